Source: an optimization exercise on an open RTL-to-GDS flow (aim: small area, a short achievable clock period and few clock cycles per item). Production flows keep margins and buffers that such runs may drop. RTL that was checked went through simulation tests only; none was proved equivalent to the original. Runs are listed by start time; runs that overlapped did not see each other's results, and the first one shown may already differ from the original design. The series may have gaps, and a smaller design here may also do less where the tests do not look. The RTL of runs 2 and 5 was laid out without a check of its function. Power is estimated from default activity; no workload was simulated.

**flow/design.v**
```verilog
package orq_pkg;
	localparam int MAX_ROWS      = 16;
	localparam int MAX_ROW_BYTES = 32;
	localparam int ROW_W         = $clog2(MAX_ROWS);
	localparam int COL_W         = $clog2(MAX_ROW_BYTES);
	localparam int LEN_W         = COL_W;
	localparam int STORE_DEPTH   = MAX_ROWS * MAX_ROW_BYTES;
	localparam int STORE_AW      = $clog2(STORE_DEPTH);
	localparam int BYTE_W        = 8;
	localparam int ROWS_CFG_W    = 5;
	localparam int BYTES_CFG_W   = 6;
	localparam int OCC_W         = 5;
	localparam int APB_AW        = 3;
	localparam int APB_DW        = 32;
	localparam int REG_IDX_LSB   = 2;
	localparam logic [ROWS_CFG_W-1:0]  ROWS_RESET  = ROWS_CFG_W'(16);
	localparam logic [BYTES_CFG_W-1:0] BYTES_RESET = BYTES_CFG_W'(32);
	localparam logic ST_IDLE = 1'b0;
	localparam logic ST_DEQ  = 1'b1;
	localparam logic OP_ENQ = 1'b0;
	localparam logic OP_DEQ = 1'b1;
	localparam logic REG_ROWS      = 1'b0;
	localparam logic REG_ROW_BYTES = 1'b1;
endpackage
module orq_ram #(
	parameter int WIDTH = 8,
	parameter int DEPTH = 16
) (
	input  logic                     clk,
	input  logic                     we,
	input  logic [$clog2(DEPTH)-1:0] waddr,
	input  logic [WIDTH-1:0]         wdata,
	input  logic                     re,
	input  logic [$clog2(DEPTH)-1:0] raddr,
	output logic [WIDTH-1:0]         rdata
);
	logic [WIDTH-1:0] mem [DEPTH];
	logic [WIDTH-1:0] rdata_q;
	always_ff @(posedge clk) begin
		if (we) begin
			mem[waddr] <= wdata;
		end
		if (re) begin
			rdata_q <= mem[raddr];
		end
	end
	assign rdata = rdata_q;
endmodule
import orq_pkg::*;
module overwrite_ring_queue_of_strings_unit (
	input  logic                        clk,
	input  logic                        arst_n,
	input  logic                        psel,
	input  logic                        penable,
	input  logic                        pwrite,
	input  logic [orq_pkg::APB_AW-1:0]  paddr,
	input  logic [orq_pkg::APB_DW-1:0]  pwdata,
	output logic [orq_pkg::APB_DW-1:0]  prdata,
	output logic                        pready,
	input  logic                        req_valid,
	output logic                        req_ready,
	input  logic                        req_op,
	input  logic [orq_pkg::BYTE_W-1:0]  req_in_byte,
	input  logic                        req_has_byte,
	input  logic                        req_is_last,
	output logic                        rsp_valid,
	input  logic                        rsp_ready,
	output logic [orq_pkg::BYTE_W-1:0]  rsp_out_byte,
	output logic                        rsp_byte_valid,
	output logic                        rsp_out_last,
	output logic                        rsp_was_empty,
	output logic [orq_pkg::OCC_W-1:0]   rsp_occupancy
);
	function automatic logic [OCC_W-1:0] eff_rows(input logic [ROWS_CFG_W-1:0] cfg);
		logic [OCC_W-1:0] r;
		if (cfg == '0) begin
			r = OCC_W'(1);
		end else if (OCC_W'(cfg) > OCC_W'(MAX_ROWS)) begin
			r = OCC_W'(MAX_ROWS);
		end else begin
			r = OCC_W'(cfg);
		end
		eff_rows = r;
	endfunction
	function automatic logic [COL_W-1:0] eff_limit(input logic [BYTES_CFG_W-1:0] cfg);
		logic [BYTES_CFG_W-1:0] c;
		c = cfg;
		if (c < BYTES_CFG_W'(2)) begin
			c = BYTES_CFG_W'(2);
		end else if (c > BYTES_CFG_W'(MAX_ROW_BYTES)) begin
			c = BYTES_CFG_W'(MAX_ROW_BYTES);
		end
		eff_limit = COL_W'(c - BYTES_CFG_W'(1));
	endfunction
	function automatic logic [ROW_W-1:0] advance(input logic [ROW_W-1:0] idx,
		input logic [OCC_W-1:0] rows);
		logic [OCC_W:0] nxt;
		nxt = (OCC_W+1)'(idx) + (OCC_W+1)'(1);
		advance = (nxt >= (OCC_W+1)'(rows)) ? '0 : ROW_W'(nxt);
	endfunction
	function automatic logic [STORE_AW-1:0] row_addr(input logic [ROW_W-1:0] row,
		input logic [COL_W-1:0] col);
		row_addr = STORE_AW'(row) * STORE_AW'(MAX_ROW_BYTES) + STORE_AW'(col);
	endfunction
	logic [ROWS_CFG_W-1:0]  rows_cfg_q;
	logic [BYTES_CFG_W-1:0] bytes_cfg_q;
	logic                   reg_sel;
	logic                   state_q, state_d;
	logic [ROW_W-1:0]       head_q, head_d, tail_q, tail_d, rd_row_q, rd_row_d;
	logic [OCC_W-1:0]       occ_q, occ_d;
	logic [COL_W-1:0]       fill_q, fill_d, fill_new, k_q, k_d;
	logic                   out_valid_q;
	logic [BYTE_W-1:0]      out_byte_q, out_byte_d;
	logic                   byte_valid_q, byte_valid_d;
	logic                   out_last_q, out_last_d;
	logic                   was_empty_q, was_empty_d;
	logic [OCC_W-1:0]       occupancy_q, occupancy_d;
	logic                   load_out;
	logic [OCC_W-1:0]       rows;
	logic [COL_W-1:0]       limit;
	logic                   out_free;
	logic                   acc;
	logic                   last_byte;
	logic                   store_we, store_re;
	logic [STORE_AW-1:0]    store_waddr, store_raddr;
	logic [BYTE_W-1:0]      store_rdata;
	logic                   len_we, len_re;
	logic [LEN_W-1:0]       len_wdata, len_rdata;
	assign pready  = 1'b1;
	assign reg_sel = paddr[REG_IDX_LSB];
	always_comb begin
		unique case (reg_sel)
			REG_ROWS:      prdata = APB_DW'(rows_cfg_q);
			REG_ROW_BYTES: prdata = APB_DW'(bytes_cfg_q);
			default:       prdata = '0;
		endcase
	end
	always_ff @(posedge clk or negedge arst_n) begin
		if (!arst_n) begin
			rows_cfg_q  <= ROWS_RESET;
			bytes_cfg_q <= BYTES_RESET;
		end else if (psel && penable && pwrite) begin
			unique case (reg_sel)
				REG_ROWS:      rows_cfg_q  <= pwdata[ROWS_CFG_W-1:0];
				REG_ROW_BYTES: bytes_cfg_q <= pwdata[BYTES_CFG_W-1:0];
				default:       ;
			endcase
		end
	end
	orq_ram #(
		.WIDTH(BYTE_W),
		.DEPTH(STORE_DEPTH)
	) u_store (
		.clk   (clk),
		.we    (store_we),
		.waddr (store_waddr),
		.wdata (req_in_byte),
		.re    (store_re),
		.raddr (store_raddr),
		.rdata (store_rdata)
	);
	orq_ram #(
		.WIDTH(LEN_W),
		.DEPTH(MAX_ROWS)
	) u_len (
		.clk   (clk),
		.we    (len_we),
		.waddr (tail_q),
		.wdata (len_wdata),
		.re    (len_re),
		.raddr (head_q),
		.rdata (len_rdata)
	);
	assign rows        = eff_rows(rows_cfg_q);
	assign limit       = eff_limit(bytes_cfg_q);
	assign out_free    = !out_valid_q || rsp_ready;
	assign req_ready   = (state_q == ST_IDLE) && out_free;
	assign acc         = req_valid && req_ready;
	assign store_waddr = row_addr(tail_q, fill_q);
	assign last_byte   = ((COL_W+1)'(k_q) + (COL_W+1)'(1)) == (COL_W+1)'(len_rdata);
	always_comb begin
		state_d      = state_q;
		head_d       = head_q;
		tail_d       = tail_q;
		occ_d        = occ_q;
		fill_d       = fill_q;
		fill_new     = fill_q;
		rd_row_d     = rd_row_q;
		k_d          = k_q;
		store_we     = 1'b0;
		store_re     = 1'b0;
		store_raddr  = row_addr(head_q, '0);
		len_we       = 1'b0;
		len_re       = 1'b0;
		len_wdata    = '0;
		load_out     = 1'b0;
		out_byte_d   = out_byte_q;
		byte_valid_d = byte_valid_q;
		out_last_d   = out_last_q;
		was_empty_d  = was_empty_q;
		occupancy_d  = occupancy_q;
		unique case (state_q)
			ST_IDLE: begin
				if (acc) begin
					if (req_op == OP_ENQ) begin
						if (req_has_byte && fill_q < limit) begin
							store_we = 1'b1;
							fill_new = fill_q + COL_W'(1);
						end
						if (req_is_last) begin
							len_we    = 1'b1;
							len_wdata = (fill_new < limit) ? fill_new : limit;
							if (occ_q >= rows) begin
								head_d = advance(head_q, rows);
								occ_d  = rows;
							end else begin
								occ_d = occ_q + OCC_W'(1);
							end
							tail_d = advance(tail_q, rows);
							fill_d = '0;
						end else begin
							fill_d = fill_new;
						end
					end else if (occ_q == '0) begin
						load_out     = 1'b1;
						out_byte_d   = '0;
						byte_valid_d = 1'b0;
						out_last_d   = 1'b1;
						was_empty_d  = 1'b1;
						occupancy_d  = '0;
					end else begin
						store_re = 1'b1;
						len_re   = 1'b1;
						rd_row_d = head_q;
						k_d      = '0;
						occ_d    = occ_q - OCC_W'(1);
						head_d   = advance(head_q, rows);
						state_d  = ST_DEQ;
					end
				end
			end
			ST_DEQ: begin
				if (out_free) begin
					load_out    = 1'b1;
					was_empty_d = 1'b0;
					occupancy_d = occ_q;
					if (len_rdata == '0) begin
						out_byte_d   = '0;
						byte_valid_d = 1'b0;
						out_last_d   = 1'b1;
						state_d      = ST_IDLE;
					end else begin
						out_byte_d   = store_rdata;
						byte_valid_d = 1'b1;
						out_last_d   = last_byte;
						if (last_byte) begin
							state_d = ST_IDLE;
						end else begin
							k_d         = k_q + COL_W'(1);
							store_re    = 1'b1;
							store_raddr = row_addr(rd_row_q, k_q + COL_W'(1));
						end
					end
				end
			end
			default: state_d = ST_IDLE;
		endcase
	end
	always_ff @(posedge clk or negedge arst_n) begin
		if (!arst_n) begin
			state_q     <= ST_IDLE;
			head_q      <= '0;
			tail_q      <= '0;
			occ_q       <= '0;
			fill_q      <= '0;
			out_valid_q <= 1'b0;
		end else begin
			state_q <= state_d;
			head_q  <= head_d;
			tail_q  <= tail_d;
			occ_q   <= occ_d;
			fill_q  <= fill_d;
			if (load_out) begin
				out_valid_q <= 1'b1;
			end else if (rsp_ready) begin
				out_valid_q <= 1'b0;
			end
		end
	end
	always_ff @(posedge clk) begin
		rd_row_q     <= rd_row_d;
		k_q          <= k_d;
		out_byte_q   <= out_byte_d;
		byte_valid_q <= byte_valid_d;
		out_last_q   <= out_last_d;
		was_empty_q  <= was_empty_d;
		occupancy_q  <= occupancy_d;
	end
	assign rsp_valid      = out_valid_q;
	assign rsp_out_byte   = out_byte_q;
	assign rsp_byte_valid = byte_valid_q;
	assign rsp_out_last   = out_last_q;
	assign rsp_was_empty  = was_empty_q;
	assign rsp_occupancy  = occupancy_q;
endmodule
```
**flow/run.sh**
```bash
#!/bin/bash
# synth_recipe.tcl (not shown) runs the flow's synth.tcl, then flattens the netlist and writes it again
# the make line also repeats each setting of config.mk as NAME=value (left out here)
make -C /OpenROAD-flow-scripts/flow DESIGN_CONFIG=/design/flow/config.mk WORK_HOME=/design/flow/orfs CLKGATE_MAP_FILE= SYNTH_SCRIPT=/design/flow/synth_recipe.tcl finish
```
**flow/config.mk**
```make
export PLATFORM = sky130hd
export DESIGN_NAME = overwrite_ring_queue_of_strings_unit
export DESIGN_NICKNAME = overwrite_ring_queue_of_strings_unit
export VERILOG_FILES = /design/flow/design.v
export SDC_FILE = /design/flow/constraint.sdc
export NUM_CORES = 4
export LEC_CHECK = 0
export CAP_MARGIN = 20
export CELL_PAD_IN_SITES_DETAIL_PLACEMENT = 1
export CELL_PAD_IN_SITES_GLOBAL_PLACEMENT = 2
export CORE_MARGIN = 2
export CORE_UTILIZATION = 28
export PLACE_DENSITY = 0.4
export SLEW_MARGIN = 20
```
**flow/constraint.sdc**
```tcl
create_clock -name core_clock -period 8.0 [get_ports {clk}]
set_input_delay 1.6000 -clock core_clock [delete_from_list [all_inputs] [get_ports {clk}]]
set_output_delay 1.6000 -clock core_clock [all_outputs]
set_load 0.01 [all_outputs]
```
==> flow_summary.yaml, run 1 <==
grt:
  grt_use_met3_pct: 3.20
  grt_start_max_net_pins: 136
  grt_use_met2_pct: 44.2
  top_usage_layer: "met2"
  grt_pass1_vias: 116000
  grt_pass1_wl_um: 1110000
  antenna_found_initial: 150
  grt_use_total_pct: 26.4
  grt_overflow: 0
  gr-usage-met1_pct: 36.6
setup_path:
  cp.arrival_ns: 8.37
  start_kind: "flop"
  critPathMaxFanout: 34
  endpoint_kind: "flop"
  r2r_slack_ns: 0.42
  cp_data_required_time_ns: 8.79
  criticalPathCategory: "flop to flop"
floorplanning:
  placementRows: 287
  die_w_um: 788
  dieArea_um2: 621000
  io-pin-count: 104
  coreArea_um2: 612000
  die_h_um: 788
  initial_utilization_pct: 28.1
layout:
  area_delta_synth_final_pct: 18.1
  drive_gt1_share_pct: 13.8
  layout_common_cells: "4214 x edfxtp_1, 1165 x nand2_1, 796 x nor2_1, 653 x a21oi_1, 615 x buf_4"
  num-nets-final: 12400
  fin_util_pct: 33.2
  mostFrequentLayoutCell: "edfxtp_1"
logic_synthesis:
  syn_area_per_cell_um2: 14.4
  yosys_register_bits: 4245
  synth.distinct_cells: 96
  synth_area_um2: 172000
  synth_edf_count: 4214
  async_flop_share_pct: 0.730
  synth-seq-area-share_pct: 74.0
  synthCells: 11900
  ys.flop_type: "edfxtp_1"
  yosysWarnings: 3
sta:
  skew_ns: 0.0448
  hold_viol_final: 0
  setup_viol: 0
  final-max-slew-violation-count: 0
  fmax_mhz: 132
  finalCriticalPeriod_ns: 7.58
  period_share_pct: 94.7
  max_slew_margin_pct: 17.0
  rsz0062_at_grt: "false"
  whs_ns: 0.553
  fin_ws_ns: 0.422
  worstMarginPinSlew_ns: 1.24
placed_design:
  portBuffers: 48
  post-dp-hpwl_um: 537000
  gp_congestion: 0.789
  dpl_worst_slack_ns: 0.271
routing:
  vias_per_cell: 5.43
  drc: 0
  vias: 113000
  dr.pass1.iters: 5
  drtAntennaViolNets: 0
  wl_per_cell_um: 40.4
  drtIter0Drc: 11100
  wl_um: 842000
cts:
  cts_buffers: 545
  clockBufferDepth: 4
  cts-resized-gates: 0
  cts_setup_buffers: 0
  cts.clk_slew.worst_paths_ns: 0.06
  root_buffer: "clkbuf_16"
  tritoncts: "done"
  cts_hold_buf: 0
  cts.sinks: 4245
  h-tree-depth: 6
  clk_latency_ns: 1.10
power:
  p_sw_mw: 36.2
  combPwrFrac_pct: 41.9
  power.internal_mw: 46.7
  leakagePower_nw: 64.3
  power.density_nw_per_um2: 408
  p_seq_share_pct: 30.0
  clockPowerShare_pct: 28.1
  ir_drop_mv: 0.351
  p_sw_share_pct: 43.7
run_status:
  outcome: "no timing/DRC/antenna violations"
job:
  max_cap_violations: 0
min_path:
  hold_class: "flop to flop"
-- worst max-delay path, stage by stage (launching register included) --
cell	delay, ns
edfxtp_1	0.45
ha_2	0.31
xnor2_4	0.84
xnor2_1	0.31
o41a_4	0.78
inv_8	0.47
nor2_4	0.13
buf_4	0.30
a21oi_4	0.84
buf_4	0.38
buf_4	0.24
nand2_1	0.07
a31oi_1	0.29
a31o_2	0.27
nor4_1	0.09
nor4_2	1.03
buf_4	0.29
a31oi_1	0.05
-- synth_stat cells (all sizes together) (95+ instances only) --
library cell | number | share of area (%)
a211oi | 98 | 0.43
a21oi | 656 | 1.9
a221oi | 135 | 0.69
a31oi | 145 | 0.53
and3 | 95 | 0.35
buf | 415 | 1.3
clkbuf | 575 | 1.3
edfxtp | 4214 | 74
mux2 | 102 | 0.67
mux2i | 407 | 2.4
nand2 | 1182 | 2.6
nand2b | 157 | 0.57
nand3 | 395 | 1.2
nand4 | 108 | 0.39
nor2 | 832 | 1.8
nor3 | 231 | 0.69
o211ai | 290 | 1.3
o21ai | 422 | 1.2
o221ai | 110 | 0.56
o311ai | 147 | 0.75
or3 | 266 | 0.97
-- power groups by stage --
stage               Clock, mW  Sequential [mW]  Combinational [mW]
floorplan                   0             25.2                14.2
global placement            0             25.3                35.0
detailed placement          0             25.3                35.2
CTS                      23.8             24.9                35.3
global route             24.5             24.9                36.0
finish                   23.3             24.9                34.7
-- metrics by stage --
step                std cells  TNS, ns  cell area (um^2)  total power, mW
finish                  20900        0            203000             82.9
global route            20800        0            203000             85.4
CTS                     20800        0            203000             83.9
detailed placement      19800        0            186000             60.5
global placement        19800   -0.255            186000             60.3
floorplan               11900        0            172000             39.3
-- flip-flops by register name, indices dropped and copies added, names as in the netlist, 6 cells and up --
register         count
out_byte_q           8
u_len.mem           80
u_store.mem       4096
u_store.rdata_q      8
bytes_cfg_q          6
-- final cells by class --
class / count / area, um^2
fillers: 62700 / 408000
flip-flops and latches: 4245 / 127000
multi-input cells: 6663 / 41100
clock buffers: 712 / 14600
well taps: 8092 / 10100
repair buffers: 797 / 7780
clock inverters: 245 / 1770
diodes: 66 / 165
inverters: 31 / 131
-- worst paths after layout --
check | from | to | depth (start not counted)
setup / recovery | k_q[0]$_SDFFCE_PN0P_ | u_store.rdata_q[0]$_DFFE_PP_ | 17
max in group asynchronous | arst_n | head_q[0]$_DFFE_PN0P_ | 1
hold reg to reg | rows_cfg_q[0]$_DFFE_PN0P_ | rows_cfg_q[0]$_DFFE_PN0P_ | 1
min in group asynchronous | arst_n | tail_q[2]$_DFFE_PN0P_ | 1
hold / removal | rows_cfg_q[0]$_DFFE_PN0P_ | rows_cfg_q[0]$_DFFE_PN0P_ | 1
setup reg to reg | k_q[0]$_SDFFCE_PN0P_ | u_store.rdata_q[0]$_DFFE_PP_ | 17
-- logic make-up after synthesis --
| family | share of synthesized area [%] |
|---|---|
| other | 0.00437 |
| and+or+nand+nor | 9.15 |
| adders and majority gates | 0.240 |
| DFF | 74.0 |
| AOI/OAI and AO/OA | 10.4 |
| muxes | 3.38 |
| buffers and inverters | 2.60 |
| xor gates and xnor gates | 0.138 |
-- per-layer routing --
| metal | vias up | part of all wire, % |
|---|---|---|
| met1 | 61500 | 45 |
| met4 | 6 | 2.3 |
| met2 | 3495 | 48 |
| met5 | - | 0.0044 |
| li1 | 47500 | - |
| met3 | 807 | 4.9 |
Testbench counts, summed over its fixed seeds: cycles 47,865, items 28,834.
==> run 2: changes to the inputs <==
==> flow/design.v (replaced) <==
package orq_pkg;
	localparam int MAX_ROWS      = 16;
	localparam int MAX_ROW_BYTES = 32;
	localparam int ROW_W         = $clog2(MAX_ROWS);
	localparam int COL_W         = $clog2(MAX_ROW_BYTES);
	localparam int LEN_W         = COL_W;
	localparam int STORE_DEPTH   = MAX_ROWS * MAX_ROW_BYTES;
	localparam int STORE_AW      = $clog2(STORE_DEPTH);
	localparam int BYTE_W        = 8;
	localparam int ROWS_CFG_W    = 5;
	localparam int BYTES_CFG_W   = 6;
	localparam int OCC_W         = 5;
	localparam int APB_AW        = 3;
	localparam int APB_DW        = 32;
	localparam int REG_IDX_LSB   = 2;
	localparam logic [ROWS_CFG_W-1:0]  ROWS_RESET  = ROWS_CFG_W'(16);
	localparam logic [BYTES_CFG_W-1:0] BYTES_RESET = BYTES_CFG_W'(32);
	localparam logic ST_IDLE = 1'b0;
	localparam logic ST_DEQ  = 1'b1;
	localparam logic OP_ENQ = 1'b0;
	localparam logic OP_DEQ = 1'b1;
	localparam logic REG_ROWS      = 1'b0;
	localparam logic REG_ROW_BYTES = 1'b1;
endpackage
module orq_ram #(
	parameter int WIDTH = 8,
	parameter int DEPTH = 16
) (
	input  logic                     clk,
	input  logic                     we,
	input  logic [$clog2(DEPTH)-1:0] waddr,
	input  logic [WIDTH-1:0]         wdata,
	input  logic                     re,
	input  logic [$clog2(DEPTH)-1:0] raddr,
	output logic [WIDTH-1:0]         rdata
);
	logic [WIDTH-1:0] mem [DEPTH];
	logic [WIDTH-1:0] rdata_q;
	always_ff @(posedge clk) begin
		if (we) begin
			mem[waddr] <= wdata;
		end
		if (re) begin
			rdata_q <= mem[raddr];
		end
	end
	assign rdata = rdata_q;
endmodule
import orq_pkg::*;
module overwrite_ring_queue_of_strings_unit (
	input  logic                        clk,
	input  logic                        arst_n,
	input  logic                        psel,
	input  logic                        penable,
	input  logic                        pwrite,
	input  logic [orq_pkg::APB_AW-1:0]  paddr,
	input  logic [orq_pkg::APB_DW-1:0]  pwdata,
	output logic [orq_pkg::APB_DW-1:0]  prdata,
	output logic                        pready,
	input  logic                        req_valid,
	output logic                        req_ready,
	input  logic                        req_op,
	input  logic [orq_pkg::BYTE_W-1:0]  req_in_byte,
	input  logic                        req_has_byte,
	input  logic                        req_is_last,
	output logic                        rsp_valid,
	input  logic                        rsp_ready,
	output logic [orq_pkg::BYTE_W-1:0]  rsp_out_byte,
	output logic                        rsp_byte_valid,
	output logic                        rsp_out_last,
	output logic                        rsp_was_empty,
	output logic [orq_pkg::OCC_W-1:0]   rsp_occupancy
);
	localparam int NCOL = MAX_ROW_BYTES - 1;    
	localparam int QD   = 4;                    
	localparam int QAW  = 2;
	function automatic logic [OCC_W-1:0] eff_rows(input logic [ROWS_CFG_W-1:0] cfg);
		logic [OCC_W-1:0] r;
		if (cfg == '0) begin
			r = OCC_W'(1);
		end else if (OCC_W'(cfg) > OCC_W'(MAX_ROWS)) begin
			r = OCC_W'(MAX_ROWS);
		end else begin
			r = OCC_W'(cfg);
		end
		eff_rows = r;
	endfunction
	function automatic logic [COL_W-1:0] eff_limit(input logic [BYTES_CFG_W-1:0] cfg);
		logic [BYTES_CFG_W-1:0] c;
		c = cfg;
		if (c < BYTES_CFG_W'(2)) begin
			c = BYTES_CFG_W'(2);
		end else if (c > BYTES_CFG_W'(MAX_ROW_BYTES)) begin
			c = BYTES_CFG_W'(MAX_ROW_BYTES);
		end
		eff_limit = COL_W'(c - BYTES_CFG_W'(1));
	endfunction
	function automatic logic [ROW_W-1:0] advance(input logic [ROW_W-1:0] idx,
		input logic [OCC_W-1:0] rows);
		logic [OCC_W:0] nxt;
		nxt = (OCC_W+1)'(idx) + (OCC_W+1)'(1);
		advance = (nxt >= (OCC_W+1)'(rows)) ? '0 : ROW_W'(nxt);
	endfunction
	logic [ROWS_CFG_W-1:0]  rows_cfg_q;
	logic [BYTES_CFG_W-1:0] bytes_cfg_q;
	logic                   reg_sel;
	assign pready  = 1'b1;
	assign reg_sel = paddr[REG_IDX_LSB];
	assign prdata  = reg_sel ? APB_DW'(bytes_cfg_q) : APB_DW'(rows_cfg_q);
	always_ff @(posedge clk or negedge arst_n) begin
		if (!arst_n) begin
			rows_cfg_q  <= ROWS_RESET;
			bytes_cfg_q <= BYTES_RESET;
		end else if (psel && penable && pwrite) begin
			if (reg_sel) bytes_cfg_q <= pwdata[BYTES_CFG_W-1:0];
			else         rows_cfg_q  <= pwdata[ROWS_CFG_W-1:0];
		end
	end
	logic [OCC_W-1:0] rows;
	logic [COL_W-1:0] limit;
	assign rows  = eff_rows(rows_cfg_q);
	assign limit = eff_limit(bytes_cfg_q);
	logic             m_v, s_v;
	logic             m_op, s_op, m_hb, s_hb, m_il, s_il;
	logic [BYTE_W-1:0] m_b, s_b;
	logic             acc, consume;
	assign req_ready = !s_v;
	assign acc       = req_valid && !s_v;
	always_ff @(posedge clk or negedge arst_n) begin
		if (!arst_n) begin
			m_v <= 1'b0;
			s_v <= 1'b0;
		end else begin
			if (consume) begin
				m_v <= s_v || acc;
				s_v <= 1'b0;
			end else if (acc) begin
				if (m_v) s_v <= 1'b1;
				else     m_v <= 1'b1;
			end
		end
	end
	always_ff @(posedge clk) begin
		if (consume || !m_v) begin
			if (s_v) begin
				m_op <= s_op;
				m_b  <= s_b;
				m_hb <= s_hb;
				m_il <= s_il;
			end else begin
				m_op <= req_op;
				m_b  <= req_in_byte;
				m_hb <= req_has_byte;
				m_il <= req_is_last;
			end
		end
		if (!s_v) begin
			s_op <= req_op;
			s_b  <= req_in_byte;
			s_hb <= req_has_byte;
			s_il <= req_is_last;
		end
	end
	logic [ROW_W-1:0] head_q, tail_q;
	logic [OCC_W-1:0] held_q;
	logic [COL_W-1:0] fill_q;
	logic [LEN_W-1:0] len_mem [MAX_ROWS];
	logic             act_v, act_rd, act_empty;
	logic [ROW_W-1:0] act_row;
	logic [MAX_ROWS-1:0] act_rowhot;
	logic [NCOL-1:0]  act_colhot;
	logic [COL_W-1:0] act_k, act_rem;
	logic [OCC_W-1:0] act_occ;
	logic             q_rd    [QD];
	logic             q_empty [QD];
	logic [ROW_W-1:0] q_row   [QD];
	logic [LEN_W-1:0] q_len   [QD];
	logic [OCC_W-1:0] q_occ   [QD];
	logic [QAW-1:0]   q_wp, q_rp;
	logic [QAW:0]     q_cnt;
	logic             is_enq, is_deq, do_write, hazard, push;
	logic [COL_W-1:0] fill_new;
	logic             e_rd, e_empty;
	logic [ROW_W-1:0] e_row;
	logic [LEN_W-1:0] e_len;
	logic [OCC_W-1:0] e_occ;
	assign is_enq   = m_v && (m_op == OP_ENQ);
	assign is_deq   = m_v && (m_op == OP_DEQ);
	assign do_write = is_enq && m_hb && (fill_q < limit);
	always_comb begin
		hazard = act_v && act_rd && (act_row == tail_q) && (fill_q >= act_k);
		for (int i = 0; i < QD; i++) begin
			if (QAW'(i) - q_rp < q_cnt[QAW-1:0] || q_cnt[QAW]) begin
				if (q_rd[i] && q_row[i] == tail_q) hazard = 1'b1;
			end
		end
		hazard = hazard && do_write;
	end
	assign consume  = m_v && !hazard && !(is_deq && q_cnt == (QAW+1)'(QD));
	assign fill_new = do_write ? fill_q + COL_W'(1) : fill_q;
	assign e_empty = (held_q == '0);
	assign e_row   = head_q;
	assign e_len   = len_mem[head_q];
	assign e_rd    = !e_empty && (e_len != '0);
	assign e_occ   = e_empty ? '0 : held_q - OCC_W'(1);
	assign push    = consume && is_deq;
	always_ff @(posedge clk or negedge arst_n) begin
		if (!arst_n) begin
			head_q <= '0;
			tail_q <= '0;
			held_q <= '0;
			fill_q <= '0;
		end else if (consume) begin
			if (m_op == OP_ENQ) begin
				if (m_il) begin
					if (held_q >= rows) begin
						head_q <= advance(head_q, rows);
						held_q <= rows;
					end else begin
						held_q <= held_q + OCC_W'(1);
					end
					tail_q <= advance(tail_q, rows);
					fill_q <= '0;
				end else begin
					fill_q <= fill_new;
				end
			end else if (!e_empty) begin
				held_q <= held_q - OCC_W'(1);
				head_q <= advance(head_q, rows);
			end
		end
	end
	always_ff @(posedge clk) begin
		if (consume && is_enq && m_il) begin
			len_mem[tail_q] <= (fill_new < limit) ? fill_new : limit;
		end
	end
	logic [MAX_ROWS-1:0]             wr_row_q;
	logic [COL_W-1:0]                wr_col_q;
	logic [BYTE_W-1:0]               wr_data_q;
	logic [MAX_ROWS-1:0][NCOL-1:0][BYTE_W-1:0] mem;
	always_ff @(posedge clk or negedge arst_n) begin
		if (!arst_n) begin
			wr_row_q <= '0;
		end else begin
			for (int r = 0; r < MAX_ROWS; r++) begin
				wr_row_q[r] <= consume && do_write && (tail_q == ROW_W'(r));
			end
		end
	end
	always_ff @(posedge clk) begin
		if (consume && do_write) begin
			wr_col_q  <= fill_q;
			wr_data_q <= m_b;
		end
	end
	always_ff @(posedge clk) begin
		for (int r = 0; r < MAX_ROWS; r++) begin
			for (int c = 0; c < NCOL; c++) begin
				if (wr_row_q[r] && wr_col_q == COL_W'(c)) begin
					mem[r][c] <= wr_data_q;
				end
			end
		end
	end
	logic [BYTE_W-1:0] rd_byte;
	always_comb begin
		logic [BYTE_W-1:0] rb;
		rd_byte = '0;
		for (int r = 0; r < MAX_ROWS; r++) begin
			rb = '0;
			for (int c = 0; c < NCOL; c++) begin
				rb = rb | (mem[r][c] & {BYTE_W{act_colhot[c]}});
			end
			rd_byte = rd_byte | (rb & {BYTE_W{act_rowhot[r]}});
		end
	end
	logic out_v;
	logic out_free, beat, beat_last, act_free;
	logic q_pop, q_push, load_from_q, load_from_e;
	assign out_free  = !out_v || rsp_ready;
	assign beat      = act_v && out_free;
	assign beat_last = !act_rd || (act_rem == COL_W'(1));
	assign act_free  = !act_v || (beat && beat_last);
	assign load_from_q = act_free && (q_cnt != '0);
	assign load_from_e = act_free && (q_cnt == '0) && push;
	assign q_pop       = load_from_q;
	assign q_push      = push && !load_from_e;
	always_ff @(posedge clk or negedge arst_n) begin
		if (!arst_n) begin
			act_v <= 1'b0;
			q_wp  <= '0;
			q_rp  <= '0;
			q_cnt <= '0;
			out_v <= 1'b0;
		end else begin
			if (load_from_q || load_from_e) act_v <= 1'b1;
			else if (act_free)              act_v <= 1'b0;
			if (q_push) q_wp <= q_wp + QAW'(1);
			if (q_pop)  q_rp <= q_rp + QAW'(1);
			q_cnt <= q_cnt + (QAW+1)'(q_push) - (QAW+1)'(q_pop);
			if (beat)          out_v <= 1'b1;
			else if (rsp_ready) out_v <= 1'b0;
		end
	end
	always_ff @(posedge clk) begin
		if (q_push) begin
			q_rd[q_wp]    <= e_rd;
			q_empty[q_wp] <= e_empty;
			q_row[q_wp]   <= e_row;
			q_len[q_wp]   <= e_len;
			q_occ[q_wp]   <= e_occ;
		end
		if (load_from_q) begin
			act_rd     <= q_rd[q_rp];
			act_empty  <= q_empty[q_rp];
			act_row    <= q_row[q_rp];
			act_rem    <= q_len[q_rp];
			act_occ    <= q_occ[q_rp];
			act_k      <= '0;
			act_colhot <= NCOL'(1);
			for (int r = 0; r < MAX_ROWS; r++) act_rowhot[r] <= (q_row[q_rp] == ROW_W'(r));
		end else if (load_from_e) begin
			act_rd     <= e_rd;
			act_empty  <= e_empty;
			act_row    <= e_row;
			act_rem    <= e_len;
			act_occ    <= e_occ;
			act_k      <= '0;
			act_colhot <= NCOL'(1);
			for (int r = 0; r < MAX_ROWS; r++) act_rowhot[r] <= (e_row == ROW_W'(r));
		end else if (beat) begin
			act_k      <= act_k + COL_W'(1);
			act_rem    <= act_rem - COL_W'(1);
			act_colhot <= {act_colhot[NCOL-2:0], 1'b0};
		end
	end
	logic [BYTE_W-1:0] out_byte_q;
	logic              out_bv_q, out_last_q, out_empty_q;
	logic [OCC_W-1:0]  out_occ_q;
	always_ff @(posedge clk) begin
		if (beat) begin
			out_byte_q  <= act_rd ? rd_byte : '0;
			out_bv_q    <= act_rd;
			out_last_q  <= beat_last;
			out_empty_q <= act_empty;
			out_occ_q   <= act_occ;
		end
	end
	assign rsp_valid      = out_v;
	assign rsp_out_byte   = out_byte_q;
	assign rsp_byte_valid = out_bv_q;
	assign rsp_out_last   = out_last_q;
	assign rsp_was_empty  = out_empty_q;
	assign rsp_occupancy  = out_occ_q;
endmodule
==> flow_summary.yaml, run 2 <==
run_status:
  outcome: "finished with violations"
  so_faults: "antenna violations"
setup_path:
  r2r-start: "bytes_cfg_q[2]$_DFFE_PN0P_"
  criticalPathCategory: "flop to flop"
  cp_slowest_stage_delay_ns: 0.73
  r2r_cells: 18
  critPathMaxFanout: 16
  cp.arrival_ns: 6.75
  cp_data_required_time_ns: 8.75
  rr_endpoint: "len_mem[8][1]$_DFFE_PP_"
  crit_top_cell: "ha_1"
  critPathTopFamily: "compound AO/OA/AOI/OAI gates"
  endpoint_kind: "flop"
  crit_chain: "or4_1 -> nand2_1 -> ha_1 -> nand2_1 -> a31oi_1 -> ha_1 -> o211ai_1 -> nor2_1 -> a21oi_2 -> and2_1 -> xnor2_1 -> inv_1 -> ha_1 -> o21ai_0 -> a31oi_1 -> o21ai_0 -> a21oi_1 -> mux2i_2"
  start_kind: "flop"
  r2r_slack_ns: 2.00
  cp_slowest_cell: "mux2i_2"
  cp.buffers_inverters: 1
cts:
  cts_setup_buffers: 0
  clockBufferDepth: 4
  cts.clk_slew.worst_paths_ns: 0.05
  cts.sinks: 4287
  h-tree-depth: 6
  cts-resized-gates: 0
  clk_latency_ns: 1.08
  cts_buffers: 528
  cts_hold_buf: 0
  tritoncts: "done"
  root_buffer: "clkbuf_16"
layout:
  drive_gt1_share_pct: 13.4
  largest_register_ffs: 3968
  mostFrequentLayoutCell: "edfxtp_1"
  fin_util_pct: 33.2
  stdcell_count: 16800
  design_area_um2: 186000
  n_fill_cell: 55600
  layout_common_cells: "4184 x edfxtp_1, 897 x a22o_1, 896 x a221oi_1, 543 x clkbuf_16, 505 x and2_1"
  reg_top3: "mem x3968, len_mem x80, act_colhot x31"
  regMostFlops: "mem"
  num-nets-final: 8854
  area_delta_synth_final_pct: 17.9
sta:
  final-max-slew-violation-count: 0
  period_share_pct: 75.0
  setup_viol: 0
  fmax_mhz: 167
  finalCriticalPeriod_ns: 6.00
  hold_viol_final: 0
  worstMarginPinSlew_ns: 1.34
  whs_ns: 0.415
  skew_ns: 0.0483
  rsz0062_at_grt: "false"
  fin_ws_ns: 2.00
  setup-tns-final_ns: 0
  max_slew_margin_pct: 9.98
power:
  power.internal_mw: 42.3
  leakagePower_nw: 58.0
  p_seq_share_pct: 44.9
  design_power_total_mw: 60.1
  ir_drop_mv: 0.217
  power.density_nw_per_um2: 323
  clockPowerShare_pct: 39.2
  p_sw_share_pct: 29.7
  combPwrFrac_pct: 16.0
  p_sw_mw: 17.8
logic_synthesis:
  syn_area_per_cell_um2: 18.8
  yosys_register_bits: 4287
  synth_top_area_cell: "edfxtp_1"
  synth_edf_count: 4184
  ys_top_cells_by_count: "4184 x edfxtp_1, 897 x a22o_1, 896 x a221oi_1"
  synth_top_area_share_pct: 79.5
  async_flop_share_pct: 1.31
  synth.most_common_cell: "edfxtp_1"
  ys.flop_type: "edfxtp_1"
  synth_area_leaders: "edfxtp_1 80%, a22o_1 5.0%, a221oi_1 5.0%"
  yosysWarnings: 1
  synth-seq-area-share_pct: 81.0
  synth_area_um2: 158000
  synthCells: 8392
  synth.distinct_cells: 66
grt:
  grt_pass1_wl_um: 946000
  grt_use_total_pct: 24.7
  grt_overflow: 0
  grt_start_max_net_pins: 179
  antenna_found_initial: 85
  grt_pass1_vias: 93600
routing:
  wl_um: 722000
  vias_per_cell: 5.49
  vias: 92100
  drtIter0Drc: 10700
  drc: 0
  wl_per_cell_um: 43.1
  drtAntennaViolNets: 2
  dr.pass1.iters: 8
placed_design:
  placed_cell_area_um2: 169000
  placed_cells: 15700
  dpl_worst_slack_ns: 1.76
  portBuffers: 48
  post-dp-hpwl_um: 427000
  gp_congestion: 0.788
floorplanning:
  coreArea_um2: 562000
  die_h_um: 755
  dieArea_um2: 570000
  initial_utilization_pct: 28.1
  io-pin-count: 104
  die_w_um: 755
  placementRows: 275
job:
  max_cap_violations: 0
min_path:
  min_to: "wr_data_q[7]$_DFFE_PP_"
  hp-start: "m_b[7]$_DFFE_PP_"
  worstHoldPathCells: 0
  hold_class: "flop to flop"
## run 2: cell count changes after synthesis, moves of 481 or more
cell | previous run | this run
a21oi_1 | 656 | 53
a221oi_1 | 134 | 896
a22o_1 | 11 | 897
and2_1 | 24 | 505
nand2_1 | 1178 | 111
nor2_1 | 832 | 69
## run 2: worst register-to-register path, stage by stage, from the launching register on
cell	delay, ns
dfrtp_1	0.43
or4_1	0.58
nand2_1	0.16
ha_1	0.23
nand2_1	0.08
a31oi_1	0.41
ha_1	0.34
o211ai_1	0.14
nor2_1	0.12
a21oi_2	0.61
and2_1	0.27
xnor2_1	0.19
inv_1	0.09
ha_1	0.30
o21ai_0	0.08
a31oi_1	0.18
o21ai_0	0.14
a21oi_1	0.62
mux2i_2	0.74
## run 2: logic make-up (layout without fill, tap and decap cells)
family / after synthesis / after routing / share of synthesized area [%]
simple gates: 1092 / 1092 / 4.03
flops: 4287 / 4287 / 81.0
mux: 98 / 98 / 0.980
buf+inv: 630 / 1364 / 1.59
xor+xnor: 45 / 45 / 0.249
other cells: 2 / 175 / 0.00475
fa+ha+maj: 53 / 53 / 0.425
compound gates: 2185 / 2185 / 11.7
## run 2: worst max path at each step
| stage | startpoint | end | slack, ns | cells after the start |
|---|---|---|---|---|
| after global routing | bytes_cfg_q[2]$_DFFE_PN0P_ | len_mem[6][4]$_DFFE_PP_ | 1.53 | 18 |
| final | bytes_cfg_q[2]$_DFFE_PN0P_ | len_mem[8][1]$_DFFE_PP_ | 2.00 | 18 |
| after CTS | bytes_cfg_q[2]$_DFFE_PN0P_ | len_mem[6][4]$_DFFE_PP_ | 1.74 | 18 |
| after global placement | bytes_cfg_q[2]$_DFFE_PN0P_ | len_mem[0][4]$_DFFE_PP_ | 1.67 | 18 |
| after floorplan | wr_data_q[0]$_DFFE_PP_ | mem[0]$_DFFE_PP_ | 0.63 | 0 |
| after detailed placement | bytes_cfg_q[2]$_DFFE_PN0P_ | len_mem[2][4]$_DFFE_PP_ | 1.76 | 18 |
## run 2: layout make-up
cell class                      instances  area, um^2  share of cell area (%)
Sequential cell                      4287      128000                    68.8
Multi-Input combinational cell       3500       27800                    14.9
Clock buffer                          655       14000                    7.54
Tap cell                             7479        9360                    5.03
Timing Repair Buffer                  388        3730                    2.00
Clock inverter                        278        2600                    1.40
Antenna cell                          148         370                   0.199
Inverter                               43         163                  0.0874
## run 2: routing by layer
layer  up-vias  GRT usage [%]  wire [um]
li1      36600              -          -
met1     51700           35.8     332000
met2      3101           40.3     340000
met3       641           2.66      36200
met4         6           4.89      14300
met5         -              0         43
## run 2: power groups by stage
stage	clock network (mW)	logic [mW]	registers [mW]
after floorplan	0	3.53	28.0
after global placement	0	9.61	27.4
after detailed placement	0	9.73	27.4
after CTS	24.0	9.75	27.0
after global routing	24.8	10.0	27.0
final	23.5	9.61	27.0
==> run 3: changes to the inputs <==
--- a/flow/design.v
+++ b/flow/design.v
@@ -107,19 +107,24 @@
 	assign pready  = 1'b1;
 	assign reg_sel = paddr[REG_IDX_LSB];
 	assign prdata  = reg_sel ? APB_DW'(bytes_cfg_q) : APB_DW'(rows_cfg_q);
+	logic [OCC_W-1:0] rows;
+	logic [COL_W-1:0] limit;
 	always_ff @(posedge clk or negedge arst_n) begin
 		if (!arst_n) begin
 			rows_cfg_q  <= ROWS_RESET;
 			bytes_cfg_q <= BYTES_RESET;
+			rows        <= eff_rows(ROWS_RESET);
+			limit       <= eff_limit(BYTES_RESET);
 		end else if (psel && penable && pwrite) begin
-			if (reg_sel) bytes_cfg_q <= pwdata[BYTES_CFG_W-1:0];
-			else         rows_cfg_q  <= pwdata[ROWS_CFG_W-1:0];
+			if (reg_sel) begin
+				bytes_cfg_q <= pwdata[BYTES_CFG_W-1:0];
+				limit       <= eff_limit(pwdata[BYTES_CFG_W-1:0]);
+			end else begin
+				rows_cfg_q  <= pwdata[ROWS_CFG_W-1:0];
+				rows        <= eff_rows(pwdata[ROWS_CFG_W-1:0]);
+			end
 		end
 	end
-	logic [OCC_W-1:0] rows;
-	logic [COL_W-1:0] limit;
-	assign rows  = eff_rows(rows_cfg_q);
-	assign limit = eff_limit(bytes_cfg_q);
 	logic             m_v, s_v;
 	logic             m_op, s_op, m_hb, s_hb, m_il, s_il;
 	logic [BYTE_W-1:0] m_b, s_b;
@@ -178,26 +183,28 @@
 	logic [OCC_W-1:0] q_occ   [QD];
 	logic [QAW-1:0]   q_wp, q_rp;
 	logic [QAW:0]     q_cnt;
+	logic [QD-1:0]    q_val;
 	logic             is_enq, is_deq, do_write, hazard, push;
-	logic [COL_W-1:0] fill_new;
+	logic [COL_W-1:0] fill_new, len_new;
+	logic             fill_lt;
 	logic             e_rd, e_empty;
 	logic [ROW_W-1:0] e_row;
 	logic [LEN_W-1:0] e_len;
 	logic [OCC_W-1:0] e_occ;
 	assign is_enq   = m_v && (m_op == OP_ENQ);
 	assign is_deq   = m_v && (m_op == OP_DEQ);
-	assign do_write = is_enq && m_hb && (fill_q < limit);
+	assign fill_lt  = fill_q < limit;
+	assign do_write = is_enq && m_hb && fill_lt;
 	always_comb begin
 		hazard = act_v && act_rd && (act_row == tail_q) && (fill_q >= act_k);
 		for (int i = 0; i < QD; i++) begin
-			if (QAW'(i) - q_rp < q_cnt[QAW-1:0] || q_cnt[QAW]) begin
-				if (q_rd[i] && q_row[i] == tail_q) hazard = 1'b1;
-			end
+			if (q_val[i] && q_rd[i] && q_row[i] == tail_q) hazard = 1'b1;
 		end
 		hazard = hazard && do_write;
 	end
 	assign consume  = m_v && !hazard && !(is_deq && q_cnt == (QAW+1)'(QD));
 	assign fill_new = do_write ? fill_q + COL_W'(1) : fill_q;
+	assign len_new  = do_write ? fill_q + COL_W'(1) : (fill_lt ? fill_q : limit);
 	assign e_empty = (held_q == '0);
 	assign e_row   = head_q;
 	assign e_len   = len_mem[head_q];
@@ -232,7 +239,7 @@
 	end
 	always_ff @(posedge clk) begin
 		if (consume && is_enq && m_il) begin
-			len_mem[tail_q] <= (fill_new < limit) ? fill_new : limit;
+			len_mem[tail_q] <= len_new;
 		end
 	end
 	logic [MAX_ROWS-1:0]             wr_row_q;
@@ -292,6 +299,7 @@
 			q_wp  <= '0;
 			q_rp  <= '0;
 			q_cnt <= '0;
+			q_val <= '0;
 			out_v <= 1'b0;
 		end else begin
 			if (load_from_q || load_from_e) act_v <= 1'b1;
@@ -299,6 +307,10 @@
 			if (q_push) q_wp <= q_wp + QAW'(1);
 			if (q_pop)  q_rp <= q_rp + QAW'(1);
 			q_cnt <= q_cnt + (QAW+1)'(q_push) - (QAW+1)'(q_pop);
+			for (int i = 0; i < QD; i++) begin
+				if (q_push && q_wp == QAW'(i))     q_val[i] <= 1'b1;
+				else if (q_pop && q_rp == QAW'(i)) q_val[i] <= 1'b0;
+			end
 			if (beat)          out_v <= 1'b1;
 			else if (rsp_ready) out_v <= 1'b0;
 		end
--- a/flow/config.mk
+++ b/flow/config.mk
@@ -5,10 +5,12 @@
 export SDC_FILE = /design/flow/constraint.sdc
 export NUM_CORES = 4
 export LEC_CHECK = 0
+export ABC_CLOCK_PERIOD_IN_PS = 3500
 export CAP_MARGIN = 20
 export CELL_PAD_IN_SITES_DETAIL_PLACEMENT = 1
 export CELL_PAD_IN_SITES_GLOBAL_PLACEMENT = 2
 export CORE_MARGIN = 2
-export CORE_UTILIZATION = 28
-export PLACE_DENSITY = 0.4
+export CORE_UTILIZATION = 45
+export PLACE_DENSITY = 0.6
+export SETUP_SLACK_MARGIN = 4.4
 export SLEW_MARGIN = 20
==> flow_summary.yaml, run 3 <==
routing:
  vias_per_cell: 6.92
  dr.pass1.iters: 8
  vias: 95500
  drtAntennaViolNets: 0
  wl_um: 637000
  drc: 0
  wl_per_cell_um: 46.1
  drtIter0Drc: 14600
setup_path:
  criticalPathCategory: "flop to flop"
  endpoint_kind: "flop"
  cp.arrival_ns: 4.49
  cp_data_required_time_ns: 8.74
  start_kind: "flop"
  critPathMaxFanout: 28
logic_synthesis:
  synth_top_area_share_pct: 79.4
  synth.distinct_cells: 71
  async_flop_share_pct: 1.63
  yosysWarnings: 1
  synthCells: 8411
  ys.flop_type: "edfxtp_1"
  synth-seq-area-share_pct: 81.1
  ys_top_cells_by_count: "4184 x edfxtp_1, 896 x a221oi_1, 896 x a22o_1"
  synth_area_leaders: "edfxtp_1 79%, a221oi_1 5.0%, a22o_1 5.0%"
  syn_area_per_cell_um2: 18.8
  synth_area_um2: 158000
  synth.most_common_cell: "edfxtp_1"
  synth_top_area_cell: "edfxtp_1"
  yosys_register_bits: 4301
  synth_edf_count: 4184
sta:
  fin_ws_ns: 4.25
  fmax_mhz: 267
  period_share_pct: 46.9
  max_slew_margin_pct: 12.4
  skew_ns: 0.0563
  worstMarginPinSlew_ns: 1.31
  finalCriticalPeriod_ns: 3.75
  setup_viol: 0
  setup-tns-final_ns: 0
  final-max-slew-violation-count: 0
  hold_viol_final: 0
  rsz0062_at_grt: "true"
power:
  leakagePower_nw: 57.4
  power.density_nw_per_um2: 323
  ir_drop_mv: 0.235
layout:
  largest_register_ffs: 3968
  reg_top3: "mem x3968, len_mem x80, act_colhot x31"
  area_delta_synth_final_pct: 14.7
  mostFrequentLayoutCell: "edfxtp_1"
  layout_common_cells: "4184 x edfxtp_1, 896 x a22o_1, 883 x a221oi_1, 505 x and2_1, 464 x clkbuf_16"
  drive_gt1_share_pct: 13.2
  regMostFlops: "mem"
  num-nets-final: 8805
placed_design:
  dpl_worst_slack_ns: 3.22
  gp_congestion: 0.880
  post-dp-hpwl_um: 361000
  portBuffers: 48
floorplanning:
  placementRows: 217
  dieArea_um2: 357000
  initial_utilization_pct: 45.3
  die_w_um: 597
  die_h_um: 597
  io-pin-count: 104
  coreArea_um2: 350000
cts:
  clk_latency_ns: 1.01
  cts.sinks: 4301
  clockBufferDepth: 4
  cts_buffers: 452
  root_buffer: "clkbuf_16"
  h-tree-depth: 5
  cts.clk_slew.worst_paths_ns: 0.06
  tritoncts: "done"
grt:
  grt_use_total_pct: 35.2
  antenna_found_initial: 71
  grt_start_max_net_pins: 210
  grt_pass1_vias: 92200
  grt_overflow: 0
  grt_pass1_wl_um: 846000
run_status:
  outcome: "no timing/DRC/antenna violations"
min_path:
  hold_class: "flop to flop"
job:
  max_cap_violations: 0
-- run 3: changes by cell type after synthesis, moves of 7 or more --
cell / delta
clkbuf_1: +21
mux4_1: +7
dfrtp_1: +8
buf_1: -18
mux4_2: -7
and3_1: -14
mux2i_1: -11
nor2_1: +10
a21o_1: +9
a21oi_1: -7
o21ai_1: +10
o21ai_0: -13
-- run 3: layout make-up --
cell class / instances / area [um^2]
inverter: 39 / 146
clock buffer: 583 / 12200
multi-input combinational: 3507 / 28200
fill: 31000 / 168000
antenna: 131 / 328
sequential: 4301 / 128000
timing repair buffer: 402 / 4430
clock inverter: 250 / 2090
tap: 4599 / 5750
-- run 3: worst max-delay path: stages (launching register included) --
cell      delay [ns]
dfxtp_4         0.56
buf_16          0.32
a22o_1          0.27
a221oi_1        0.28
nand4_1         0.21
o21ai_4         0.60
nand4_1         0.61
o41a_1          0.55
-- run 3: stage by stage --
step,hold WS [ns],area (um^2),instances,utilization [%],power [mW]
5_1_grt,0.420,181000,13700,51.9,59.8
6_report,0.416,182000,13800,51.9,58.6
3_5_place_dp,0.405,165000,12800,47.3,37.6
3_3_place_gp,0.403,165000,12800,47.3,37.4
2_1_floorplan,0.400,158000,8436,-,32.8
4_1_cts,0.421,181000,13700,51.7,58.5
-- run 3: logic make-up (layout without fill, tap and decap cells) --
kind of cell | count (synthesis) | after routing | share of synthesized area, %
flip-flops | 4301 | 4301 | 81.1
AO/OA/AOI/OAI | 2183 | 2183 | 11.7
AND/OR/NAND/NOR | 1114 | 1114 | 4.08
buffers and inverters | 628 | 1274 | 1.58
multiplexers | 90 | 90 | 0.946
adder cells (fa/ha/maj) | 49 | 49 | 0.392
XOR/XNOR | 44 | 44 | 0.243
other | 2 | 158 | 0.00474
-- run 3: routing by layer --
metal / track usage [%] / wire length (um) / up-vias
li1: - / - / 36400
met2: 54.9 / 294000 / 5868
met5: 0 / 56 / -
met1: 50.0 / 255000 / 52300
met3: 6.13 / 63000 / 986
met4: 12.5 / 24100 / 8
-- run 3: what timing repair did --
action | CTS | global route
cloned | 11 | 1
endpoints found under the setup margin | 393 | 105
hold buffers | 0 | 0
endpoints found under the hold margin | 0 | 0
setup buffers | 47 | 13
pin swaps | 25 | 16
gates resized for setup | 204 | 32
-- run 3: where the power goes --
group	internal, mW	switching, mW	leakage (nW)
sequential	27.0	0.646	38.9
clock	11.8	8.95	7.00
combinational	2.62	7.64	11.5
total	41.4	17.2	57.4
-- run 3: path summary, 6_finish.rpt --
kind                                            start                          end  slack [ns]  cells past startpoint
setup / recovery           act_colhot[6]$_SDFFE_PP0P_  out_byte_q[5]$_SDFFCE_PN0P_        4.25                      7
hold / removal                   act_occ[3]$_DFFE_PP_       out_occ_q[3]$_DFFE_PP_        0.42                      0
setup reg to reg           act_colhot[6]$_SDFFE_PP0P_  out_byte_q[5]$_SDFFCE_PN0P_        4.25                      7
hold reg to reg                  act_occ[3]$_DFFE_PP_       out_occ_q[3]$_DFFE_PP_        0.42                      0
max in group asynchronous                      arst_n        wr_row_q[2]$_DFF_PN0_        5.92                      2
min in group asynchronous                      arst_n          q_wp[0]$_DFFE_PN0P_        0.64                      1
Testbench counts for the RTL of run 3, summed over its fixed seeds: cycles 32,475, items 28,834.
==> run 4: changes to the inputs <==
--- a/flow/config.mk
+++ b/flow/config.mk
@@ -11,6 +11,8 @@
 export CELL_PAD_IN_SITES_GLOBAL_PLACEMENT = 2
 export CORE_MARGIN = 2
 export CORE_UTILIZATION = 45
+export CTS_CLUSTER_DIAMETER = 100
+export CTS_CLUSTER_SIZE = 25
 export PLACE_DENSITY = 0.6
 export SETUP_SLACK_MARGIN = 4.4
 export SLEW_MARGIN = 20
==> flow_summary.yaml, run 4 <==
routing:
  drtAntennaViolNets: 0
  dr.pass1.iters: 9
  vias_per_cell: 7.01
  wl_um: 628000
  wl_per_cell_um: 47.3
  drc: 0
  vias: 93100
  drtIter0Drc: 14900
min_path:
  hold_class: "flop to flop"
setup_path:
  cp_slowest_cell: "mux2_4"
  cp_slowest_stage_delay_ns: 0.29
  cp.arrival_ns: 2.14
  criticalPathCategory: "primary input to primary output"
  start_kind: "primary input"
  endpoint_kind: "primary output"
  cp_data_required_time_ns: 6.40
  crit_chain: "buf_12 -> mux2_4 -> clkbuf_2"
  critPathMaxFanout: 8
power:
  leakagePower_nw: 53.0
  ir_drop_mv: 0.179
  power.internal_mw: 34.2
  design_power_total_mw: 49.7
  p_sw_mw: 15.5
  p_sw_share_pct: 31.2
  power.density_nw_per_um2: 288
  combPwrFrac_pct: 20.6
  clockPowerShare_pct: 24.0
  p_seq_share_pct: 55.4
layout:
  area_delta_synth_final_pct: 9.12
  regMostFlops: "mem"
  num-nets-final: 8557
  fin_util_pct: 49.4
  design_area_um2: 173000
  drive_gt1_share_pct: 9.43
  largest_register_ffs: 3968
  layout_common_cells: "4184 x edfxtp_1, 896 x a22o_1, 883 x a221oi_1, 503 x and2_1, 292 x nand4_1"
  reg_top3: "mem x3968, len_mem x80, act_colhot x31"
  mostFrequentLayoutCell: "edfxtp_1"
sta:
  setup_viol: 0
  fmax_mhz: 267
  whs_ns: 0.423
  hold_viol_final: 0
  max_slew_margin_pct: 9.70
  period_share_pct: 46.8
  setup-tns-final_ns: 0
  worstMarginPinSlew_ns: 1.35
  finalCriticalPeriod_ns: 3.74
  final-max-slew-violation-count: 0
  skew_ns: 0.0531
  rsz0062_at_grt: "true"
logic_synthesis:
  syn_area_per_cell_um2: 18.8
  synth_top_area_cell: "edfxtp_1"
  yosys_register_bits: 4301
  synth_top_area_share_pct: 79.4
  synth.most_common_cell: "edfxtp_1"
  async_flop_share_pct: 1.63
  yosysWarnings: 1
  ys_top_cells_by_count: "4184 x edfxtp_1, 896 x a221oi_1, 896 x a22o_1"
  synth_edf_count: 4184
  ys.flop_type: "edfxtp_1"
  synth.distinct_cells: 71
  synth_area_leaders: "edfxtp_1 79%, a221oi_1 5.0%, a22o_1 5.0%"
  synth-seq-area-share_pct: 81.1
  synthCells: 8411
  synth_area_um2: 158000
cts:
  cts_buffers: 196
  cts.clk_slew.worst_paths_ns: 0.10
  clockBufferDepth: 4
  cts.sinks: 4301
  root_buffer: "clkbuf_16"
  clk_latency_ns: 0.99
  h-tree-depth: 4
  cts_hold_buf: 0
  tritoncts: "done"
grt:
  grt_pass1_vias: 89300
  grt_pass1_wl_um: 835000
  grt_start_max_net_pins: 210
  grt_overflow: 0
  antenna_found_initial: 75
  grt_use_total_pct: 34.8
placed_design:
  portBuffers: 48
  placed_cell_area_um2: 165000
  gp_congestion: 0.880
  post-dp-hpwl_um: 361000
job:
  max_cap_violations: 0
floorplanning:
  die_w_um: 597
  initial_utilization_pct: 45.3
  coreArea_um2: 350000
  dieArea_um2: 357000
  die_h_um: 597
  io-pin-count: 104
  placementRows: 217
run_status:
  outcome: "no timing/DRC/antenna violations"
run 4: path summary, 6_finish.rpt:
kind,slack [ns],cells past startpoint,from,end
worst max register to register,4.30,7,act_colhot[20]$_SDFFE_PP0P_,out_byte_q[3]$_SDFFCE_PN0P_
worst min-delay path,0.42,0,act_occ[3]$_DFFE_PP_,out_occ_q[3]$_DFFE_PP_
max in group asynchronous,5.93,2,arst_n,wr_row_q[2]$_DFF_PN0_
min in group asynchronous,0.64,1,arst_n,q_wp[1]$_DFFE_PN0P_
worst max-delay path,4.26,3,paddr[2],prdata[1]
worst min register to register,0.42,0,act_occ[3]$_DFFE_PP_,out_occ_q[3]$_DFFE_PP_
run 4: power by group through the flow:
stage | clock [mW] | combinational, mW | sequential (mW)
after global routing | 12.6 | 10.5 | 27.6
final | 11.9 | 10.2 | 27.5
after floorplan | 0 | 3.67 | 29.2
after global placement | 0 | 9.27 | 28.1
after CTS | 12.0 | 10.0 | 27.5
after detailed placement | 0 | 9.49 | 28.2
run 4: area by class of cell:
cell class	count	area (um^2)
antenna	130	325
tap	4599	5750
fill	31400	177000
multi-input combinational	3507	28200
clock buffer	293	5330
inverter	39	146
sequential	4301	128000
timing repair buffer	410	4380
clock inverter	10	144
run 4: repair_timing:
item	4_1_cts	5_1_grt
cloned	10	0
setup buffers	62	8
resized for setup	201	25
pin swaps	26	11
endpoints found under the hold margin	0	0
endpoints found under the setup margin	421	108
run 4: logic make-up after synthesis:
| family | count (synthesis) | synth area share, % |
|---|---|---|
| simple gates | 1114 | 4.08 |
| xor+xnor | 44 | 0.243 |
| flops | 4301 | 81.1 |
| mux | 90 | 0.946 |
| other cells | 2 | 0.00474 |
| buf+inv | 628 | 1.58 |
| compound gates | 2183 | 11.7 |
| fa+ha+maj | 49 | 0.392 |
run 4: metal layers:
| metal | wire (um) | GRT usage (%) | vias to the layer above |
|---|---|---|---|
| met5 | 97 | 0 | - |
| met4 | 22800 | 12.3 | 14 |
| met3 | 59500 | 5.14 | 812 |
| met2 | 291000 | 54.5 | 5414 |
| met1 | 255000 | 49.9 | 51400 |
| li1 | - | - | 35600 |
run 4: worst max-delay path: cells and delay by family:
family	cells	cell delay, ns
muxes	1	0.29
buffers and inverters	2	0.25
run 4: stage by stage:
stage               setup WS (ns)  instances
finish                       4.26      13300
detailed placement           3.22      12800
global placement             3.24      12800
global route                 4.24      13200
floorplan                   0.629       8436
CTS                          4.14      13200
==> run 5: changes to the inputs <==
--- a/flow/design.v
+++ b/flow/design.v
@@ -243,7 +243,7 @@
 		end
 	end
 	logic [MAX_ROWS-1:0]             wr_row_q;
-	logic [COL_W-1:0]                wr_col_q;
+	logic [NCOL-1:0]                 wr_colhot_q;
 	logic [BYTE_W-1:0]               wr_data_q;
 	logic [MAX_ROWS-1:0][NCOL-1:0][BYTE_W-1:0] mem;
 	always_ff @(posedge clk or negedge arst_n) begin
@@ -257,14 +257,14 @@
 	end
 	always_ff @(posedge clk) begin
 		if (consume && do_write) begin
-			wr_col_q  <= fill_q;
+			for (int c = 0; c < NCOL; c++) wr_colhot_q[c] <= (fill_q == COL_W'(c));
 			wr_data_q <= m_b;
 		end
 	end
 	always_ff @(posedge clk) begin
 		for (int r = 0; r < MAX_ROWS; r++) begin
 			for (int c = 0; c < NCOL; c++) begin
-				if (wr_row_q[r] && wr_col_q == COL_W'(c)) begin
+				if (wr_row_q[r] && wr_colhot_q[c]) begin
 					mem[r][c] <= wr_data_q;
 				end
 			end
@@ -331,7 +331,7 @@
 			act_occ    <= q_occ[q_rp];
 			act_k      <= '0;
 			act_colhot <= NCOL'(1);
-			for (int r = 0; r < MAX_ROWS; r++) act_rowhot[r] <= (q_row[q_rp] == ROW_W'(r));
+			for (int r = 0; r < MAX_ROWS; r++) act_rowhot[r] <= q_rd[q_rp] && (q_row[q_rp] == ROW_W'(r));
 		end else if (load_from_e) begin
 			act_rd     <= e_rd;
 			act_empty  <= e_empty;
@@ -340,7 +340,7 @@
 			act_occ    <= e_occ;
 			act_k      <= '0;
 			act_colhot <= NCOL'(1);
-			for (int r = 0; r < MAX_ROWS; r++) act_rowhot[r] <= (e_row == ROW_W'(r));
+			for (int r = 0; r < MAX_ROWS; r++) act_rowhot[r] <= e_rd && (e_row == ROW_W'(r));
 		end else if (beat) begin
 			act_k      <= act_k + COL_W'(1);
 			act_rem    <= act_rem - COL_W'(1);
@@ -352,7 +352,7 @@
 	logic [OCC_W-1:0]  out_occ_q;
 	always_ff @(posedge clk) begin
 		if (beat) begin
-			out_byte_q  <= act_rd ? rd_byte : '0;
+			out_byte_q  <= rd_byte;
 			out_bv_q    <= act_rd;
 			out_last_q  <= beat_last;
 			out_empty_q <= act_empty;
==> flow_summary.yaml, run 5 <==
run_status:
  outcome: "no timing/DRC/antenna violations"
logic_synthesis:
  synthCells: 8471
  synth-seq-area-share_pct: 81.1
  synth_area_um2: 159000
  synth_top_area_share_pct: 79.4
  synth.most_common_cell: "edfxtp_1"
  async_flop_share_pct: 1.62
  ys.flop_type: "edfxtp_1"
  ys_top_cells_by_count: "4210 x edfxtp_1, 901 x a22o_1, 897 x a221oi_1"
  yosysWarnings: 1
  synth_area_leaders: "edfxtp_1 79%, a22o_1 5.0%, a221oi_1 4.9%"
  syn_area_per_cell_um2: 18.8
  synth.distinct_cells: 63
  synth_top_area_cell: "edfxtp_1"
  synth_edf_count: 4210
  yosys_register_bits: 4327
power:
  power.internal_mw: 35.2
  p_sw_mw: 16.7
  power.density_nw_per_um2: 301
  leakagePower_nw: 52.9
  p_seq_share_pct: 55.8
  design_power_total_mw: 52.0
  ir_drop_mv: 0.242
  combPwrFrac_pct: 21.1
  p_sw_share_pct: 32.2
  clockPowerShare_pct: 23.0
routing:
  drtIter0Drc: 14000
  dr.pass1.iters: 8
  drtAntennaViolNets: 0
  vias: 91800
  wl_per_cell_um: 45.8
  wl_um: 610000
  drc: 0
  vias_per_cell: 6.89
cts:
  cts_hold_buf: 0
  root_buffer: "clkbuf_16"
  clockBufferDepth: 4
  tritoncts: "done"
  cts.sinks: 4327
  clk_latency_ns: 0.99
  cts.clk_slew.worst_paths_ns: 0.09
  h-tree-depth: 4
  cts_buffers: 197
grt:
  grt_start_max_net_pins: 218
  grt_use_total_pct: 33.5
  antenna_found_initial: 71
  grt_pass1_wl_um: 813000
  grt_pass1_vias: 89500
  grt_overflow: 0
setup_path:
  endpoint_kind: "primary output"
  cp.arrival_ns: 2.15
  r2r_cells: 7
  startpoint: "paddr[2]"
  start_kind: "primary input"
  endpoint: "prdata[2]"
  r2r_slack_ns: 4.26
  criticalPathCategory: "primary input to primary output"
  r2r-start: "act_colhot[24]$_SDFFE_PP0P_"
  critPathMaxFanout: 8
  cp_data_required_time_ns: 6.40
  rr_endpoint: "out_byte_q[0]$_DFFE_PP_"
sta:
  finalCriticalPeriod_ns: 3.75
  period_share_pct: 46.9
  setup_viol: 0
  hold_viol_final: 0
  max_slew_margin_pct: 9.43
  rsz0062_at_grt: "true"
  worstMarginPinSlew_ns: 1.36
  skew_ns: 0.0487
  setup-tns-final_ns: 0
  final-max-slew-violation-count: 0
  fmax_mhz: 267
placed_design:
  gp_congestion: 0.842
  post-dp-hpwl_um: 351000
  portBuffers: 48
floorplanning:
  die_w_um: 599
  io-pin-count: 104
  dieArea_um2: 358000
  die_h_um: 599
  initial_utilization_pct: 45.2
  placementRows: 218
  coreArea_um2: 352000
layout:
  drive_gt1_share_pct: 8.50
  reg_top3: "mem x3968, len_mem x80"
  regMostFlops: "mem"
  area_delta_synth_final_pct: 8.56
  layout_common_cells: "4210 x edfxtp_1, 901 x a22o_1, 876 x a221oi_1, 505 x and2_1, 297 x nand4_1"
  mostFrequentLayoutCell: "edfxtp_1"
  largest_register_ffs: 3968
  num-nets-final: 8540
job:
  max_cap_violations: 0
min_path:
  hold_class: "flop to flop"
==> run 5: cell types whose count changed after synthesis, moves of 8 or more <==
| cell | previous run | this run |
|---|---|---|
| edfxtp_1 | 4184 | 4210 |
| nand2_1 | 117 | 139 |
| clkbuf_1 | 444 | 462 |
| and3_1 | 19 | 2 |
| o21ai_1 | 13 | 28 |
| buf_1 | 105 | 92 |
| nor2_1 | 79 | 92 |
| nor3_1 | 26 | 16 |
| o21ai_0 | 144 | 134 |
| o22ai_1 | 4 | 14 |
| mux2i_1 | 3 | 12 |
| o41a_1 | 8 | 0 |
==> run 5: repair_timing <==
item | 4_1_cts | 5_1_grt
pin swaps | 30 | 17
gates cloned | 2 | 2
setup endpoints to repair | 68 | 123
setup buffers | 22 | 5
resized for setup | 202 | 42
==> run 5: cells by family after synthesis <==
family / Yosys count / synth area share [%]
adders and majority gates: 55 / 0.437
other: 2 / 0.00472
and+or+nand+nor: 1123 / 4.05
xor gates and xnor gates: 46 / 0.253
buffers and inverters: 639 / 1.60
AOI/OAI and AO/OA: 2191 / 11.6
DFF: 4327 / 81.1
muxes: 88 / 0.887
==> run 5: layout make-up <==
cell class / instances / area [um^2]
fill: 31800 / 180000
sequential: 4327 / 129000
multi-input combinational: 3530 / 28100
tap: 4730 / 5920
clock buffer: 259 / 5330
timing repair buffer: 329 / 3590
antenna: 88 / 220
inverter: 47 / 189
clock inverter: 14 / 156
==> run 5: worst min path at each step <==
stage | startpoint | end | slack, ns | cells after the start
floorplan | act_empty$_DFFE_PP_ | out_empty_q$_DFFE_PP_ | 0.40 | 0
global placement | m_b[1]$_DFFE_PP_ | wr_data_q[1]$_DFFE_PP_ | 0.40 | 0
detailed placement | act_occ[0]$_DFFE_PP_ | out_occ_q[0]$_DFFE_PP_ | 0.41 | 0
CTS | m_b[1]$_DFFE_PP_ | wr_data_q[1]$_DFFE_PP_ | 0.43 | 0
global route | m_b[1]$_DFFE_PP_ | wr_data_q[1]$_DFFE_PP_ | 0.44 | 0
finish | m_b[6]$_DFFE_PP_ | wr_data_q[6]$_DFFE_PP_ | 0.43 | 0
==> run 5: per-stage QoR <==
stage,worst slack (ns),cells,utilization (%),hold WS [ns],instance area (um^2)
2_1_floorplan,0.629,8496,-,0.400,159000
3_3_place_gp,3.24,12900,47.0,0.404,166000
3_5_place_dp,3.20,12900,47.1,0.406,166000
4_1_cts,4.23,13200,48.9,0.431,172000
5_1_grt,4.24,13300,49.0,0.439,173000
6_report,4.25,13300,49.0,0.432,173000
==> run 5: metal layers <==
metal  up-vias  part of all wire (%)  GRT usage [%]
met1     50500                    41           47.7
met3       723                   9.1           5.28
met4        18                   3.1           9.89
li1      35500                     -              -
met5         -                 0.021              0
met2      5092                    47           53.5
==> run 5: power groups by stage <==
stage / clock (mW) / sequential [mW] / combinational (mW)
6_report: 12.0 / 29.0 / 11.0
5_1_grt: 12.7 / 29.1 / 11.3
4_1_cts: 12.0 / 29.0 / 10.7
3_5_place_dp: 0 / 29.6 / 10.4
3_3_place_gp: 0 / 29.5 / 10.2
2_1_floorplan: 0 / 30.7 / 3.77
==> run 5: worst max-delay path: stages <==
cell    delay (ns)
buf_12        0.12
mux2_4        0.30
buf_6         0.12
==> run 6: changes to the inputs <==
--- a/flow/design.v
+++ b/flow/design.v
@@ -72,8 +72,8 @@
 	output logic [orq_pkg::OCC_W-1:0]   rsp_occupancy
 );
 	localparam int NCOL = MAX_ROW_BYTES - 1;    
-	localparam int QD   = 4;                    
-	localparam int QAW  = 2;
+	localparam int QD   = 8;                    
+	localparam int QAW  = 3;
 	function automatic logic [OCC_W-1:0] eff_rows(input logic [ROWS_CFG_W-1:0] cfg);
 		logic [OCC_W-1:0] r;
 		if (cfg == '0) begin
@@ -101,26 +101,28 @@
 		nxt = (OCC_W+1)'(idx) + (OCC_W+1)'(1);
 		advance = (nxt >= (OCC_W+1)'(rows)) ? '0 : ROW_W'(nxt);
 	endfunction
-	logic [ROWS_CFG_W-1:0]  rows_cfg_q;
-	logic [BYTES_CFG_W-1:0] bytes_cfg_q;
+	logic [ROWS_CFG_W-1:0]  rows_cfg_n;
+	logic [BYTES_CFG_W-1:0] bytes_cfg_n;
 	logic                   reg_sel;
 	assign pready  = 1'b1;
 	assign reg_sel = paddr[REG_IDX_LSB];
-	assign prdata  = reg_sel ? APB_DW'(bytes_cfg_q) : APB_DW'(rows_cfg_q);
+	logic [BYTES_CFG_W-1:0] rd_cfg_n;
+	assign rd_cfg_n = reg_sel ? bytes_cfg_n : {1'b1, rows_cfg_n};
+	assign prdata   = {{(APB_DW-BYTES_CFG_W){1'b0}}, ~rd_cfg_n};
 	logic [OCC_W-1:0] rows;
 	logic [COL_W-1:0] limit;
 	always_ff @(posedge clk or negedge arst_n) begin
 		if (!arst_n) begin
-			rows_cfg_q  <= ROWS_RESET;
-			bytes_cfg_q <= BYTES_RESET;
+			rows_cfg_n  <= ~ROWS_RESET;
+			bytes_cfg_n <= ~BYTES_RESET;
 			rows        <= eff_rows(ROWS_RESET);
 			limit       <= eff_limit(BYTES_RESET);
 		end else if (psel && penable && pwrite) begin
 			if (reg_sel) begin
-				bytes_cfg_q <= pwdata[BYTES_CFG_W-1:0];
+				bytes_cfg_n <= ~pwdata[BYTES_CFG_W-1:0];
 				limit       <= eff_limit(pwdata[BYTES_CFG_W-1:0]);
 			end else begin
-				rows_cfg_q  <= pwdata[ROWS_CFG_W-1:0];
+				rows_cfg_n  <= ~pwdata[ROWS_CFG_W-1:0];
 				rows        <= eff_rows(pwdata[ROWS_CFG_W-1:0]);
 			end
 		end
@@ -179,7 +181,6 @@
 	logic             q_rd    [QD];
 	logic             q_empty [QD];
 	logic [ROW_W-1:0] q_row   [QD];
-	logic [LEN_W-1:0] q_len   [QD];
 	logic [OCC_W-1:0] q_occ   [QD];
 	logic [QAW-1:0]   q_wp, q_rp;
 	logic [QAW:0]     q_cnt;
@@ -195,12 +196,14 @@
 	assign is_deq   = m_v && (m_op == OP_DEQ);
 	assign fill_lt  = fill_q < limit;
 	assign do_write = is_enq && m_hb && fill_lt;
+	logic q_hit;
 	always_comb begin
-		hazard = act_v && act_rd && (act_row == tail_q) && (fill_q >= act_k);
+		q_hit = 1'b0;
 		for (int i = 0; i < QD; i++) begin
-			if (q_val[i] && q_rd[i] && q_row[i] == tail_q) hazard = 1'b1;
+			if (q_val[i] && q_rd[i] && q_row[i] == tail_q) q_hit = 1'b1;
 		end
-		hazard = hazard && do_write;
+		hazard = (do_write && (q_hit || (act_v && act_rd && (act_row == tail_q) &&
+			(fill_q > act_k || (fill_q == act_k && !beat))))) || (is_enq && m_il && q_hit);
 	end
 	assign consume  = m_v && !hazard && !(is_deq && q_cnt == (QAW+1)'(QD));
 	assign fill_new = do_write ? fill_q + COL_W'(1) : fill_q;
@@ -320,14 +323,13 @@
 			q_rd[q_wp]    <= e_rd;
 			q_empty[q_wp] <= e_empty;
 			q_row[q_wp]   <= e_row;
-			q_len[q_wp]   <= e_len;
 			q_occ[q_wp]   <= e_occ;
 		end
 		if (load_from_q) begin
 			act_rd     <= q_rd[q_rp];
 			act_empty  <= q_empty[q_rp];
 			act_row    <= q_row[q_rp];
-			act_rem    <= q_len[q_rp];
+			act_rem    <= len_mem[q_row[q_rp]];
 			act_occ    <= q_occ[q_rp];
 			act_k      <= '0;
 			act_colhot <= NCOL'(1);
==> flow_summary.yaml, run 6 <==
sta:
  final-max-slew-violation-count: 0
  period_share_pct: 47.1
  finalCriticalPeriod_ns: 3.77
  setup-tns-final_ns: 0
  setup_viol: 0
  fmax_mhz: 265
  rsz0062_at_grt: "true"
  whs_ns: 0.401
  max_slew_margin_pct: 20.9
  hold_viol_final: 0
  worstMarginPinSlew_ns: 1.17
  skew_ns: 0.0713
  fin_ws_ns: 4.23
cts:
  clk_latency_ns: 1.00
  cts_buffers: 200
  root_buffer: "clkbuf_16"
  cts_hold_buf: 0
  clockBufferDepth: 4
  tritoncts: "done"
  h-tree-depth: 4
  cts.sinks: 4358
  cts.clk_slew.worst_paths_ns: 0.09
floorplanning:
  dieArea_um2: 363000
  die_w_um: 603
  io-pin-count: 104
  die_h_um: 603
  placementRows: 219
  coreArea_um2: 356000
  initial_utilization_pct: 45.3
grt:
  grt_pass1_vias: 91700
  grt_overflow: 0
  grt_start_max_net_pins: 195
  grt_pass1_wl_um: 834000
  grt_use_total_pct: 33.9
  antenna_found_initial: 79
routing:
  wl_um: 629000
  drtAntennaViolNets: 1
  drtIter0Drc: 15300
  wirelength_met1_um: 255000
  drc: 0
  routed-wl-met3_um: 58500
  vias: 94800
  met2_wirelength_um: 295000
  highest_layer: "met5"
  dr.pass1.iters: 8
  wl_per_cell_um: 45.9
  vias_per_cell: 6.92
placed_design:
  post-dp-hpwl_um: 358000
  dpl_worst_slack_ns: 2.99
  portBuffers: 48
  placed_cells: 13200
  gp_congestion: 0.846
setup_path:
  cp_data_required_time_ns: 6.40
  r2r_cells: 8
  rr_endpoint: "out_byte_q[6]$_DFFE_PP_"
  r2r_slack_ns: 4.23
  endpoint_kind: "primary output"
  cp.arrival_ns: 2.17
  criticalPathCategory: "primary input to primary output"
  critPathMaxFanout: 5
  start_kind: "primary input"
  r2r-start: "act_colhot[10]$_SDFFE_PP0P_"
logic_synthesis:
  synthCells: 8661
  yosys_register_bits: 4358
  async_flop_share_pct: 1.77
  syn_area_per_cell_um2: 18.6
  synth.most_common_cell: "edfxtp_1"
  yosysWarnings: 1
  synth.distinct_cells: 63
  synth_top_area_share_pct: 78.8
  synth_top_area_cell: "edfxtp_1"
  ys_top_cells_by_count: "4234 x edfxtp_1, 905 x a22o_1, 900 x a221oi_1"
  ys.flop_type: "edfxtp_1"
  synth_edf_count: 4234
  synth_area_um2: 161000
  synth-seq-area-share_pct: 80.6
  synth_area_leaders: "edfxtp_1 79%, a22o_1 4.9%, a221oi_1 4.9%"
layout:
  mostFrequentLayoutCell: "edfxtp_1"
  stdcell_count: 13700
  area_delta_synth_final_pct: 9.40
  reg_top3: "mem x3968, len_mem x80, q_occ x40"
  largest_register_ffs: 3968
  num-nets-final: 8834
  multi_input_area_um2: 29400
  layout_common_cells: "4234 x edfxtp_1, 905 x a22o_1, 871 x a221oi_1, 497 x and2_1, 305 x nand4_1"
  seq_area_um2: 130000
  drive_gt1_share_pct: 9.70
  fin_util_pct: 49.5
  regMostFlops: "mem"
  n_fill_cell: 31900
power:
  power.density_nw_per_um2: 287
  leakagePower_nw: 54.5
  ir_drop_mv: 0.227
min_path:
  worstHoldPathCells: 0
  min_to: "out_occ_q[2]$_DFFE_PP_"
  hold_class: "flop to flop"
  hp-start: "act_occ[2]$_DFFE_PP_"
run_status:
  outcome: "finished with violations"
  so_faults: "antenna violations"
job:
  max_cap_violations: 0
## run 6: changes by cell type in the layout (fill, tap and decap cells not counted), moves of 13 or more
cell and delta:
buf_4 +58, and3_1 +35, nand3_1 +13, nand2_1 +16
diode_2 +61, o21ai_0 +24, mux2i_1 +19, mux4_2 +20
edfxtp_1 +24
## run 6: kinds of logic after synthesis
group	Yosys count	synth area share (%)
AO/OA/AOI/OAI	2226	11.6
XOR/XNOR	58	0.315
adder cells (fa/ha/maj)	63	0.493
buffers and inverters	654	1.62
flip-flops	4358	80.6
multiplexers	120	1.18
other	2	0.00465
AND/OR/NAND/NOR	1180	4.19
## run 6: power by group
part	total (mW)	internal, mW	switching, mW
Clock	12.1	4.78	7.32
Combinational	10.4	2.60	7.83
Sequential	28.2	27.4	0.822
Total	50.7	34.8	16.0
## run 6: repair_timing
action,CTS,global route
cloned,11,3
setup endpoints to repair,221,106
pin swaps,24,16
resized for setup,245,38
setup buffers,49,28
## run 6: layer usage
| metal | track usage (%) | vias up |
|---|---|---|
| met4 | 11.1 | 14 |
| li1 | - | 36600 |
| met5 | 0 | - |
| met2 | 53.5 | 5497 |
| met1 | 48.5 | 51900 |
| met3 | 4.96 | 773 |
## run 6: worst max-delay path by stage
| stage | start | to | cells past startpoint |
|---|---|---|---|
| finish | paddr[2] | prdata[2] | 4 |
| global route | paddr[2] | prdata[2] | 4 |
| CTS | paddr[2] | prdata[0] | 3 |
| detailed placement | paddr[2] | prdata[0] | 3 |
| global placement | rsp_ready | len_mem[0][1]$_DFFE_PP_ | 8 |
| floorplan | wr_data_q[0]$_DFFE_PP_ | mem[0]$_DFFE_PP_ | 0 |
## run 6: metrics by stage
| step | power (mW) | instance area [um^2] |
|---|---|---|
| 3_5_place_dp | 38.5 | 168000 |
| 3_3_place_gp | 38.3 | 168000 |
| 4_1_cts | 50.5 | 176000 |
| 2_1_floorplan | 33.5 | 162000 |
| 5_1_grt | 51.8 | 176000 |
| 6_report | 50.7 | 177000 |
## run 6: critical path, stage by stage
cell	delay, ns
buf_12	0.11
buf_12	0.10
mux2i_4	0.20
buf_2	0.16
## run 6: final cells by class
cell class | count | area share (%)
Antenna cell | 149 | 0.211
Clock buffer | 257 | 3.02
Clock inverter | 19 | 0.133
Inverter | 53 | 0.116
Multi-Input combinational cell | 3675 | 16.6
Sequential cell | 4358 | 73.7
Tap cell | 4751 | 3.37
Timing Repair Buffer | 430 | 2.76
Testbench counts for the RTL of run 6, summed over its fixed seeds: cycles 31,319, items 28,834.
==> run 7: changes to the inputs <==
--- a/flow/design.v
+++ b/flow/design.v
@@ -245,51 +245,72 @@
 			len_mem[tail_q] <= len_new;
 		end
 	end
-	logic [MAX_ROWS-1:0]             wr_row_q;
-	logic [NCOL-1:0]                 wr_colhot_q;
+	logic [MAX_ROWS-1:0]             wr_row_n;
+	logic [NCOL-1:0]                 wr_col_n;
 	logic [BYTE_W-1:0]               wr_data_q;
 	logic [MAX_ROWS-1:0][NCOL-1:0][BYTE_W-1:0] mem;
 	always_ff @(posedge clk or negedge arst_n) begin
 		if (!arst_n) begin
-			wr_row_q <= '0;
+			wr_row_n <= '1;
 		end else begin
 			for (int r = 0; r < MAX_ROWS; r++) begin
-				wr_row_q[r] <= consume && do_write && (tail_q == ROW_W'(r));
+				wr_row_n[r] <= !(consume && do_write && (tail_q == ROW_W'(r)));
 			end
 		end
 	end
 	always_ff @(posedge clk) begin
-		if (consume && do_write) begin
-			for (int c = 0; c < NCOL; c++) wr_colhot_q[c] <= (fill_q == COL_W'(c));
-			wr_data_q <= m_b;
-		end
+		for (int c = 0; c < NCOL; c++) wr_col_n[c] <= (fill_q != COL_W'(c));
+		wr_data_q <= m_b;
 	end
 	always_ff @(posedge clk) begin
 		for (int r = 0; r < MAX_ROWS; r++) begin
 			for (int c = 0; c < NCOL; c++) begin
-				if (wr_row_q[r] && wr_colhot_q[c]) begin
+				if (!(wr_row_n[r] || wr_col_n[c])) begin
 					mem[r][c] <= wr_data_q;
 				end
 			end
 		end
 	end
-	logic [BYTE_W-1:0] rd_byte;
-	always_comb begin
-		logic [BYTE_W-1:0] rb;
-		rd_byte = '0;
-		for (int r = 0; r < MAX_ROWS; r++) begin
-			rb = '0;
-			for (int c = 0; c < NCOL; c++) begin
-				rb = rb | (mem[r][c] & {BYTE_W{act_colhot[c]}});
+	logic [MAX_ROWS-1:0][BYTE_W-1:0] rb;
+	for (genvar r = 0; r < MAX_ROWS; r++) begin : g_row
+		for (genvar b = 0; b < BYTE_W; b++) begin : g_bit
+			logic [NCOL/3-1:0] y;
+			for (genvar j = 0; j < NCOL/3; j++) begin : g_sl
+				orq_aoi222 u_sl (
+					.a0(act_colhot[3*j]),   .b0(mem[r][3*j][b]),
+					.a1(act_colhot[3*j+1]), .b1(mem[r][3*j+1][b]),
+					.a2(act_colhot[3*j+2]), .b2(mem[r][3*j+2][b]),
+					.y (y[j])
+				);
 			end
-			rd_byte = rd_byte | (rb & {BYTE_W{act_rowhot[r]}});
+			assign rb[r][b] = !(&y && !(act_colhot[NCOL-1] && mem[r][NCOL-1][b]));
 		end
 	end
-	logic out_v;
-	logic out_free, beat, beat_last, act_free;
+	localparam int NGRP = 4;
+	localparam int GRPR = MAX_ROWS / NGRP;
+	logic [NGRP-1:0][BYTE_W-1:0] rd_grp, p_grp_q;
+	for (genvar g = 0; g < NGRP; g++) begin : g_grp
+		for (genvar b = 0; b < BYTE_W; b++) begin : g_bit
+			logic y;
+			orq_aoi222 u_sl (
+				.a0(act_rowhot[GRPR*g]),   .b0(rb[GRPR*g][b]),
+				.a1(act_rowhot[GRPR*g+1]), .b1(rb[GRPR*g+1][b]),
+				.a2(act_rowhot[GRPR*g+2]), .b2(rb[GRPR*g+2][b]),
+				.y (y)
+			);
+			assign rd_grp[g][b] = !(y && !(act_rowhot[GRPR*g+3] && rb[GRPR*g+3][b]));
+		end
+	end
+	logic [BYTE_W-1:0] grp_byte;
+	always_comb begin
+		grp_byte = '0;
+		for (int g = 0; g < NGRP; g++) grp_byte = grp_byte | p_grp_q[g];
+	end
+	logic out_v, p_v;
+	logic o_load, beat, beat_last, act_free;
 	logic q_pop, q_push, load_from_q, load_from_e;
-	assign out_free  = !out_v || rsp_ready;
-	assign beat      = act_v && out_free;
+	assign o_load    = p_v && (!out_v || rsp_ready);
+	assign beat      = act_v && (!p_v || o_load);
 	assign beat_last = !act_rd || (act_rem == COL_W'(1));
 	assign act_free  = !act_v || (beat && beat_last);
 	assign load_from_q = act_free && (q_cnt != '0);
@@ -304,6 +325,7 @@
 			q_cnt <= '0;
 			q_val <= '0;
 			out_v <= 1'b0;
+			p_v   <= 1'b0;
 		end else begin
 			if (load_from_q || load_from_e) act_v <= 1'b1;
 			else if (act_free)              act_v <= 1'b0;
@@ -314,7 +336,9 @@
 				if (q_push && q_wp == QAW'(i))     q_val[i] <= 1'b1;
 				else if (q_pop && q_rp == QAW'(i)) q_val[i] <= 1'b0;
 			end
-			if (beat)          out_v <= 1'b1;
+			if (beat)        p_v <= 1'b1;
+			else if (o_load) p_v <= 1'b0;
+			if (o_load)         out_v <= 1'b1;
 			else if (rsp_ready) out_v <= 1'b0;
 		end
 	end
@@ -349,16 +373,25 @@
 			act_colhot <= {act_colhot[NCOL-2:0], 1'b0};
 		end
 	end
+	logic              p_bv_q, p_last_q, p_empty_q;
+	logic [OCC_W-1:0]  p_occ_q;
 	logic [BYTE_W-1:0] out_byte_q;
 	logic              out_bv_q, out_last_q, out_empty_q;
 	logic [OCC_W-1:0]  out_occ_q;
 	always_ff @(posedge clk) begin
 		if (beat) begin
-			out_byte_q  <= rd_byte;
-			out_bv_q    <= act_rd;
-			out_last_q  <= beat_last;
-			out_empty_q <= act_empty;
-			out_occ_q   <= act_occ;
+			p_grp_q   <= rd_grp;
+			p_bv_q    <= act_rd;
+			p_last_q  <= beat_last;
+			p_empty_q <= act_empty;
+			p_occ_q   <= act_occ;
+		end
+		if (o_load) begin
+			out_byte_q  <= grp_byte;
+			out_bv_q    <= p_bv_q;
+			out_last_q  <= p_last_q;
+			out_empty_q <= p_empty_q;
+			out_occ_q   <= p_occ_q;
 		end
 	end
 	assign rsp_valid      = out_v;
@@ -368,3 +401,14 @@
 	assign rsp_was_empty  = out_empty_q;
 	assign rsp_occupancy  = out_occ_q;
 endmodule
+module orq_aoi222 (
+	input  logic a0,
+	input  logic b0,
+	input  logic a1,
+	input  logic b1,
+	input  logic a2,
+	input  logic b2,
+	output logic y
+);
+	assign y = !((a0 && b0) || (a1 && b1) || (a2 && b2));
+endmodule
--- a/flow/config.mk
+++ b/flow/config.mk
@@ -16,3 +16,4 @@
 export PLACE_DENSITY = 0.6
 export SETUP_SLACK_MARGIN = 4.4
 export SLEW_MARGIN = 20
+export SYNTH_HIERARCHICAL = 1
==> flow_summary.yaml, run 7 <==
logic_synthesis:
  synth.most_common_cell: "edfxtp_1"
  synth_area_um2: 157000
  synth-seq-area-share_pct: 83.4
  synth_edf_count: 4235
  synth_top_area_share_pct: 81.0
  yosys_register_bits: 4399
  ys.flop_type: "edfxtp_1"
  ys_top_cells_by_count: "4235 x edfxtp_1, 1312 x a222oi_1, 562 x nor2_1"
  synth.distinct_cells: 66
  synthCells: 7898
  synth_area_leaders: "edfxtp_1 81%, a222oi_1 8.4%, nor2_1 1.3%"
  yosysWarnings: 7
  async_flop_share_pct: 1.77
  synth_top_area_cell: "edfxtp_1"
  syn_area_per_cell_um2: 19.9
sta:
  finalCriticalPeriod_ns: 3.68
  final-max-slew-violation-count: 0
  skew_ns: 0.0650
  period_share_pct: 46.0
  max_slew_margin_pct: 6.43
  rsz0062_at_grt: "true"
  setup_viol: 0
  fin_ws_ns: 4.32
  hold_viol_final: 0
  worstMarginPinSlew_ns: 1.40
  setup-tns-final_ns: 0
  fmax_mhz: 272
  whs_ns: 0.348
layout:
  drive_gt1_share_pct: 8.09
  largest_register_ffs: 3968
  reg_top3: "mem x3968, len_mem x80, q_occ x40"
  layout_common_cells: "4235 x edfxtp_1, 1312 x a222oi_1, 542 x nor2_1, 346 x nand2_1, 271 x nand4_1"
  mostFrequentLayoutCell: "edfxtp_1"
  area_delta_synth_final_pct: 8.77
  regMostFlops: "mem"
  num-nets-final: 8278
  design_area_um2: 171000
power:
  power.density_nw_per_um2: 298
  ir_drop_mv: 0.241
  design_power_total_mw: 50.9
  leakagePower_nw: 51.6
routing:
  vias_per_cell: 6.74
  vias: 86300
  wl_per_cell_um: 39.0
  wl_um: 499000
  drtAntennaViolNets: 0
  dr.pass1.iters: 9
  drtIter0Drc: 15300
  drc: 0
grt:
  grt_overflow: 0
  grt_use_total_pct: 27.6
  grt_start_max_net_pins: 185
  grt_pass1_wl_um: 686000
  grt_pass1_vias: 85300
  antenna_found_initial: 50
setup_path:
  cp_slowest_cell: "mux2i_4"
  cp_data_required_time_ns: 6.40
  crit_chain: "buf_12 -> mux2i_4 -> buf_2"
  critPathMaxFanout: 8
  cp.arrival_ns: 2.08
  criticalPathCategory: "primary input to primary output"
  startpoint: "paddr[2]"
  r2r-start: "act_colhot[27]$_SDFFE_PP0P_"
  cp_slowest_stage_delay_ns: 0.21
  endpoint_kind: "primary output"
  start_kind: "primary input"
job:
  max_cap_violations: 0
cts:
  cts_buffers: 202
  tritoncts: "done"
  root_buffer: "clkbuf_16"
  h-tree-depth: 4
  cts.sinks: 4399
  clockBufferDepth: 4
  cts.clk_slew.worst_paths_ns: 0.09
  clk_latency_ns: 0.99
floorplanning:
  io-pin-count: 104
  dieArea_um2: 353000
  die_h_um: 595
  die_w_um: 595
  coreArea_um2: 347000
  initial_utilization_pct: 45.3
  placementRows: 216
min_path:
  hold_class: "flop to flop"
  hp-start: "m_b[1]$_DFFE_PP_"
placed_design:
  gp_congestion: 0.807
  post-dp-hpwl_um: 295000
  dpl_worst_slack_ns: 2.50
  portBuffers: 48
  placed_cell_area_um2: 164000
run_status:
  outcome: "no timing/DRC/antenna violations"
run 7: changes by cell type in the layout (fill, tap and decap cells not counted), sizes merged, moves of 96 or more:
cell    delta
a2111o    +96
a221oi   -900
a222oi  +1181
a22o     -895
and2     -489
buf      -170
diode    -134
nand2    +200
nor2     +477
o21ai    -116
run 7: critical path, delay by kind of cell:
kind / cells / cell delay (ns)
buf+inv: 2 / 0.27
mux: 1 / 0.21
run 7: final timing paths:
path	cells past startpoint	slack, ns	endpoint
max	3	4.32	prdata[2]
min	0	0.35	wr_data_q[1]$_DFF_P_
max reg2reg	6	4.41	p_grp_q[3]$_DFFE_PP_
min reg2reg	0	0.35	wr_data_q[1]$_DFF_P_
max in group asynchronous	2	6.30	s_v$_DFFE_PN0P_
min in group asynchronous	1	0.53	q_val[5]$_DFFE_PN0P_
run 7: power by group:
part           switching, mW  total (mW)  internal [mW]  leakage [nW]
clock network           7.04        11.9           4.88          2.73
registers               1.02        29.2           28.2          39.7
logic                   7.30        9.71           2.41          9.12
run 7: metal layers:
metal | part of all wire (%) | GRT usage [%] | vias to the layer above
met5 | 0.0066 | 0 | -
met4 | 2.5 | 6.93 | 4
met3 | 8.3 | 3.52 | 454
met2 | 47 | 44.0 | 3948
met1 | 42 | 40.5 | 46600
li1 | - | - | 35300
run 7: repair_timing:
item / in CTS / in global routing
setup endpoints to repair: 186 / 130
hold buffers: 0 / 0
gates cloned: 3 / 1
pin swaps: 27 / 14
resized for setup: 97 / 31
setup buffers: 22 / 12
run 7: final cells by class:
class	instances	area, um^2
Tap cell	4578	5730
Inverter	49	199
Antenna cell	15	37.5
Clock inverter	15	230
Fill cell	31000	176000
Timing Repair Buffer	252	2690
Multi-Input combinational cell	3259	25400
Clock buffer	238	5360
Sequential cell	4399	131000
run 7: kinds of logic (layout without fill, tap and decap cells):
logic type / after synthesis / in the layout / share of synthesized area (%)
buffers and inverters: 265 / 554 / 0.729
adders and majority gates: 62 / 62 / 0.499
xor gates and xnor gates: 60 / 60 / 0.335
and+or+nand+nor: 1360 / 1360 / 3.92
AOI/OAI and AO/OA: 1633 / 1633 / 9.95
DFF: 4399 / 4399 / 83.4
muxes: 117 / 117 / 1.16
other: 2 / 42 / 0.00479
run 7: per-stage QoR:
step | utilization (%) | instances
global placement | 47.3 | 12500
finish | 49.2 | 12800
CTS | 49.1 | 12800
detailed placement | 47.4 | 12500
floorplan | - | 7923
global route | 49.2 | 12800
run 7: Yosys stat by module (local to each module, per instance):
module,cell area [um^2],copies in the design,cells inside
overwrite_ring_queue_of_strings_unit,144000,1,6586
orq_aoi222,10.0,1312,1
Testbench counts for the RTL of run 7, summed over its fixed seeds: cycles 31,335, items 28,834.
==> run 8: changes to the inputs <==
--- a/flow/design.v
+++ b/flow/design.v
@@ -172,13 +172,16 @@
 	logic [OCC_W-1:0] held_q;
 	logic [COL_W-1:0] fill_q;
 	logic [LEN_W-1:0] len_mem [MAX_ROWS];
-	logic             act_v, act_rd, act_empty;
+	logic [MAX_ROWS-1:0] dir_q;
+	logic             act_v, act_rd, act_empty, act_dir;
 	logic [ROW_W-1:0] act_row;
 	logic [MAX_ROWS-1:0] act_rowhot;
 	logic [NCOL-1:0]  act_colhot;
-	logic [COL_W-1:0] act_k, act_rem;
+	logic [COL_W-1:0] act_k, act_rem, act_len;
 	logic [OCC_W-1:0] act_occ;
 	logic             q_rd    [QD];
+	logic             q_dir   [QD];
+	logic [LEN_W-1:0] q_len   [QD];
 	logic             q_empty [QD];
 	logic [ROW_W-1:0] q_row   [QD];
 	logic [OCC_W-1:0] q_occ   [QD];
@@ -188,7 +191,7 @@
 	logic             is_enq, is_deq, do_write, hazard, push;
 	logic [COL_W-1:0] fill_new, len_new;
 	logic             fill_lt;
-	logic             e_rd, e_empty;
+	logic             e_rd, e_empty, e_dir;
 	logic [ROW_W-1:0] e_row;
 	logic [LEN_W-1:0] e_len;
 	logic [OCC_W-1:0] e_occ;
@@ -196,14 +199,17 @@
 	assign is_deq   = m_v && (m_op == OP_DEQ);
 	assign fill_lt  = fill_q < limit;
 	assign do_write = is_enq && m_hb && fill_lt;
-	logic q_hit;
+	logic wd, dir_t_q, fill0_q, held_t_q;
+	assign wd = dir_t_q ^ (fill0_q && !held_t_q);
 	always_comb begin
-		q_hit = 1'b0;
+		hazard = act_v && act_rd && (act_row == tail_q) &&
+			((act_dir == wd) ? (fill_q > act_k || (fill_q == act_k && !beat)) :
+			                   (fill_q >= ~act_len));
 		for (int i = 0; i < QD; i++) begin
-			if (q_val[i] && q_rd[i] && q_row[i] == tail_q) q_hit = 1'b1;
+			if (q_val[i] && q_rd[i] && q_row[i] == tail_q &&
+				(q_dir[i] == wd || fill_q >= ~q_len[i])) hazard = 1'b1;
 		end
-		hazard = (do_write && (q_hit || (act_v && act_rd && (act_row == tail_q) &&
-			(fill_q > act_k || (fill_q == act_k && !beat))))) || (is_enq && m_il && q_hit);
+		hazard = hazard && do_write;
 	end
 	assign consume  = m_v && !hazard && !(is_deq && q_cnt == (QAW+1)'(QD));
 	assign fill_new = do_write ? fill_q + COL_W'(1) : fill_q;
@@ -212,6 +218,7 @@
 	assign e_row   = head_q;
 	assign e_len   = len_mem[head_q];
 	assign e_rd    = !e_empty && (e_len != '0);
+	assign e_dir   = dir_q[head_q];
 	assign e_occ   = e_empty ? '0 : held_q - OCC_W'(1);
 	assign push    = consume && is_deq;
 	always_ff @(posedge clk or negedge arst_n) begin
@@ -220,7 +227,9 @@
 			tail_q <= '0;
 			held_q <= '0;
 			fill_q <= '0;
+			dir_q  <= '0;
 		end else if (consume) begin
+			if (do_write) dir_q[tail_q] <= wd;
 			if (m_op == OP_ENQ) begin
 				if (m_il) begin
 					if (held_q >= rows) begin
@@ -245,6 +254,29 @@
 			len_mem[tail_q] <= len_new;
 		end
 	end
+	logic [ROW_W-1:0] tail_adv, head_adv, head_nx, tail_nx;
+	logic [OCC_W-1:0] held_nx;
+	logic             close_c, deq_c;
+	assign tail_adv = advance(tail_q, rows);
+	assign head_adv = advance(head_q, rows);
+	assign close_c  = consume && is_enq && m_il;
+	assign deq_c    = consume && is_deq && !e_empty;
+	assign tail_nx  = close_c ? tail_adv : tail_q;
+	assign head_nx  = ((close_c && held_q >= rows) || deq_c) ? head_adv : head_q;
+	assign held_nx  = close_c ? ((held_q >= rows) ? rows : held_q + OCC_W'(1)) :
+	                  deq_c   ? held_q - OCC_W'(1) : held_q;
+	always_ff @(posedge clk or negedge arst_n) begin
+		if (!arst_n) begin
+			dir_t_q  <= 1'b0;
+			fill0_q  <= 1'b1;
+			held_t_q <= 1'b0;
+		end else begin
+			if (close_c && tail_adv != tail_q) dir_t_q <= dir_q[tail_adv];
+			else if (consume && do_write)      dir_t_q <= wd;
+			if (consume && is_enq) fill0_q <= m_il || (fill_new == '0);
+			held_t_q <= (held_nx != '0) && (tail_nx == head_nx);
+		end
+	end
 	logic [MAX_ROWS-1:0]             wr_row_n;
 	logic [NCOL-1:0]                 wr_col_n;
 	logic [BYTE_W-1:0]               wr_data_q;
@@ -259,7 +291,7 @@
 		end
 	end
 	always_ff @(posedge clk) begin
-		for (int c = 0; c < NCOL; c++) wr_col_n[c] <= (fill_q != COL_W'(c));
+		for (int c = 0; c < NCOL; c++) wr_col_n[c] <= (fill_q != (wd ? COL_W'(NCOL-1-c) : COL_W'(c)));
 		wr_data_q <= m_b;
 	end
 	always_ff @(posedge clk) begin
@@ -345,32 +377,38 @@
 	always_ff @(posedge clk) begin
 		if (q_push) begin
 			q_rd[q_wp]    <= e_rd;
+			q_dir[q_wp]   <= e_dir;
+			q_len[q_wp]   <= e_len;
 			q_empty[q_wp] <= e_empty;
 			q_row[q_wp]   <= e_row;
 			q_occ[q_wp]   <= e_occ;
 		end
 		if (load_from_q) begin
 			act_rd     <= q_rd[q_rp];
+			act_dir    <= q_dir[q_rp];
+			act_len    <= q_len[q_rp];
 			act_empty  <= q_empty[q_rp];
 			act_row    <= q_row[q_rp];
-			act_rem    <= len_mem[q_row[q_rp]];
+			act_rem    <= q_len[q_rp];
 			act_occ    <= q_occ[q_rp];
 			act_k      <= '0;
-			act_colhot <= NCOL'(1);
+			act_colhot <= q_dir[q_rp] ? {1'b1, {(NCOL-1){1'b0}}} : NCOL'(1);
 			for (int r = 0; r < MAX_ROWS; r++) act_rowhot[r] <= q_rd[q_rp] && (q_row[q_rp] == ROW_W'(r));
 		end else if (load_from_e) begin
 			act_rd     <= e_rd;
+			act_dir    <= e_dir;
+			act_len    <= e_len;
 			act_empty  <= e_empty;
 			act_row    <= e_row;
 			act_rem    <= e_len;
 			act_occ    <= e_occ;
 			act_k      <= '0;
-			act_colhot <= NCOL'(1);
+			act_colhot <= e_dir ? {1'b1, {(NCOL-1){1'b0}}} : NCOL'(1);
 			for (int r = 0; r < MAX_ROWS; r++) act_rowhot[r] <= e_rd && (e_row == ROW_W'(r));
 		end else if (beat) begin
 			act_k      <= act_k + COL_W'(1);
 			act_rem    <= act_rem - COL_W'(1);
-			act_colhot <= {act_colhot[NCOL-2:0], 1'b0};
+			act_colhot <= act_dir ? {1'b0, act_colhot[NCOL-1:1]} : {act_colhot[NCOL-2:0], 1'b0};
 		end
 	end
 	logic              p_bv_q, p_last_q, p_empty_q;
==> flow_summary.yaml, run 8 <==
setup_path:
  endpoint_kind: "flop"
  crit_chain: "clkdlybuf4s50_1 -> nand3b_1 -> and2_4 -> a32o_2 -> a221oi_4 -> nor4_4 -> a31oi_4 -> buf_6 -> o31ai_4 -> mux2_2 -> xor2_1 -> nor4_2"
  cp_data_required_time_ns: 8.85
  r2r-start: "act_dir$_DFFE_PP_"
  cp.arrival_ns: 4.56
  critPathTopFamily: "simple AND/OR/NAND/NOR gates"
  critPathMaxFanout: 9
  cp_slowest_cell: "clkdlybuf4s50_1"
  criticalPathCategory: "primary input to flop"
  startpoint: "rsp_ready"
  start_kind: "primary input"
  cp_slowest_stage_delay_ns: 0.46
  cp.buffers_inverters: 2
cts:
  clk_latency_ns: 0.97
  cts.sinks: 4472
  clockBufferDepth: 4
  root_buffer: "clkbuf_16"
  cts.clk_slew.worst_paths_ns: 0.11
  h-tree-depth: 4
  cts_buffers: 204
  tritoncts: "done"
logic_synthesis:
  synth_top_area_cell: "edfxtp_1"
  ys.flop_type: "edfxtp_1"
  async_flop_share_pct: 2.17
  synth.distinct_cells: 81
  synthCells: 8232
  yosys_register_bits: 4472
  yosysWarnings: 7
  synth.most_common_cell: "edfxtp_1"
  synth_area_um2: 162000
  synth_edf_count: 4320
  ys_top_cells_by_count: "4320 x edfxtp_1, 1312 x a222oi_1, 633 x nor2_1"
  synth_area_leaders: "edfxtp_1 80%, a222oi_1 8.1%, nor2_1 1.5%"
  syn_area_per_cell_um2: 19.6
  synth-seq-area-share_pct: 82.5
  synth_top_area_share_pct: 80.3
layout:
  fin_util_pct: 49.2
  regMostFlops: "mem"
  num-nets-final: 8712
  reg_top3: "mem x3968, len_mem x80"
  largest_register_ffs: 3968
  layout_common_cells: "4320 x edfxtp_1, 1312 x a222oi_1, 611 x nor2_1, 317 x nand2_1, 271 x nand4_1"
  stdcell_count: 13400
  design_area_um2: 176000
  multi_input_area_um2: 27700
  n_fill_cell: 32000
  mostFrequentLayoutCell: "edfxtp_1"
  drive_gt1_share_pct: 9.07
  seq_area_um2: 133000
  area_delta_synth_final_pct: 9.09
power:
  p_seq_share_pct: 50.1
  design_power_total_mw: 62.7
  ir_drop_mv: 0.366
  power.density_nw_per_um2: 356
  leakagePower_nw: 52.5
  p_sw_share_pct: 36.7
  clockPowerShare_pct: 19.2
  power.internal_mw: 39.7
  p_sw_mw: 23.0
  combPwrFrac_pct: 30.7
routing:
  wl_um: 506000
  vias_per_cell: 6.64
  dr.pass1.iters: 8
  drtIter0Drc: 14900
  drc: 0
  wl_per_cell_um: 37.8
  drtAntennaViolNets: 0
  vias: 89000
run_status:
  outcome: "no timing/DRC/antenna violations"
placed_design:
  placed_cells: 13100
  portBuffers: 48
  gp_congestion: 0.806
  dpl_worst_slack_ns: 2.67
  post-dp-hpwl_um: 304000
  placed_cell_area_um2: 169000
sta:
  setup_viol: 0
  fin_ws_ns: 4.29
  hold_viol_final: 0
  whs_ns: 0.350
  final-max-slew-violation-count: 0
  skew_ns: 0.0519
  period_share_pct: 46.3
  setup-tns-final_ns: 0
  max_slew_margin_pct: 23.2
  fmax_mhz: 270
  finalCriticalPeriod_ns: 3.71
  rsz0062_at_grt: "true"
  worstMarginPinSlew_ns: 1.15
job:
  max_cap_violations: 0
floorplanning:
  placementRows: 220
  initial_utilization_pct: 45.1
  coreArea_um2: 358000
  dieArea_um2: 364000
  die_w_um: 603
  die_h_um: 603
  io-pin-count: 104
grt:
  antenna_found_initial: 34
  grt_pass1_vias: 88400
  grt_pass1_wl_um: 701000
  grt_start_max_net_pins: 201
  grt_use_total_pct: 27.3
  grt_overflow: 0
min_path:
  hold_class: "flop to flop"
  hp-start: "m_b[1]$_DFFE_PP_"
-- run 8: changes by cell type after synthesis, sizes merged, moves of 31 or more --
cell    previous run  this run
ha                61       107
edfxtp          4235      4320
o21ai             54        97
nor2             564       633
nand2            357       323
dfxtp             86        55
-- run 8: cells by family (layout without fill, tap and decap cells) --
| group | Yosys count | count (layout) | share of synthesized area [%] |
|---|---|---|---|
| fa+ha+maj | 108 | 108 | 0.841 |
| xor+xnor | 75 | 75 | 0.461 |
| simple gates | 1430 | 1431 | 4.02 |
| buf+inv | 300 | 642 | 0.784 |
| other cells | 2 | 52 | 0.00465 |
| mux | 130 | 130 | 1.33 |
| flops | 4472 | 4472 | 82.5 |
| compound gates | 1715 | 1715 | 10.1 |
-- run 8: cell type report --
class                           count  share of cell area [%]
Sequential cell                  4472                    75.7
Multi-Input combinational cell   3486                    15.7
Tap cell                         4773                    3.39
Clock buffer                      239                    3.09
Timing Repair Buffer              322                    1.87
Inverter                           65                   0.142
Clock inverter                     16                   0.105
Antenna cell                       25                  0.0355
-- run 8: worst paths after layout --
check | slack (ns) | cells after the start | to
setup / recovery | 4.29 | 12 | held_t_q$_DFF_PN0_
hold / removal | 0.35 | 0 | wr_data_q[1]$_DFF_P_
setup reg to reg | 4.35 | 11 | held_t_q$_DFF_PN0_
hold reg to reg | 0.35 | 0 | wr_data_q[1]$_DFF_P_
max in group asynchronous | 6.15 | 2 | s_v$_DFFE_PN0P_
min in group asynchronous | 0.68 | 1 | tail_q[0]$_DFFE_PN0P_
-- run 8: power groups by stage --
stage	clock (mW)	sequential, mW	combinational (mW)
2_1_floorplan	0	34.4	6.51
3_3_place_gp	0	32.2	17.9
3_5_place_dp	0	32.2	18.3
4_1_cts	12.3	31.6	18.8
5_1_grt	13.0	31.5	20.3
6_report	12.1	31.4	19.2
-- run 8: timing repair --
item,4_1_cts,5_1_grt
hold buffers,0,0
cloned,2,3
endpoints found under the setup margin,441,210
setup buffers,33,18
resized for setup,125,52
pin swaps,46,31
-- run 8: modules after synthesis, one instance, submodules excluded --
module | cells inside | flops+latches | times used | cell area [um^2]
overwrite_ring_queue_of_strings_unit | 6920 | 4472 | 1 | 148000
orq_aoi222 | 1 | 0 | 1312 | 10.0
-- run 8: routing by layer --
layer / GRT usage, % / vias to the layer above / part of all wire, %
li1: - / 36800 / -
met1: 39.7 / 47900 / 42
met2: 43.3 / 3867 / 47
met3: 4.17 / 437 / 8.7
met4: 6.67 / 2 / 2.5
met5: 0 / - / 0.0028
Testbench counts for the RTL of run 8, summed over its fixed seeds: cycles 30,205, items 28,834.
==> run 9: changes to the inputs <==
--- a/flow/design.v
+++ b/flow/design.v
@@ -254,17 +254,14 @@
 			len_mem[tail_q] <= len_new;
 		end
 	end
-	logic [ROW_W-1:0] tail_adv, head_adv, head_nx, tail_nx;
-	logic [OCC_W-1:0] held_nx;
-	logic             close_c, deq_c;
-	assign tail_adv = advance(tail_q, rows);
-	assign head_adv = advance(head_q, rows);
-	assign close_c  = consume && is_enq && m_il;
-	assign deq_c    = consume && is_deq && !e_empty;
-	assign tail_nx  = close_c ? tail_adv : tail_q;
-	assign head_nx  = ((close_c && held_q >= rows) || deq_c) ? head_adv : head_q;
-	assign held_nx  = close_c ? ((held_q >= rows) ? rows : held_q + OCC_W'(1)) :
-	                  deq_c   ? held_q - OCC_W'(1) : held_q;
+	logic [ROW_W-1:0] tail_adv, head_adv;
+	logic             close_c, deq_c, held_t_close, held_t_deq;
+	assign tail_adv     = advance(tail_q, rows);
+	assign head_adv     = advance(head_q, rows);
+	assign close_c      = consume && is_enq && m_il;
+	assign deq_c        = consume && is_deq && !e_empty;
+	assign held_t_close = (held_q >= rows) ? (tail_adv == head_adv) : (tail_adv == head_q);
+	assign held_t_deq   = (held_q != OCC_W'(1)) && (tail_q == head_adv);
 	always_ff @(posedge clk or negedge arst_n) begin
 		if (!arst_n) begin
 			dir_t_q  <= 1'b0;
@@ -274,7 +271,8 @@
 			if (close_c && tail_adv != tail_q) dir_t_q <= dir_q[tail_adv];
 			else if (consume && do_write)      dir_t_q <= wd;
 			if (consume && is_enq) fill0_q <= m_il || (fill_new == '0);
-			held_t_q <= (held_nx != '0) && (tail_nx == head_nx);
+			if (close_c)    held_t_q <= held_t_close;
+			else if (deq_c) held_t_q <= held_t_deq;
 		end
 	end
 	logic [MAX_ROWS-1:0]             wr_row_n;
==> flow_summary.yaml, run 9 <==
layout:
  area_delta_synth_final_pct: 8.84
  regMostFlops: "mem"
  layout_common_cells: "4320 x edfxtp_1, 1314 x a222oi_1, 612 x nor2_1, 323 x nand2_1, 267 x nand4_1"
  reg_top3: "mem x3968, len_mem x80"
  stdcell_count: 13400
  largest_register_ffs: 3968
  n_fill_cell: 31900
  num-nets-final: 8696
  design_area_um2: 176000
  mostFrequentLayoutCell: "edfxtp_1"
  drive_gt1_share_pct: 8.73
  multi_input_area_um2: 27400
  seq_area_um2: 133000
cts:
  h-tree-depth: 4
  cts_buffers: 204
  clk_latency_ns: 0.97
  tritoncts: "done"
  root_buffer: "clkbuf_16"
  cts.clk_slew.worst_paths_ns: 0.09
  clockBufferDepth: 4
  cts.sinks: 4472
sta:
  finalCriticalPeriod_ns: 3.70
  worstMarginPinSlew_ns: 1.31
  period_share_pct: 46.3
  max_slew_margin_pct: 12.6
  setup-tns-final_ns: 0
  hold_viol_final: 0
  skew_ns: 0.0459
  fmax_mhz: 270
  whs_ns: 0.349
  setup_viol: 0
  final-max-slew-violation-count: 0
  rsz0062_at_grt: "true"
logic_synthesis:
  ys.flop_type: "edfxtp_1"
  synth_edf_count: 4320
  async_flop_share_pct: 2.17
  yosys_register_bits: 4472
  synth-seq-area-share_pct: 82.5
  synth_area_um2: 161000
  synth_top_area_cell: "edfxtp_1"
  synth_area_leaders: "edfxtp_1 80%, a222oi_1 8.1%, nor2_1 1.4%"
  synth.distinct_cells: 75
  ys_top_cells_by_count: "4320 x edfxtp_1, 1314 x a222oi_1, 620 x nor2_1"
  yosysWarnings: 7
  syn_area_per_cell_um2: 19.7
  synthCells: 8217
  synth.most_common_cell: "edfxtp_1"
  synth_top_area_share_pct: 80.3
floorplanning:
  die_w_um: 603
  coreArea_um2: 356000
  die_h_um: 603
  io-pin-count: 104
  placementRows: 219
  initial_utilization_pct: 45.3
  dieArea_um2: 364000
job:
  max_cap_violations: 0
routing:
  drc: 0
  wl_per_cell_um: 38.1
  drtIter0Drc: 14500
  drtAntennaViolNets: 0
  vias: 88300
  wl_um: 509000
  dr.pass1.iters: 10
  vias_per_cell: 6.61
power:
  ir_drop_mv: 0.407
  leakagePower_nw: 52.5
  power.density_nw_per_um2: 272
grt:
  antenna_found_initial: 23
  grt_pass1_wl_um: 705000
  grt_pass1_vias: 88300
  grt_overflow: 0
  grt_use_total_pct: 27.5
  grt_start_max_net_pins: 198
placed_design:
  post-dp-hpwl_um: 304000
  placed_cell_area_um2: 169000
  placed_cells: 13000
  portBuffers: 48
  gp_congestion: 0.797
setup_path:
  critPathMaxFanout: 8
  crit_chain: "buf_12 -> mux2i_4 -> buf_2"
  cp.buffers_inverters: 2
  criticalPathCategory: "primary input to primary output"
  cp_slowest_stage_delay_ns: 0.23
  endpoint_kind: "primary output"
  critPathTopFamily: "buffers and inverters"
  start_kind: "primary input"
  cp.arrival_ns: 2.10
  cp_data_required_time_ns: 6.40
  cp_slowest_cell: "mux2i_4"
min_path:
  hold_class: "flop to flop"
run_status:
  outcome: "no timing/DRC/antenna violations"
[run 9: area by class of cell]
class	count	share of cell area, %
flip-flops and latches	4472	75.9
multi-input cells	3464	15.6
well taps	4751	3.38
clock buffers	239	3.03
repair buffers	319	1.81
inverters	72	0.164
clock inverters	15	0.0940
diodes	18	0.0256
repair inverters	1	0.00498
[run 9: repair_timing]
item / in CTS / in global routing
hold buffers: 0 / 0
endpoints found under the setup margin: 366 / 247
gates resized for setup: 149 / 48
setup buffers: 34 / 15
gates cloned: 3 / 5
pin swaps: 17 / 19
[run 9: path summary, 6_finish.rpt]
path | to | cells after the start | slack (ns) | start
max | prdata[1] | 3 | 4.30 | paddr[2]
min in group asynchronous | dir_q[6]$_DFFE_PN0P_ | 1 | 0.66 | arst_n
min reg2reg | wr_data_q[4]$_DFF_P_ | 0 | 0.35 | m_b[4]$_DFFE_PP_
min | wr_data_q[4]$_DFF_P_ | 0 | 0.35 | m_b[4]$_DFFE_PP_
max in group asynchronous | head_q[2]$_DFFE_PN0P_ | 2 | 6.26 | arst_n
max reg2reg | p_grp_q[16]$_DFFE_PP_ | 7 | 4.32 | act_colhot[29]$_SDFFCE_PP0P_
[run 9: stage by stage]
stage,power (mW),worst slack [ns],util [%]
3_5_place_dp,36.1,2.81,47.4
3_3_place_gp,36.0,2.79,47.4
6_report,47.9,4.30,49.3
4_1_cts,48.0,4.27,49.2
2_1_floorplan,31.4,3.94,-
5_1_grt,49.2,4.27,49.3
[run 9: cells by family (layout without fill, tap and decap cells)]
group	after synthesis	after routing	synth area share [%]
AO/OA/AOI/OAI	1707	1707	10.0
XOR/XNOR	74	74	0.435
adder cells (fa/ha/maj)	109	109	0.849
buffers and inverters	306	646	0.796
flip-flops	4472	4472	82.5
multiplexers	138	138	1.38
other	2	45	0.00465
AND/OR/NAND/NOR	1409	1409	3.96
[run 9: per-module statistics from Yosys, one instance, submodules excluded]
module,flops+latches,area [um^2],times used
overwrite_ring_queue_of_strings_unit,4472,148000,1
orq_aoi222,0,10.0,1312
[run 9: per-layer routing]
| metal | track usage [%] | vias up | share of wire (%) |
|---|---|---|---|
| li1 | - | 36700 | - |
| met1 | 39.0 | 47800 | 42 |
| met2 | 45.7 | 3452 | 49 |
| met3 | 3.30 | 437 | 7.2 |
| met4 | 6.06 | 2 | 2.4 |
| met5 | 0 | - | 0.0026 |
[run 9: where the power goes]
group          switching, mW  internal [mW]  leakage (nW)
sequential             0.266           25.9          40.5
combinational           7.13           2.61          9.27
clock                   7.18           4.77          2.69
Testbench counts for the RTL of run 9, summed over its fixed seeds: cycles 30,205, items 28,834.
==> run 10: changes to the inputs <==
--- a/flow/design.v
+++ b/flow/design.v
@@ -106,9 +106,20 @@
 	logic                   reg_sel;
 	assign pready  = 1'b1;
 	assign reg_sel = paddr[REG_IDX_LSB];
-	logic [BYTES_CFG_W-1:0] rd_cfg_n;
-	assign rd_cfg_n = reg_sel ? bytes_cfg_n : {1'b1, rows_cfg_n};
-	assign prdata   = {{(APB_DW-BYTES_CFG_W){1'b0}}, ~rd_cfg_n};
+	logic                   sel_n;
+	logic [BYTES_CFG_W-1:0] rd_cfg, t_b, t_r;
+	orq_inv u_sel_n (.a(reg_sel), .y(sel_n));
+	for (genvar b = 0; b < BYTES_CFG_W; b++) begin : g_prd
+		orq_nand2 u_b (.a(reg_sel), .b(!bytes_cfg_n[b]), .y(t_b[b]));
+		if (b < ROWS_CFG_W) begin : g_rows
+			orq_nand2 u_r (.a(sel_n), .b(!rows_cfg_n[b]), .y(t_r[b]));
+			orq_nand2 u_o (.a(t_b[b]), .b(t_r[b]), .y(rd_cfg[b]));
+		end else begin : g_top
+			assign t_r[b] = 1'b1;
+			orq_inv u_o (.a(t_b[b]), .y(rd_cfg[b]));
+		end
+	end
+	assign prdata = {{(APB_DW-BYTES_CFG_W){1'b0}}, rd_cfg};
 	logic [OCC_W-1:0] rows;
 	logic [COL_W-1:0] limit;
 	always_ff @(posedge clk or negedge arst_n) begin
@@ -172,16 +183,13 @@
 	logic [OCC_W-1:0] held_q;
 	logic [COL_W-1:0] fill_q;
 	logic [LEN_W-1:0] len_mem [MAX_ROWS];
-	logic [MAX_ROWS-1:0] dir_q;
-	logic             act_v, act_rd, act_empty, act_dir;
+	logic             act_v, act_rd, act_empty;
 	logic [ROW_W-1:0] act_row;
 	logic [MAX_ROWS-1:0] act_rowhot;
 	logic [NCOL-1:0]  act_colhot;
-	logic [COL_W-1:0] act_k, act_rem, act_len;
+	logic [COL_W-1:0] act_k, act_rem;
 	logic [OCC_W-1:0] act_occ;
 	logic             q_rd    [QD];
-	logic             q_dir   [QD];
-	logic [LEN_W-1:0] q_len   [QD];
 	logic             q_empty [QD];
 	logic [ROW_W-1:0] q_row   [QD];
 	logic [OCC_W-1:0] q_occ   [QD];
@@ -191,7 +199,7 @@
 	logic             is_enq, is_deq, do_write, hazard, push;
 	logic [COL_W-1:0] fill_new, len_new;
 	logic             fill_lt;
-	logic             e_rd, e_empty, e_dir;
+	logic             e_rd, e_empty;
 	logic [ROW_W-1:0] e_row;
 	logic [LEN_W-1:0] e_len;
 	logic [OCC_W-1:0] e_occ;
@@ -199,17 +207,14 @@
 	assign is_deq   = m_v && (m_op == OP_DEQ);
 	assign fill_lt  = fill_q < limit;
 	assign do_write = is_enq && m_hb && fill_lt;
-	logic wd, dir_t_q, fill0_q, held_t_q;
-	assign wd = dir_t_q ^ (fill0_q && !held_t_q);
+	logic q_hit;
 	always_comb begin
-		hazard = act_v && act_rd && (act_row == tail_q) &&
-			((act_dir == wd) ? (fill_q > act_k || (fill_q == act_k && !beat)) :
-			                   (fill_q >= ~act_len));
+		q_hit = 1'b0;
 		for (int i = 0; i < QD; i++) begin
-			if (q_val[i] && q_rd[i] && q_row[i] == tail_q &&
-				(q_dir[i] == wd || fill_q >= ~q_len[i])) hazard = 1'b1;
+			if (q_val[i] && q_rd[i] && q_row[i] == tail_q) q_hit = 1'b1;
 		end
-		hazard = hazard && do_write;
+		hazard = (do_write && (q_hit || (act_v && act_rd && (act_row == tail_q) &&
+			(fill_q > act_k || (fill_q == act_k && !beat))))) || (is_enq && m_il && q_hit);
 	end
 	assign consume  = m_v && !hazard && !(is_deq && q_cnt == (QAW+1)'(QD));
 	assign fill_new = do_write ? fill_q + COL_W'(1) : fill_q;
@@ -218,7 +223,6 @@
 	assign e_row   = head_q;
 	assign e_len   = len_mem[head_q];
 	assign e_rd    = !e_empty && (e_len != '0);
-	assign e_dir   = dir_q[head_q];
 	assign e_occ   = e_empty ? '0 : held_q - OCC_W'(1);
 	assign push    = consume && is_deq;
 	always_ff @(posedge clk or negedge arst_n) begin
@@ -227,9 +231,7 @@
 			tail_q <= '0;
 			held_q <= '0;
 			fill_q <= '0;
-			dir_q  <= '0;
 		end else if (consume) begin
-			if (do_write) dir_q[tail_q] <= wd;
 			if (m_op == OP_ENQ) begin
 				if (m_il) begin
 					if (held_q >= rows) begin
@@ -254,27 +256,6 @@
 			len_mem[tail_q] <= len_new;
 		end
 	end
-	logic [ROW_W-1:0] tail_adv, head_adv;
-	logic             close_c, deq_c, held_t_close, held_t_deq;
-	assign tail_adv     = advance(tail_q, rows);
-	assign head_adv     = advance(head_q, rows);
-	assign close_c      = consume && is_enq && m_il;
-	assign deq_c        = consume && is_deq && !e_empty;
-	assign held_t_close = (held_q >= rows) ? (tail_adv == head_adv) : (tail_adv == head_q);
-	assign held_t_deq   = (held_q != OCC_W'(1)) && (tail_q == head_adv);
-	always_ff @(posedge clk or negedge arst_n) begin
-		if (!arst_n) begin
-			dir_t_q  <= 1'b0;
-			fill0_q  <= 1'b1;
-			held_t_q <= 1'b0;
-		end else begin
-			if (close_c && tail_adv != tail_q) dir_t_q <= dir_q[tail_adv];
-			else if (consume && do_write)      dir_t_q <= wd;
-			if (consume && is_enq) fill0_q <= m_il || (fill_new == '0);
-			if (close_c)    held_t_q <= held_t_close;
-			else if (deq_c) held_t_q <= held_t_deq;
-		end
-	end
 	logic [MAX_ROWS-1:0]             wr_row_n;
 	logic [NCOL-1:0]                 wr_col_n;
 	logic [BYTE_W-1:0]               wr_data_q;
@@ -289,7 +270,7 @@
 		end
 	end
 	always_ff @(posedge clk) begin
-		for (int c = 0; c < NCOL; c++) wr_col_n[c] <= (fill_q != (wd ? COL_W'(NCOL-1-c) : COL_W'(c)));
+		for (int c = 0; c < NCOL; c++) wr_col_n[c] <= (fill_q != COL_W'(c));
 		wr_data_q <= m_b;
 	end
 	always_ff @(posedge clk) begin
@@ -375,38 +356,32 @@
 	always_ff @(posedge clk) begin
 		if (q_push) begin
 			q_rd[q_wp]    <= e_rd;
-			q_dir[q_wp]   <= e_dir;
-			q_len[q_wp]   <= e_len;
 			q_empty[q_wp] <= e_empty;
 			q_row[q_wp]   <= e_row;
 			q_occ[q_wp]   <= e_occ;
 		end
 		if (load_from_q) begin
 			act_rd     <= q_rd[q_rp];
-			act_dir    <= q_dir[q_rp];
-			act_len    <= q_len[q_rp];
 			act_empty  <= q_empty[q_rp];
 			act_row    <= q_row[q_rp];
-			act_rem    <= q_len[q_rp];
+			act_rem    <= len_mem[q_row[q_rp]];
 			act_occ    <= q_occ[q_rp];
 			act_k      <= '0;
-			act_colhot <= q_dir[q_rp] ? {1'b1, {(NCOL-1){1'b0}}} : NCOL'(1);
+			act_colhot <= NCOL'(1);
 			for (int r = 0; r < MAX_ROWS; r++) act_rowhot[r] <= q_rd[q_rp] && (q_row[q_rp] == ROW_W'(r));
 		end else if (load_from_e) begin
 			act_rd     <= e_rd;
-			act_dir    <= e_dir;
-			act_len    <= e_len;
 			act_empty  <= e_empty;
 			act_row    <= e_row;
 			act_rem    <= e_len;
 			act_occ    <= e_occ;
 			act_k      <= '0;
-			act_colhot <= e_dir ? {1'b1, {(NCOL-1){1'b0}}} : NCOL'(1);
+			act_colhot <= NCOL'(1);
 			for (int r = 0; r < MAX_ROWS; r++) act_rowhot[r] <= e_rd && (e_row == ROW_W'(r));
 		end else if (beat) begin
 			act_k      <= act_k + COL_W'(1);
 			act_rem    <= act_rem - COL_W'(1);
-			act_colhot <= act_dir ? {1'b0, act_colhot[NCOL-1:1]} : {act_colhot[NCOL-2:0], 1'b0};
+			act_colhot <= {act_colhot[NCOL-2:0], 1'b0};
 		end
 	end
 	logic              p_bv_q, p_last_q, p_empty_q;
@@ -448,3 +423,16 @@
 );
 	assign y = !((a0 && b0) || (a1 && b1) || (a2 && b2));
 endmodule
+module orq_nand2 (
+	input  logic a,
+	input  logic b,
+	output logic y
+);
+	assign y = !(a && b);
+endmodule
+module orq_inv (
+	input  logic a,
+	output logic y
+);
+	assign y = !a;
+endmodule
==> flow_summary.yaml, run 10 <==
setup_path:
  criticalPathCategory: "flop to flop"
  cp_data_required_time_ns: 8.65
  cp.arrival_ns: 4.32
  endpoint_kind: "flop"
  start_kind: "flop"
  r2r_slack_ns: 4.33
  critPathMaxFanout: 42
floorplanning:
  coreArea_um2: 347000
  die_w_um: 595
  die_h_um: 595
  io-pin-count: 104
  placementRows: 216
  initial_utilization_pct: 45.3
  dieArea_um2: 354000
placed_design:
  placed_cells: 12500
  post-dp-hpwl_um: 298000
  portBuffers: 48
  gp_congestion: 0.806
logic_synthesis:
  synth_area_um2: 157000
  ys.flop_type: "edfxtp_1"
  syn_area_per_cell_um2: 19.8
  synth-seq-area-share_pct: 83.3
  synth_edf_count: 4235
  synthCells: 7918
  synth_top_area_cell: "edfxtp_1"
  synth.distinct_cells: 70
  synth_top_area_share_pct: 81.0
  yosys_register_bits: 4399
  ys_top_cells_by_count: "4235 x edfxtp_1, 1312 x a222oi_1, 559 x nor2_1"
  yosysWarnings: 7
  synth_area_leaders: "edfxtp_1 81%, a222oi_1 8.4%, nor2_1 1.3%"
  synth.most_common_cell: "edfxtp_1"
  async_flop_share_pct: 1.77
grt:
  grt_pass1_wl_um: 692000
  antenna_found_initial: 30
  grt_use_met3_pct: 3.37
  grt_overflow: 0
  top_usage_layer: "met2"
  grt_pass1_vias: 84800
  grt_start_max_net_pins: 192
  grt_use_met2_pct: 45.9
  grt_use_total_pct: 27.9
  gr-usage-met1_pct: 40.2
cts:
  cts_hold_buf: 0
  clk_latency_ns: 0.97
  cts.clk_slew.worst_paths_ns: 0.10
  root_buffer: "clkbuf_16"
  tritoncts: "done"
  cts_buffers: 199
  clockBufferDepth: 4
  cts.sinks: 4399
  h-tree-depth: 4
sta:
  max_slew_margin_pct: 20.3
  setup_viol: 0
  period_share_pct: 45.9
  hold_viol_final: 0
  rsz0062_at_grt: "true"
  setup-tns-final_ns: 0
  fmax_mhz: 273
  skew_ns: 0.0608
  finalCriticalPeriod_ns: 3.67
  final-max-slew-violation-count: 0
  worstMarginPinSlew_ns: 1.20
job:
  max_cap_violations: 0
layout:
  n_fill_cell: 31000
  drive_gt1_share_pct: 8.09
  reg_top3: "mem x3968, len_mem x80, q_occ x40"
  layout_common_cells: "4235 x edfxtp_1, 1312 x a222oi_1, 544 x nor2_1, 348 x nand2_1, 272 x nand4_1"
  regMostFlops: "mem"
  stdcell_count: 12800
  num-nets-final: 8309
  largest_register_ffs: 3968
  area_delta_synth_final_pct: 8.84
  mostFrequentLayoutCell: "edfxtp_1"
power:
  clockPowerShare_pct: 22.2
  combPwrFrac_pct: 20.3
  p_sw_share_pct: 31.2
  power.density_nw_per_um2: 311
  power.internal_mw: 36.5
  ir_drop_mv: 0.268
  p_sw_mw: 16.6
  leakagePower_nw: 51.8
  p_seq_share_pct: 57.6
routing:
  drc: 0
  vias_per_cell: 6.71
  wl_um: 507000
  dr.pass1.iters: 9
  drtIter0Drc: 14600
  drtAntennaViolNets: 0
  wl_per_cell_um: 39.5
  vias: 86100
run_status:
  outcome: "no timing/DRC/antenna violations"
min_path:
  hold_class: "flop to flop"
==> run 10: changes by cell type after synthesis, sizes merged, moves of 31 or more <==
cell and change:
o21ai -54, edfxtp -85, dfxtp +31, nor2 -60
ha -47, nand2 +36
==> run 10: worst paths after layout <==
| path | start | end | cells past startpoint |
|---|---|---|---|
| worst max-delay path | act_colhot[26]$_SDFFE_PP0P_ | p_grp_q[8]$_DFFE_PP_ | 7 |
| worst min-delay path | m_b[4]$_DFFE_PP_ | wr_data_q[4]$_DFF_P_ | 0 |
| worst max register to register | act_colhot[26]$_SDFFE_PP0P_ | p_grp_q[8]$_DFFE_PP_ | 7 |
| worst min register to register | m_b[4]$_DFFE_PP_ | wr_data_q[4]$_DFF_P_ | 0 |
| max in group asynchronous | arst_n | head_q[3]$_DFFE_PN0P_ | 2 |
| min in group asynchronous | arst_n | bytes_cfg_n[5]$_DFFE_PN0P_ | 1 |
==> run 10: cell families (layout without fill, tap and decap cells) <==
logic type	count (synthesis)	count (layout)	synth area share, %
fa+ha+maj	62	62	0.499
simple gates	1365	1367	3.91
flops	4399	4399	83.3
compound gates	1624	1624	9.95
buf+inv	285	589	0.786
other cells	2	44	0.00478
mux	121	121	1.17
xor+xnor	60	60	0.335
==> run 10: modules after synthesis, one instance, submodules excluded <==
module	cells inside	flip-flops and latches	copies in the design	cell area, um^2
orq_nand2	1	0	16	3.75
orq_inv	1	0	2	3.75
overwrite_ring_queue_of_strings_unit	6588	4399	1	144000
orq_aoi222	1	0	1312	10.0
==> run 10: timing repair <==
item,CTS,global route
pin swaps,36,20
resized for setup,144,21
gates cloned,6,1
setup endpoints to repair,289,70
setup buffers,29,16
==> run 10: through the flow <==
stage                     setup WS [ns]  power (mW)  cell area, um^2  hold slack, ns  utilization [%]
after floorplan                    4.34        35.6           157000           0.322                -
after global placement             2.22        41.1           164000           0.324             47.4
after detailed placement           2.16        41.5           164000           0.328             47.4
after CTS                          4.37        53.3           171000           0.350             49.2
after global routing               4.38        54.6           171000           0.358             49.3
final                              4.33        53.1           171000           0.343             49.3
==> run 10: final cells by class <==
cell class	instances	area (um^2)	share of cell area, %
tap	4578	5730	3.35
clock buffer	240	5220	3.05
timing repair buffer	271	3080	1.80
antenna	17	42.5	0.0249
clock inverter	16	165	0.0966
sequential	4399	131000	76.7
multi-input combinational	3261	25300	14.8
inverter	62	272	0.159
==> run 10: power by group through the flow <==
stage	registers, mW	clock network, mW	logic, mW
2_1_floorplan	32.0	0	3.56
3_3_place_gp	31.1	0	10.1
3_5_place_dp	31.1	0	10.4
4_1_cts	30.5	12.0	10.8
5_1_grt	30.6	12.6	11.4
6_report	30.6	11.8	10.8
==> run 10: worst max-delay path, cell delays in order (launching register included) <==
cell	delay, ns
dfxtp_4	0.48
buf_4	0.32
buf_6	0.29
a222oi_1	0.60
nand2_1	0.11
a2111o_1	0.49
a222oi_1	0.82
nand2_1	0.11
==> run 10: metal layers <==
metal | wire length [um] | vias to the layer above
li1 | - | 35400
met2 | 246000 | 3771
met5 | 0 | -
met1 | 210000 | 46600
met3 | 38800 | 432
met4 | 12000 | 0
Testbench counts for the RTL of run 10, summed over its fixed seeds: cycles 31,335, items 28,834.
==> run 11: changes to the inputs <==
--- a/flow/design.v
+++ b/flow/design.v
@@ -224,7 +224,7 @@
 	assign e_len   = len_mem[head_q];
 	assign e_rd    = !e_empty && (e_len != '0);
 	assign e_occ   = e_empty ? '0 : held_q - OCC_W'(1);
-	assign push    = consume && is_deq;
+	assign push    = is_deq && (q_cnt != (QAW+1)'(QD));
 	always_ff @(posedge clk or negedge arst_n) begin
 		if (!arst_n) begin
 			head_q <= '0;
@@ -354,7 +354,7 @@
 		end
 	end
 	always_ff @(posedge clk) begin
-		if (q_push) begin
+		if (push) begin
 			q_rd[q_wp]    <= e_rd;
 			q_empty[q_wp] <= e_empty;
 			q_row[q_wp]   <= e_row;
==> flow_summary.yaml, run 11 <==
run_status:
  outcome: "no timing/DRC/antenna violations"
logic_synthesis:
  synth_area_um2: 157000
  synth-seq-area-share_pct: 83.4
  yosys_register_bits: 4399
  synth_mux_area_share_pct: 1.16
  async_flop_share_pct: 1.77
  synth_comb_area_leader: "compound AO/OA/AOI/OAI gates"
  synthCells: 7890
  synth_area_leaders: "edfxtp_1 81%, a222oi_1 8.4%, nor2_1 1.3%"
  synthAdderAreaFrac_pct: 0.499
  yosysWarnings: 7
  synth_top_area_cell: "edfxtp_1"
  syn_area_per_cell_um2: 19.9
  synth_edf_count: 4235
  synthSimpleGateAreaFrac_pct: 3.93
  synth_xor_area_share_pct: 0.318
  ys_top_cells_by_count: "4235 x edfxtp_1, 1313 x a222oi_1, 559 x nor2_1"
  synth_top_area_share_pct: 81.0
  ys.flop_type: "edfxtp_1"
  synth.most_common_cell: "edfxtp_1"
  synth_compound_area_share_pct: 9.93
  synth.distinct_cells: 71
grt:
  grt_pass1_vias: 86100
  antenna_found_initial: 35
  grt_start_max_net_pins: 183
  grt_overflow: 0
  grt_pass1_wl_um: 706000
  grt_use_total_pct: 28.6
setup_path:
  endpoint_kind: "flop"
  cp.arrival_ns: 4.39
  cp_data_required_time_ns: 8.67
  start_kind: "flop"
  criticalPathCategory: "flop to flop"
  critPathMaxFanout: 44
cts:
  cts_hold_buf: 0
  clockBufferDepth: 4
  tritoncts: "done"
  root_buffer: "clkbuf_16"
  clk_latency_ns: 0.97
  cts_buffers: 200
  cts.sinks: 4399
  h-tree-depth: 4
  cts.clk_slew.worst_paths_ns: 0.10
placed_design:
  portBuffers: 48
  gp_congestion: 0.804
  placed_cell_area_um2: 164000
  post-dp-hpwl_um: 300000
  dpl_worst_slack_ns: 2.56
job:
  max_cap_violations: 0
sta:
  finalCriticalPeriod_ns: 3.73
  rsz0062_at_grt: "true"
  worstMarginPinSlew_ns: 1.20
  setup_viol: 0
  max_slew_margin_pct: 19.7
  period_share_pct: 46.6
  fin_ws_ns: 4.27
  setup-tns-final_ns: 0
  fmax_mhz: 268
  hold_viol_final: 0
  skew_ns: 0.0512
  final-max-slew-violation-count: 0
layout:
  regMostFlops: "mem"
  mostFrequentLayoutCell: "edfxtp_1"
  drive_gt1_share_pct: 8.82
  num-nets-final: 8332
  design_area_um2: 171000
  n_fill_cell: 30800
  largest_register_ffs: 3968
  area_delta_synth_final_pct: 9.17
  reg_top3: "mem x3968, len_mem x80, q_occ x40"
  fin_util_pct: 49.4
  layout_common_cells: "4235 x edfxtp_1, 1313 x a222oi_1, 547 x nor2_1, 349 x nand2_1, 271 x nand4_1"
routing:
  vias: 87000
  vias_per_cell: 6.77
  dr.pass1.iters: 8
  drc: 0
  drtAntennaViolNets: 0
  drtIter0Drc: 15300
  wl_um: 518000
  wl_per_cell_um: 40.3
floorplanning:
  placementRows: 216
  dieArea_um2: 354000
  io-pin-count: 104
  die_h_um: 595
  die_w_um: 595
  initial_utilization_pct: 45.3
  coreArea_um2: 347000
power:
  power.density_nw_per_um2: 304
  leakagePower_nw: 51.9
  ir_drop_mv: 0.529
min_path:
  hold_class: "flop to flop"
[run 11: cell type report]
type / count / area [um^2] / share of cell area, %
Sequential cell: 4399 / 131000 / 76.5
Tap cell: 4578 / 5730 / 3.34
Inverter: 68 / 274 / 0.160
Antenna cell: 12 / 30.0 / 0.0175
Timing Repair Buffer: 315 / 3550 / 2.07
Clock inverter: 15 / 241 / 0.141
Multi-Input combinational cell: 3233 / 25200 / 14.7
Clock buffer: 244 / 5240 / 3.06
[run 11: layer usage]
| layer | GRT usage, % | share of wire, % | vias up |
|---|---|---|---|
| met5 | 0 | 0.0019 | - |
| met4 | 7.57 | 2.9 | 2 |
| met3 | 3.55 | 7.8 | 513 |
| met2 | 46.4 | 48 | 3964 |
| met1 | 40.9 | 41 | 47200 |
| li1 | - | - | 35400 |
[run 11: cells by family after synthesis]
| family | count (synthesis) |
|---|---|
| fa+ha+maj | 62 |
| simple gates | 1368 |
| compound gates | 1620 |
| mux | 99 |
| xor+xnor | 57 |
| buf+inv | 283 |
| other cells | 2 |
| flops | 4399 |
[run 11: modules after synthesis, one instance, submodules excluded]
| module | cells inside | flops+latches | cell area, um^2 |
|---|---|---|---|
| orq_aoi222 | 1 | 0 | 10.0 |
| orq_nand2 | 1 | 0 | 3.75 |
| overwrite_ring_queue_of_strings_unit | 6560 | 4399 | 144000 |
| orq_inv | 1 | 0 | 3.75 |
[run 11: path summary, 6_finish.rpt]
| path | slack, ns | end | cells after the start | startpoint |
|---|---|---|---|---|
| min in group asynchronous | 0.59 | out_v$_DFFE_PN0P_ | 1 | arst_n |
| worst max-delay path | 4.27 | p_grp_q[4]$_DFFE_PP_ | 7 | act_colhot[23]$_SDFFE_PP0P_ |
| max in group asynchronous | 6.13 | head_q[0]$_DFFE_PN0P_ | 2 | arst_n |
| worst max register to register | 4.27 | p_grp_q[4]$_DFFE_PP_ | 7 | act_colhot[23]$_SDFFE_PP0P_ |
| worst min register to register | 0.35 | wr_data_q[3]$_DFF_P_ | 0 | m_b[3]$_DFFE_PP_ |
| worst min-delay path | 0.35 | wr_data_q[3]$_DFF_P_ | 0 | m_b[3]$_DFFE_PP_ |
[run 11: repair_timing]
| action | 4_1_cts | 5_1_grt |
|---|---|---|
| gates resized for setup | 136 | 25 |
| endpoints found under the setup margin | 249 | 128 |
| pin swaps | 50 | 28 |
| setup buffers | 46 | 18 |
| gates cloned | 10 | 4 |
[run 11: report_power, final]
part / switching, mW / leakage (nW) / total [mW] / internal (mW)
clock network: 7.06 / 2.67 / 11.9 / 4.82
logic: 7.33 / 9.47 / 9.54 / 2.20
registers: 1.44 / 39.8 / 30.8 / 29.3
[run 11: through the flow]
step / hold slack, ns / power, mW / instances
after floorplan: 0.322 / 35.3 / 7915
after global routing: 0.358 / 53.6 / 12900
after detailed placement: 0.335 / 40.6 / 12500
after CTS: 0.357 / 52.4 / 12800
final: 0.352 / 52.2 / 12900
after global placement: 0.329 / 40.3 / 12500
[run 11: critical path: stages (launching register included)]
cell	delay, ns
dfxtp_4	0.46
buf_4	0.23
bufbuf_16	0.39
a222oi_1	0.64
nand4_1	0.32
a2111o_1	0.42
a222oi_1	0.78
nand2_1	0.14
Testbench counts for the RTL of run 11, summed over its fixed seeds: cycles 31,335, items 28,834.
==> run 12: changes to the inputs <==
--- a/flow/design.v
+++ b/flow/design.v
@@ -300,16 +300,12 @@
 	localparam int NGRP = 4;
 	localparam int GRPR = MAX_ROWS / NGRP;
 	logic [NGRP-1:0][BYTE_W-1:0] rd_grp, p_grp_q;
-	for (genvar g = 0; g < NGRP; g++) begin : g_grp
-		for (genvar b = 0; b < BYTE_W; b++) begin : g_bit
-			logic y;
-			orq_aoi222 u_sl (
-				.a0(act_rowhot[GRPR*g]),   .b0(rb[GRPR*g][b]),
-				.a1(act_rowhot[GRPR*g+1]), .b1(rb[GRPR*g+1][b]),
-				.a2(act_rowhot[GRPR*g+2]), .b2(rb[GRPR*g+2][b]),
-				.y (y)
-			);
-			assign rd_grp[g][b] = !(y && !(act_rowhot[GRPR*g+3] && rb[GRPR*g+3][b]));
+	always_comb begin
+		for (int g = 0; g < NGRP; g++) begin
+			rd_grp[g] = '0;
+			for (int i = 0; i < GRPR; i++) begin
+				rd_grp[g] = rd_grp[g] | (rb[GRPR*g+i] & {BYTE_W{act_rowhot[GRPR*g+i]}});
+			end
 		end
 	end
 	logic [BYTE_W-1:0] grp_byte;
==> flow_summary.yaml, run 12 <==
power:
  power.density_nw_per_um2: 305
  leakagePower_nw: 50.8
  power.internal_mw: 36.1
  ir_drop_mv: 0.333
  p_sw_share_pct: 30.4
  p_sw_mw: 15.7
  clockPowerShare_pct: 22.7
  design_power_total_mw: 51.8
  p_seq_share_pct: 58.6
  combPwrFrac_pct: 18.7
run_status:
  outcome: "no timing/DRC/antenna violations"
setup_path:
  r2r-start: "act_colhot[16]$_SDFFE_PP0P_"
  critPathTopFamily: "compound AO/OA/AOI/OAI gates"
  criticalPathCategory: "flop to flop"
  endpoint_kind: "flop"
  cp_data_required_time_ns: 8.50
  cp.arrival_ns: 4.24
  cp.buffers_inverters: 1
  critPathMaxFanout: 81
  start_kind: "flop"
  cp_slowest_stage_delay_ns: 0.72
  crit_top_cell: "nand4_1"
  cp_slowest_cell: "o31ai_1"
  startpoint: "act_colhot[16]$_SDFFE_PP0P_"
  crit_chain: "buf_12 -> a222oi_1 -> nand4_1 -> o31ai_1 -> nand4_1"
logic_synthesis:
  synth_top_area_cell: "edfxtp_1"
  async_flop_share_pct: 1.77
  ys_top_cells_by_count: "4235 x edfxtp_1, 1281 x a222oi_1, 550 x nor2_1"
  synth-seq-area-share_pct: 83.4
  yosysWarnings: 7
  synth_area_leaders: "edfxtp_1 81%, a222oi_1 8.2%, nor2_1 1.3%"
  synth.most_common_cell: "edfxtp_1"
  synth_edf_count: 4235
  ys.flop_type: "edfxtp_1"
  synth_top_area_share_pct: 81.1
  yosys_register_bits: 4399
  syn_area_per_cell_um2: 19.6
  synthCells: 7988
  synth.distinct_cells: 61
  synth_area_um2: 157000
floorplanning:
  io-pin-count: 104
  initial_utilization_pct: 45.3
  die_h_um: 594
  coreArea_um2: 346000
  placementRows: 216
  dieArea_um2: 353000
  die_w_um: 594
min_path:
  hold_class: "flop to flop"
  hp-start: "m_b[4]$_DFFE_PP_"
sta:
  setup_viol: 0
  finalCriticalPeriod_ns: 3.74
  max_slew_margin_pct: 14.7
  final-max-slew-violation-count: 0
  period_share_pct: 46.8
  skew_ns: 0.0499
  setup-tns-final_ns: 0
  fmax_mhz: 267
  worstMarginPinSlew_ns: 1.28
  hold_viol_final: 0
  rsz0062_at_grt: "true"
cts:
  h-tree-depth: 4
  cts.clk_slew.worst_paths_ns: 0.10
  clk_latency_ns: 0.96
  cts_buffers: 201
  cts.sinks: 4399
  tritoncts: "done"
  root_buffer: "clkbuf_16"
  clockBufferDepth: 4
grt:
  grt_pass1_vias: 85200
  grt_overflow: 0
  antenna_found_initial: 25
  grt_start_max_net_pins: 209
  grt_pass1_wl_um: 679000
  grt_use_total_pct: 27.2
routing:
  vias_per_cell: 6.66
  dr.pass1.iters: 13
  drtIter0Drc: 14400
  wl_um: 489000
  drc: 0
  drtAntennaViolNets: 0
  vias: 85600
  wl_per_cell_um: 38.1
layout:
  mostFrequentLayoutCell: "edfxtp_1"
  reg_top3: "mem x3968, len_mem x80, q_occ x40"
  num-nets-final: 8326
  design_area_um2: 170000
  area_delta_synth_final_pct: 8.33
  stdcell_count: 12900
  drive_gt1_share_pct: 7.76
  layout_common_cells: "4235 x edfxtp_1, 1281 x a222oi_1, 545 x nor2_1, 308 x nand2_1, 299 x nand4_1"
  largest_register_ffs: 3968
  n_fill_cell: 31100
  regMostFlops: "mem"
placed_design:
  portBuffers: 48
  gp_congestion: 0.798
  placed_cell_area_um2: 164000
  placed_cells: 12600
  post-dp-hpwl_um: 290000
job:
  max_cap_violations: 0
-- run 12: cell types whose count changed after synthesis, moves of 9 or more --
cell      change
mux2i_1      +37
mux4_2       -16
nor2_1        -9
nand2_1      -41
nand3_1      +85
o22ai_1      +14
o31ai_1      +95
buf_2        +12
a222oi_1     -32
o21ai_0      +25
and3_1       +12
a2111o_1     -96
nand4_1      +28
clkbuf_1     +11
-- run 12: logic make-up after synthesis --
logic type / count (synthesis) / synth area share [%]
other: 2 / 0.00479
buffers and inverters: 300 / 0.812
XOR/XNOR: 54 / 0.301
multiplexers: 119 / 1.16
adder cells (fa/ha/maj): 62 / 0.499
flip-flops: 4399 / 83.4
AND/OR/NAND/NOR: 1444 / 4.25
AO/OA/AOI/OAI: 1608 / 9.54
-- run 12: layer usage --
| layer | up-vias | share of wire [%] | global-route usage, % |
|---|---|---|---|
| met1 | 46200 | 42 | 39.9 |
| met4 | 2 | 2.6 | 6.38 |
| li1 | 35400 | - | - |
| met3 | 441 | 8.0 | 3.60 |
| met5 | - | 0.0027 | 0 |
| met2 | 3564 | 47 | 43.3 |
-- run 12: final timing paths --
| check | end | cells after the start | slack, ns |
|---|---|---|---|
| worst max-delay path | p_grp_q[30]$_DFFE_PP_ | 5 | 4.26 |
| worst min-delay path | wr_data_q[4]$_DFF_P_ | 0 | 0.35 |
| worst max register to register | p_grp_q[30]$_DFFE_PP_ | 5 | 4.26 |
| worst min register to register | wr_data_q[4]$_DFF_P_ | 0 | 0.35 |
| max in group asynchronous | tail_q[3]$_DFFE_PN0P_ | 2 | 6.13 |
| min in group asynchronous | q_rp[1]$_DFFE_PN0P_ | 1 | 0.51 |
-- run 12: Yosys stat by module (local to each module, per instance) --
module                                flip-flops and latches  times used  cells  area, um^2
orq_nand2                                                  0          16      1        3.75
overwrite_ring_queue_of_strings_unit                    4399           1   6690      144000
orq_aoi222                                                 0        1280      1        10.0
orq_inv                                                    0           2      1        3.75
-- run 12: what timing repair did --
item                                    in CTS  in global routing
gates cloned                                 1                  0
endpoints found under the setup margin     184                 53
gates resized for setup                    103                 28
endpoints found under the hold margin        0                  0
setup buffers                                4                  1
pin swaps                                   14                  8
hold buffers                                 0                  0
-- run 12: power by group through the flow --
stage               Clock [mW]  Sequential (mW)  Combinational [mW]
floorplan                    0             32.0                3.18
global placement             0             30.9                9.30
detailed placement           0             30.9                9.61
CTS                       12.0             30.4                9.74
global route              12.7             30.5                10.3
finish                    11.8             30.4                9.69
-- run 12: cell type report --
type / instances / area, um^2 / share of cell area [%]
multi-input combinational: 3314 / 25100 / 14.8
clock buffer: 247 / 5310 / 3.12
timing repair buffer: 226 / 2180 / 1.28
inverter: 69 / 304 / 0.179
sequential: 4399 / 131000 / 77.1
antenna: 6 / 15.0 / 0.00883
clock inverter: 15 / 179 / 0.105
tap: 4578 / 5730 / 3.37
-- run 12: per-stage QoR --
stage | util, % | hold WS, ns | worst slack, ns
floorplan | - | 0.322 | 4.39
CTS | 49.0 | 0.351 | 4.26
global route | 49.0 | 0.356 | 4.29
finish | 49.0 | 0.349 | 4.26
global placement | 47.3 | 0.323 | 2.65
detailed placement | 47.3 | 0.328 | 2.68
Testbench counts for the RTL of run 12, summed over its fixed seeds: cycles 31,335, items 28,834.
==> run 13: changes to the inputs <==
--- a/flow/design.v
+++ b/flow/design.v
@@ -186,7 +186,7 @@
 	logic             act_v, act_rd, act_empty;
 	logic [ROW_W-1:0] act_row;
 	logic [MAX_ROWS-1:0] act_rowhot;
-	logic [NCOL-1:0]  act_colhot;
+	logic [1:0][NCOL-1:0] act_colhot;
 	logic [COL_W-1:0] act_k, act_rem;
 	logic [OCC_W-1:0] act_occ;
 	logic             q_rd    [QD];
@@ -258,7 +258,7 @@
 	end
 	logic [MAX_ROWS-1:0]             wr_row_n;
 	logic [NCOL-1:0]                 wr_col_n;
-	logic [BYTE_W-1:0]               wr_data_q;
+	logic [3:0][BYTE_W-1:0]          wr_data_q;
 	logic [MAX_ROWS-1:0][NCOL-1:0][BYTE_W-1:0] mem;
 	always_ff @(posedge clk or negedge arst_n) begin
 		if (!arst_n) begin
@@ -271,13 +271,15 @@
 	end
 	always_ff @(posedge clk) begin
 		for (int c = 0; c < NCOL; c++) wr_col_n[c] <= (fill_q != COL_W'(c));
-		wr_data_q <= m_b;
+		for (int g = 0; g < 4; g++) begin
+			if (tail_q[ROW_W-1:ROW_W-2] == 2'(g)) wr_data_q[g] <= m_b;
+		end
 	end
 	always_ff @(posedge clk) begin
 		for (int r = 0; r < MAX_ROWS; r++) begin
 			for (int c = 0; c < NCOL; c++) begin
 				if (!(wr_row_n[r] || wr_col_n[c])) begin
-					mem[r][c] <= wr_data_q;
+					mem[r][c] <= wr_data_q[r/4];
 				end
 			end
 		end
@@ -288,13 +290,13 @@
 			logic [NCOL/3-1:0] y;
 			for (genvar j = 0; j < NCOL/3; j++) begin : g_sl
 				orq_aoi222 u_sl (
-					.a0(act_colhot[3*j]),   .b0(mem[r][3*j][b]),
-					.a1(act_colhot[3*j+1]), .b1(mem[r][3*j+1][b]),
-					.a2(act_colhot[3*j+2]), .b2(mem[r][3*j+2][b]),
+					.a0(act_colhot[r/8][3*j]),   .b0(mem[r][3*j][b]),
+					.a1(act_colhot[r/8][3*j+1]), .b1(mem[r][3*j+1][b]),
+					.a2(act_colhot[r/8][3*j+2]), .b2(mem[r][3*j+2][b]),
 					.y (y[j])
 				);
 			end
-			assign rb[r][b] = !(&y && !(act_colhot[NCOL-1] && mem[r][NCOL-1][b]));
+			assign rb[r][b] = !(&y && !(act_colhot[r/8][NCOL-1] && mem[r][NCOL-1][b]));
 		end
 	end
 	localparam int NGRP = 4;
@@ -363,7 +365,8 @@
 			act_rem    <= len_mem[q_row[q_rp]];
 			act_occ    <= q_occ[q_rp];
 			act_k      <= '0;
-			act_colhot <= NCOL'(1);
+			act_colhot[0] <= NCOL'(!q_row[q_rp][ROW_W-1]);
+			act_colhot[1] <= NCOL'(q_row[q_rp][ROW_W-1]);
 			for (int r = 0; r < MAX_ROWS; r++) act_rowhot[r] <= q_rd[q_rp] && (q_row[q_rp] == ROW_W'(r));
 		end else if (load_from_e) begin
 			act_rd     <= e_rd;
@@ -372,12 +375,14 @@
 			act_rem    <= e_len;
 			act_occ    <= e_occ;
 			act_k      <= '0;
-			act_colhot <= NCOL'(1);
+			act_colhot[0] <= NCOL'(!e_row[ROW_W-1]);
+			act_colhot[1] <= NCOL'(e_row[ROW_W-1]);
 			for (int r = 0; r < MAX_ROWS; r++) act_rowhot[r] <= e_rd && (e_row == ROW_W'(r));
 		end else if (beat) begin
 			act_k      <= act_k + COL_W'(1);
 			act_rem    <= act_rem - COL_W'(1);
-			act_colhot <= {act_colhot[NCOL-2:0], 1'b0};
+			act_colhot[0] <= {act_colhot[0][NCOL-2:0], 1'b0};
+			act_colhot[1] <= {act_colhot[1][NCOL-2:0], 1'b0};
 		end
 	end
 	logic              p_bv_q, p_last_q, p_empty_q;
--- a/flow/config.mk
+++ b/flow/config.mk
@@ -14,6 +14,6 @@
 export CTS_CLUSTER_DIAMETER = 100
 export CTS_CLUSTER_SIZE = 25
 export PLACE_DENSITY = 0.6
-export SETUP_SLACK_MARGIN = 4.4
+export SETUP_SLACK_MARGIN = 4.6
 export SLEW_MARGIN = 20
 export SYNTH_HIERARCHICAL = 1
==> flow_summary.yaml, run 13 <==
logic_synthesis:
  synth-seq-area-share_pct: 83.5
  synth.most_common_cell: "edfxtp_1"
  ys.flop_type: "edfxtp_1"
  async_flop_share_pct: 1.75
  synth_area_leaders: "edfxtp_1 81%, a222oi_1 8.1%, nor2_1 1.3%"
  yosysWarnings: 7
  yosys_register_bits: 4454
  synth_edf_count: 4299
  ys_top_cells_by_count: "4299 x edfxtp_1, 1280 x a222oi_1, 549 x nor2_1"
  synth.distinct_cells: 70
  synth_top_area_cell: "edfxtp_1"
  synth_area_um2: 159000
  synthCells: 8048
  syn_area_per_cell_um2: 19.7
  synth_top_area_share_pct: 81.3
power:
  leakagePower_nw: 51.8
  design_power_total_mw: 51.9
  power.density_nw_per_um2: 300
  ir_drop_mv: 0.246
sta:
  finalCriticalPeriod_ns: 3.69
  final-max-slew-violation-count: 0
  max_slew_margin_pct: 25.7
  worstMarginPinSlew_ns: 1.12
  setup-tns-final_ns: 0
  skew_ns: 0.0274
  hold_viol_final: 0
  setup_viol: 0
  fmax_mhz: 271
  period_share_pct: 46.1
  rsz0062_at_grt: "true"
  whs_ns: 0.426
floorplanning:
  dieArea_um2: 358000
  coreArea_um2: 352000
  placementRows: 218
  io-pin-count: 104
  die_h_um: 598
  initial_utilization_pct: 45.1
  die_w_um: 598
layout:
  reg_top3: "mem x3968, len_mem x80, act_colhot x62"
  regMostFlops: "mem"
  layout_common_cells: "4299 x edfxtp_1, 1280 x a222oi_1, 545 x nor2_1, 312 x nand4_1, 311 x nand2_1"
  stdcell_count: 13100
  mostFrequentLayoutCell: "edfxtp_1"
  multi_input_area_um2: 25700
  n_fill_cell: 31500
  fin_util_pct: 49.1
  num-nets-final: 8475
  largest_register_ffs: 3968
  drive_gt1_share_pct: 9.67
  seq_area_um2: 133000
  area_delta_synth_final_pct: 8.77
grt:
  grt_use_total_pct: 25.7
  antenna_found_initial: 16
  grt_overflow: 0
  grt_start_max_net_pins: 97
  grt_pass1_wl_um: 656000
  grt_pass1_vias: 84700
routing:
  drtAntennaViolNets: 0
  vias_per_cell: 6.50
  drc: 0
  wl_um: 466000
  drtIter0Drc: 12700
  dr.pass1.iters: 9
  vias: 85100
  wl_per_cell_um: 35.6
cts:
  clockBufferDepth: 4
  root_buffer: "clkbuf_16"
  cts.sinks: 4454
  tritoncts: "done"
  cts_buffers: 203
  cts.clk_slew.worst_paths_ns: 0.08
  h-tree-depth: 4
  cts_hold_buf: 0
  clk_latency_ns: 0.95
setup_path:
  rr_endpoint: "p_grp_q[16]$_DFFE_PP_"
  critPathMaxFanout: 5
  startpoint: "paddr[2]"
  criticalPathCategory: "primary input to primary output"
  r2r_cells: 6
  endpoint_kind: "primary output"
  start_kind: "primary input"
  r2r-start: "act_colhot[52]$_SDFFE_PP0P_"
  r2r_slack_ns: 4.51
  cp.arrival_ns: 2.09
  endpoint: "prdata[0]"
  cp_data_required_time_ns: 6.40
min_path:
  hold_class: "flop to flop"
  hp-start: "p_last_q$_DFFE_PP_"
placed_design:
  gp_congestion: 0.802
  placed_cells: 12700
  portBuffers: 48
  post-dp-hpwl_um: 298000
run_status:
  outcome: "no timing/DRC/antenna violations"
job:
  max_cap_violations: 0
==> run 13: cell types whose count changed in the layout (fill, tap and decap cells not counted), moves of 19 or more <==
cell and change:
and3_1 +23, buf_12 -19, buf_4 +103, clkbuf_1 +32, dfxtp_2 +30, dfxtp_4 -39
edfxtp_1 +64, mux2i_1 -44, o22ai_1 -30
==> run 13: how the worst min path moves through the flow <==
stage	end	cells past startpoint
after floorplan	out_bv_q$_DFFE_PP_	0
final	out_last_q$_DFFE_PP_	0
after global routing	out_occ_q[0]$_DFFE_PP_	0
after detailed placement	out_occ_q[0]$_DFFE_PP_	0
after global placement	p_occ_q[1]$_DFFE_PP_	0
after CTS	out_last_q$_DFFE_PP_	0
==> run 13: cell type report <==
type / count / area share, %
Sequential cell: 4454 / 76.8
Multi-Input combinational cell: 3317 / 14.8
Tap cell: 4620 / 3.35
Clock buffer: 280 / 3.16
Timing Repair Buffer: 319 / 1.56
Inverter: 65 / 0.161
Clock inverter: 14 / 0.103
Antenna cell: 12 / 0.0174
==> run 13: layer usage <==
layer | GRT usage, % | part of all wire (%)
met2 | 42.9 | 50
met1 | 37.0 | 43
met5 | 0 | 0.0049
met3 | 2.28 | 5.4
met4 | 5.05 | 2.0
==> run 13: what timing repair did <==
item,CTS,global route
setup endpoints to repair,347,151
cloned,3,0
resized for setup,171,22
pin swaps,37,20
setup buffers,31,13
==> run 13: cell families (layout without fill, tap and decap cells) <==
logic type | Yosys count | after routing | share of synthesized area, %
xor gates and xnor gates | 60 | 60 | 0.331
muxes | 93 | 93 | 1.11
AOI/OAI and AO/OA | 1585 | 1585 | 9.39
buffers and inverters | 303 | 678 | 0.808
other | 2 | 39 | 0.00473
DFF | 4454 | 4454 | 83.5
adders and majority gates | 62 | 62 | 0.493
and+or+nand+nor | 1489 | 1490 | 4.37
==> run 13: worst max-delay path, stage by stage <==
cell and delay [ns]:
buf_12 0.09, clkinv_4 0.04, buf_6 0.12, nand2_2 0.06, nand2_2 0.06, buf_6 0.12
==> run 13: metrics by stage <==
stage,instance area [um^2],setup WS (ns)
final,173000,4.31
after global routing,173000,4.30
after CTS,172000,4.32
after detailed placement,166000,2.25
after global placement,166000,2.33
after floorplan,159000,4.33
==> run 13: power breakdown <==
part	internal [mW]	total, mW	switching [mW]	leakage, nW
Combinational	3.15	11.4	8.27	8.82
Clock	4.84	11.9	7.10	2.72
Sequential	27.6	28.5	0.899	40.3
==> run 13: per-module statistics from Yosys (local to each module, per instance) <==
module                                cells inside  cell area [um^2]
orq_inv                                          1              3.75
overwrite_ring_queue_of_strings_unit          6750            146000
orq_nand2                                        1              3.75
orq_aoi222                                       1              10.0
Testbench counts for the RTL of run 13, summed over its fixed seeds: cycles 31,335, items 28,834.
==> run 14: changes to the inputs <==
--- a/flow/config.mk
+++ b/flow/config.mk
@@ -14,6 +14,6 @@
 export CTS_CLUSTER_DIAMETER = 100
 export CTS_CLUSTER_SIZE = 25
 export PLACE_DENSITY = 0.6
-export SETUP_SLACK_MARGIN = 4.6
+export SETUP_SLACK_MARGIN = 4.5
 export SLEW_MARGIN = 20
 export SYNTH_HIERARCHICAL = 1
==> flow_summary.yaml, run 14 <==
grt:
  antenna_found_initial: 17
  grt_start_max_net_pins: 101
  grt_overflow: 0
  grt_pass1_vias: 84800
  grt_use_total_pct: 25.8
  grt_pass1_wl_um: 657000
min_path:
  hp-start: "act_occ[4]$_DFFE_PP_"
  min_to: "p_occ_q[4]$_DFFE_PP_"
  hold_class: "flop to flop"
  worstHoldPathCells: 0
power:
  leakagePower_nw: 51.8
  power.density_nw_per_um2: 300
  ir_drop_mv: 0.229
setup_path:
  crit_chain: "buf_12 -> clkinv_8 -> buf_6 -> nand2_2 -> nand2_1 -> buf_2"
  criticalPathCategory: "primary input to primary output"
  r2r_slack_ns: 4.49
  cp.buffers_inverters: 4
  endpoint_kind: "primary output"
  cp.arrival_ns: 2.08
  cp_slowest_cell: "buf_2"
  critPathTopFamily: "buffers and inverters"
  r2r-start: "act_colhot[11]$_SDFFCE_PP0P_"
  start_kind: "primary input"
  rr_endpoint: "p_grp_q[10]$_DFFE_PP_"
  r2r_cells: 5
  critPathMaxFanout: 4
  cp_data_required_time_ns: 6.40
  cp_slowest_stage_delay_ns: 0.14
sta:
  period_share_pct: 46.0
  fin_ws_ns: 4.32
  worstMarginPinSlew_ns: 1.12
  setup-tns-final_ns: 0
  setup_viol: 0
  final-max-slew-violation-count: 0
  hold_viol_final: 0
  skew_ns: 0.0456
  rsz0062_at_grt: "true"
  max_slew_margin_pct: 25.2
  finalCriticalPeriod_ns: 3.68
  fmax_mhz: 272
placed_design:
  gp_congestion: 0.804
  portBuffers: 48
  post-dp-hpwl_um: 291000
  dpl_worst_slack_ns: 2.61
logic_synthesis:
  yosys_register_bits: 4454
  synth.most_common_cell: "edfxtp_1"
  yosysWarnings: 7
  synthSimpleGateAreaFrac_pct: 4.37
  synth_top_area_share_pct: 81.3
  synth_area_leaders: "edfxtp_1 81%, a222oi_1 8.1%, nor2_1 1.3%"
  synth_top_area_cell: "edfxtp_1"
  synth_comb_area_leader: "compound AO/OA/AOI/OAI gates"
  synthAdderAreaFrac_pct: 0.493
  synth-seq-area-share_pct: 83.5
  synth_xor_area_share_pct: 0.331
  ys.flop_type: "edfxtp_1"
  synth_edf_count: 4299
  ys_top_cells_by_count: "4299 x edfxtp_1, 1280 x a222oi_1, 549 x nor2_1"
  synth_area_um2: 159000
  synth_mux_area_share_pct: 1.11
  syn_area_per_cell_um2: 19.7
  async_flop_share_pct: 1.75
  synth_compound_area_share_pct: 9.39
  synth.distinct_cells: 70
  synthCells: 8048
cts:
  clockBufferDepth: 4
  cts.sinks: 4454
  h-tree-depth: 4
  root_buffer: "clkbuf_16"
  tritoncts: "done"
  cts_hold_buf: 0
  cts_buffers: 203
  clk_latency_ns: 0.95
  cts.clk_slew.worst_paths_ns: 0.11
routing:
  vias: 84800
  wl_per_cell_um: 35.9
  drtIter0Drc: 12400
  vias_per_cell: 6.49
  wl_um: 469000
  drc: 0
  drtAntennaViolNets: 0
  dr.pass1.iters: 9
job:
  max_cap_violations: 0
layout:
  area_delta_synth_final_pct: 8.63
  largest_register_ffs: 3968
  regMostFlops: "mem"
  reg_top3: "mem x3968, len_mem x80, act_colhot x62"
  mostFrequentLayoutCell: "edfxtp_1"
  n_fill_cell: 31600
  layout_common_cells: "4299 x edfxtp_1, 1280 x a222oi_1, 546 x nor2_1, 312 x nand4_1, 308 x nand2_1"
  num-nets-final: 8473
  drive_gt1_share_pct: 9.39
run_status:
  outcome: "no timing/DRC/antenna violations"
floorplanning:
  dieArea_um2: 358000
  placementRows: 218
  coreArea_um2: 352000
  die_h_um: 598
  io-pin-count: 104
  die_w_um: 598
  initial_utilization_pct: 45.1
run 14: report_power, final:
| group | switching, mW | total [mW] | internal [mW] |
|---|---|---|---|
| clock network | 7.11 | 11.9 | 4.76 |
| logic | 8.19 | 11.3 | 3.15 |
| registers | 0.920 | 28.5 | 27.6 |
| total | 16.2 | 51.7 | 35.5 |
run 14: final cells by class:
type | instances | area (um^2) | area share (%)
sequential | 4454 | 133000 | 76.9
multi-input combinational | 3317 | 25500 | 14.8
tap | 4620 | 5780 | 3.35
clock buffer | 245 | 5260 | 3.05
timing repair buffer | 316 | 2710 | 1.57
inverter | 65 | 290 | 0.168
clock inverter | 17 | 215 | 0.125
antenna | 20 | 50.0 | 0.0290
timing repair inverter | 1 | 8.76 | 0.00508
run 14: routing by layer:
metal / wire [um] / part of all wire (%) / vias up / global-route usage [%]
met1: 200000 / 43 / 45500 / 37.3
met4: 11200 / 2.4 / 2 / 5.38
met3: 28700 / 6.1 / 443 / 2.80
li1: - / - / 35900 / -
met5: 12 / 0.0026 / - / 0
met2: 228000 / 49 / 2952 / 42.4
run 14: worst max-delay path by stage:
stage              start                    end  slack (ns)  depth (start not counted)
2_1_floorplan  rsp_ready  fill_q[3]$_DFFE_PN0P_        4.27                         10
3_3_place_gp   rsp_ready   act_rem[1]$_DFFE_PP_        2.66                         12
3_5_place_dp   rsp_ready   act_rem[1]$_DFFE_PP_        2.61                         12
4_1_cts         paddr[2]              prdata[3]        4.31                          6
5_1_grt         paddr[2]              prdata[3]        4.30                          6
6_report        paddr[2]              prdata[3]        4.32                          6
run 14: cell families after synthesis:
family,count (synthesis)
AOI/OAI and AO/OA,1585
DFF,4454
buffers and inverters,303
other,2
adders and majority gates,62
xor gates and xnor gates,60
muxes,93
and+or+nand+nor,1489
run 14: Yosys stat by module (local to each module, per instance):
module | area (um^2) | cells inside
orq_nand2 | 3.75 | 1
overwrite_ring_queue_of_strings_unit | 146000 | 6750
orq_aoi222 | 10.0 | 1
orq_inv | 3.75 | 1
run 14: repair_timing:
| action | CTS | global route |
|---|---|---|
| setup endpoints to repair | 289 | 91 |
| resized for setup | 118 | 30 |
| cloned | 4 | 1 |
| setup buffers | 25 | 12 |
| pin swaps | 26 | 23 |
run 14: per-stage QoR:
stage / std cells / util [%] / cell area [um^2] / hold slack, ns / total power, mW
global route: 13100 / 49.0 / 173000 / 0.416 / 53.5
global placement: 12700 / 47.2 / 166000 / 0.406 / 39.8
floorplan: 8073 / - / 159000 / 0.400 / 34.4
detailed placement: 12700 / 47.2 / 166000 / 0.409 / 40.0
CTS: 13000 / 48.9 / 172000 / 0.415 / 52.0
finish: 13100 / 49.0 / 173000 / 0.409 / 51.7
==> run 15: changes to the inputs <==
==> flow/design.v: back to that of run 7 <==
--- a/flow/config.mk
+++ b/flow/config.mk
@@ -14,6 +14,6 @@
 export CTS_CLUSTER_DIAMETER = 100
 export CTS_CLUSTER_SIZE = 25
 export PLACE_DENSITY = 0.6
-export SETUP_SLACK_MARGIN = 4.5
+export SETUP_SLACK_MARGIN = 4.6
 export SLEW_MARGIN = 20
 export SYNTH_HIERARCHICAL = 1
==> flow_summary.yaml, run 15 <==
floorplanning:
  dieArea_um2: 353000
  placementRows: 216
  coreArea_um2: 347000
  die_h_um: 595
  io-pin-count: 104
  initial_utilization_pct: 45.3
  die_w_um: 595
grt:
  grt_pass1_vias: 87000
  antenna_found_initial: 48
  grt_use_total_pct: 30.2
  grt_start_max_net_pins: 201
  grt_overflow: 0
  grt_pass1_wl_um: 735000
sta:
  setup_viol: 0
  rsz0062_at_grt: "true"
  finalCriticalPeriod_ns: 3.88
  period_share_pct: 48.5
  final-max-slew-violation-count: 0
  setup-tns-final_ns: 0
  max_slew_margin_pct: 10.4
  fmax_mhz: 258
  worstMarginPinSlew_ns: 1.34
  fin_ws_ns: 4.12
  hold_viol_final: 0
  skew_ns: 0.0571
logic_synthesis:
  synth-seq-area-share_pct: 83.4
  synth_mux_area_share_pct: 1.16
  yosysWarnings: 7
  synthSimpleGateAreaFrac_pct: 3.92
  synthAdderAreaFrac_pct: 0.499
  ys_top_cells_by_count: "4235 x edfxtp_1, 1312 x a222oi_1, 562 x nor2_1"
  synth_top_area_cell: "edfxtp_1"
  async_flop_share_pct: 1.77
  synth.most_common_cell: "edfxtp_1"
  synthCells: 7898
  ys.flop_type: "edfxtp_1"
  synth_edf_count: 4235
  synth_xor_area_share_pct: 0.335
  yosys_register_bits: 4399
  synth_comb_area_leader: "compound AO/OA/AOI/OAI gates"
  synth_compound_area_share_pct: 9.95
  synth_area_um2: 157000
  synth_top_area_share_pct: 81.0
  synth_area_leaders: "edfxtp_1 81%, a222oi_1 8.4%, nor2_1 1.3%"
  syn_area_per_cell_um2: 19.9
  synth.distinct_cells: 66
setup_path:
  criticalPathCategory: "flop to flop"
  cp_slowest_stage_delay_ns: 1.04
  endpoint_kind: "flop"
  cp_slowest_cell: "a222oi_1"
  cp.arrival_ns: 4.49
  critPathMaxFanout: 5
  cp_data_required_time_ns: 8.61
  crit_chain: "buf_12 -> buf_16 -> buf_12 -> a222oi_1 -> nand4_1 -> a2111o_1 -> a222oi_1 -> nand2_1"
  critPathTopFamily: "compound AO/OA/AOI/OAI gates"
  start_kind: "flop"
  cp.buffers_inverters: 3
cts:
  cts_buffers: 200
  root_buffer: "clkbuf_16"
  cts.clk_slew.worst_paths_ns: 0.10
  cts_hold_buf: 0
  cts.sinks: 4399
  clk_latency_ns: 0.97
  h-tree-depth: 4
  clockBufferDepth: 4
  tritoncts: "done"
routing:
  wl_um: 549000
  drc: 0
  drtIter0Drc: 16700
  drtAntennaViolNets: 0
  wl_per_cell_um: 42.4
  dr.pass1.iters: 9
  vias: 89100
  vias_per_cell: 6.87
run_status:
  outcome: "no timing/DRC/antenna violations"
min_path:
  hold_class: "flop to flop"
layout:
  area_delta_synth_final_pct: 10.9
  mostFrequentLayoutCell: "edfxtp_1"
  regMostFlops: "mem"
  largest_register_ffs: 3968
  drive_gt1_share_pct: 9.98
  reg_top3: "mem x3968, len_mem x80, q_occ x40"
  num-nets-final: 8438
  layout_common_cells: "4235 x edfxtp_1, 1312 x a222oi_1, 547 x nor2_1, 342 x nand2_1, 271 x nand4_1"
job:
  max_cap_violations: 0
placed_design:
  post-dp-hpwl_um: 290000
  portBuffers: 48
  gp_congestion: 0.804
  dpl_worst_slack_ns: 2.19
power:
  power.density_nw_per_um2: 300
  ir_drop_mv: 0.218
  leakagePower_nw: 53.1
-- run 15: cell types whose count changed in the layout (fill, tap and decap cells not counted), moves of 33 or more --
cell      change
a2111o_1     +90
buf_12       +66
edfxtp_1     -64
and3_1       -33
nand3_1     -105
nand4_1      -41
buf_4        -67
dfxtp_2      -33
dfxtp_4      +42
o31ai_1      -65
nand2_1      +34
buf_16       +53
-- run 15: path summary, 6_finish.rpt --
check / slack, ns / startpoint / depth (start not counted) / end
max: 4.12 / act_colhot[8]$_SDFFE_PP0P_ / 8 / p_grp_q[31]$_DFFE_PP_
min in group asynchronous: 0.73 / arst_n / 1 / q_wp[0]$_DFFE_PN0P_
min reg2reg: 0.34 / m_b[7]$_DFFE_PP_ / 0 / wr_data_q[7]$_DFF_P_
min: 0.34 / m_b[7]$_DFFE_PP_ / 0 / wr_data_q[7]$_DFF_P_
max reg2reg: 4.12 / act_colhot[8]$_SDFFE_PP0P_ / 8 / p_grp_q[31]$_DFFE_PP_
max in group asynchronous: 6.68 / arst_n / 1 / tail_q[0]$_DFFE_PN0P_
-- run 15: Yosys stat by module, one instance, submodules excluded --
module                                area (um^2)  cells inside  times used
orq_aoi222                                   10.0             1        1312
overwrite_ring_queue_of_strings_unit       144000          6586           1
-- run 15: worst register-to-register path, stage by stage, from the launching register on --
cell and delay (ns):
dfxtp_4 0.37, buf_12 0.14, buf_16 0.14, buf_12 0.13, a222oi_1 0.65, nand4_1 0.24, a2111o_1 0.51, a222oi_1 1.04
nand2_1 0.32
-- run 15: per-stage QoR --
| step | instances | area, um^2 | power, mW | hold slack (ns) | util (%) |
|---|---|---|---|---|---|
| global placement | 12500 | 164000 | 39.3 | 0.325 | 47.4 |
| global route | 12900 | 174000 | 53.4 | 0.351 | 50.2 |
| floorplan | 7923 | 157000 | 34.1 | 0.322 | - |
| CTS | 12900 | 173000 | 52.1 | 0.347 | 50.0 |
| detailed placement | 12500 | 164000 | 39.6 | 0.327 | 47.4 |
| finish | 13000 | 174000 | 52.1 | 0.337 | 50.2 |
-- run 15: where the power goes --
| part | leakage, nW | total (mW) | internal, mW | switching (mW) |
|---|---|---|---|---|
| registers | 39.7 | 29.2 | 28.2 | 1.00 |
| logic | 10.7 | 11.2 | 2.94 | 8.23 |
| clock network | 2.64 | 11.7 | 4.73 | 7.01 |
-- run 15: repair_timing --
action	in CTS	in global routing
gates resized for setup	227	54
endpoints found under the setup margin	302	202
pin swaps	132	90
cloned	40	12
setup buffers	137	17
-- run 15: layout make-up --
class	count	area, um^2
sequential	4399	131000
timing repair buffer	412	6050
clock inverter	12	166
multi-input combinational	3261	25500
antenna	20	50.0
tap	4578	5730
inverter	49	203
fill	30800	173000
clock buffer	233	5240
-- run 15: kinds of logic (layout without fill, tap and decap cells) --
family / after synthesis / count (layout)
compound gates: 1633 / 1634
fa+ha+maj: 62 / 62
xor+xnor: 60 / 60
other cells: 2 / 47
simple gates: 1360 / 1361
buf+inv: 265 / 706
flops: 4399 / 4399
mux: 117 / 117
-- run 15: per-layer routing --
metal	track usage [%]	share of wire, %	vias to the layer above
met5	0	0.0098	-
met4	11.4	4.3	8
met3	5.03	9.9	681
met2	47.1	46	4655
met1	42.7	40	48100
li1	-	-	35600
Testbench counts for the RTL of run 15, summed over its fixed seeds: cycles 31,335, items 28,834.
==> run 16: changes to the inputs <==
--- a/flow/design.v
+++ b/flow/design.v
@@ -106,9 +106,20 @@
 	logic                   reg_sel;
 	assign pready  = 1'b1;
 	assign reg_sel = paddr[REG_IDX_LSB];
-	logic [BYTES_CFG_W-1:0] rd_cfg_n;
-	assign rd_cfg_n = reg_sel ? bytes_cfg_n : {1'b1, rows_cfg_n};
-	assign prdata   = {{(APB_DW-BYTES_CFG_W){1'b0}}, ~rd_cfg_n};
+	logic                   sel_n;
+	logic [BYTES_CFG_W-1:0] rd_cfg, t_b, t_r;
+	orq_inv u_sel_n (.a(reg_sel), .y(sel_n));
+	for (genvar b = 0; b < BYTES_CFG_W; b++) begin : g_prd
+		orq_nand2 u_b (.a(reg_sel), .b(!bytes_cfg_n[b]), .y(t_b[b]));
+		if (b < ROWS_CFG_W) begin : g_rows
+			orq_nand2 u_r (.a(sel_n), .b(!rows_cfg_n[b]), .y(t_r[b]));
+			orq_nand2 u_o (.a(t_b[b]), .b(t_r[b]), .y(rd_cfg[b]));
+		end else begin : g_top
+			assign t_r[b] = 1'b1;
+			orq_inv u_o (.a(t_b[b]), .y(rd_cfg[b]));
+		end
+	end
+	assign prdata = {{(APB_DW-BYTES_CFG_W){1'b0}}, rd_cfg};
 	logic [OCC_W-1:0] rows;
 	logic [COL_W-1:0] limit;
 	always_ff @(posedge clk or negedge arst_n) begin
@@ -412,3 +423,16 @@
 );
 	assign y = !((a0 && b0) || (a1 && b1) || (a2 && b2));
 endmodule
+module orq_nand2 (
+	input  logic a,
+	input  logic b,
+	output logic y
+);
+	assign y = !(a && b);
+endmodule
+module orq_inv (
+	input  logic a,
+	output logic y
+);
+	assign y = !a;
+endmodule
==> flow_summary.yaml, run 16 <==
layout:
  drive_gt1_share_pct: 9.36
  n_fill_cell: 30900
  mostFrequentLayoutCell: "edfxtp_1"
  largest_register_ffs: 3968
  num-nets-final: 8400
  area_delta_synth_final_pct: 10.0
  layout_common_cells: "4235 x edfxtp_1, 1312 x a222oi_1, 538 x nor2_1, 344 x nand2_1, 272 x nand4_1"
  regMostFlops: "mem"
  reg_top3: "mem x3968, len_mem x80, q_occ x40"
min_path:
  min_to: "wr_data_q[6]$_DFF_P_"
  worstHoldPathCells: 0
  hold_class: "flop to flop"
  hp-start: "m_b[6]$_DFFE_PP_"
grt:
  grt_pass1_wl_um: 713000
  grt_start_max_net_pins: 205
  grt_use_met3_pct: 3.78
  gr-usage-met1_pct: 41.1
  grt_pass1_vias: 86000
  top_usage_layer: "met2"
  grt_use_total_pct: 29.0
  grt_use_met2_pct: 47.1
  antenna_found_initial: 43
  grt_overflow: 0
logic_synthesis:
  synthCells: 7918
  synth.distinct_cells: 70
  synth_edf_count: 4235
  synth_area_leaders: "edfxtp_1 81%, a222oi_1 8.4%, nor2_1 1.3%"
  synth_top_area_share_pct: 81.0
  syn_area_per_cell_um2: 19.8
  async_flop_share_pct: 1.77
  synth-seq-area-share_pct: 83.3
  ys_top_cells_by_count: "4235 x edfxtp_1, 1312 x a222oi_1, 559 x nor2_1"
  yosysWarnings: 7
  yosys_register_bits: 4399
  ys.flop_type: "edfxtp_1"
  synth_top_area_cell: "edfxtp_1"
  synth_area_um2: 157000
  synth.most_common_cell: "edfxtp_1"
run_status:
  outcome: "no timing/DRC/antenna violations"
setup_path:
  endpoint_kind: "primary output"
  criticalPathCategory: "primary input to primary output"
  critPathMaxFanout: 5
  rr_endpoint: "p_grp_q[15]$_DFFE_PP_"
  r2r_slack_ns: 4.46
  cp_slowest_stage_delay_ns: 0.13
  cp_data_required_time_ns: 6.40
  crit_chain: "buf_12 -> clkinv_8 -> nand2_2 -> nand2_1 -> buf_2"
  cp.arrival_ns: 2.00
  r2r_cells: 6
  r2r-start: "act_colhot[20]$_SDFFE_PP0P_"
  start_kind: "primary input"
  cp_slowest_cell: "buf_2"
sta:
  setup_viol: 0
  period_share_pct: 45.0
  fin_ws_ns: 4.40
  rsz0062_at_grt: "true"
  hold_viol_final: 0
  finalCriticalPeriod_ns: 3.60
  skew_ns: 0.0575
  worstMarginPinSlew_ns: 1.26
  fmax_mhz: 278
  setup-tns-final_ns: 0
  max_slew_margin_pct: 16.3
  final-max-slew-violation-count: 0
power:
  leakagePower_nw: 52.7
  ir_drop_mv: 0.319
  power.density_nw_per_um2: 308
routing:
  wl_um: 528000
  dr.pass1.iters: 10
  vias: 87700
  drc: 0
  wl_per_cell_um: 40.7
  drtAntennaViolNets: 0
  drtIter0Drc: 15800
  vias_per_cell: 6.77
cts:
  clockBufferDepth: 4
  root_buffer: "clkbuf_16"
  cts.clk_slew.worst_paths_ns: 0.09
  cts_hold_buf: 0
  tritoncts: "done"
  h-tree-depth: 4
  clk_latency_ns: 0.97
  cts.sinks: 4399
  cts_buffers: 200
floorplanning:
  initial_utilization_pct: 45.3
  die_h_um: 595
  io-pin-count: 104
  die_w_um: 595
  dieArea_um2: 354000
  coreArea_um2: 347000
  placementRows: 216
placed_design:
  dpl_worst_slack_ns: 2.96
  gp_congestion: 0.803
  post-dp-hpwl_um: 294000
  portBuffers: 48
job:
  max_cap_violations: 0
==> run 16: cell count changes after synthesis, sizes merged, moves of 5 or more <==
cell and change:
o21ai -14, inv +11, a211oi -9, a22oi +8, mux2i +7, nor3 +7, clkbuf +6, nand2 +5
nand2b -5, nand3 +5, nor2b -5
==> run 16: modules after synthesis, one instance, submodules excluded <==
module,flops+latches,cell area [um^2]
orq_aoi222,0,10.0
orq_inv,0,3.75
orq_nand2,0,3.75
overwrite_ring_queue_of_strings_unit,4399,144000
==> run 16: cells by family (layout without fill, tap and decap cells) <==
logic type	count (synthesis)	after routing	share of synthesized area, %
mux	121	121	1.17
buf+inv	285	675	0.786
compound gates	1624	1624	9.95
xor+xnor	60	60	0.335
other cells	2	66	0.00478
flops	4399	4399	83.3
fa+ha+maj	62	62	0.499
simple gates	1365	1368	3.91
==> run 16: worst max-delay path: cells and delay by family <==
family                 cells  cell delay [ns]
buffers and inverters      3             0.29
AND/OR/NAND/NOR            2             0.11
==> run 16: worst max path at each step <==
stage	depth (start not counted)	start	slack, ns	to
floorplan	6	rsp_ready	4.40	q_empty[0]$_DFFE_PP_
global placement	11	rsp_ready	2.95	len_mem[11][4]$_DFFE_PP_
detailed placement	11	rsp_ready	2.96	len_mem[11][4]$_DFFE_PP_
CTS	5	paddr[2]	4.39	prdata[0]
global route	5	paddr[2]	4.38	prdata[3]
finish	5	paddr[2]	4.40	prdata[3]
==> run 16: repair_timing <==
item	4_1_cts	5_1_grt
resized for setup	223	56
gates cloned	20	8
setup endpoints to repair	311	157
setup buffers	82	34
pin swaps	71	56
==> run 16: report_power, final <==
group          leakage [nW]  switching, mW  internal [mW]
Combinational          10.3           8.32           2.58
Sequential             39.7           1.27           29.3
Clock                  2.64           7.04           4.71
Total                  52.7           16.6           36.6
==> run 16: layout make-up <==
| class | count | area, um^2 | share of cell area [%] |
|---|---|---|---|
| sequential | 4399 | 131000 | 75.9 |
| multi-input combinational | 3262 | 25400 | 14.7 |
| tap | 4578 | 5730 | 3.32 |
| clock buffer | 245 | 5300 | 3.07 |
| timing repair buffer | 360 | 4750 | 2.75 |
| inverter | 62 | 265 | 0.154 |
| clock inverter | 8 | 104 | 0.0601 |
| antenna | 39 | 97.6 | 0.0565 |
==> run 16: per-layer routing <==
metal  up-vias  wire length, um  share of wire, %
met2      4257           251000                48
li1      35600                -                 -
met3       586            47500               9.0
met4        10            19200               3.6
met5         -               78             0.015
met1     47200           210000                40
==> run 16: per-stage QoR <==
step | hold WS (ns) | instance area (um^2) | cells | power (mW) | utilization (%)
after floorplan | 0.322 | 157000 | 7943 | 35.6 | -
after global placement | 0.324 | 164000 | 12500 | 41.1 | 47.4
after detailed placement | 0.328 | 164000 | 12500 | 41.5 | 47.4
after CTS | 0.352 | 172000 | 12900 | 53.3 | 49.6
after global routing | 0.357 | 173000 | 12900 | 54.7 | 49.8
final | 0.350 | 173000 | 13000 | 53.2 | 49.8
Testbench counts for the RTL of run 16, summed over its fixed seeds: cycles 31,335, items 28,834.

==> separate check: timing with driven ports <==
In the flow no input, the clock included, has a driving cell. The finished layouts below were timed again as built, in two steps. Step 1, drivers: a clkbuf_16 drives clk and a buf_2 each remaining input, both assumed. Step 2 also shifts input and output timing later by t, the mid clock arrival at the registers, as if the neighbouring blocks saw the same clock. a / b / c = ideal ports / drivers / drivers and shift; a / b = the first two.
run	shift t [ns]	setup WS [ns]	hold slack, ns	worst data-port slew with drivers (ns)
run 1	1.227	0.422 / 0.422 / 0.144	0.553 / 0.499 / 0.553	0.06
run 2	1.175	1.997 / 1.997 / 1.997	0.415 / 0.349 / 0.415	0.04
run 3	1.110	4.249 / 4.208 / 3.589	0.416 / 0.416 / 0.416	0.06
run 4	1.091	4.259 / 4.208 / 3.628	0.423 / 0.423 / 0.423	0.06
run 5	1.075	4.248 / 4.182 / 3.643	0.432 / 0.405 / 0.432	0.07
run 6	1.091	4.232 / 4.172 / 3.641	0.401 / 0.401 / 0.401	0.06
run 7	1.058	4.320 / 4.251 / 3.513	0.348 / 0.348 / 0.348	0.07
run 8	1.050	4.293 / 4.252 / 3.312	0.350 / 0.350 / 0.350	0.06
run 9	1.056	4.296 / 4.235 / 3.442	0.349 / 0.349 / 0.349	0.06
run 10	1.050	4.332 / 4.258 / 3.442	0.343 / 0.343 / 0.343	0.14
run 11	1.054	4.273 / 4.219 / 3.430	0.352 / 0.352 / 0.352	0.14
run 12	1.044	4.260 / 4.188 / 3.536	0.349 / 0.349 / 0.349	0.13
run 13	1.044	4.314 / 4.235 / 3.886	0.426 / 0.426 / 0.426	0.16
run 14	1.045	4.324 / 4.240 / 3.488	0.409 / 0.409 / 0.409	0.08
run 15	1.041	4.118 / 4.118 / 3.869	0.337 / 0.337 / 0.337	0.07
run 16	1.050	4.402 / 4.262 / 3.611	0.350 / 0.350 / 0.350	0.14
For run 8, which loses most, drivers alone change the setup slack by -0.041 ns; drivers and shift together by -0.981 ns.
